Source: an optimization exercise on an open RTL-to-GDS flow (aim: small area, a short achievable clock period and few clock cycles per item). Production flows keep margins and buffers that such runs may drop.
Only simulation tests tie the RTL to the original design; equivalence was not proved.
The runs stand in the order in which they began. Some may have run side by side, so a run need not build on the results above it, and the first need not be the original design.
Some runs may be left out. An edit can pass the tests and still lose a function that they never use.
Power is estimated from default activity; no workload was simulated.

==> flow/design.v <==
`timescale 1ns / 1ps
package bhs_pkg;
    localparam int DEF_BUCKET_COUNT     = 24;
    localparam int DEF_SLOTS_PER_BUCKET = 8;
    localparam int KEY_W = 31;
    localparam int CMD_W = 2;
    localparam int STS_W = 2;
    localparam logic [CMD_W-1:0] CMD_FIND   = 2'd0;
    localparam logic [CMD_W-1:0] CMD_INSERT = 2'd1;
    localparam logic [CMD_W-1:0] CMD_DELETE = 2'd2;
    localparam logic [STS_W-1:0] ST_OK   = 2'd0;
    localparam logic [STS_W-1:0] ST_MISS = 2'd1;
    localparam logic [STS_W-1:0] ST_FULL = 2'd2;
    typedef struct packed {
        logic [STS_W-1:0] status;
        logic             row_we;
    } t_upd_ctl;
    typedef enum logic {
        CLR_SWEEP,
        CLR_DONE
    } t_clr_state;
endpackage
`timescale 1ns / 1ps
import bhs_pkg::*;
module bhs_bucket_calc #(
    parameter int BUCKET_COUNT = DEF_BUCKET_COUNT
) (
    input  logic             i_clk,
    input  logic             i_s1_load,
    input  logic             i_s2_load,
    input  logic [CMD_W-1:0] i_cmd,
    input  logic [KEY_W-1:0] i_key,
    output logic [CMD_W-1:0] o_cmd,
    output logic [KEY_W-1:0] o_key,
    output logic [(BUCKET_COUNT > 1 ? $clog2(BUCKET_COUNT) : 1)-1:0] o_bucket
);
    localparam int BKT_W  = (BUCKET_COUNT > 1) ? $clog2(BUCKET_COUNT) : 1;
    localparam int RCP_SH = $clog2(BUCKET_COUNT);
    localparam int RCP_W  = KEY_W + 2;
    localparam int PROD_W = KEY_W + RCP_W;
    localparam logic [63:0] RECIP_FULL =
        ((64'd1 << (KEY_W + RCP_SH)) / 64'(BUCKET_COUNT)) + 64'd1;
    localparam logic [RCP_W-1:0] RECIP = RECIP_FULL[RCP_W-1:0];
    logic [CMD_W-1:0]  r1_cmd;
    logic [KEY_W-1:0]  r1_key;
    logic [CMD_W-1:0]  r2_cmd;
    logic [KEY_W-1:0]  r2_key;
    logic [KEY_W-1:0]  r2_quot;
    logic [PROD_W-1:0] w_prod;
    logic [KEY_W-1:0]  n_quot;
    logic [KEY_W-1:0]  w_qd;
    logic [KEY_W-1:0]  w_rem;
    always_ff @(posedge i_clk) begin
        if (i_s1_load) begin
            r1_cmd <= i_cmd;
            r1_key <= i_key;
        end
    end
    assign w_prod = PROD_W'(r1_key) * PROD_W'(RECIP);
    assign n_quot = KEY_W'(w_prod >> (KEY_W + RCP_SH));
    always_ff @(posedge i_clk) begin
        if (i_s2_load) begin
            r2_cmd  <= r1_cmd;
            r2_key  <= r1_key;
            r2_quot <= n_quot;
        end
    end
    assign w_qd  = r2_quot * KEY_W'(BUCKET_COUNT);
    assign w_rem = r2_key - w_qd;
    assign o_cmd    = r2_cmd;
    assign o_key    = r2_key;
    assign o_bucket = w_rem[BKT_W-1:0];
endmodule
`timescale 1ns / 1ps
import bhs_pkg::*;
module bhs_row_store #(
    parameter int BUCKET_COUNT     = DEF_BUCKET_COUNT,
    parameter int SLOTS_PER_BUCKET = DEF_SLOTS_PER_BUCKET
) (
    input  logic                                 i_clk,
    input  logic                                 i_rst_n,
    input  logic                                 i_rd_en,
    input  logic [(BUCKET_COUNT > 1 ? $clog2(BUCKET_COUNT) : 1)-1:0] i_rd_addr,
    input  logic                                 i_wr_en,
    input  logic [(BUCKET_COUNT > 1 ? $clog2(BUCKET_COUNT) : 1)-1:0] i_wr_addr,
    input  logic [SLOTS_PER_BUCKET*KEY_W-1:0]    i_wr_keys,
    input  logic [SLOTS_PER_BUCKET-1:0]          i_wr_valid,
    output logic [SLOTS_PER_BUCKET*KEY_W-1:0]    o_rd_keys,
    output logic [SLOTS_PER_BUCKET-1:0]          o_rd_valid,
    output logic                                 o_ready
);
    localparam int BKT_W = (BUCKET_COUNT > 1) ? $clog2(BUCKET_COUNT) : 1;
    localparam int ROW_W = SLOTS_PER_BUCKET * KEY_W;
    logic [ROW_W-1:0]            mem_keys  [BUCKET_COUNT];
    logic [SLOTS_PER_BUCKET-1:0] mem_valid [BUCKET_COUNT];
    logic [ROW_W-1:0]            r_rd_keys;
    logic [SLOTS_PER_BUCKET-1:0] r_rd_valid;
    logic                        r_fwd_hit;
    logic [ROW_W-1:0]            r_fwd_keys;
    logic [SLOTS_PER_BUCKET-1:0] r_fwd_valid;
    bhs_pkg::t_clr_state                  r_clr_state;
    bhs_pkg::t_clr_state                  n_clr_state;
    logic [BKT_W-1:0]            r_clr_addr, n_clr_addr;
    logic                        w_v_we;
    logic [BKT_W-1:0]            w_v_addr;
    logic [SLOTS_PER_BUCKET-1:0] w_v_data;
    always_ff @(posedge i_clk) begin
        if (i_wr_en) begin
            mem_keys[i_wr_addr] <= i_wr_keys;
        end
        if (i_rd_en) begin
            r_rd_keys <= mem_keys[i_rd_addr];
        end
    end
    always_comb begin
        if (r_clr_state == CLR_SWEEP) begin
            w_v_we   = 1'b1;
            w_v_addr = r_clr_addr;
            w_v_data = '0;
        end else begin
            w_v_we   = i_wr_en;
            w_v_addr = i_wr_addr;
            w_v_data = i_wr_valid;
        end
    end
    always_ff @(posedge i_clk) begin
        if (w_v_we) begin
            mem_valid[w_v_addr] <= w_v_data;
        end
        if (i_rd_en) begin
            r_rd_valid <= mem_valid[i_rd_addr];
        end
    end
    always_ff @(posedge i_clk) begin
        if (!i_rst_n) begin
            r_fwd_hit <= 1'b0;
        end else if (i_rd_en) begin
            r_fwd_hit <= i_wr_en && (i_wr_addr == i_rd_addr);
        end
    end
    always_ff @(posedge i_clk) begin
        if (i_rd_en) begin
            r_fwd_keys  <= i_wr_keys;
            r_fwd_valid <= i_wr_valid;
        end
    end
    assign o_rd_keys  = r_fwd_hit ? r_fwd_keys  : r_rd_keys;
    assign o_rd_valid = r_fwd_hit ? r_fwd_valid : r_rd_valid;
    always_ff @(posedge i_clk) begin
        if (!i_rst_n) begin
            r_clr_state <= CLR_SWEEP;
            r_clr_addr  <= '0;
        end else begin
            r_clr_state <= n_clr_state;
            r_clr_addr  <= n_clr_addr;
        end
    end
    always_comb begin
        n_clr_state = r_clr_state;
        n_clr_addr  = r_clr_addr;
        o_ready     = 1'b0;
        case (r_clr_state)
            CLR_SWEEP: begin
                n_clr_addr = r_clr_addr + 1'b1;
                if (r_clr_addr == BKT_W'(BUCKET_COUNT - 1)) begin
                    n_clr_state = CLR_DONE;
                end
            end
            CLR_DONE: begin
                o_ready = 1'b1;
            end
            default: begin
                n_clr_state = CLR_SWEEP;
                n_clr_addr  = '0;
            end
        endcase
    end
endmodule
`timescale 1ns / 1ps
import bhs_pkg::*;
module bhs_update #(
    parameter int SLOTS_PER_BUCKET = DEF_SLOTS_PER_BUCKET
) (
    input  logic [CMD_W-1:0]                  i_cmd,
    input  logic [KEY_W-1:0]                  i_key,
    input  logic [SLOTS_PER_BUCKET*KEY_W-1:0] i_row_keys,
    input  logic [SLOTS_PER_BUCKET-1:0]       i_row_valid,
    output bhs_pkg::t_upd_ctl                     o_ctl,
    output logic [SLOTS_PER_BUCKET*KEY_W-1:0] o_new_keys,
    output logic [SLOTS_PER_BUCKET-1:0]       o_new_valid
);
    logic [SLOTS_PER_BUCKET-1:0]       w_hit;
    logic [SLOTS_PER_BUCKET-1:0]       w_free;
    logic [SLOTS_PER_BUCKET-1:0]       w_first;
    logic [SLOTS_PER_BUCKET*KEY_W-1:0] w_ins_keys;
    logic                              w_hit_any;
    logic                              w_full;
    always_comb begin
        for (int s = 0; s < SLOTS_PER_BUCKET; s++) begin
            w_hit[s] = i_row_valid[s] && (i_row_keys[s*KEY_W +: KEY_W] == i_key);
        end
    end
    assign w_free    = ~i_row_valid;
    assign w_first   = w_free & (~w_free + SLOTS_PER_BUCKET'(1));
    assign w_hit_any = |w_hit;
    assign w_full    = ~|w_free;
    always_comb begin
        for (int s = 0; s < SLOTS_PER_BUCKET; s++) begin
            w_ins_keys[s*KEY_W +: KEY_W] = w_first[s] ? i_key : i_row_keys[s*KEY_W +: KEY_W];
        end
    end
    always_comb begin
        o_ctl.status = ST_MISS;
        o_ctl.row_we = 1'b0;
        o_new_keys   = i_row_keys;
        o_new_valid  = i_row_valid;
        case (i_cmd)
            CMD_FIND: begin
                o_ctl.status = w_hit_any ? ST_OK : ST_MISS;
            end
            CMD_INSERT: begin
                if (w_hit_any) begin
                    o_ctl.status = ST_MISS;
                end else if (w_full) begin
                    o_ctl.status = ST_FULL;
                end else begin
                    o_ctl.status = ST_OK;
                    o_ctl.row_we = 1'b1;
                    o_new_keys   = w_ins_keys;
                    o_new_valid  = i_row_valid | w_first;
                end
            end
            CMD_DELETE: begin
                if (w_hit_any) begin
                    o_ctl.status = ST_OK;
                    o_ctl.row_we = 1'b1;
                    o_new_valid  = i_row_valid & ~w_hit;
                end
            end
            default: begin
                o_ctl.status = ST_MISS;
            end
        endcase
    end
endmodule
`timescale 1ns / 1ps
import bhs_pkg::*;
module bucketed_hash_set #(
    parameter int BUCKET_COUNT     = DEF_BUCKET_COUNT,
    parameter int SLOTS_PER_BUCKET = DEF_SLOTS_PER_BUCKET
) (
    input  logic      i_clk,
    input  logic      i_rst_n,
    input  logic             i_req_valid,
    output logic             o_req_ready,
    input  logic [CMD_W-1:0] i_req_command,
    input  logic [KEY_W-1:0] i_req_key,
    output logic             o_rsp_valid,
    input  logic             i_rsp_ready,
    output logic [STS_W-1:0] o_rsp_status
);
    localparam int BKT_W = (BUCKET_COUNT > 1) ? $clog2(BUCKET_COUNT) : 1;
    localparam int ROW_W = SLOTS_PER_BUCKET * KEY_W;
    logic r_v1, r_v2, r_v3, r_out_v;
    logic n_v1, n_v2, n_v3, n_out_v;
    logic [STS_W-1:0] r_out_status;
    logic [CMD_W-1:0] r3_cmd;
    logic [KEY_W-1:0] r3_key;
    logic [BKT_W-1:0] r3_bucket;
    logic w_free_out, w_mv1, w_mv2, w_mv3, w_take1, w_take2, w_take3, w_acc;
    logic w_store_ready;
    logic w_wr_en;
    logic [CMD_W-1:0]            w2_cmd;
    logic [KEY_W-1:0]            w2_key;
    logic [BKT_W-1:0]            w2_bucket;
    logic [ROW_W-1:0]            w_rd_keys;
    logic [SLOTS_PER_BUCKET-1:0] w_rd_valid;
    logic [ROW_W-1:0]            w_new_keys;
    logic [SLOTS_PER_BUCKET-1:0] w_new_valid;
    bhs_pkg::t_upd_ctl                  w_upd;
    assign w_free_out = !r_out_v || i_rsp_ready;
    assign w_mv3      = r_v3 && w_free_out;
    assign w_take3    = !r_v3 || w_mv3;
    assign w_mv2      = r_v2 && w_take3;
    assign w_take2    = !r_v2 || w_mv2;
    assign w_mv1      = r_v1 && w_take2;
    assign w_take1    = !r_v1 || w_mv1;
    assign o_req_ready = w_take1 && w_store_ready;
    assign w_acc       = i_req_valid && o_req_ready;
    assign n_v1    = w_acc || (r_v1 && !w_mv1);
    assign n_v2    = w_mv1 || (r_v2 && !w_mv2);
    assign n_v3    = w_mv2 || (r_v3 && !w_mv3);
    assign n_out_v = w_mv3 || (r_out_v && !i_rsp_ready);
    always_ff @(posedge i_clk) begin
        if (!i_rst_n) begin
            r_v1    <= 1'b0;
            r_v2    <= 1'b0;
            r_v3    <= 1'b0;
            r_out_v <= 1'b0;
        end else begin
            r_v1    <= n_v1;
            r_v2    <= n_v2;
            r_v3    <= n_v3;
            r_out_v <= n_out_v;
        end
    end
    bhs_bucket_calc #(
        .BUCKET_COUNT (BUCKET_COUNT)
    ) u_calc (
        .i_clk     (i_clk),
        .i_s1_load (w_acc),
        .i_s2_load (w_mv1),
        .i_cmd     (i_req_command),
        .i_key     (i_req_key),
        .o_cmd     (w2_cmd),
        .o_key     (w2_key),
        .o_bucket  (w2_bucket)
    );
    always_ff @(posedge i_clk) begin
        if (w_mv2) begin
            r3_cmd    <= w2_cmd;
            r3_key    <= w2_key;
            r3_bucket <= w2_bucket;
        end
    end
    assign w_wr_en = w_mv3 && w_upd.row_we;
    bhs_row_store #(
        .BUCKET_COUNT     (BUCKET_COUNT),
        .SLOTS_PER_BUCKET (SLOTS_PER_BUCKET)
    ) u_store (
        .i_clk      (i_clk),
        .i_rst_n    (i_rst_n),
        .i_rd_en    (w_mv2),
        .i_rd_addr  (w2_bucket),
        .i_wr_en    (w_wr_en),
        .i_wr_addr  (r3_bucket),
        .i_wr_keys  (w_new_keys),
        .i_wr_valid (w_new_valid),
        .o_rd_keys  (w_rd_keys),
        .o_rd_valid (w_rd_valid),
        .o_ready    (w_store_ready)
    );
    bhs_update #(
        .SLOTS_PER_BUCKET (SLOTS_PER_BUCKET)
    ) u_update (
        .i_cmd       (r3_cmd),
        .i_key       (r3_key),
        .i_row_keys  (w_rd_keys),
        .i_row_valid (w_rd_valid),
        .o_ctl       (w_upd),
        .o_new_keys  (w_new_keys),
        .o_new_valid (w_new_valid)
    );
    always_ff @(posedge i_clk) begin
        if (w_mv3) begin
            r_out_status <= w_upd.status;
        end
    end
    assign o_rsp_valid  = r_out_v;
    assign o_rsp_status = r_out_status;
endmodule
==> flow/run.sh <==
#!/bin/bash
# synth_recipe.tcl (not shown) runs the flow's synth.tcl, then flattens the netlist and writes it again
# the make line also repeats each setting of config.mk as NAME=value (left out here)
make -C /OpenROAD-flow-scripts/flow DESIGN_CONFIG=/design/flow/config.mk WORK_HOME=/design/flow/orfs CLKGATE_MAP_FILE= SYNTH_SCRIPT=/design/flow/synth_recipe.tcl finish
==> flow/config.mk <==
export PLATFORM = sky130hd
export DESIGN_NAME = bucketed_hash_set
export DESIGN_NICKNAME = bucketed_hash_set
export VERILOG_FILES = /design/flow/design.v
export SDC_FILE = /design/flow/constraint.sdc
export NUM_CORES = 4
export LEC_CHECK = 0
export CAP_MARGIN = 20
export CORE_MARGIN = 2
export CORE_UTILIZATION = 40
export SLEW_MARGIN = 20
export SYNTH_MEMORY_MAX_BITS = 16384
==> flow/constraint.sdc <==
create_clock -name core_clock -period 8.5 [get_ports {i_clk}]
set_input_delay 1.7000 -clock core_clock [delete_from_list [all_inputs] [get_ports {i_clk}]]
set_output_delay 1.7000 -clock core_clock [all_outputs]
set_load 0.01 [all_outputs]
==> results of run 1 <==
-- metrics by stage --
stage                     std cells  area [µm²]
after floorplan               11730      267300
after global placement        20680      283800
after detailed placement      20690      284100
after CTS                     21930      305900
after global routing          21930      306500
final                         21930      306500
-- registers in the layout (all words and copies together) (netlist names), 5 cells and up --
register and flops:
u_store.r_rd_valid 8, r3_key 31, u_store.r_fwd_keys 248, u_calc.r1_key 31, u_calc.r2_key 31, u_store.r_clr_addr 5, u_store.mem_keys 5952, u_store.r_fwd_valid 8
u_store.mem_valid 192, u_store.r_rd_keys 248
-- worst paths after layout --
path,end,slack (ns),cells after the start
worst max-delay path,u_store.mem_keys[7][198]$_DFFE_PP_,1.26,12
worst min-delay path,r3_key[8]$_DFFE_PP_,0.40,0
worst min register to register,r3_key[8]$_DFFE_PP_,0.40,0
worst max register to register,u_store.mem_keys[7][198]$_DFFE_PP_,1.26,12
-- placed cells by master (no fill, tap or decap), types with 52 or more instances in the layout --
cell type	n
fa_1	168
o21ai_0	281
edfxtp_1	6761
buf_12	184
xnor2_1	261
clkbuf_1	132
ha_1	177
mux2i_1	625
mux4_2	1792
clkbuf_16	688
clkinv_2	124
buf_4	412
inv_1	257
clkinv_1	182
mux2i_4	72
nand2_1	300
nor2_1	52
-- routing by layer --
| layer | up-vias | part of all wire (%) |
|---|---|---|
| li1 | 50550 | - |
| met1 | 69390 | 42 |
| met2 | 5130 | 48 |
| met3 | 887 | 7.3 |
| met4 | 2 | 2.6 |
| met5 | - | 0.0013 |
-- worst max-delay path: stages (launching register included) --
cell	delay (ns)
edfxtp_1	0.78
buf_4	0.35
clkinv_1	0.85
xnor2_1	0.81
nand4_1	0.40
nor4_2	0.88
a2111oi_4	0.20
nand2_2	0.44
buf_4	0.26
or3_4	0.77
buf_4	0.29
mux2i_2	0.62
buf_4	0.32
-- kinds of logic (layout without fill, tap and decap cells) --
| family | Yosys count | after routing |
|---|---|---|
| buf+inv | 870 | 2154 |
| other cells | 0 | 6 |
| simple gates | 558 | 558 |
| mux | 2531 | 2531 |
| compound gates | 381 | 381 |
| flops | 6772 | 6772 |
| fa+ha+maj | 346 | 346 |
| xor+xnor | 276 | 276 |
-- cell type report --
cell class,instances,area (µm²),area share (%)
Sequential cell,6772,203200,66.31
Multi-Input combinational cell,4092,62010,20.23
Clock buffer,820,17710,5.779
Tap cell,8909,11150,3.637
Timing Repair Buffer,640,7242,2.363
Clock inverter,420,4089,1.334
Inverter,274,1032,0.3368
Antenna cell,6,15.01,0.004899
==> reports/results.txt, run 1 <==
Worst setup EP type = register
Vias in the first global route = 127,400
Max Clk Rate = 138.2 MHz
Initial antenna violation count = 10
Cell with the most instances after synthesis = edfxtp_1
Final WL = 702,200 µm
Initial Utilization = 40.09%
Hold WC Path Type = register to register
Final period utilization = 85.12%
Final-report max-slew violation count = 0
Final hold violations = 0
Die Width = 821.4 µm
Critical Path RT = 9.45 ns
Max Fanout on Critical Path = 22
Largest net degree at the start of global routing = 147
Synth top area cells = edfxtp_1, mux4_2, mux2i_1, fa_1, xnor2_1
Wire length per cell = 32.02 µm
Netlist Area Pre-Place = 267,200 µm²
GRT Total Usage = 20.41%
Synth top area share = 75.97%
Mux cell area share after synthesis = 17.87%
Clk latency of the worst-skew pair = 1.16 ns
Simple-gate portion of the synthesized area = 0.9659%
GPL Wtd Cong = 0.8012
DRT Pass-1 Iters = 5
Post-synthesis cell type count = 60
H-tree Lvls = 6
Final core utilization = 45.98%
Rows = 300
Synth cell count leaders = edfxtp_1, mux4_2, mux2i_1
Clk sinks = 6,772
Ports = 41
M3 GR Usage = 3.155%
Compound-Gate Fraction of Synth Area = 0.7833%
R2r startpoint = r3_key[29]$_DFFE_PP_
Cts repair resizes = 0
Placeable Area = 666,600 µm²
Die area = 674,600 µm²
Worst-Margin Slew = 1.266 ns
Hpwl dp = 377,900 µm
Total negative slack = 0 ns
PnR worst setup slack = 1.265 ns
Die Ht = 821.4 µm
First-pass GRT wire length = 991,600 µm
CTS clk-pin slew, worst paths = 0.06 ns
Gr ovfl total = 0
Routed Antenna Nets = 0
Hold buffer count at cts = 0
Crit path arrival time = 8.19 ns
Fin crit period = 7.235 ns
Iteration-0 DRC Markers = 15,350
Seq/Total Area, Yosys = 76.05%
Max Cap Violations = 0
Nets@finish = 12,850
Clock Tree Root = clkbuf_16
Post-CTS setup buffers = 0
Vias = 126,000
Post-synth top area cell = edfxtp_1
Met1 GRT Util = 29.46%
Final Setup Violations = 0
Drt via density = 5.743
Slew HR = 15.00%
Fill cells = 54,860
Clk buf depth = 4
XOR/XNOR Fraction of Synth Area = 0.9046%
Main synth FF type = edfxtp_1
Ratio of cells with drive above 1 in the final layout = 27.17%
Clock Skew = 0.09727 ns
RSZ-0062 raised after global routing = false
YS warnings = 4
M2 GR Usage = 32.86%
Adder-cell share of the synthesized area = 2.092%
Critical Setup Path Class = register to register
Async SR Flop Fraction = 0%
Largest family of logic cells by synthesized area = multiplexers
Hold_sp = u_calc.r2_key[8]$_DFFE_PP_
DRC violation count after routing = 0
PortBufs = 40
Syn nets = 12,120
Status = finished clean
Number of synthesized register bits = 6,772
Place WS = 1.311 ns
Post-synth EDFFs = 6,761
Critical path startpoint = r3_key[29]$_DFFE_PP_
Synth-to-Final Area Change = 14.69%
CTS tree = built
Startpoint Class = register
GR peak layer = met2
Syn Inst Count = 11,730
Syn Area/Cell = 22.77 µm²
Hold WS = 0.3978 ns
TritonCTS Buffers = 686
Testbench counts, summed over its fixed seeds: cycles 24,224, items 24,000.
Power of run 1 is not shown: the default activity estimate is doubtful for this run.
==> run 2: changes to the inputs <==
==> flow/design.v (replaced) <==
`timescale 1ns / 1ps
package bhs_pkg;
    localparam int DEF_BUCKET_COUNT     = 24;
    localparam int DEF_SLOTS_PER_BUCKET = 8;
    localparam int KEY_W = 31;
    localparam int CMD_W = 2;
    localparam int STS_W = 2;
    localparam int TAG_W = KEY_W - 4;
    localparam int ROW_N = 24;
    localparam logic [CMD_W-1:0] CMD_FIND   = 2'd0;
    localparam logic [CMD_W-1:0] CMD_INSERT = 2'd1;
    localparam logic [CMD_W-1:0] CMD_DELETE = 2'd2;
    localparam logic [STS_W-1:0] ST_OK   = 2'd0;
    localparam logic [STS_W-1:0] ST_MISS = 2'd1;
    localparam logic [STS_W-1:0] ST_FULL = 2'd2;
endpackage
`timescale 1ns / 1ps
import bhs_pkg::*;
module bhs_bucket_calc (
    input  logic [KEY_W-1:0] i_key,
    output logic [2:0]       o_lo,
    output logic [1:0]       o_m3,
    output logic [ROW_N-1:0] o_sel,
    output logic [TAG_W-1:0] o_tag
);
    function automatic logic [1:0] add3(input logic [1:0] a, input logic [1:0] b);
        logic [2:0] s;
        logic [1:0] r;
        s = {1'b0, a} + {1'b0, b};
        if (s >= 3'd3) r = s[1:0] - 2'd3;
        else r = s[1:0];
        add3 = r;
    endfunction
    logic [1:0] l0 [16];
    logic [1:0] l1 [8];
    logic [1:0] l2 [4];
    logic [1:0] l3 [2];
    logic [2:0] w_oh8;
    logic [7:0] w_lo_oh;
    logic [2:0] w_m3_oh;
    always_comb begin
        for (int i = 0; i < 15; i++) begin
            l0[i] = (i_key[2*i +: 2] == 2'd3) ? 2'd0 : i_key[2*i +: 2];
        end
        l0[15] = {1'b0, i_key[30]};
        for (int i = 0; i < 8; i++) l1[i] = add3(l0[2*i], l0[2*i+1]);
        for (int i = 0; i < 4; i++) l2[i] = add3(l1[2*i], l1[2*i+1]);
        for (int i = 0; i < 2; i++) l3[i] = add3(l2[2*i], l2[2*i+1]);
        o_m3 = add3(l3[0], l3[1]);
    end
    assign o_lo  = i_key[2:0];
    assign o_tag = {i_key[30:5], i_key[4:3] == 2'd3};
    always_comb begin
        for (int i = 0; i < 8; i++) w_lo_oh[i] = (o_lo == 3'(i));
        for (int j = 0; j < 3; j++) w_m3_oh[j] = (o_m3 == 2'(j));
        for (int i = 0; i < 8; i++)
            for (int j = 0; j < 3; j++)
                o_sel[3*i+j] = w_lo_oh[i] & w_m3_oh[j];
    end
endmodule
`timescale 1ns / 1ps
import bhs_pkg::*;
module bhs_row_store #(
    parameter int SLOTS = DEF_SLOTS_PER_BUCKET
) (
    input  logic             i_clk,
    input  logic             i_rst_n,
    input  logic [ROW_N-1:0] i_rd_sel,
    input  logic [TAG_W-1:0] i_rd_tag,
    output logic [SLOTS-1:0] o_rd_eq,
    output logic [SLOTS-1:0] o_rd_valid,
    input  logic             i_wr_en,
    input  logic [ROW_N-1:0] i_wr_sel,
    input  logic [SLOTS-1:0] i_wr_valid,
    input  logic [SLOTS-1:0] i_wr_slot,
    input  logic [TAG_W-1:0] i_wr_tag
);
    logic [SLOTS*TAG_W-1:0] mem_tag   [ROW_N];
    logic [SLOTS-1:0]       mem_valid [ROW_N];
    logic [SLOTS*TAG_W-1:0] w_rd_tags;
    always_ff @(posedge i_clk) begin
        for (int r = 0; r < ROW_N; r++) begin
            for (int s = 0; s < SLOTS; s++) begin
                if (i_wr_en && i_wr_sel[r] && i_wr_slot[s]) begin
                    mem_tag[r][s*TAG_W +: TAG_W] <= i_wr_tag;
                end
            end
        end
    end
    always_ff @(posedge i_clk) begin
        for (int r = 0; r < ROW_N; r++) begin
            if (!i_rst_n) begin
                mem_valid[r] <= '0;
            end else if (i_wr_en && i_wr_sel[r]) begin
                mem_valid[r] <= i_wr_valid;
            end
        end
    end
    always_comb begin
        w_rd_tags  = '0;
        o_rd_valid = '0;
        for (int r = 0; r < ROW_N; r++) begin
            w_rd_tags  = w_rd_tags  | ({(SLOTS*TAG_W){i_rd_sel[r]}} & mem_tag[r]);
            o_rd_valid = o_rd_valid | ({SLOTS{i_rd_sel[r]}} & mem_valid[r]);
        end
        for (int s = 0; s < SLOTS; s++) begin
            o_rd_eq[s] = (w_rd_tags[s*TAG_W +: TAG_W] == i_rd_tag);
        end
    end
endmodule
`timescale 1ns / 1ps
import bhs_pkg::*;
module bhs_update #(
    parameter int SLOTS = DEF_SLOTS_PER_BUCKET
) (
    input  logic [CMD_W-1:0] i_cmd,
    input  logic [SLOTS-1:0] i_valid,
    input  logic [SLOTS-1:0] i_eq,
    output logic [STS_W-1:0] o_status,
    output logic [SLOTS-1:0] o_new_valid,
    output logic [SLOTS-1:0] o_ins_slot
);
    logic [SLOTS-1:0] w_hit;
    logic [SLOTS-1:0] w_free;
    logic [SLOTS-1:0] w_first;
    logic             w_hit_any;
    logic             w_full;
    assign w_hit     = i_valid & i_eq;
    assign w_free    = ~i_valid;
    assign w_first   = w_free & (~w_free + SLOTS'(1));
    assign w_hit_any = |w_hit;
    assign w_full    = ~|w_free;
    always_comb begin
        o_status    = ST_MISS;
        o_new_valid = i_valid;
        o_ins_slot  = '0;
        case (i_cmd)
            CMD_FIND: begin
                o_status = w_hit_any ? ST_OK : ST_MISS;
            end
            CMD_INSERT: begin
                if (w_hit_any) begin
                    o_status = ST_MISS;
                end else if (w_full) begin
                    o_status = ST_FULL;
                end else begin
                    o_status    = ST_OK;
                    o_new_valid = i_valid | w_first;
                    o_ins_slot  = w_first;
                end
            end
            CMD_DELETE: begin
                if (w_hit_any) begin
                    o_status    = ST_OK;
                    o_new_valid = i_valid & ~w_hit;
                end
            end
            default: begin
                o_status = ST_MISS;
            end
        endcase
    end
endmodule
`timescale 1ns / 1ps
import bhs_pkg::*;
module bucketed_hash_set #(
    parameter int SLOTS = DEF_SLOTS_PER_BUCKET
) (
    input  logic             i_clk,
    input  logic             i_rst_n,
    input  logic             i_req_valid,
    output logic             o_req_ready,
    input  logic [CMD_W-1:0] i_req_command,
    input  logic [KEY_W-1:0] i_req_key,
    output logic             o_rsp_valid,
    input  logic             i_rsp_ready,
    output logic [STS_W-1:0] o_rsp_status
);
    localparam int CAP = 6;
    logic             r_ready;
    logic [2:0]       r_cnt;
    logic [CAP-1:0]   r_occ;
    logic [CAP-1:0][STS_W-1:0] r_q;
    logic             w_acc, w_pop;
    logic [CAP-1:0]   w_occ_sh;
    logic [CAP-1:0][STS_W-1:0] w_q_sh;
    logic             s1_v, s2_v, s3_v;
    logic [CMD_W-1:0] s1_cmd, s2_cmd, s3_cmd;
    logic [KEY_W-1:0] s1_key;
    logic [TAG_W-1:0] s2_tag, s3_tag;
    logic [ROW_N-1:0] s2_sel, s3_sel;
    logic [4:0]       s2_row, s3_row;
    logic [SLOTS-1:0] s3_eq, s3_rv;
    logic             s3_fwd, s3_teq;
    logic [SLOTS-1:0] p_vnew, p_ins;
    logic [2:0]       w1_lo;
    logic [1:0]       w1_m3;
    logic [ROW_N-1:0] w1_sel;
    logic [TAG_W-1:0] w1_tag;
    logic [SLOTS-1:0] w2_eq, w2_rv;
    logic [SLOTS-1:0] w3_v, w3_eq;
    logic [STS_W-1:0] w3_status;
    logic [SLOTS-1:0] w3_new_valid, w3_ins;
    assign w_acc = i_req_valid && r_ready;
    assign w_pop = r_occ[0] && i_rsp_ready;
    always_ff @(posedge i_clk) begin
        s1_v   <= i_rst_n && w_acc;
        s1_cmd <= i_req_command;
        s1_key <= i_req_key;
    end
    bhs_bucket_calc u_calc (
        .i_key (s1_key),
        .o_lo  (w1_lo),
        .o_m3  (w1_m3),
        .o_sel (w1_sel),
        .o_tag (w1_tag)
    );
    always_ff @(posedge i_clk) begin
        s2_v   <= i_rst_n && s1_v;
        s2_cmd <= s1_cmd;
        s2_tag <= w1_tag;
        s2_sel <= w1_sel;
        s2_row <= {w1_lo, w1_m3};
    end
    bhs_row_store #(
        .SLOTS (SLOTS)
    ) u_store (
        .i_clk      (i_clk),
        .i_rst_n    (i_rst_n),
        .i_rd_sel   (s2_sel),
        .i_rd_tag   (s2_tag),
        .o_rd_eq    (w2_eq),
        .o_rd_valid (w2_rv),
        .i_wr_en    (s3_v),
        .i_wr_sel   (s3_sel),
        .i_wr_valid (w3_new_valid),
        .i_wr_slot  (w3_ins),
        .i_wr_tag   (s3_tag)
    );
    always_ff @(posedge i_clk) begin
        s3_v   <= i_rst_n && s2_v;
        s3_cmd <= s2_cmd;
        s3_tag <= s2_tag;
        s3_sel <= s2_sel;
        s3_row <= s2_row;
        s3_eq  <= w2_eq;
        s3_rv  <= w2_rv;
        s3_fwd <= i_rst_n && s2_v && s3_v && (s2_row == s3_row);
        s3_teq <= (s2_tag == s3_tag);
    end
    always_comb begin
        w3_v = s3_fwd ? p_vnew : s3_rv;
        for (int s = 0; s < SLOTS; s++) begin
            w3_eq[s] = (s3_fwd && p_ins[s]) ? s3_teq : s3_eq[s];
        end
    end
    bhs_update #(
        .SLOTS (SLOTS)
    ) u_update (
        .i_cmd       (s3_cmd),
        .i_valid     (w3_v),
        .i_eq        (w3_eq),
        .o_status    (w3_status),
        .o_new_valid (w3_new_valid),
        .o_ins_slot  (w3_ins)
    );
    always_ff @(posedge i_clk) begin
        p_vnew <= w3_new_valid;
        p_ins  <= w3_ins;
    end
    always_comb begin
        w_occ_sh = w_pop ? (r_occ >> 1) : r_occ;
        for (int i = 0; i < CAP - 1; i++) begin
            w_q_sh[i] = w_pop ? r_q[i+1] : r_q[i];
        end
        w_q_sh[CAP-1] = r_q[CAP-1];
    end
    always_ff @(posedge i_clk) begin
        for (int i = 0; i < CAP; i++) begin
            r_q[i] <= w_occ_sh[i] ? w_q_sh[i] : w3_status;
        end
        if (!i_rst_n) begin
            r_occ <= '0;
        end else if (s3_v) begin
            r_occ <= {w_occ_sh[CAP-2:0], 1'b1};
        end else begin
            r_occ <= w_occ_sh;
        end
    end
    always_ff @(posedge i_clk) begin
        if (!i_rst_n) begin
            r_cnt   <= '0;
            r_ready <= 1'b1;
        end else begin
            r_cnt <= r_cnt + 3'(w_acc) - 3'(w_pop);
            if (w_acc && !w_pop) begin
                r_ready <= (r_cnt < 3'(CAP - 1));
            end else if (w_pop) begin
                r_ready <= 1'b1;
            end
        end
    end
    assign o_req_ready  = r_ready;
    assign o_rsp_valid  = r_occ[0];
    assign o_rsp_status = r_q[0];
endmodule
==> run 2 against run 1 <==
Net effect: still clean on timing, DRC and antenna; die area fell by 24%; flip-flop and latch count fell by 1188; count of clock-buffer cells in the layout fell by 52; synthesized cell count rose by 1.4%; critical path depth rose by 11; final cell count fell by 11%; worst setup slack improved by 0.67 ns; via count rose by 0.46%; core utilization barely moved; critical path type unchanged.
==> reports/results.txt, run 2 <==
Status = finished clean
Clock Skew = 0.07749 ns
CTS tree = built
Clk buf depth = 4
Worst setup EP type = register
Post-synthesis cell type count = 61
Placeable Area = 505,200 µm²
Gr ovfl total = 0
Largest net degree at the start of global routing = 190
Worst-Margin Slew = 1.234 ns
Post-synth top area cell = edfxtp_1
Final period utilization = 77.22%
Post-CTS setup buffers = 0
Syn Inst Count = 11,900
Slowest CP cell = fa_1
CTS clk-pin slew, worst paths = 0.06 ns
Initial antenna violation count = 50
Hold buffer count at cts = 0
RSZ-0062 raised after global routing = false
Critical Setup Path Class = register to register
Largest regs = u_store.mem_tag (5184), u_store.mem_valid (192), s1_key (31)
Post-DP Area = 214,600 µm²
H-tree Lvls = 6
Cell with the most instances after synthesis = edfxtp_1
Synth top area cells = edfxtp_1, a22oi_1, dfxtp_1, nand2_1, clkbuf_1
Fin crit period = 6.564 ns
Commonest non-fill, non-tap cells in the layout = edfxtp_1, a22oi_1, nand2_1, clkbuf_16, buf_4
Synth-to-Final Area Change = 14.43%
Peak supply drop = 993.6 µV
Final Power = 60.31 mW
Max Clk Rate = 152.3 MHz
First-pass GRT wire length = 967,500 µm
CP most frequent cell = ha_1
Async SR Flop Fraction = 0%
Cell Pwr Density = 259.7 nW/µm²
Syn nets = 11,990
Nets@finish = 12,310
Vias = 126,500
Final-report max-slew violation count = 0
Routed Antenna Nets = 0
Hpwl dp = 352,500 µm
GPL Wtd Cong = 0.8356
Post-synth EDFFs = 5,196
DRC violation count after routing = 0
Fill cells = 42,690
Initial Utilization = 40.18%
DRT Pass-1 Iters = 6
Total negative slack = 0 ns
Clock Tree Root = clkbuf_16
Synth cell count leaders = edfxtp_1, a22oi_1, nand2_1
Crit-path max cell delay = 0.49 ns
Max Fanout on Critical Path = 8
Rows = 261
Hold WC Path Type = register to register
Ports = 41
Cts repair resizes = 0
Final Cell Area = 232,300 µm²
Final hold violations = 0
Vias in the first global route = 116,900
Leakage = 73.46 nW
Final WL = 715,800 µm
YS warnings = 10
Ratio of cells with drive above 1 in the final layout = 12.23%
Die Ht = 716.3 µm
Max FFs per register = 5,184
Commonest non-fill, non-tap cell in the layout = edfxtp_1
Flop-to-flop setup slack = 1.94 ns
Drt via density = 6.513
Startpoint Class = register
Final core utilization = 45.97%
Iteration-0 DRC Markers = 22,180
Number of synthesized register bits = 5,584
Clk latency of the worst-skew pair = 1.10 ns
Slew HR = 17.72%
Syn Area/Cell = 17.06 µm²
Main synth FF type = edfxtp_1
Die Width = 716.3 µm
Crit path arrival time = 7.50 ns
TritonCTS Buffers = 572
Max Cap Violations = 0
Clk sinks = 5,584
Largest register by flop count = u_store.mem_tag
Netlist Area Pre-Place = 203,000 µm²
Wire length per cell = 36.84 µm
Seq/Total Area, Yosys = 80.70%
Final Setup Violations = 0
Worst-path cell chain = nor2b_1, ha_1, fa_1, ha_1, nor2_1, o21ai_0, ha_1, fa_1, ha_1, or3_1, a21oi_1, ha_1, fa_1, ha_1, or3_1, a21oi_1, ha_1, fa_1, ha_1, o32ai_1, inv_1, nand2_1, nor2_1
Die area = 513,100 µm²
Critical Path RT = 9.43 ns
GRT Total Usage = 27.00%
PortBufs = 40
Synth top area share = 76.88%
-- run 2: layout make-up --
| type | count | area (µm²) | area share [%] |
|---|---|---|---|
| clock inverter | 265 | 2016 | 0.8679 |
| timing repair buffer | 495 | 4417 | 1.902 |
| antenna | 53 | 132.6 | 0.05710 |
| inverter | 25 | 93.84 | 0.04040 |
| multi-input combinational | 5533 | 37660 | 16.21 |
| sequential | 5584 | 164000 | 70.63 |
| tap | 6706 | 8391 | 3.613 |
| clock buffer | 768 | 15510 | 6.678 |
-- run 2: where the power goes --
part,internal [mW],total [mW],switching [mW]
Combinational,1.80,6.03,4.23
Sequential,30.1,30.4,0.326
Clock,13.2,23.9,10.6
-- run 2: through the flow --
step	std cells	setup WS, ns	hold slack [ns]
global route	19380	1.445	0.3377
global placement	18340	1.860	0.3170
detailed placement	18340	1.971	0.3206
CTS	19380	1.957	0.3321
finish	19430	1.936	0.3286
floorplan	11900	2.450	0.3096
-- run 2: worst max-delay path: cells and delay by family (launching register included) --
kind | cells | cell delay (ns)
compound gates | 4 | 0.94
fa+ha+maj | 12 | 3.53
simple gates | 6 | 1.43
buf+inv | 1 | 0.11
flops | 1 | 0.41
-- run 2: cells by family after synthesis --
logic type | synth area share (%)
simple gates | 5.101
compound gates | 11.86
flops | 80.70
buf+inv | 1.496
mux | 0.1782
xor+xnor | 0.2503
fa+ha+maj | 0.4143
-- run 2: final timing paths --
check,from,end,cells past startpoint
worst max-delay path,s1_key[0]$_DFF_P_,s2_sel[8]$_DFF_P_,23
worst min-delay path,s2_cmd[0]$_DFF_P_,s3_cmd[0]$_DFF_P_,0
worst max register to register,s1_key[0]$_DFF_P_,s2_sel[8]$_DFF_P_,23
worst min register to register,s2_cmd[0]$_DFF_P_,s3_cmd[0]$_DFF_P_,0
-- run 2: layer usage --
| metal | vias to the layer above | GRT usage (%) | share of wire (%) |
|---|---|---|---|
| met3 | 1525 | 5.851 | 13 |
| met2 | 9656 | 43.18 | 46 |
| met1 | 65830 | 36.70 | 37 |
| li1 | 49520 | - | - |
| met4 | 6 | 9.150 | 3.9 |
| met5 | - | 0 | 0.0052 |
Testbench counts for the RTL of run 2, summed over its fixed seeds: cycles 24,032, items 24,000.
==> run 3: changes to the inputs <==
--- a/flow/design.v
+++ b/flow/design.v
@@ -23,36 +23,36 @@
     output logic [ROW_N-1:0] o_sel,
     output logic [TAG_W-1:0] o_tag
 );
-    function automatic logic [1:0] add3(input logic [1:0] a, input logic [1:0] b);
-        logic [2:0] s;
-        logic [1:0] r;
-        s = {1'b0, a} + {1'b0, b};
-        if (s >= 3'd3) r = s[1:0] - 2'd3;
-        else r = s[1:0];
-        add3 = r;
+    function automatic logic [2:0] add3(input logic [2:0] a, input logic [2:0] b);
+        logic [2:0] c;
+        c[0] = (a[0] & b[0]) | (a[1] & b[2]) | (a[2] & b[1]);
+        c[1] = (a[0] & b[1]) | (a[1] & b[0]) | (a[2] & b[2]);
+        c[2] = (a[0] & b[2]) | (a[2] & b[0]) | (a[1] & b[1]);
+        add3 = c;
     endfunction
-    logic [1:0] l0 [16];
-    logic [1:0] l1 [8];
-    logic [1:0] l2 [4];
-    logic [1:0] l3 [2];
-    logic [2:0] w_oh8;
+    logic [2:0] l0 [16];
+    logic [2:0] l1 [8];
+    logic [2:0] l2 [4];
+    logic [2:0] l3 [2];
     logic [7:0] w_lo_oh;
     logic [2:0] w_m3_oh;
     always_comb begin
         for (int i = 0; i < 15; i++) begin
-            l0[i] = (i_key[2*i +: 2] == 2'd3) ? 2'd0 : i_key[2*i +: 2];
+            l0[i][0] = (i_key[2*i +: 2] == 2'd0) | (i_key[2*i +: 2] == 2'd3);
+            l0[i][1] = (i_key[2*i +: 2] == 2'd1);
+            l0[i][2] = (i_key[2*i +: 2] == 2'd2);
         end
-        l0[15] = {1'b0, i_key[30]};
+        l0[15] = {1'b0, i_key[30], !i_key[30]};
         for (int i = 0; i < 8; i++) l1[i] = add3(l0[2*i], l0[2*i+1]);
         for (int i = 0; i < 4; i++) l2[i] = add3(l1[2*i], l1[2*i+1]);
         for (int i = 0; i < 2; i++) l3[i] = add3(l2[2*i], l2[2*i+1]);
-        o_m3 = add3(l3[0], l3[1]);
+        w_m3_oh = add3(l3[0], l3[1]);
+        o_m3 = {w_m3_oh[2], w_m3_oh[1]};
     end
     assign o_lo  = i_key[2:0];
     assign o_tag = {i_key[30:5], i_key[4:3] == 2'd3};
     always_comb begin
         for (int i = 0; i < 8; i++) w_lo_oh[i] = (o_lo == 3'(i));
-        for (int j = 0; j < 3; j++) w_m3_oh[j] = (o_m3 == 2'(j));
         for (int i = 0; i < 8; i++)
             for (int j = 0; j < 3; j++)
                 o_sel[3*i+j] = w_lo_oh[i] & w_m3_oh[j];
@@ -65,29 +65,97 @@
 ) (
     input  logic             i_clk,
     input  logic             i_rst_n,
+    input  logic [2:0]       i_phase,
     input  logic [ROW_N-1:0] i_rd_sel,
+    input  logic [4:0]       i_rd_row,
     input  logic [TAG_W-1:0] i_rd_tag,
     output logic [SLOTS-1:0] o_rd_eq,
     output logic [SLOTS-1:0] o_rd_valid,
     input  logic             i_wr_en,
     input  logic [ROW_N-1:0] i_wr_sel,
+    input  logic [4:0]       i_wr_row,
     input  logic [SLOTS-1:0] i_wr_valid,
-    input  logic [SLOTS-1:0] i_wr_slot,
-    input  logic [TAG_W-1:0] i_wr_tag
+    input  logic             i_wr_park,
+    input  logic             i_wr_ovf,
+    input  logic [2:0]       i_wr_slot,
+    input  logic [TAG_W-1:0] i_wr_tag,
+    output logic [SLOTS-1:0] o_avail,
+    output logic             o_ovf,
+    output logic             o_ovf_stay
 );
-    logic [SLOTS*TAG_W-1:0] mem_tag   [ROW_N];
+    logic [SLOTS*TAG_W-1:0] ring  [ROW_N];
     logic [SLOTS-1:0]       mem_valid [ROW_N];
+    logic [SLOTS-1:0]       pend_v;
+    logic [4:0]             pend_row [SLOTS];
+    logic [TAG_W-1:0]       pend_tag [SLOTS];
+    logic                   ovf_v;
+    logic [4:0]             ovf_row;
+    logic [2:0]             ovf_slot;
+    logic [TAG_W-1:0]       ovf_tag;
+    logic [TAG_W-1:0]       w_bus;
+    logic [ROW_N-1:0]       w_ring_we;
+    logic [SLOTS-1:0]       w_pend_free;
+    logic                   w_drain;
+    logic [2:0]             w_ovf_p;
     logic [SLOTS*TAG_W-1:0] w_rd_tags;
+    logic [SLOTS-1:0]       w_eq_pos;
+    logic [SLOTS-1:0]       w_eq_ring;
+    always_comb begin
+        w_bus = pend_tag[i_phase];
+        for (int r = 0; r < ROW_N; r++) begin
+            w_ring_we[r] = pend_v[i_phase] && (pend_row[i_phase] == {3'(r / 3), 2'(r % 3)});
+        end
+    end
     always_ff @(posedge i_clk) begin
         for (int r = 0; r < ROW_N; r++) begin
-            for (int s = 0; s < SLOTS; s++) begin
-                if (i_wr_en && i_wr_sel[r] && i_wr_slot[s]) begin
-                    mem_tag[r][s*TAG_W +: TAG_W] <= i_wr_tag;
-                end
+            ring[r][TAG_W-1:0] <= w_ring_we[r] ? w_bus : ring[r][SLOTS*TAG_W-1 -: TAG_W];
+            ring[r][SLOTS*TAG_W-1:TAG_W] <= ring[r][(SLOTS-1)*TAG_W-1:0];
+        end
+    end
+    always_comb begin
+        for (int p = 0; p < SLOTS; p++) begin
+            w_pend_free[p] = !pend_v[p] || (i_phase == 3'(p));
+        end
+        for (int l = 0; l < SLOTS; l++) begin
+            o_avail[l] = w_pend_free[SLOTS-1-l];
+        end
+        w_ovf_p = ~ovf_slot;
+        w_drain = ovf_v && w_pend_free[w_ovf_p];
+    end
+    always_ff @(posedge i_clk) begin
+        for (int p = 0; p < SLOTS; p++) begin
+            if (!i_rst_n) begin
+                pend_v[p] <= 1'b0;
+            end else if (i_wr_en && i_wr_park && (i_wr_slot == 3'(SLOTS-1-p))) begin
+                pend_v[p]   <= 1'b1;
+                pend_row[p] <= i_wr_row;
+                pend_tag[p] <= i_wr_tag;
+            end else if (w_drain && (w_ovf_p == 3'(p))) begin
+                pend_v[p]   <= 1'b1;
+                pend_row[p] <= ovf_row;
+                pend_tag[p] <= ovf_tag;
+            end else if (i_phase == 3'(p)) begin
+                pend_v[p] <= 1'b0;
             end
         end
     end
     always_ff @(posedge i_clk) begin
+        if (!i_rst_n) begin
+            ovf_v <= 1'b0;
+        end else if (i_wr_en && i_wr_ovf) begin
+            ovf_v <= 1'b1;
+        end else if (w_drain) begin
+            ovf_v <= 1'b0;
+        end
+        if (i_wr_en && i_wr_ovf) begin
+            ovf_row  <= i_wr_row;
+            ovf_slot <= i_wr_slot;
+            ovf_tag  <= i_wr_tag;
+        end
+    end
+    assign o_ovf      = ovf_v;
+    assign o_ovf_stay = ovf_v && !w_drain;
+    always_ff @(posedge i_clk) begin
         for (int r = 0; r < ROW_N; r++) begin
             if (!i_rst_n) begin
                 mem_valid[r] <= '0;
@@ -100,11 +168,26 @@
         w_rd_tags  = '0;
         o_rd_valid = '0;
         for (int r = 0; r < ROW_N; r++) begin
-            w_rd_tags  = w_rd_tags  | ({(SLOTS*TAG_W){i_rd_sel[r]}} & mem_tag[r]);
+            w_rd_tags  = w_rd_tags  | ({(SLOTS*TAG_W){i_rd_sel[r]}} & ring[r]);
             o_rd_valid = o_rd_valid | ({SLOTS{i_rd_sel[r]}} & mem_valid[r]);
         end
-        for (int s = 0; s < SLOTS; s++) begin
-            o_rd_eq[s] = (w_rd_tags[s*TAG_W +: TAG_W] == i_rd_tag);
+        for (int j = 0; j < SLOTS; j++) begin
+            w_eq_pos[j] = (w_rd_tags[j*TAG_W +: TAG_W] == i_rd_tag);
+        end
+        for (int l = 0; l < SLOTS; l++) begin
+            w_eq_ring[l] = 1'b0;
+            for (int j = 0; j < SLOTS; j++) begin
+                if (i_phase == 3'((j - l) & (SLOTS - 1))) w_eq_ring[l] = w_eq_pos[j];
+            end
+        end
+        for (int l = 0; l < SLOTS; l++) begin
+            if (ovf_v && ovf_row == i_rd_row && ovf_slot == 3'(l)) begin
+                o_rd_eq[l] = (ovf_tag == i_rd_tag);
+            end else if (pend_v[SLOTS-1-l] && pend_row[SLOTS-1-l] == i_rd_row) begin
+                o_rd_eq[l] = (pend_tag[SLOTS-1-l] == i_rd_tag);
+            end else begin
+                o_rd_eq[l] = w_eq_ring[l];
+            end
         end
     end
 endmodule
@@ -116,24 +199,44 @@
     input  logic [CMD_W-1:0] i_cmd,
     input  logic [SLOTS-1:0] i_valid,
     input  logic [SLOTS-1:0] i_eq,
+    input  logic [SLOTS-1:0] i_avail,
     output logic [STS_W-1:0] o_status,
     output logic [SLOTS-1:0] o_new_valid,
-    output logic [SLOTS-1:0] o_ins_slot
+    output logic [SLOTS-1:0] o_ins_slot,
+    output logic [2:0]       o_slot,
+    output logic             o_park,
+    output logic             o_ovf
 );
     logic [SLOTS-1:0] w_hit;
     logic [SLOTS-1:0] w_free;
-    logic [SLOTS-1:0] w_first;
+    logic [SLOTS-1:0] w_cand;
+    logic [SLOTS-1:0] w_first_c;
+    logic [SLOTS-1:0] w_first_f;
+    logic [SLOTS-1:0] w_pick;
     logic             w_hit_any;
     logic             w_full;
+    logic             w_any_c;
     assign w_hit     = i_valid & i_eq;
     assign w_free    = ~i_valid;
-    assign w_first   = w_free & (~w_free + SLOTS'(1));
+    assign w_cand    = w_free & i_avail;
+    assign w_first_c = w_cand & (~w_cand + SLOTS'(1));
+    assign w_first_f = w_free & (~w_free + SLOTS'(1));
     assign w_hit_any = |w_hit;
     assign w_full    = ~|w_free;
+    assign w_any_c   = |w_cand;
+    assign w_pick    = w_any_c ? w_first_c : w_first_f;
+    always_comb begin
+        o_slot = '0;
+        for (int s = 0; s < SLOTS; s++) begin
+            if (w_pick[s]) o_slot = o_slot | 3'(s);
+        end
+    end
     always_comb begin
         o_status    = ST_MISS;
         o_new_valid = i_valid;
         o_ins_slot  = '0;
+        o_park      = 1'b0;
+        o_ovf       = 1'b0;
         case (i_cmd)
             CMD_FIND: begin
                 o_status = w_hit_any ? ST_OK : ST_MISS;
@@ -145,8 +248,10 @@
                     o_status = ST_FULL;
                 end else begin
                     o_status    = ST_OK;
-                    o_new_valid = i_valid | w_first;
-                    o_ins_slot  = w_first;
+                    o_new_valid = i_valid | w_pick;
+                    o_ins_slot  = w_pick;
+                    o_park      = w_any_c;
+                    o_ovf       = !w_any_c;
                 end
             end
             CMD_DELETE: begin
@@ -193,6 +298,7 @@
     logic [SLOTS-1:0] s3_eq, s3_rv;
     logic             s3_fwd, s3_teq;
     logic [SLOTS-1:0] p_vnew, p_ins;
+    logic [2:0]       r_phase;
     logic [2:0]       w1_lo;
     logic [1:0]       w1_m3;
     logic [ROW_N-1:0] w1_sel;
@@ -201,12 +307,26 @@
     logic [SLOTS-1:0] w3_v, w3_eq;
     logic [STS_W-1:0] w3_status;
     logic [SLOTS-1:0] w3_new_valid, w3_ins;
+    logic [SLOTS-1:0] w3_avail;
+    logic [2:0]       w3_slot;
+    logic             w3_park, w3_ovf, w3_dec;
+    logic             w_hold, w_ovf_stay;
     assign w_acc = i_req_valid && r_ready;
     assign w_pop = r_occ[0] && i_rsp_ready;
     always_ff @(posedge i_clk) begin
-        s1_v   <= i_rst_n && w_acc;
-        s1_cmd <= i_req_command;
-        s1_key <= i_req_key;
+        if (!i_rst_n) r_phase <= '0;
+        else          r_phase <= r_phase + 3'd1;
+    end
+    always_ff @(posedge i_clk) begin
+        if (!i_rst_n) begin
+            s1_v <= 1'b0;
+        end else if (!w_hold) begin
+            s1_v <= w_acc;
+        end
+        if (!w_hold) begin
+            s1_cmd <= i_req_command;
+            s1_key <= i_req_key;
+        end
     end
     bhs_bucket_calc u_calc (
         .i_key (s1_key),
@@ -216,38 +336,60 @@
         .o_tag (w1_tag)
     );
     always_ff @(posedge i_clk) begin
-        s2_v   <= i_rst_n && s1_v;
-        s2_cmd <= s1_cmd;
-        s2_tag <= w1_tag;
-        s2_sel <= w1_sel;
-        s2_row <= {w1_lo, w1_m3};
+        if (!i_rst_n) begin
+            s2_v <= 1'b0;
+        end else if (!w_hold) begin
+            s2_v <= s1_v;
+        end
+        if (!w_hold) begin
+            s2_cmd <= s1_cmd;
+            s2_tag <= w1_tag;
+            s2_sel <= w1_sel;
+            s2_row <= {w1_lo, w1_m3};
+        end
     end
     bhs_row_store #(
         .SLOTS (SLOTS)
     ) u_store (
         .i_clk      (i_clk),
         .i_rst_n    (i_rst_n),
+        .i_phase    (r_phase),
         .i_rd_sel   (s2_sel),
+        .i_rd_row   (s2_row),
         .i_rd_tag   (s2_tag),
         .o_rd_eq    (w2_eq),
         .o_rd_valid (w2_rv),
-        .i_wr_en    (s3_v),
+        .i_wr_en    (w3_dec),
         .i_wr_sel   (s3_sel),
+        .i_wr_row   (s3_row),
         .i_wr_valid (w3_new_valid),
-        .i_wr_slot  (w3_ins),
-        .i_wr_tag   (s3_tag)
+        .i_wr_park  (w3_park),
+        .i_wr_ovf   (w3_ovf),
+        .i_wr_slot  (w3_slot),
+        .i_wr_tag   (s3_tag),
+        .o_avail    (w3_avail),
+        .o_ovf      (w_hold),
+        .o_ovf_stay (w_ovf_stay)
     );
     always_ff @(posedge i_clk) begin
-        s3_v   <= i_rst_n && s2_v;
-        s3_cmd <= s2_cmd;
-        s3_tag <= s2_tag;
-        s3_sel <= s2_sel;
-        s3_row <= s2_row;
-        s3_eq  <= w2_eq;
-        s3_rv  <= w2_rv;
-        s3_fwd <= i_rst_n && s2_v && s3_v && (s2_row == s3_row);
-        s3_teq <= (s2_tag == s3_tag);
+        if (!i_rst_n) begin
+            s3_v   <= 1'b0;
+            s3_fwd <= 1'b0;
+        end else if (!w_hold) begin
+            s3_v   <= s2_v;
+            s3_fwd <= s2_v && s3_v && (s2_row == s3_row);
+        end
+        if (!w_hold) begin
+            s3_cmd <= s2_cmd;
+            s3_tag <= s2_tag;
+            s3_sel <= s2_sel;
+            s3_row <= s2_row;
+            s3_eq  <= w2_eq;
+            s3_rv  <= w2_rv;
+            s3_teq <= (s2_tag == s3_tag);
+        end
     end
+    assign w3_dec = s3_v && !w_hold;
     always_comb begin
         w3_v = s3_fwd ? p_vnew : s3_rv;
         for (int s = 0; s < SLOTS; s++) begin
@@ -260,13 +402,19 @@
         .i_cmd       (s3_cmd),
         .i_valid     (w3_v),
         .i_eq        (w3_eq),
+        .i_avail     (w3_avail),
         .o_status    (w3_status),
         .o_new_valid (w3_new_valid),
-        .o_ins_slot  (w3_ins)
+        .o_ins_slot  (w3_ins),
+        .o_slot      (w3_slot),
+        .o_park      (w3_park),
+        .o_ovf       (w3_ovf)
     );
     always_ff @(posedge i_clk) begin
-        p_vnew <= w3_new_valid;
-        p_ins  <= w3_ins;
+        if (!w_hold) begin
+            p_vnew <= w3_new_valid;
+            p_ins  <= w3_ins;
+        end
     end
     always_comb begin
         w_occ_sh = w_pop ? (r_occ >> 1) : r_occ;
@@ -281,7 +429,7 @@
         end
         if (!i_rst_n) begin
             r_occ <= '0;
-        end else if (s3_v) begin
+        end else if (w3_dec) begin
             r_occ <= {w_occ_sh[CAP-2:0], 1'b1};
         end else begin
             r_occ <= w_occ_sh;
@@ -293,10 +441,14 @@
             r_ready <= 1'b1;
         end else begin
             r_cnt <= r_cnt + 3'(w_acc) - 3'(w_pop);
-            if (w_acc && !w_pop) begin
+            if ((w3_dec && w3_ovf) || w_ovf_stay) begin
+                r_ready <= 1'b0;
+            end else if (w_acc && !w_pop) begin
                 r_ready <= (r_cnt < 3'(CAP - 1));
             end else if (w_pop) begin
                 r_ready <= 1'b1;
+            end else begin
+                r_ready <= (r_cnt < 3'(CAP));
             end
         end
     end
--- a/flow/config.mk
+++ b/flow/config.mk
@@ -8,5 +8,6 @@
 export CAP_MARGIN = 20
 export CORE_MARGIN = 2
 export CORE_UTILIZATION = 40
+export SETUP_SLACK_MARGIN = 5.0
 export SLEW_MARGIN = 20
 export SYNTH_MEMORY_MAX_BITS = 16384
==> run 3 against run 2 <==
Net effect: largest cell class unchanged; die area shrank 13%; total power shrank 5.8%; still clean on timing, DRC and antenna; via count is 2.7% higher; combinational power fell by 61%.
==> reports/results.txt, run 3 <==
Post-DP Area = 185,200 µm²
Largest regs = u_store.ring (5184), u_store.pend_tag (216), u_store.mem_valid (192)
GRT Total Usage = 31.61%
Initial Utilization = 40.11%
Hpwl dp = 453,700 µm
Syn Inst Count = 13,510
Worst-Margin Slew = 1.317 ns
Placed cell count = 18,810
Nets@finish = 14,190
Die Ht = 669.1 µm
Ratio of cells with drive above 1 in the final layout = 22.89%
Ports = 41
Drt via density = 6.341
Post-synth EDFFs = 485
Fill cells = 36,950
DRT Pass-1 Iters = 10
Iteration-0 DRC Markers = 23,000
Fin crit period = 4.399 ns
Synth top area cells = dfxtp_1, a22oi_1, edfxtp_1, mux2_2, nand4_1
Final-report max-slew violation count = 0
Critical Setup Path Class = register to register
Initial antenna violation count = 67
Syn nets = 13,590
Crit path arrival time = 5.31 ns
Total negative slack = 0 ns
Max Clk Rate = 227.3 MHz
Final Cell Area = 220,300 µm²
Critical Path RT = 9.42 ns
Cell Pwr Density = 257.8 nW/µm²
Clk latency of the worst-skew pair = 1.11 ns
Final period utilization = 51.75%
Startpoint Class = register
Max Cap Violations = 0
Seq/Total Area, Yosys = 69.34%
Register area = 122,700 µm²
Clock Skew = 0.08118 ns
Multi-input gate area = 55,550 µm²
Commonest non-fill, non-tap cells in the layout = dfxtp_1, a22oi_1, clkbuf_16, nand4_1, mux2_2
PortBufs = 40
Synth top area share = 61.11%
CTS clk-pin slew, worst paths = 0.07 ns
Peak supply drop = 246.4 µV
Syn Area/Cell = 13.10 µm²
Max FFs per register = 5,184
Die Width = 669.1 µm
Worst setup EP type = register
DRC violation count after routing = 0
Hold WC Path Type = register to register
Final Setup Violations = 0
Die area = 447,700 µm²
Commonest non-fill, non-tap cell in the layout = dfxtp_1
Clock Tree Root = clkbuf_16
RSZ-0062 raised after global routing = true
Wire length per cell = 37.99 µm
YS warnings = 12
Max Fanout on Critical Path = 49
Main synth FF type = dfxtp_1
TritonCTS Buffers = 570
Clk buf depth = 4
Cell with the most instances after synthesis = dfxtp_1
Vias = 130,000
Finished Layout Cells = 20,500
Final WL = 778,800 µm
Placeable Area = 441,100 µm²
CTS tree = built
Netlist Area Pre-Place = 177,000 µm²
Gr ovfl total = 0
H-tree Lvls = 6
GPL Wtd Cong = 0.9769
Routed Antenna Nets = 0
Largest register by flop count = u_store.ring
Rows = 244
Synth-to-Final Area Change = 24.49%
Post-synth top area cell = dfxtp_1
Vias in the first global route = 121,500
Post-synthesis cell type count = 71
Status = finished clean
Leakage = 82.03 nW
Slew HR = 11.60%
Clk sinks = 5,887
Final hold violations = 0
Largest net degree at the start of global routing = 140
Synth cell count leaders = dfxtp_1, a22oi_1, mux2_2
Async SR Flop Fraction = 0%
Number of synthesized register bits = 5,887
First-pass GRT wire length = 994,800 µm
-- run 3: cell types whose count changed after synthesis, moves of 224 or more --
cell,delta
nand2_1,-392
mux2_2,+924
edfxtp_1,-4711
xor2_1,+227
buf_2,+224
nand4_1,+325
dfxtp_1,+5014
-- run 3: logic make-up (layout without fill, tap and decap cells) --
logic type | after synthesis | in the layout | synth area share [%]
multiplexers | 980 | 980 | 6.240
AO/OA/AOI/OAI | 3253 | 3253 | 13.89
AND/OR/NAND/NOR | 1813 | 1828 | 5.398
buffers and inverters | 1050 | 2092 | 2.426
adder cells (fa/ha/maj) | 48 | 48 | 0.3436
flip-flops | 5887 | 5887 | 69.34
other | 0 | 30 | 0
XOR/XNOR | 477 | 477 | 2.361
-- run 3: path summary, 6_finish.rpt --
check | endpoint | cells after the start | slack [ns] | startpoint
setup / recovery | s3_eq[1]$_DFFE_PN_ | 14 | 4.10 | s2_sel[20]$_DFFE_PN_
hold / removal | u_store.ring[14][175]$_DFF_P_ | 0 | 0.30 | u_store.ring[14][148]$_DFF_P_
setup reg to reg | s3_eq[1]$_DFFE_PN_ | 14 | 4.10 | s2_sel[20]$_DFFE_PN_
hold reg to reg | u_store.ring[14][175]$_DFF_P_ | 0 | 0.30 | u_store.ring[14][148]$_DFF_P_
-- run 3: layout make-up --
class,instances,area share [%]
Antenna cell,30,0.03408
Clock buffer,825,7.559
Clock inverter,208,1.212
Inverter,72,0.1329
Multi-Input combinational cell,6586,25.22
Sequential cell,5887,55.71
Tap cell,5904,3.353
Timing Repair Buffer,987,6.781
-- run 3: report_power, final --
group / internal [mW] / switching [mW]
combinational: 0.653 / 1.73
sequential: 28.1 / 0.180
clock: 15.0 / 11.2
total: 43.7 / 13.1
-- run 3: routing by layer --
layer	vias up	share of wire [%]	track usage (%)
met2	10980	41	45.77
met5	-	0.049	0
met1	64370	36	41.07
met3	2867	14	9.151
li1	51730	-	-
met4	40	8.6	20.71
-- run 3: stage by stage --
step / setup WS (ns) / utilization, % / hold slack (ns) / power, mW
after CTS: 4.438 / 48.32 / 0.2982 / 56.37
after global routing: 4.225 / 49.92 / 0.3271 / 57.83
after floorplan: 3.644 / - / 0.3311 / 29.53
after detailed placement: 2.259 / 41.99 / 0.3364 / 30.54
final: 4.101 / 49.94 / 0.2993 / 56.80
after global placement: 2.333 / 41.95 / 0.3323 / 30.54
-- run 3: critical path, cell delays in order (launching register included) --
cell and delay (ns):
edfxtp_1 0.47, buf_4 0.19, buf_12 0.14, buf_12 0.18, a22oi_1 0.27, nand4_1 0.23
or4_4 0.61, a211oi_2 0.29, nand4_1 0.39, nor4_4 0.31, buf_6 0.21, nand2_4 0.12
a221oi_4 0.30, o31ai_2 0.12, a221oi_1 0.26
-- run 3: what timing repair did --
action,4_1_cts,5_1_grt
hold buffers,0,0
cloned,85,87
gates resized for setup,712,741
setup buffers,270,186
pin swaps,142,124
hold endpoints to repair,0,0
endpoints found under the setup margin,1267,1161
Testbench counts for the RTL of run 3, summed over its fixed seeds: cycles 24,230, items 24,000.
==> run 4: changes to the inputs <==
--- a/flow/design.v
+++ b/flow/design.v
@@ -77,65 +77,123 @@
     input  logic [SLOTS-1:0] i_wr_valid,
     input  logic             i_wr_park,
     input  logic             i_wr_ovf,
-    input  logic [2:0]       i_wr_slot,
+    input  logic [SLOTS-1:0] i_wr_pick,
     input  logic [TAG_W-1:0] i_wr_tag,
     output logic [SLOTS-1:0] o_avail,
     output logic             o_ovf,
     output logic             o_ovf_stay
 );
+    localparam int PEND_N = 4;
     logic [SLOTS*TAG_W-1:0] ring  [ROW_N];
-    logic [SLOTS-1:0]       mem_valid [ROW_N];
-    logic [SLOTS-1:0]       pend_v;
-    logic [4:0]             pend_row [SLOTS];
-    logic [TAG_W-1:0]       pend_tag [SLOTS];
+    logic [SLOTS-1:0]       vring [ROW_N];
+    logic [PEND_N-1:0]      pend_v;
+    logic [4:0]             pend_row [PEND_N];
+    logic [2:0]             pend_ph  [PEND_N];
+    logic [TAG_W-1:0]       pend_tag [PEND_N];
+    logic [PEND_N-1:0]      r_ld;
+    logic [ROW_N-1:0]       r_ld_we;
+    logic [TAG_W-1:0]       r_ld_tag;
     logic                   ovf_v;
     logic [4:0]             ovf_row;
-    logic [2:0]             ovf_slot;
+    logic [2:0]             ovf_ph;
     logic [TAG_W-1:0]       ovf_tag;
-    logic [TAG_W-1:0]       w_bus;
-    logic [ROW_N-1:0]       w_ring_we;
-    logic [SLOTS-1:0]       w_pend_free;
+    logic [2:0]             w_ph_next;
+    logic [PEND_N-1:0]      w_ld_next;
+    logic [TAG_W-1:0]       w_ld_tag;
+    logic [ROW_N-1:0]       w_ld_we;
+    logic [PEND_N-1:0]      w_efree;
+    logic [PEND_N-1:0]      w_alloc;
+    logic                   w_any_free;
+    logic [SLOTS-1:0]       w_ph_busy;
+    logic [2:0]             w_dph [SLOTS];
+    logic [2:0]             w_pick_ph;
     logic                   w_drain;
-    logic [2:0]             w_ovf_p;
+    logic                   w_new;
+    logic                   w_park;
     logic [SLOTS*TAG_W-1:0] w_rd_tags;
-    logic [SLOTS-1:0]       w_eq_pos;
     logic [SLOTS-1:0]       w_eq_ring;
+    logic [PEND_N-1:0]      w_pm;
+    logic [PEND_N-1:0]      w_pe;
+    logic [2:0]             w_rph [SLOTS];
+    function automatic logic [4:0] row_code(input int r);
+        row_code = {3'(r / 3), 2'(r % 3)};
+    endfunction
     always_comb begin
-        w_bus = pend_tag[i_phase];
-        for (int r = 0; r < ROW_N; r++) begin
-            w_ring_we[r] = pend_v[i_phase] && (pend_row[i_phase] == {3'(r / 3), 2'(r % 3)});
+        w_ph_next = i_phase + 3'd1;
+        w_ld_tag  = '0;
+        w_ld_we   = '0;
+        for (int k = 0; k < PEND_N; k++) begin
+            w_ld_next[k] = pend_v[k] && !r_ld[k] && (pend_ph[k] == w_ph_next);
+            w_ld_tag     = w_ld_tag | ({TAG_W{w_ld_next[k]}} & pend_tag[k]);
+            for (int r = 0; r < ROW_N; r++) begin
+                if (w_ld_next[k] && pend_row[k] == row_code(r)) w_ld_we[r] = 1'b1;
+            end
         end
     end
     always_ff @(posedge i_clk) begin
+        if (!i_rst_n) begin
+            r_ld    <= '0;
+            r_ld_we <= '0;
+        end else begin
+            r_ld    <= w_ld_next;
+            r_ld_we <= w_ld_we;
+        end
+        r_ld_tag <= w_ld_tag;
+    end
+    always_ff @(posedge i_clk) begin
         for (int r = 0; r < ROW_N; r++) begin
-            ring[r][TAG_W-1:0] <= w_ring_we[r] ? w_bus : ring[r][SLOTS*TAG_W-1 -: TAG_W];
+            ring[r][TAG_W-1:0] <= r_ld_we[r] ? r_ld_tag : ring[r][SLOTS*TAG_W-1 -: TAG_W];
             ring[r][SLOTS*TAG_W-1:TAG_W] <= ring[r][(SLOTS-1)*TAG_W-1:0];
         end
     end
+    always_ff @(posedge i_clk) begin
+        for (int r = 0; r < ROW_N; r++) begin
+            if (!i_rst_n) begin
+                vring[r] <= '0;
+            end else if (i_wr_en && i_wr_sel[r]) begin
+                vring[r] <= {i_wr_valid[SLOTS-3:0], i_wr_valid[SLOTS-1:SLOTS-2]};
+            end else begin
+                vring[r] <= {vring[r][SLOTS-2:0], vring[r][SLOTS-1]};
+            end
+        end
+    end
     always_comb begin
-        for (int p = 0; p < SLOTS; p++) begin
-            w_pend_free[p] = !pend_v[p] || (i_phase == 3'(p));
+        for (int j = 0; j < SLOTS; j++) begin
+            w_dph[j] = i_phase + 3'(6 - j);
+        end
+        w_efree    = ~pend_v | r_ld;
+        w_any_free = |w_efree;
+        w_ph_busy  = '0;
+        for (int k = 0; k < PEND_N; k++) begin
+            for (int p = 0; p < SLOTS; p++) begin
+                if (pend_v[k] && !r_ld[k] && pend_ph[k] == 3'(p)) w_ph_busy[p] = 1'b1;
+            end
+        end
+        for (int j = 0; j < SLOTS; j++) begin
+            o_avail[j] = w_any_free && !w_ph_busy[w_dph[j]];
         end
-        for (int l = 0; l < SLOTS; l++) begin
-            o_avail[l] = w_pend_free[SLOTS-1-l];
+        w_drain   = ovf_v && w_any_free && !w_ph_busy[ovf_ph];
+        w_pick_ph = '0;
+        for (int j = 0; j < SLOTS; j++) begin
+            w_pick_ph = w_pick_ph | ({3{i_wr_pick[j]}} & w_dph[j]);
         end
-        w_ovf_p = ~ovf_slot;
-        w_drain = ovf_v && w_pend_free[w_ovf_p];
+        w_alloc = w_efree & (~w_efree + PEND_N'(1));
+        w_park  = i_wr_en && i_wr_park;
+        w_new   = w_park || w_drain;
     end
     always_ff @(posedge i_clk) begin
-        for (int p = 0; p < SLOTS; p++) begin
+        for (int k = 0; k < PEND_N; k++) begin
             if (!i_rst_n) begin
-                pend_v[p] <= 1'b0;
-            end else if (i_wr_en && i_wr_park && (i_wr_slot == 3'(SLOTS-1-p))) begin
-                pend_v[p]   <= 1'b1;
-                pend_row[p] <= i_wr_row;
-                pend_tag[p] <= i_wr_tag;
-            end else if (w_drain && (w_ovf_p == 3'(p))) begin
-                pend_v[p]   <= 1'b1;
-                pend_row[p] <= ovf_row;
-                pend_tag[p] <= ovf_tag;
-            end else if (i_phase == 3'(p)) begin
-                pend_v[p] <= 1'b0;
+                pend_v[k] <= 1'b0;
+            end else if (w_alloc[k] && w_new) begin
+                pend_v[k] <= 1'b1;
+            end else if (r_ld[k]) begin
+                pend_v[k] <= 1'b0;
+            end
+            if (w_alloc[k]) begin
+                pend_row[k] <= ovf_v ? ovf_row : i_wr_row;
+                pend_tag[k] <= ovf_v ? ovf_tag : i_wr_tag;
+                pend_ph[k]  <= ovf_v ? ovf_ph  : w_pick_ph;
             end
         end
     end
@@ -147,46 +205,36 @@
         end else if (w_drain) begin
             ovf_v <= 1'b0;
         end
-        if (i_wr_en && i_wr_ovf) begin
-            ovf_row  <= i_wr_row;
-            ovf_slot <= i_wr_slot;
-            ovf_tag  <= i_wr_tag;
+        if (!ovf_v) begin
+            ovf_row <= i_wr_row;
+            ovf_tag <= i_wr_tag;
+            ovf_ph  <= w_pick_ph;
         end
     end
     assign o_ovf      = ovf_v;
     assign o_ovf_stay = ovf_v && !w_drain;
-    always_ff @(posedge i_clk) begin
-        for (int r = 0; r < ROW_N; r++) begin
-            if (!i_rst_n) begin
-                mem_valid[r] <= '0;
-            end else if (i_wr_en && i_wr_sel[r]) begin
-                mem_valid[r] <= i_wr_valid;
-            end
-        end
-    end
     always_comb begin
         w_rd_tags  = '0;
         o_rd_valid = '0;
         for (int r = 0; r < ROW_N; r++) begin
             w_rd_tags  = w_rd_tags  | ({(SLOTS*TAG_W){i_rd_sel[r]}} & ring[r]);
-            o_rd_valid = o_rd_valid | ({SLOTS{i_rd_sel[r]}} & mem_valid[r]);
+            o_rd_valid = o_rd_valid | ({SLOTS{i_rd_sel[r]}} & vring[r]);
         end
         for (int j = 0; j < SLOTS; j++) begin
-            w_eq_pos[j] = (w_rd_tags[j*TAG_W +: TAG_W] == i_rd_tag);
+            w_eq_ring[j] = (w_rd_tags[j*TAG_W +: TAG_W] == i_rd_tag);
+            w_rph[j]     = i_phase + 3'(7 - j);
         end
-        for (int l = 0; l < SLOTS; l++) begin
-            w_eq_ring[l] = 1'b0;
-            for (int j = 0; j < SLOTS; j++) begin
-                if (i_phase == 3'((j - l) & (SLOTS - 1))) w_eq_ring[l] = w_eq_pos[j];
-            end
+        for (int k = 0; k < PEND_N; k++) begin
+            w_pm[k] = pend_v[k] && (pend_row[k] == i_rd_row);
+            w_pe[k] = (pend_tag[k] == i_rd_tag);
         end
-        for (int l = 0; l < SLOTS; l++) begin
-            if (ovf_v && ovf_row == i_rd_row && ovf_slot == 3'(l)) begin
-                o_rd_eq[l] = (ovf_tag == i_rd_tag);
-            end else if (pend_v[SLOTS-1-l] && pend_row[SLOTS-1-l] == i_rd_row) begin
-                o_rd_eq[l] = (pend_tag[SLOTS-1-l] == i_rd_tag);
-            end else begin
-                o_rd_eq[l] = w_eq_ring[l];
+        for (int j = 0; j < SLOTS; j++) begin
+            o_rd_eq[j] = w_eq_ring[j];
+            for (int k = 0; k < PEND_N; k++) begin
+                if (w_pm[k] && pend_ph[k] == w_rph[j]) o_rd_eq[j] = w_pe[k];
+            end
+            if (ovf_v && ovf_row == i_rd_row && ovf_ph == w_rph[j]) begin
+                o_rd_eq[j] = (ovf_tag == i_rd_tag);
             end
         end
     end
@@ -203,7 +251,7 @@
     output logic [STS_W-1:0] o_status,
     output logic [SLOTS-1:0] o_new_valid,
     output logic [SLOTS-1:0] o_ins_slot,
-    output logic [2:0]       o_slot,
+    output logic [SLOTS-1:0] o_pick,
     output logic             o_park,
     output logic             o_ovf
 );
@@ -225,12 +273,7 @@
     assign w_full    = ~|w_free;
     assign w_any_c   = |w_cand;
     assign w_pick    = w_any_c ? w_first_c : w_first_f;
-    always_comb begin
-        o_slot = '0;
-        for (int s = 0; s < SLOTS; s++) begin
-            if (w_pick[s]) o_slot = o_slot | 3'(s);
-        end
-    end
+    assign o_pick = w_pick;
     always_comb begin
         o_status    = ST_MISS;
         o_new_valid = i_valid;
@@ -308,7 +351,8 @@
     logic [STS_W-1:0] w3_status;
     logic [SLOTS-1:0] w3_new_valid, w3_ins;
     logic [SLOTS-1:0] w3_avail;
-    logic [2:0]       w3_slot;
+    logic [SLOTS-1:0] w3_pick;
+    logic [SLOTS-1:0] w3_pv, w3_pi;
     logic             w3_park, w3_ovf, w3_dec;
     logic             w_hold, w_ovf_stay;
     assign w_acc = i_req_valid && r_ready;
@@ -365,7 +409,7 @@
         .i_wr_valid (w3_new_valid),
         .i_wr_park  (w3_park),
         .i_wr_ovf   (w3_ovf),
-        .i_wr_slot  (w3_slot),
+        .i_wr_pick  (w3_pick),
         .i_wr_tag   (s3_tag),
         .o_avail    (w3_avail),
         .o_ovf      (w_hold),
@@ -387,13 +431,18 @@
             s3_eq  <= w2_eq;
             s3_rv  <= w2_rv;
             s3_teq <= (s2_tag == s3_tag);
+        end else begin
+            s3_eq  <= {s3_eq[SLOTS-2:0], s3_eq[SLOTS-1]};
+            s3_rv  <= {s3_rv[SLOTS-2:0], s3_rv[SLOTS-1]};
         end
     end
     assign w3_dec = s3_v && !w_hold;
+    assign w3_pv = {p_vnew[SLOTS-2:0], p_vnew[SLOTS-1]};
+    assign w3_pi = {p_ins[SLOTS-2:0], p_ins[SLOTS-1]};
     always_comb begin
-        w3_v = s3_fwd ? p_vnew : s3_rv;
+        w3_v = s3_fwd ? w3_pv : s3_rv;
         for (int s = 0; s < SLOTS; s++) begin
-            w3_eq[s] = (s3_fwd && p_ins[s]) ? s3_teq : s3_eq[s];
+            w3_eq[s] = (s3_fwd && w3_pi[s]) ? s3_teq : s3_eq[s];
         end
     end
     bhs_update #(
@@ -406,7 +455,7 @@
         .o_status    (w3_status),
         .o_new_valid (w3_new_valid),
         .o_ins_slot  (w3_ins),
-        .o_slot      (w3_slot),
+        .o_pick      (w3_pick),
         .o_park      (w3_park),
         .o_ovf       (w3_ovf)
     );
@@ -414,6 +463,9 @@
         if (!w_hold) begin
             p_vnew <= w3_new_valid;
             p_ins  <= w3_ins;
+        end else begin
+            p_vnew <= w3_pv;
+            p_ins  <= w3_pi;
         end
     end
     always_comb begin
==> run 4 against run 3 <==
Net effect: clock skew fell by 0.034 ns; final cell count fell by 5.5%; total power fell by 3.0%; combinational power fell by 24%; via count fell by 7.3%; register-to-register slack improved by 0.13 ns; area after synthesis fell by 4.2%; count of clock-buffer cells in the layout fell by 12; global-route usage fell by 0.83 points; die area fell by 4.1%; largest cell class unchanged.
==> reports/results.txt, run 4 <==
Syn nets = 13,040
GPL Wtd Cong = 0.9785
Max Clk Rate = 234.3 MHz
Slew HR = 18.19%
Number of synthesized register bits = 5,822
Clock power share = 46.5%
H-tree Lvls = 6
WHS Path Cells = 0
Largest net degree at the start of global routing = 113
CTS clk-pin slew, worst paths = 0.06 ns
Register area = 119,700 µm²
Max Cap Violations = 0
Flop-to-flop setup slack = 4.23 ns
Cell Pwr Density = 268.1 nW/µm²
PortBufs = 40
Synth cell count leaders = dfxtp_1, a22oi_1, mux2_2
Vias in the first global route = 114,600
Ratio of cells with drive above 1 in the final layout = 20.73%
Worst setup EP type = register
YS warnings = 15
Worst Reg2Reg Path Length in Cells = 12
First-pass GRT wire length = 926,200 µm
Hold WC Path Type = register to register
Peak supply drop = 235.2 µV
Seq/Total Area, Yosys = 70.51%
Clk sinks = 5,822
Hold WS = 0.3245 ns
Worst r2r dst = s3_eq[5]$_DFF_P_
DRT Pass-1 Iters = 8
Fill cells = 36,600
Largest regs = u_store.ring (5184), u_store.vring (192), u_store.pend_tag (108)
Gr ovfl total = 0
Post-synth EDFFs = 302
Total negative slack = 0 ns
Crit path arrival time = 5.25 ns
Comb power frac = 3.3%
Switching Power = 12.30 mW
Die Width = 655.1 µm
TritonCTS Buffers = 562
Wire length per cell = 36.41 µm
WHS Endpoint = u_store.ring[11][156]$_DFF_P_
Nets@finish = 13,320
Hpwl dp = 423,700 µm
Initial antenna violation count = 55
Routed Antenna Nets = 0
Die Ht = 655.1 µm
Hold_sp = u_store.ring[11][129]$_DFF_P_
Final hold violations = 0
Final WL = 705,100 µm
Switching Share = 22.33%
Worst-Margin Slew = 1.223 ns
Largest register by flop count = u_store.ring
CTS tree = built
Startpoint Class = register
GRT Total Usage = 30.78%
Initial Utilization = 40.10%
Final-report max-slew violation count = 0
Drt via density = 6.221
Syn Area/Cell = 13.08 µm²
Int Pwr = 42.80 mW
Max FFs per register = 5,184
Post-synth top area cell = dfxtp_1
DRC violation count after routing = 0
Clk latency of the worst-skew pair = 1.09 ns
Critical Setup Path Class = register to register
Rows = 239
R2r startpoint = s2_sel[12]$_DFFE_PN_
Die area = 429,200 µm²
Leakage = 75.94 nW
Commonest non-fill, non-tap cell in the layout = dfxtp_1
Clk buf depth = 4
Iteration-0 DRC Markers = 19,340
Hold buffer count at cts = 0
Final Setup Violations = 0
Ports = 41
Clock Tree Root = clkbuf_16
Status = finished clean
Multi-input gate area = 50,620 µm²
Post-synthesis cell type count = 79
Synth-to-Final Area Change = 21.20%
Placeable Area = 422,800 µm²
Async SR Flop Fraction = 0%
Main synth FF type = dfxtp_1
RSZ-0062 raised after global routing = true
Vias = 120,500
Netlist Area Pre-Place = 169,600 µm²
Clock Skew = 0.04671 ns
Syn Inst Count = 12,960
Fin crit period = 4.269 ns
Sequential power share = 50.2%
Cell with the most instances after synthesis = dfxtp_1
Max Fanout on Critical Path = 30
Final period utilization = 50.22%
Critical Path RT = 9.48 ns
Synth top area share = 65.17%
Final core utilization = 48.61%
Synth top area cells = dfxtp_1, a22oi_1, edfxtp_1, mux2_2, nand4_1
Commonest non-fill, non-tap cells in the layout = dfxtp_1, a22oi_1, mux2_2, clkbuf_16, nand4_1
-- run 4: changes by cell type after synthesis, sizes merged, moves of 55 or more --
cell / change
dfxtp: +118
nand4: -57
a22oi: -108
nand3: +86
o22ai: +59
nand2: -123
mux2: -257
a22o: +55
buf: -221
clkbuf: +176
edfxtp: -183
xor2: -59
-- run 4: worst max-delay path, cell delays in order (launching register included) --
cell	delay, ns
edfxtp_1	0.35
buf_4	0.27
buf_6	0.27
a22oi_1	0.24
nand4_1	0.21
nor3_4	0.46
xor2_1	0.21
nand4_1	0.63
nor4_4	0.51
nand4_1	0.38
a21oi_2	0.28
o21ai_1	0.07
a41oi_1	0.21
-- run 4: area by class of cell --
cell class              count  area share (%)
well taps                5663           3.448
clock inverters           200           1.140
diodes                     19         0.02313
inverters                  62          0.1248
repair buffers            640           4.305
flip-flops and latches   5822           58.23
clock buffers             813           8.096
multi-input cells        6147           24.63
-- run 4: through the flow --
| step | area (µm²) | cells | worst slack, ns | power (mW) |
|---|---|---|---|---|
| after CTS | 202600 | 19250 | 4.597 | 54.87 |
| final | 205500 | 19370 | 4.231 | 55.10 |
| after global routing | 205500 | 19350 | 4.357 | 56.19 |
| after floorplan | 169600 | 12960 | 5.043 | 28.92 |
| after global placement | 176500 | 18010 | 2.544 | 29.55 |
| after detailed placement | 176600 | 18020 | 3.036 | 29.55 |
-- run 4: kinds of logic (layout without fill, tap and decap cells) --
logic type,after synthesis,in the layout,synth area share [%]
other,0,19,0
XOR/XNOR,404,404,2.087
adder cells (fa/ha/maj),44,44,0.3291
flip-flops,5822,5822,70.51
AO/OA/AOI/OAI,3221,3221,14.46
multiplexers,775,775,5.104
buffers and inverters,995,1715,2.224
AND/OR/NAND/NOR,1702,1703,5.279
-- run 4: routing by layer --
layer | global-route usage [%] | wire (µm) | vias up
li1 | - | - | 48980
met1 | 40.50 | 269800 | 60180
met2 | 45.18 | 294500 | 9037
met3 | 8.106 | 87990 | 2255
met4 | 18.67 | 52750 | 24
met5 | 0 | 165 | -
-- run 4: power groups by stage --
stage / clock (mW) / combinational, mW / sequential [mW]
after floorplan: 0 / 0.673 / 28.2
after global placement: 0 / 1.25 / 28.3
after detailed placement: 0 / 1.25 / 28.3
after CTS: 25.6 / 1.61 / 27.7
after global routing: 26.7 / 1.80 / 27.7
final: 25.6 / 1.82 / 27.7
-- run 4: worst max path at each step --
stage | from | endpoint | cells past startpoint
after CTS | s2_sel[17]$_DFFE_PN_ | s3_eq[5]$_DFF_P_ | 13
after floorplan | r_phase[0]$_SDFF_PN0_ | u_store.pend_ph[0][2]$_DFFE_PN_ | 13
final | s2_sel[12]$_DFFE_PN_ | s3_eq[5]$_DFF_P_ | 12
after global placement | s2_sel[20]$_DFFE_PN_ | s3_eq[4]$_DFF_P_ | 10
after detailed placement | s2_sel[4]$_DFFE_PN_ | s3_eq[4]$_DFF_P_ | 12
after global routing | s2_sel[23]$_DFFE_PN_ | s3_eq[5]$_DFF_P_ | 14
-- run 4: what timing repair did --
action                                  CTS  global route
setup buffers                           162            61
gates resized for setup                 663           314
endpoints found under the setup margin  279           258
gates cloned                             64            32
pin swaps                               128           141
Testbench counts for the RTL of run 4, summed over its fixed seeds: cycles 24,308, items 24,000.
==> run 5: changes to the inputs <==
--- a/flow/design.v
+++ b/flow/design.v
@@ -18,10 +18,7 @@
 import bhs_pkg::*;
 module bhs_bucket_calc (
     input  logic [KEY_W-1:0] i_key,
-    output logic [2:0]       o_lo,
-    output logic [1:0]       o_m3,
-    output logic [ROW_N-1:0] o_sel,
-    output logic [TAG_W-1:0] o_tag
+    output logic [2:0]       o_m3
 );
     function automatic logic [2:0] add3(input logic [2:0] a, input logic [2:0] b);
         logic [2:0] c;
@@ -34,8 +31,6 @@
     logic [2:0] l1 [8];
     logic [2:0] l2 [4];
     logic [2:0] l3 [2];
-    logic [7:0] w_lo_oh;
-    logic [2:0] w_m3_oh;
     always_comb begin
         for (int i = 0; i < 15; i++) begin
             l0[i][0] = (i_key[2*i +: 2] == 2'd0) | (i_key[2*i +: 2] == 2'd3);
@@ -46,16 +41,7 @@
         for (int i = 0; i < 8; i++) l1[i] = add3(l0[2*i], l0[2*i+1]);
         for (int i = 0; i < 4; i++) l2[i] = add3(l1[2*i], l1[2*i+1]);
         for (int i = 0; i < 2; i++) l3[i] = add3(l2[2*i], l2[2*i+1]);
-        w_m3_oh = add3(l3[0], l3[1]);
-        o_m3 = {w_m3_oh[2], w_m3_oh[1]};
-    end
-    assign o_lo  = i_key[2:0];
-    assign o_tag = {i_key[30:5], i_key[4:3] == 2'd3};
-    always_comb begin
-        for (int i = 0; i < 8; i++) w_lo_oh[i] = (o_lo == 3'(i));
-        for (int i = 0; i < 8; i++)
-            for (int j = 0; j < 3; j++)
-                o_sel[3*i+j] = w_lo_oh[i] & w_m3_oh[j];
+        o_m3 = add3(l3[0], l3[1]);
     end
 endmodule
 `timescale 1ns / 1ps
@@ -70,6 +56,8 @@
     input  logic [4:0]       i_rd_row,
     input  logic [TAG_W-1:0] i_rd_tag,
     output logic [SLOTS-1:0] o_rd_eq,
+    output logic [SLOTS-1:0] o_rd_ovr,
+    output logic [SLOTS-1:0] o_rd_oeq,
     output logic [SLOTS-1:0] o_rd_valid,
     input  logic             i_wr_en,
     input  logic [ROW_N-1:0] i_wr_sel,
@@ -94,6 +82,11 @@
     logic [ROW_N-1:0]       r_ld_we;
     logic [TAG_W-1:0]       r_ld_tag;
     logic                   ovf_v;
+    logic [SLOTS-1:0]       r_ph_busy;
+    logic                   r_any_free;
+    logic [SLOTS-1:0]       w_busy_n;
+    logic                   w_free_n;
+    logic [2:0]             w_new_ph;
     logic [4:0]             ovf_row;
     logic [2:0]             ovf_ph;
     logic [TAG_W-1:0]       ovf_tag;
@@ -111,7 +104,6 @@
     logic                   w_new;
     logic                   w_park;
     logic [SLOTS*TAG_W-1:0] w_rd_tags;
-    logic [SLOTS-1:0]       w_eq_ring;
     logic [PEND_N-1:0]      w_pm;
     logic [PEND_N-1:0]      w_pe;
     logic [2:0]             w_rph [SLOTS];
@@ -162,13 +154,8 @@
             w_dph[j] = i_phase + 3'(6 - j);
         end
         w_efree    = ~pend_v | r_ld;
-        w_any_free = |w_efree;
-        w_ph_busy  = '0;
-        for (int k = 0; k < PEND_N; k++) begin
-            for (int p = 0; p < SLOTS; p++) begin
-                if (pend_v[k] && !r_ld[k] && pend_ph[k] == 3'(p)) w_ph_busy[p] = 1'b1;
-            end
-        end
+        w_any_free = r_any_free;
+        w_ph_busy  = r_ph_busy;
         for (int j = 0; j < SLOTS; j++) begin
             o_avail[j] = w_any_free && !w_ph_busy[w_dph[j]];
         end
@@ -180,6 +167,29 @@
         w_alloc = w_efree & (~w_efree + PEND_N'(1));
         w_park  = i_wr_en && i_wr_park;
         w_new   = w_park || w_drain;
+        w_new_ph = ovf_v ? ovf_ph : w_pick_ph;
+        w_busy_n = '0;
+        w_free_n = 1'b0;
+        for (int k = 0; k < PEND_N; k++) begin
+            for (int p = 0; p < SLOTS; p++) begin
+                if (pend_v[k] && !r_ld[k] && !w_ld_next[k] && pend_ph[k] == 3'(p))
+                    w_busy_n[p] = 1'b1;
+            end
+            if (!((w_alloc[k] && w_new) || (pend_v[k] && !r_ld[k])) || w_ld_next[k])
+                w_free_n = 1'b1;
+        end
+        for (int p = 0; p < SLOTS; p++) begin
+            if (w_new && w_new_ph == 3'(p)) w_busy_n[p] = 1'b1;
+        end
+    end
+    always_ff @(posedge i_clk) begin
+        if (!i_rst_n) begin
+            r_ph_busy  <= '0;
+            r_any_free <= 1'b1;
+        end else begin
+            r_ph_busy  <= w_busy_n;
+            r_any_free <= w_free_n;
+        end
     end
     always_ff @(posedge i_clk) begin
         for (int k = 0; k < PEND_N; k++) begin
@@ -193,7 +203,7 @@
             if (w_alloc[k]) begin
                 pend_row[k] <= ovf_v ? ovf_row : i_wr_row;
                 pend_tag[k] <= ovf_v ? ovf_tag : i_wr_tag;
-                pend_ph[k]  <= ovf_v ? ovf_ph  : w_pick_ph;
+                pend_ph[k]  <= w_new_ph;
             end
         end
     end
@@ -221,20 +231,25 @@
             o_rd_valid = o_rd_valid | ({SLOTS{i_rd_sel[r]}} & vring[r]);
         end
         for (int j = 0; j < SLOTS; j++) begin
-            w_eq_ring[j] = (w_rd_tags[j*TAG_W +: TAG_W] == i_rd_tag);
-            w_rph[j]     = i_phase + 3'(7 - j);
+            o_rd_eq[j] = (w_rd_tags[j*TAG_W +: TAG_W] == i_rd_tag);
+            w_rph[j]   = i_phase + 3'(7 - j);
         end
         for (int k = 0; k < PEND_N; k++) begin
             w_pm[k] = pend_v[k] && (pend_row[k] == i_rd_row);
             w_pe[k] = (pend_tag[k] == i_rd_tag);
         end
         for (int j = 0; j < SLOTS; j++) begin
-            o_rd_eq[j] = w_eq_ring[j];
+            o_rd_ovr[j] = 1'b0;
+            o_rd_oeq[j] = 1'b0;
             for (int k = 0; k < PEND_N; k++) begin
-                if (w_pm[k] && pend_ph[k] == w_rph[j]) o_rd_eq[j] = w_pe[k];
+                if (w_pm[k] && pend_ph[k] == w_rph[j]) begin
+                    o_rd_ovr[j] = 1'b1;
+                    o_rd_oeq[j] = w_pe[k];
+                end
             end
             if (ovf_v && ovf_row == i_rd_row && ovf_ph == w_rph[j]) begin
-                o_rd_eq[j] = (ovf_tag == i_rd_tag);
+                o_rd_ovr[j] = 1'b1;
+                o_rd_oeq[j] = (ovf_tag == i_rd_tag);
             end
         end
     end
@@ -335,6 +350,10 @@
     logic             s1_v, s2_v, s3_v;
     logic [CMD_W-1:0] s1_cmd, s2_cmd, s3_cmd;
     logic [KEY_W-1:0] s1_key;
+    logic [2:0]       s1_m3;
+    logic [2:0]       w0_m3;
+    logic [SLOTS-1:0] s3_ovr, s3_oeq;
+    logic [SLOTS-1:0] w2_ovr, w2_oeq;
     logic [TAG_W-1:0] s2_tag, s3_tag;
     logic [ROW_N-1:0] s2_sel, s3_sel;
     logic [4:0]       s2_row, s3_row;
@@ -342,10 +361,9 @@
     logic             s3_fwd, s3_teq;
     logic [SLOTS-1:0] p_vnew, p_ins;
     logic [2:0]       r_phase;
-    logic [2:0]       w1_lo;
-    logic [1:0]       w1_m3;
     logic [ROW_N-1:0] w1_sel;
     logic [TAG_W-1:0] w1_tag;
+    logic [4:0]       w1_row;
     logic [SLOTS-1:0] w2_eq, w2_rv;
     logic [SLOTS-1:0] w3_v, w3_eq;
     logic [STS_W-1:0] w3_status;
@@ -370,15 +388,20 @@
         if (!w_hold) begin
             s1_cmd <= i_req_command;
             s1_key <= i_req_key;
+            s1_m3  <= w0_m3;
         end
     end
     bhs_bucket_calc u_calc (
-        .i_key (s1_key),
-        .o_lo  (w1_lo),
-        .o_m3  (w1_m3),
-        .o_sel (w1_sel),
-        .o_tag (w1_tag)
+        .i_key (i_req_key),
+        .o_m3  (w0_m3)
     );
+    always_comb begin
+        for (int i = 0; i < 8; i++)
+            for (int j = 0; j < 3; j++)
+                w1_sel[3*i+j] = (s1_key[2:0] == 3'(i)) && s1_m3[j];
+        w1_row = {s1_key[2:0], s1_m3[2], s1_m3[1]};
+        w1_tag = {s1_key[30:5], s1_key[4:3] == 2'd3};
+    end
     always_ff @(posedge i_clk) begin
         if (!i_rst_n) begin
             s2_v <= 1'b0;
@@ -389,7 +412,7 @@
             s2_cmd <= s1_cmd;
             s2_tag <= w1_tag;
             s2_sel <= w1_sel;
-            s2_row <= {w1_lo, w1_m3};
+            s2_row <= w1_row;
         end
     end
     bhs_row_store #(
@@ -402,6 +425,8 @@
         .i_rd_row   (s2_row),
         .i_rd_tag   (s2_tag),
         .o_rd_eq    (w2_eq),
+        .o_rd_ovr   (w2_ovr),
+        .o_rd_oeq   (w2_oeq),
         .o_rd_valid (w2_rv),
         .i_wr_en    (w3_dec),
         .i_wr_sel   (s3_sel),
@@ -429,10 +454,14 @@
             s3_sel <= s2_sel;
             s3_row <= s2_row;
             s3_eq  <= w2_eq;
+            s3_ovr <= w2_ovr;
+            s3_oeq <= w2_oeq;
             s3_rv  <= w2_rv;
             s3_teq <= (s2_tag == s3_tag);
         end else begin
             s3_eq  <= {s3_eq[SLOTS-2:0], s3_eq[SLOTS-1]};
+            s3_ovr <= {s3_ovr[SLOTS-2:0], s3_ovr[SLOTS-1]};
+            s3_oeq <= {s3_oeq[SLOTS-2:0], s3_oeq[SLOTS-1]};
             s3_rv  <= {s3_rv[SLOTS-2:0], s3_rv[SLOTS-1]};
         end
     end
@@ -442,7 +471,9 @@
     always_comb begin
         w3_v = s3_fwd ? w3_pv : s3_rv;
         for (int s = 0; s < SLOTS; s++) begin
-            w3_eq[s] = (s3_fwd && w3_pi[s]) ? s3_teq : s3_eq[s];
+            if (s3_fwd && w3_pi[s]) w3_eq[s] = s3_teq;
+            else if (s3_ovr[s])     w3_eq[s] = s3_oeq[s];
+            else                    w3_eq[s] = s3_eq[s];
         end
     end
     bhs_update #(
==> run 5 against run 4 <==
Net effect: clock power rose by 2%; die area rose by 0.75%; area after synthesis rose by 0.76%; sequential share of layout area rose by 1.3 points; maximum frequency rose by 8.9%; synthesized cell count rose by 1.1%; register-to-register slack improved by 0.35 ns; combinational power fell by 21%; hold slack got worse by 0.013 ns; critical path depth fell by 2; global-route usage fell by 2.1 points.
==> reports/results.txt, run 5 <==
Worst-path cell chain = buf_12, buf_12, a22o_1, a221oi_1, nand3_1, nor3_2, xnor2_2, nor4_4, nand4_1, o41ai_2
CP most frequent cell = buf_12
Fill cells = 37,430
Number of synthesized register bits = 5,850
Commonest non-fill, non-tap cell in the layout = dfxtp_1
DRT Pass-1 Iters = 8
Largest regs = u_store.ring (5184), u_store.vring (192), u_store.pend_tag (108)
Placeable Area = 426,400 µm²
Peak supply drop = 223.8 µV
Largest net degree at the start of global routing = 170
Final WL = 675,200 µm
Clk buf depth = 4
GPL Wtd Cong = 0.9584
Max FFs per register = 5,184
Total negative slack = 0 ns
Largest register by flop count = u_store.ring
Wire length per cell = 34.82 µm
Final-report max-slew violation count = 0
Post-synth EDFFs = 305
Synth-to-Final Area Change = 18.18%
Leakage = 75.10 nW
Synth top area cells = dfxtp_1, a22oi_1, edfxtp_1, mux2_2, nand4_1
Hold WC Path Type = register to register
Routed Antenna Nets = 0
Final period utilization = 46.13%
Post-synth top area cell = dfxtp_1
Adder-cell share of the synthesized area = 0.3120%
Synth top area share = 64.97%
Initial antenna violation count = 58
Seq/Total Area, Yosys = 70.33%
Placed cell count = 18,150
Drt via density = 6.136
Nets@finish = 13,290
Slowest CP cell = nand4_1
Critical Path RT = 9.42 ns
Finished Layout Cells = 19,390
Post-synthesis cell type count = 84
Final hold violations = 0
TritonCTS Buffers = 570
Mux cell area share after synthesis = 4.992%
Critical Setup Path Class = register to register
Die Width = 657.6 µm
Slew HR = 19.47%
Syn Area/Cell = 13.03 µm²
H-tree Lvls = 6
GRT Total Usage = 28.65%
Iteration-0 DRC Markers = 18,480
CTS clk-pin slew, worst paths = 0.06 ns
Initial Utilization = 40.07%
Async SR Flop Fraction = 0%
PortBufs = 40
Final Setup Violations = 0
Worst-Margin Slew = 1.206 ns
Simple-gate portion of the synthesized area = 5.762%
Clk sinks = 5,850
CTS tree = built
RSZ-0062 raised after global routing = true
Hold_sp = u_store.ring[19][131]$_DFF_P_
Worst Reg2Reg Path Length in Cells = 10
Syn nets = 13,190
Main synth FF type = dfxtp_1
Ports = 41
Crit path arrival time = 4.84 ns
Vias in the first global route = 114,800
Final Power = 55.20 mW
Netlist Area Pre-Place = 170,900 µm²
R2r startpoint = s2_sel[0]$_DFFE_PN_
Fin crit period = 3.921 ns
First-pass GRT wire length = 888,300 µm
Flop-to-flop setup slack = 4.58 ns
Die Ht = 657.6 µm
WHS Endpoint = u_store.ring[19][158]$_DFF_P_
Die area = 432,400 µm²
Clock Skew = 0.05267 ns
Vias = 119,000
Compound-Gate Fraction of Synth Area = 14.20%
WHS Path Cells = 0
Worst r2r dst = s3_eq[3]$_DFF_P_
Synth cell count leaders = dfxtp_1, a22oi_1, mux2_2
Clock Tree Root = clkbuf_16
Crit-path max cell delay = 0.63 ns
DRC violation count after routing = 0
Largest family of logic cells by synthesized area = compound AO/OA/AOI/OAI gates
Status = finished clean
Commonest non-fill, non-tap cells in the layout = dfxtp_1, a22oi_1, mux2_2, clkbuf_16, nand4_1
Cell Pwr Density = 273.4 nW/µm²
Startpoint Class = register
Syn Inst Count = 13,110
Hpwl dp = 415,300 µm
Max Fanout on Critical Path = 43
Max Clk Rate = 255.0 MHz
Cell with the most instances after synthesis = dfxtp_1
Clk latency of the worst-skew pair = 1.06 ns
Max Cap Violations = 0
Ratio of cells with drive above 1 in the final layout = 17.60%
Worst setup EP type = register
XOR/XNOR Fraction of Synth Area = 2.189%
Rows = 240
Gr ovfl total = 0
YS warnings = 15
==> run 5: cell types whose count changed in the layout (fill, tap and decap cells not counted), sizes merged, moves of 55 or more <==
cell | previous run | this run
a22o | 176 | 233
a221oi | 179 | 234
a22oi | 2382 | 2217
nand4 | 573 | 505
nor3 | 248 | 313
nand3 | 169 | 269
buf | 526 | 386
==> run 5: worst max path at each step <==
stage | to | start | depth (start not counted)
final | s3_eq[3]$_DFF_P_ | s2_sel[0]$_DFFE_PN_ | 10
after global routing | s3_eq[3]$_DFF_P_ | s2_sel[11]$_DFFE_PN_ | 10
after CTS | s3_eq[3]$_DFF_P_ | s2_sel[17]$_DFFE_PN_ | 9
after detailed placement | s3_eq[0]$_DFF_P_ | s2_sel[12]$_DFFE_PN_ | 9
after global placement | s3_eq[0]$_DFF_P_ | s2_sel[10]$_DFFE_PN_ | 10
after floorplan | u_store.r_any_free$_SDFF_PP1_ | u_store.pend_v[0]$_SDFFE_PN0P_ | 6
==> run 5: cell families after synthesis <==
logic type,Yosys count
adder cells (fa/ha/maj),42
flip-flops,5850
multiplexers,751
XOR/XNOR,419
AND/OR/NAND/NOR,1905
AO/OA/AOI/OAI,3147
buffers and inverters,994
==> run 5: stage by stage <==
| step | util (%) | setup WS, ns | area, µm² | hold WS (ns) |
|---|---|---|---|---|
| floorplan | - | 4.601 | 171100 | 0.3308 |
| global placement | 41.67 | 3.425 | 177700 | 0.3320 |
| detailed placement | 41.68 | 3.875 | 177700 | 0.3359 |
| CTS | 46.72 | 4.787 | 199200 | 0.3117 |
| global route | 47.34 | 4.675 | 201900 | 0.3171 |
| finish | 47.35 | 4.579 | 201900 | 0.3116 |
==> run 5: layout make-up <==
class | count | area [µm²] | area share, %
Sequential cell | 5850 | 120300 | 59.56
Tap cell | 5687 | 7116 | 3.524
Multi-Input combinational cell | 6270 | 49600 | 24.56
Clock inverter | 204 | 2624 | 1.299
Clock buffer | 830 | 16740 | 8.289
Antenna cell | 28 | 70.07 | 0.03470
Timing Repair Buffer | 456 | 5241 | 2.596
Inverter | 67 | 264.0 | 0.1307
==> run 5: metal layers <==
layer  GRT usage, %  up-vias  routed length (µm)
li1               -    49090                   -
met1          37.12    59130              257300
met3          7.813     2027               84510
met2          43.17     8698              287600
met4          16.18       38               45480
met5              0        -                 313
==> run 5: what timing repair did <==
action	CTS	global route
endpoints found under the hold margin	0	0
setup endpoints to repair	244	221
hold buffers	0	0
cloned	15	32
resized for setup	273	251
setup buffers	31	101
pin swaps	40	82
==> run 5: report_power, final <==
group          leakage [nW]  internal (mW)  total, mW  switching, mW
Clock                  9.52           15.0       26.0           11.0
Combinational          17.7          0.364       1.44           1.07
Sequential             47.8           27.7       27.8         0.0836
Total                  75.1           43.0       55.2           12.2
==> run 5: worst max-delay path: cells and delay by family, from the launching register on <==
kind | cells | cell delay (ns)
flops | 1 | 0.54
simple gates | 4 | 1.45
xor+xnor | 1 | 0.20
buf+inv | 2 | 0.54
compound gates | 3 | 0.96
Testbench counts for the RTL of run 5, summed over its fixed seeds: cycles 24,308, items 24,000.
==> run 6: changes to the inputs <==
--- a/flow/design.v
+++ b/flow/design.v
@@ -18,7 +18,7 @@
 import bhs_pkg::*;
 module bhs_bucket_calc (
     input  logic [KEY_W-1:0] i_key,
-    output logic [2:0]       o_m3
+    output logic [11:0]      o_part
 );
     function automatic logic [2:0] add3(input logic [2:0] a, input logic [2:0] b);
         logic [2:0] c;
@@ -30,7 +30,6 @@
     logic [2:0] l0 [16];
     logic [2:0] l1 [8];
     logic [2:0] l2 [4];
-    logic [2:0] l3 [2];
     always_comb begin
         for (int i = 0; i < 15; i++) begin
             l0[i][0] = (i_key[2*i +: 2] == 2'd0) | (i_key[2*i +: 2] == 2'd3);
@@ -40,10 +39,22 @@
         l0[15] = {1'b0, i_key[30], !i_key[30]};
         for (int i = 0; i < 8; i++) l1[i] = add3(l0[2*i], l0[2*i+1]);
         for (int i = 0; i < 4; i++) l2[i] = add3(l1[2*i], l1[2*i+1]);
-        for (int i = 0; i < 2; i++) l3[i] = add3(l2[2*i], l2[2*i+1]);
-        o_m3 = add3(l3[0], l3[1]);
+        for (int i = 0; i < 4; i++) o_part[3*i +: 3] = l2[i];
     end
 endmodule
+module bhs_bucket_join (
+    input  logic [11:0] i_part,
+    output logic [2:0]  o_m3
+);
+    function automatic logic [2:0] add3(input logic [2:0] a, input logic [2:0] b);
+        logic [2:0] c;
+        c[0] = (a[0] & b[0]) | (a[1] & b[2]) | (a[2] & b[1]);
+        c[1] = (a[0] & b[1]) | (a[1] & b[0]) | (a[2] & b[2]);
+        c[2] = (a[0] & b[2]) | (a[2] & b[0]) | (a[1] & b[1]);
+        add3 = c;
+    endfunction
+    assign o_m3 = add3(add3(i_part[2:0], i_part[5:3]), add3(i_part[8:6], i_part[11:9]));
+endmodule
 `timescale 1ns / 1ps
 import bhs_pkg::*;
 module bhs_row_store #(
@@ -55,10 +66,11 @@
     input  logic [ROW_N-1:0] i_rd_sel,
     input  logic [4:0]       i_rd_row,
     input  logic [TAG_W-1:0] i_rd_tag,
-    output logic [SLOTS-1:0] o_rd_eq,
+    output logic [3*SLOTS-1:0] o_rd_part,
     output logic [SLOTS-1:0] o_rd_ovr,
     output logic [SLOTS-1:0] o_rd_oeq,
-    output logic [SLOTS-1:0] o_rd_valid,
+    input  logic [ROW_N-1:0] i_vl_sel,
+    output logic [SLOTS-1:0] o_vl_valid,
     input  logic             i_wr_en,
     input  logic [ROW_N-1:0] i_wr_sel,
     input  logic [4:0]       i_wr_row,
@@ -84,6 +96,8 @@
     logic                   ovf_v;
     logic [SLOTS-1:0]       r_ph_busy;
     logic                   r_any_free;
+    logic [SLOTS-1:0]       r_avail;
+    logic [SLOTS-1:0]       w_avail_n;
     logic [SLOTS-1:0]       w_busy_n;
     logic                   w_free_n;
     logic [2:0]             w_new_ph;
@@ -156,9 +170,7 @@
         w_efree    = ~pend_v | r_ld;
         w_any_free = r_any_free;
         w_ph_busy  = r_ph_busy;
-        for (int j = 0; j < SLOTS; j++) begin
-            o_avail[j] = w_any_free && !w_ph_busy[w_dph[j]];
-        end
+        o_avail = r_avail;
         w_drain   = ovf_v && w_any_free && !w_ph_busy[ovf_ph];
         w_pick_ph = '0;
         for (int j = 0; j < SLOTS; j++) begin
@@ -181,14 +193,19 @@
         for (int p = 0; p < SLOTS; p++) begin
             if (w_new && w_new_ph == 3'(p)) w_busy_n[p] = 1'b1;
         end
+        for (int j = 0; j < SLOTS; j++) begin
+            w_avail_n[j] = w_free_n && !w_busy_n[3'(i_phase + 3'(7 - j))];
+        end
     end
     always_ff @(posedge i_clk) begin
         if (!i_rst_n) begin
             r_ph_busy  <= '0;
             r_any_free <= 1'b1;
+            r_avail    <= '1;
         end else begin
             r_ph_busy  <= w_busy_n;
             r_any_free <= w_free_n;
+            r_avail    <= w_avail_n;
         end
     end
     always_ff @(posedge i_clk) begin
@@ -225,14 +242,16 @@
     assign o_ovf_stay = ovf_v && !w_drain;
     always_comb begin
         w_rd_tags  = '0;
-        o_rd_valid = '0;
+        o_vl_valid = '0;
         for (int r = 0; r < ROW_N; r++) begin
             w_rd_tags  = w_rd_tags  | ({(SLOTS*TAG_W){i_rd_sel[r]}} & ring[r]);
-            o_rd_valid = o_rd_valid | ({SLOTS{i_rd_sel[r]}} & vring[r]);
+            o_vl_valid = o_vl_valid | ({SLOTS{i_vl_sel[r]}} & vring[r]);
         end
         for (int j = 0; j < SLOTS; j++) begin
-            o_rd_eq[j] = (w_rd_tags[j*TAG_W +: TAG_W] == i_rd_tag);
-            w_rph[j]   = i_phase + 3'(7 - j);
+            for (int g = 0; g < 3; g++) begin
+                o_rd_part[3*j+g] = (w_rd_tags[j*TAG_W+9*g +: 9] == i_rd_tag[9*g +: 9]);
+            end
+            w_rph[j] = i_phase + 3'(7 - j);
         end
         for (int k = 0; k < PEND_N; k++) begin
             w_pm[k] = pend_v[k] && (pend_row[k] == i_rd_row);
@@ -282,8 +301,15 @@
     assign w_hit     = i_valid & i_eq;
     assign w_free    = ~i_valid;
     assign w_cand    = w_free & i_avail;
-    assign w_first_c = w_cand & (~w_cand + SLOTS'(1));
-    assign w_first_f = w_free & (~w_free + SLOTS'(1));
+    function automatic logic [SLOTS-1:0] first_soon(input logic [SLOTS-1:0] v);
+        logic [SLOTS-1:0] p, f, r;
+        for (int i = 0; i < SLOTS; i++) p[i] = v[(4 - i) & (SLOTS - 1)];
+        f = p & (~p + SLOTS'(1));
+        for (int i = 0; i < SLOTS; i++) r[(4 - i) & (SLOTS - 1)] = f[i];
+        first_soon = r;
+    endfunction
+    assign w_first_c = first_soon(w_cand);
+    assign w_first_f = first_soon(w_free);
     assign w_hit_any = |w_hit;
     assign w_full    = ~|w_free;
     assign w_any_c   = |w_cand;
@@ -339,7 +365,7 @@
     input  logic             i_rsp_ready,
     output logic [STS_W-1:0] o_rsp_status
 );
-    localparam int CAP = 6;
+    localparam int CAP = 7;
     logic             r_ready;
     logic [2:0]       r_cnt;
     logic [CAP-1:0]   r_occ;
@@ -350,8 +376,9 @@
     logic             s1_v, s2_v, s3_v;
     logic [CMD_W-1:0] s1_cmd, s2_cmd, s3_cmd;
     logic [KEY_W-1:0] s1_key;
-    logic [2:0]       s1_m3;
-    logic [2:0]       w0_m3;
+    logic [11:0]      s1_m3p;
+    logic [11:0]      w0_m3p;
+    logic [2:0]       w1_m3;
     logic [SLOTS-1:0] s3_ovr, s3_oeq;
     logic [SLOTS-1:0] w2_ovr, w2_oeq;
     logic [TAG_W-1:0] s2_tag, s3_tag;
@@ -359,12 +386,23 @@
     logic [4:0]       s2_row, s3_row;
     logic [SLOTS-1:0] s3_eq, s3_rv;
     logic             s3_fwd, s3_teq;
-    logic [SLOTS-1:0] p_vnew, p_ins;
+    logic [SLOTS-1:0] p_vnew, p_ins, p2_ins;
+    logic             b_v;
+    logic [CMD_W-1:0] b_cmd;
+    logic [TAG_W-1:0] b_tag;
+    logic [ROW_N-1:0] b_sel;
+    logic [4:0]       b_row;
+    logic [3*SLOTS-1:0] b_part;
+    logic [SLOTS-1:0] b_ovr, b_oeq;
+    logic             b_fwd2, b_teq2;
+    logic             s3_fwd2, s3_teq2;
+    logic [3*SLOTS-1:0] w2_part;
+    logic [SLOTS-1:0] wb_eq, wb_rv, wb_ovr, wb_oeq;
+    logic [SLOTS-1:0] w3_pi2;
     logic [2:0]       r_phase;
     logic [ROW_N-1:0] w1_sel;
     logic [TAG_W-1:0] w1_tag;
     logic [4:0]       w1_row;
-    logic [SLOTS-1:0] w2_eq, w2_rv;
     logic [SLOTS-1:0] w3_v, w3_eq;
     logic [STS_W-1:0] w3_status;
     logic [SLOTS-1:0] w3_new_valid, w3_ins;
@@ -388,18 +426,22 @@
         if (!w_hold) begin
             s1_cmd <= i_req_command;
             s1_key <= i_req_key;
-            s1_m3  <= w0_m3;
+            s1_m3p <= w0_m3p;
         end
     end
     bhs_bucket_calc u_calc (
         .i_key (i_req_key),
-        .o_m3  (w0_m3)
+        .o_part (w0_m3p)
+    );
+    bhs_bucket_join u_join (
+        .i_part (s1_m3p),
+        .o_m3   (w1_m3)
     );
     always_comb begin
         for (int i = 0; i < 8; i++)
             for (int j = 0; j < 3; j++)
-                w1_sel[3*i+j] = (s1_key[2:0] == 3'(i)) && s1_m3[j];
-        w1_row = {s1_key[2:0], s1_m3[2], s1_m3[1]};
+                w1_sel[3*i+j] = (s1_key[2:0] == 3'(i)) && w1_m3[j];
+        w1_row = {s1_key[2:0], w1_m3[2], w1_m3[1]};
         w1_tag = {s1_key[30:5], s1_key[4:3] == 2'd3};
     end
     always_ff @(posedge i_clk) begin
@@ -424,10 +466,11 @@
         .i_rd_sel   (s2_sel),
         .i_rd_row   (s2_row),
         .i_rd_tag   (s2_tag),
-        .o_rd_eq    (w2_eq),
+        .o_rd_part  (w2_part),
         .o_rd_ovr   (w2_ovr),
         .o_rd_oeq   (w2_oeq),
-        .o_rd_valid (w2_rv),
+        .i_vl_sel   (b_sel),
+        .o_vl_valid (wb_rv),
         .i_wr_en    (w3_dec),
         .i_wr_sel   (s3_sel),
         .i_wr_row   (s3_row),
@@ -442,22 +485,55 @@
     );
     always_ff @(posedge i_clk) begin
         if (!i_rst_n) begin
-            s3_v   <= 1'b0;
-            s3_fwd <= 1'b0;
+            b_v    <= 1'b0;
+            b_fwd2 <= 1'b0;
+        end else if (!w_hold) begin
+            b_v    <= s2_v;
+            b_fwd2 <= s2_v && s3_v && (s2_row == s3_row);
+        end
+        if (!w_hold) begin
+            b_cmd  <= s2_cmd;
+            b_tag  <= s2_tag;
+            b_sel  <= s2_sel;
+            b_row  <= s2_row;
+            b_part <= w2_part;
+            b_ovr  <= w2_ovr;
+            b_oeq  <= w2_oeq;
+            b_teq2 <= (s2_tag == s3_tag);
+        end else begin
+            b_part <= {b_part[3*SLOTS-4:0], b_part[3*SLOTS-1 -: 3]};
+            b_ovr  <= {b_ovr[SLOTS-2:0], b_ovr[SLOTS-1]};
+            b_oeq  <= {b_oeq[SLOTS-2:0], b_oeq[SLOTS-1]};
+        end
+    end
+    always_comb begin
+        for (int j = 0; j < SLOTS; j++) begin
+            wb_eq[(j + 1) % SLOTS] = &b_part[3*j +: 3];
+        end
+        wb_ovr = {b_ovr[SLOTS-2:0], b_ovr[SLOTS-1]};
+        wb_oeq = {b_oeq[SLOTS-2:0], b_oeq[SLOTS-1]};
+    end
+    always_ff @(posedge i_clk) begin
+        if (!i_rst_n) begin
+            s3_v    <= 1'b0;
+            s3_fwd  <= 1'b0;
+            s3_fwd2 <= 1'b0;
         end else if (!w_hold) begin
-            s3_v   <= s2_v;
-            s3_fwd <= s2_v && s3_v && (s2_row == s3_row);
+            s3_v    <= b_v;
+            s3_fwd  <= b_v && s3_v && (b_row == s3_row);
+            s3_fwd2 <= b_fwd2;
         end
         if (!w_hold) begin
-            s3_cmd <= s2_cmd;
-            s3_tag <= s2_tag;
-            s3_sel <= s2_sel;
-            s3_row <= s2_row;
-            s3_eq  <= w2_eq;
-            s3_ovr <= w2_ovr;
-            s3_oeq <= w2_oeq;
-            s3_rv  <= w2_rv;
-            s3_teq <= (s2_tag == s3_tag);
+            s3_cmd  <= b_cmd;
+            s3_tag  <= b_tag;
+            s3_sel  <= b_sel;
+            s3_row  <= b_row;
+            s3_eq   <= wb_eq;
+            s3_ovr  <= wb_ovr;
+            s3_oeq  <= wb_oeq;
+            s3_rv   <= wb_rv;
+            s3_teq  <= (b_tag == s3_tag);
+            s3_teq2 <= b_teq2;
         end else begin
             s3_eq  <= {s3_eq[SLOTS-2:0], s3_eq[SLOTS-1]};
             s3_ovr <= {s3_ovr[SLOTS-2:0], s3_ovr[SLOTS-1]};
@@ -468,11 +544,13 @@
     assign w3_dec = s3_v && !w_hold;
     assign w3_pv = {p_vnew[SLOTS-2:0], p_vnew[SLOTS-1]};
     assign w3_pi = {p_ins[SLOTS-2:0], p_ins[SLOTS-1]};
+    assign w3_pi2 = {p2_ins[SLOTS-2:0], p2_ins[SLOTS-1]};
     always_comb begin
         w3_v = s3_fwd ? w3_pv : s3_rv;
         for (int s = 0; s < SLOTS; s++) begin
-            if (s3_fwd && w3_pi[s]) w3_eq[s] = s3_teq;
-            else if (s3_ovr[s])     w3_eq[s] = s3_oeq[s];
+            if (s3_fwd && w3_pi[s])        w3_eq[s] = s3_teq;
+            else if (s3_fwd2 && w3_pi2[s]) w3_eq[s] = s3_teq2;
+            else if (s3_ovr[s])            w3_eq[s] = s3_oeq[s];
             else                    w3_eq[s] = s3_eq[s];
         end
     end
@@ -494,9 +572,11 @@
         if (!w_hold) begin
             p_vnew <= w3_new_valid;
             p_ins  <= w3_ins;
+            p2_ins <= w3_pi;
         end else begin
             p_vnew <= w3_pv;
             p_ins  <= w3_pi;
+            p2_ins <= w3_pi2;
         end
     end
     always_comb begin
--- a/flow/config.mk
+++ b/flow/config.mk
@@ -8,6 +8,8 @@
 export CAP_MARGIN = 20
 export CORE_MARGIN = 2
 export CORE_UTILIZATION = 40
+export CTS_CLUSTER_DIAMETER = 100
+export CTS_CLUSTER_SIZE = 20
 export SETUP_SLACK_MARGIN = 5.0
 export SLEW_MARGIN = 20
 export SYNTH_MEMORY_MAX_BITS = 16384
==> run 6 against run 5 <==
Net effect: count of clock-buffer cells in the layout is 441 lower; global-route usage decreased by 1.8 points; still clean on timing, DRC and antenna; clock skew increased by 0.0095 ns; final cell count down 1.9%; hold slack better by 0.0088 ns; critical path type unchanged; highest routed layer unchanged.
==> reports/results.txt, run 6 <==
Status = finished clean
Peak supply drop = 164.2 µV
Final-report max-slew violation count = 0
Slew HR = 22.78%
DRT Pass-1 Iters = 9
Commonest non-fill, non-tap cell in the layout = dfxtp_1
Wire length per cell = 32.64 µm
Synth top area share = 64.00%
Max Fanout on Critical Path = 99
Crit path arrival time = 4.44 ns
Final period utilization = 42.01%
Fin crit period = 3.571 ns
H-tree Lvls = 5
Worst-Margin Slew = 1.158 ns
Worst Reg2Reg Path Length in Cells = 9
Synth-to-Final Area Change = 9.898%
TritonCTS Buffers = 338
Slowest CP cell = nor3_1
Cell with the most instances after synthesis = dfxtp_1
Vias in the first global route = 111,400
Nets@finish = 13,270
Worst setup EP type = register
GPL Wtd Cong = 0.9197
Hpwl dp = 398,200 µm
Netlist Area Pre-Place = 175,300 µm²
Total negative slack = 0 ns
Critical Setup Path Class = register to register
Die Width = 666.0 µm
Synth top area cells = dfxtp_1, a22oi_1, edfxtp_1, mux2_2, nand4_1
Final hold violations = 0
Syn Inst Count = 13,470
Worst-path cell chain = buf_12, buf_16, a22oi_1, nand4_1, nor3_1, xnor2_1, nor4_1, nand4_1, o41ai_1
First-pass GRT wire length = 857,900 µm
Number of synthesized register bits = 5,981
Max Clk Rate = 280.1 MHz
Max FFs per register = 5,184
Final Setup Violations = 0
Die area = 443,600 µm²
Final WL = 621,100 µm
Hold_sp = u_store.ring[20][114]$_DFF_P_
Async SR Flop Fraction = 0%
Seq/Total Area, Yosys = 70.44%
Clk sinks = 5,981
Post-synth top area cell = dfxtp_1
Max Cap Violations = 0
Iteration-0 DRC Markers = 15,370
Finished Layout Cells = 19,030
Initial Utilization = 40.10%
Ports = 41
Clock Tree Root = clkbuf_16
Post-synthesis cell type count = 95
Largest net degree at the start of global routing = 121
Clk latency of the worst-skew pair = 1.01 ns
Syn nets = 13,550
Initial antenna violation count = 38
Gr ovfl total = 0
Clock Skew = 0.06217 ns
Cell Pwr Density = 239.8 nW/µm²
Startpoint Class = register
Main synth FF type = dfxtp_1
Largest register by flop count = u_store.ring
Flop-to-flop setup slack = 4.93 ns
WHS Endpoint = u_store.ring[20][141]$_DFF_P_
Hold buffer count at cts = 0
WHS Path Cells = 0
Clk buf depth = 4
Worst r2r dst = b_part[10]$_DFF_P_
Critical Path RT = 9.37 ns
R2r startpoint = s2_sel[3]$_DFFE_PN_
Syn Area/Cell = 13.01 µm²
DRC violation count after routing = 0
Post-synth EDFFs = 376
Commonest non-fill, non-tap cells in the layout = dfxtp_1, a22oi_1, mux2_2, nand4_1, nor2_1
Hold WC Path Type = register to register
Fill cells = 39,550
CTS clk-pin slew, worst paths = 0.09 ns
Placeable Area = 437,200 µm²
Routed Antenna Nets = 0
GRT Total Usage = 26.80%
Ratio of cells with drive above 1 in the final layout = 11.94%
RSZ-0062 raised after global routing = true
Leakage = 69.74 nW
Vias = 115,100
Largest regs = u_store.ring (5184), u_store.vring (192), u_store.pend_tag (108)
Rows = 243
Die Ht = 666.0 µm
Crit-path max cell delay = 0.53 ns
Synth cell count leaders = dfxtp_1, a22oi_1, mux2_2
Drt via density = 6.047
PortBufs = 40
Placed cell count = 18,540
CTS tree = built
YS warnings = 15
CP most frequent cell = nand4_1
==> run 6: per-stage QoR <==
step	cell area, µm²	hold WS (ns)	total power, mW	setup slack, ns	util, %
6_report	192700	0.3204	46.21	4.929	44.07
5_1_grt	192600	0.3320	47.34	4.905	44.06
4_1_cts	191900	0.3227	46.22	4.920	43.90
3_5_place_dp	181600	0.3361	30.28	4.004	41.53
3_3_place_gp	181500	0.3328	30.28	4.096	41.52
2_1_floorplan	175400	0.3311	29.72	5.030	-
==> run 6: logic make-up (layout without fill, tap and decap cells) <==
group	after synthesis	after routing	synth area share [%]
adder cells (fa/ha/maj)	41	41	0.2969
AO/OA/AOI/OAI	3248	3249	14.11
AND/OR/NAND/NOR	1979	1979	5.742
buffers and inverters	1003	788	2.171
XOR/XNOR	453	453	2.278
flip-flops	5981	5981	70.44
other	0	11	0
multiplexers	769	769	4.960
==> run 6: how the worst max path moves through the flow <==
stage	endpoint	slack, ns	startpoint
final	b_part[10]$_DFF_P_	4.93	s2_sel[3]$_DFFE_PN_
after global routing	u_store.r_avail[1]$_SDFF_PN1_	4.90	s3_fwd$_SDFFE_PN0N_
after CTS	u_store.r_avail[1]$_SDFF_PN1_	4.92	r_phase[1]$_SDFF_PN0_
after detailed placement	u_store.r_avail[1]$_SDFF_PN1_	4.00	s3_fwd$_SDFFE_PN0N_
after global placement	u_store.r_avail[5]$_SDFF_PN1_	4.10	s3_fwd$_SDFFE_PN0N_
after floorplan	u_store.r_avail[1]$_SDFF_PN1_	5.03	r_phase[0]$_SDFF_PN0_
==> run 6: critical path, delay by kind of cell (launching register included) <==
family,cells,cell delay [ns]
and+or+nand+nor,4,1.27
buffers and inverters,2,0.63
AOI/OAI and AO/OA,2,0.54
DFF,1,0.42
xor gates and xnor gates,1,0.40
==> run 6: timing repair <==
item	4_1_cts	5_1_grt
setup buffers	35	20
setup endpoints to repair	293	184
cloned	10	0
pin swaps	14	23
resized for setup	127	97
==> run 6: area by class of cell <==
type,instances,area [µm²],share of cell area [%]
Sequential cell,5981,123600,64.16
Antenna cell,11,27.53,0.01429
Multi-Input combinational cell,6491,48990,25.43
Tap cell,5757,7203,3.739
Clock buffer,389,8777,4.556
Inverter,68,292.8,0.1520
Timing Repair Buffer,307,3392,1.761
Clock inverter,24,360.3,0.1870
==> run 6: where the power goes <==
part / switching [mW] / total (mW) / internal [mW]
logic: 0.938 / 1.25 / 0.315
clock network: 9.10 / 16.5 / 7.36
registers: 0.126 / 28.5 / 28.4
total: 10.2 / 46.2 / 36.0
==> run 6: metal layers <==
metal | vias up | global-route usage, % | wire length, µm | share of wire, %
li1 | 49030 | - | - | -
met1 | 57980 | 36.88 | 261100 | 42
met2 | 6631 | 40.63 | 269000 | 43
met3 | 1397 | 5.214 | 58350 | 9.4
met4 | 18 | 12.46 | 32520 | 5.2
met5 | - | 0 | 168 | 0.027
Testbench counts for the RTL of run 6, summed over its fixed seeds: cycles 24,216, items 24,000.
==> run 7: changes to the inputs <==
--- a/flow/design.v
+++ b/flow/design.v
@@ -403,6 +403,7 @@
     logic [ROW_N-1:0] w1_sel;
     logic [TAG_W-1:0] w1_tag;
     logic [4:0]       w1_row;
+    logic [4:0]       w1_nrow;
     logic [SLOTS-1:0] w3_v, w3_eq;
     logic [STS_W-1:0] w3_status;
     logic [SLOTS-1:0] w3_new_valid, w3_ins;
@@ -438,13 +439,17 @@
         .o_m3   (w1_m3)
     );
     always_comb begin
+        w1_row = {s1_key[2:0], w1_m3[2], w1_m3[1]};
+        w1_nrow = w_hold ? s2_row : w1_row;
         for (int i = 0; i < 8; i++)
             for (int j = 0; j < 3; j++)
-                w1_sel[3*i+j] = (s1_key[2:0] == 3'(i)) && w1_m3[j];
-        w1_row = {s1_key[2:0], w1_m3[2], w1_m3[1]};
+                w1_sel[3*i+j] = (w1_nrow == {3'(i), 2'(j)});
         w1_tag = {s1_key[30:5], s1_key[4:3] == 2'd3};
     end
     always_ff @(posedge i_clk) begin
+        s2_sel <= w1_sel;
+    end
+    always_ff @(posedge i_clk) begin
         if (!i_rst_n) begin
             s2_v <= 1'b0;
         end else if (!w_hold) begin
@@ -453,7 +458,6 @@
         if (!w_hold) begin
             s2_cmd <= s1_cmd;
             s2_tag <= w1_tag;
-            s2_sel <= w1_sel;
             s2_row <= w1_row;
         end
     end
==> run 7 against run 6 <==
Net effect: first-iteration DRC count is 4.7% lower; non-clock buffer count is 9 higher; clock skew is 0.033 ns higher; total power is 0.76% higher; flip-flop and latch count stayed put; global-route usage is 0.27 points lower; count of clock-buffer cells in the layout is 1 lower; area after synthesis hardly changed; largest cell class unchanged; largest power group unchanged.
==> reports/results.txt, run 7 <==
Iteration-0 DRC Markers = 14,660
Synth cell count leaders = dfxtp_1, a22oi_1, mux2_2
Simple-gate portion of the synthesized area = 5.779%
CP most frequent cell = a32oi_4
Clk buf depth = 4
YS warnings = 15
Clk sinks = 5,981
Commonest non-fill, non-tap cell in the layout = dfxtp_1
Largest regs = u_store.ring (5184), u_store.vring (192), u_store.pend_tag (108)
CTS clk-pin slew, worst paths = 0.09 ns
Gr ovfl total = 0
Number of synthesized register bits = 5,981
Final hold violations = 0
Total negative slack = 0 ns
XOR/XNOR Fraction of Synth Area = 2.260%
Crit path arrival time = 4.37 ns
Clock Tree Root = clkbuf_16
Placeable Area = 437,200 µm²
Largest net degree at the start of global routing = 102
Post-synthesis cell type count = 89
Fin crit period = 3.553 ns
Routed Antenna Nets = 0
Clock Skew = 0.09490 ns
TritonCTS Buffers = 341
Final Cell Area = 192,700 µm²
Post-DP Area = 181,700 µm²
Seq/Total Area, Yosys = 70.31%
Synth top area cells = dfxtp_1, a22oi_1, edfxtp_1, mux2_2, nand4_1
Nets@finish = 13,250
Peak supply drop = 220.6 µV
Largest register by flop count = u_store.ring
Post-synth EDFFs = 347
Startpoint Class = register
Placed cell count = 18,520
GRT Total Usage = 26.54%
Adder-cell share of the synthesized area = 0.2970%
Final period utilization = 41.80%
Compound-Gate Fraction of Synth Area = 14.27%
GPL Wtd Cong = 0.8960
DRC violation count after routing = 0
Largest family of logic cells by synthesized area = compound AO/OA/AOI/OAI gates
Initial Utilization = 40.08%
First-pass GRT wire length = 852,700 µm
Max Cap Violations = 0
Async SR Flop Fraction = 0%
Post-synth top area cell = dfxtp_1
Netlist Area Pre-Place = 175,200 µm²
PortBufs = 40
Rows = 243
Main synth FF type = dfxtp_1
Commonest non-fill, non-tap cells in the layout = dfxtp_1, a22oi_1, mux2_2, nand4_1, nand2_1
Final-report max-slew violation count = 0
Max FFs per register = 5,184
Vias in the first global route = 112,500
Syn Inst Count = 13,440
Worst-Margin Slew = 1.220 ns
Status = finished clean
Mux cell area share after synthesis = 4.939%
Wire length per cell = 32.36 µm
Hold WS = 0.2936 ns
Critical Path RT = 9.31 ns
Syn Area/Cell = 13.04 µm²
Critical Setup Path Class = register to register
Die Width = 665.9 µm
Initial antenna violation count = 33
Hpwl dp = 394,600 µm
Hold buffer count at cts = 0
Die Ht = 665.9 µm
Clk latency of the worst-skew pair = 1.02 ns
Drt via density = 6.006
Final Power = 46.56 mW
Die area = 443,400 µm²
Vias = 114,200
Slowest CP cell = or4b_4
RSZ-0062 raised after global routing = true
Cell with the most instances after synthesis = dfxtp_1
Worst-path cell chain = buf_6, buf_12, mux2i_4, nand2_2, and4_4, a32oi_4, a32oi_4, or4b_4, o31a_4, o31a_1, mux2_4, mux2i_1, o221ai_1
Fill cells = 39,620
Crit-path max cell delay = 0.52 ns
Max Fanout on Critical Path = 7
Leakage = 70.85 nW
Worst setup EP type = register
Cell Pwr Density = 241.6 nW/µm²
CTS tree = built
H-tree Lvls = 5
Ports = 41
Final WL = 615,100 µm
DRT Pass-1 Iters = 9
Final Setup Violations = 0
Slew HR = 18.68%
Syn nets = 13,520
Ratio of cells with drive above 1 in the final layout = 11.93%
Synth-to-Final Area Change = 9.945%
Finished Layout Cells = 19,010
Synth top area share = 64.36%
Max Clk Rate = 281.5 MHz
Hold WC Path Type = register to register
[run 7: path summary, 6_finish.rpt]
check / slack (ns) / from / to / depth (start not counted)
max: 4.95 / s3_fwd$_SDFFE_PN0N_ / u_store.r_avail[6]$_SDFF_PN1_ / 13
min: 0.29 / u_store.ring[20][129]$_DFF_P_ / u_store.ring[20][156]$_DFF_P_ / 0
max reg2reg: 4.95 / s3_fwd$_SDFFE_PN0N_ / u_store.r_avail[6]$_SDFF_PN1_ / 13
min reg2reg: 0.29 / u_store.ring[20][129]$_DFF_P_ / u_store.ring[20][156]$_DFF_P_ / 0
[run 7: final cells by class]
type / count / area (µm²) / share of cell area [%]
clock inverters: 31 / 513.0 / 0.2662
clock buffers: 388 / 8837 / 4.587
repair buffers: 316 / 3297 / 1.711
flip-flops and latches: 5981 / 123400 / 64.05
well taps: 5757 / 7203 / 3.739
inverters: 63 / 254.0 / 0.1318
multi-input cells: 6465 / 49140 / 25.50
diodes: 11 / 27.53 / 0.01429
[run 7: stage by stage]
| stage | utilization [%] | worst slack [ns] |
|---|---|---|
| after floorplan | - | 5.037 |
| after global placement | 41.55 | 3.778 |
| after detailed placement | 41.56 | 3.659 |
| after CTS | 43.93 | 4.954 |
| after global routing | 44.06 | 4.850 |
| final | 44.07 | 4.947 |
[run 7: kinds of logic (layout without fill, tap and decap cells)]
kind of cell | Yosys count | after routing
DFF | 5981 | 5981
muxes | 769 | 769
and+or+nand+nor | 1952 | 1952
other | 0 | 11
adders and majority gates | 41 | 41
xor gates and xnor gates | 449 | 449
AOI/OAI and AO/OA | 3254 | 3254
buffers and inverters | 995 | 798
[run 7: where the power goes]
group          total (mW)  internal, mW  switching [mW]
sequential           28.5          28.3           0.189
clock                16.7          7.45            9.20
combinational        1.37         0.317            1.06
total                46.6          36.1            10.4
[run 7: worst max-delay path: cells and delay by family (launching register included)]
family | cells | cell delay (ns)
AOI/OAI and AO/OA | 5 | 1.08
and+or+nand+nor | 3 | 0.91
muxes | 3 | 0.74
DFF | 1 | 0.42
buffers and inverters | 2 | 0.25
[run 7: routing by layer]
layer | vias to the layer above | routed length, µm | GRT usage, %
met1 | 57600 | 255900 | 35.81
li1 | 48880 | - | -
met5 | - | 147 | 0
met4 | 20 | 32650 | 12.36
met2 | 6310 | 271000 | 41.17
met3 | 1381 | 55400 | 5.018
[run 7: what timing repair did]
action | in CTS | in global routing
resized for setup | 112 | 77
endpoints found under the setup margin | 436 | 281
setup buffers | 47 | 19
pin swaps | 19 | 26
cloned | 0 | 1
Testbench counts for the RTL of run 7, summed over its fixed seeds: cycles 24,216, items 24,000.
==> run 8: changes to the inputs <==
==> flow/flow/run.sh (new file) <==
#!/bin/bash
set -euo pipefail
bash standard.sh SETUP_SLACK_MARGIN=5.3 finish > flow_make.log 2>&1
==> flow/standard.sh (new file) <==
#!/bin/bash
# synth_recipe.tcl (not shown) runs the flow's synth.tcl, then flattens the netlist and writes it again
# the make line also repeats each setting of config.mk as NAME=value (left out here)
make -C /OpenROAD-flow-scripts/flow DESIGN_CONFIG=/design/flow/config.mk WORK_HOME=/design/flow/orfs CLKGATE_MAP_FILE= SYNTH_SCRIPT=/design/flow/synth_recipe.tcl "${@:-finish}"
--- a/flow/config.mk
+++ b/flow/config.mk
@@ -10,6 +10,5 @@
 export CORE_UTILIZATION = 40
 export CTS_CLUSTER_DIAMETER = 100
 export CTS_CLUSTER_SIZE = 20
-export SETUP_SLACK_MARGIN = 5.0
 export SLEW_MARGIN = 20
 export SYNTH_MEMORY_MAX_BITS = 16384
removed: flow/run.sh
==> run 8 against run 7 <==
Net effect: count of clock-buffer cells in the layout grew 4; sequential share of layout area is 0.59 points lower; core utilization is 0.42 points higher; critical path depth unchanged; hold slack better by 0.0062 ns; still clean; wire length rose by 2.5%; final cell count up 0.46%; largest power group unchanged.
==> reports/results.txt, run 8 <==
Status = finished clean
Seq/Total Area, Yosys = 70.31%
CTS tree = built
Synth cell count leaders = dfxtp_1, a22oi_1, mux2_2
PortBufs = 40
Final Setup Violations = 0
Critical Setup Path Class = register to register
Worst setup EP type = register
Cell with the most instances after synthesis = dfxtp_1
Clk sinks = 5,981
Slew HR = 20.57%
First-pass GRT wire length = 854,100 µm
Max FFs per register = 5,184
Clock Tree Root = clkbuf_16
Nets@finish = 13,330
Post-DP Area = 181,600 µm²
Routed Antenna Nets = 0
Syn Area/Cell = 13.04 µm²
Synth-to-Final Area Change = 10.98%
Fill cells = 39,440
Hold WC Path Type = register to register
Main synth FF type = dfxtp_1
Final hold violations = 0
Multi-input gate area = 49,940 µm²
Post-synthesis cell type count = 89
Final-report max-slew violation count = 0
Rows = 243
Leakage = 71.56 nW
Die Width = 665.9 µm
Gr ovfl total = 0
CP most frequent cell = mux2i_4
Total negative slack = 0 ns
Critical Path RT = 9.29 ns
Crit path max-delay family = compound AO/OA/AOI/OAI gates
H-tree Lvls = 5
Async SR Flop Fraction = 0%
Vias = 116,400
Die Ht = 665.9 µm
Crit-path max cell delay = 0.57 ns
Slowest CP cell = or4b_4
Vias in the first global route = 111,400
DRT Pass-1 Iters = 9
RSZ-0062 raised after global routing = true
Peak supply drop = 186.0 µV
Post-synth EDFFs = 347
Hold WS = 0.2998 ns
Initial antenna violation count = 32
Final period utilization = 41.51%
Syn Inst Count = 13,440
Clock Skew = 0.07759 ns
Placed cell count = 18,510
Max Cap Violations = 0
Synth top area share = 64.36%
Synth top area cells = dfxtp_1, a22oi_1, edfxtp_1, mux2_2, nand4_1
TritonCTS Buffers = 339
Max Clk Rate = 283.4 MHz
Place WS = 3.735 ns
Die area = 443,400 µm²
Cell Pwr Density = 239.4 nW/µm²
YS warnings = 15
Iteration-0 DRC Markers = 16,970
Commonest non-fill, non-tap cell in the layout = dfxtp_1
Placeable Area = 437,200 µm²
Final WL = 630,600 µm
GRT Total Usage = 26.67%
Max Fanout on Critical Path = 8
Final Cell Area = 194,500 µm²
Largest net degree at the start of global routing = 97
Finished Layout Cells = 19,100
Commonest non-fill, non-tap cells in the layout = dfxtp_1, a22oi_1, mux2_2, nand4_1, nand2_1
DRC violation count after routing = 0
Initial Utilization = 40.08%
Register area = 123,400 µm²
Crit path arrival time = 4.32 ns
Final Power = 46.57 mW
Largest register by flop count = u_store.ring
Netlist Area Pre-Place = 175,200 µm²
Clk buf depth = 4
GPL Wtd Cong = 0.8974
Syn nets = 13,520
Crit path buf inv count = 2
CTS clk-pin slew, worst paths = 0.08 ns
Worst-Margin Slew = 1.191 ns
Clk latency of the worst-skew pair = 1.02 ns
PnR worst setup slack = 4.971 ns
Fin crit period = 3.529 ns
Number of synthesized register bits = 5,981
Hold buffer count at cts = 0
Ratio of cells with drive above 1 in the final layout = 13.30%
Worst-path cell chain = buf_12, mux2i_4, a222oi_1, and4_4, a21oi_4, a32oi_2, or4b_4, o31a_4, buf_6, o31ai_4, mux2i_4, o22ai_2, o41ai_2
Ports = 41
Wire length per cell = 33.02 µm
Post-synth top area cell = dfxtp_1
Startpoint Class = register
Final core utilization = 44.48%
Largest regs = u_store.ring (5184), u_store.vring (192), u_store.pend_tag (108)
Hpwl dp = 392,100 µm
Drt via density = 6.093
-- run 8: cell counts after synthesis --
No cell type changed its count.
-- run 8: cell families (layout without fill, tap and decap cells) --
| logic type | after synthesis | count (layout) | share of synthesized area (%) |
|---|---|---|---|
| adder cells (fa/ha/maj) | 41 | 41 | 0.2970 |
| other | 0 | 17 | 0 |
| AO/OA/AOI/OAI | 3254 | 3254 | 14.27 |
| XOR/XNOR | 449 | 449 | 2.260 |
| AND/OR/NAND/NOR | 1952 | 1961 | 5.779 |
| flip-flops | 5981 | 5981 | 70.31 |
| multiplexers | 769 | 769 | 4.939 |
| buffers and inverters | 995 | 870 | 2.151 |
-- run 8: timing repair --
item                                    4_1_cts  5_1_grt
endpoints found under the setup margin      353      176
hold endpoints to repair                      0        0
gates cloned                                  3       16
setup buffers                                71       64
pin swaps                                    27       53
gates resized for setup                     195      273
-- run 8: cell type report --
class,instances,area share (%)
antenna,17,0.02187
clock buffer,392,4.557
clock inverter,25,0.1821
inverter,63,0.1306
multi-input combinational,6474,25.68
sequential,5981,63.45
tap,5757,3.704
timing repair buffer,390,2.273
-- run 8: path summary, 6_finish.rpt --
kind	start	cells past startpoint	slack (ns)	to
worst max-delay path	s3_fwd$_SDFFE_PN0N_	13	4.97	u_store.r_avail[2]$_SDFF_PN1_
worst min-delay path	u_store.ring[9][48]$_DFF_P_	0	0.30	u_store.ring[9][75]$_DFF_P_
worst max register to register	s3_fwd$_SDFFE_PN0N_	13	4.97	u_store.r_avail[2]$_SDFF_PN1_
worst min register to register	u_store.ring[9][48]$_DFF_P_	0	0.30	u_store.ring[9][75]$_DFF_P_
-- run 8: metal layers --
layer	routed length, µm	vias up	global-route usage, %
li1	-	49100	-
met1	260800	58460	36.86
met2	271600	7327	40.39
met3	65910	1475	5.488
met4	32160	18	11.62
met5	118	-	0
-- run 8: worst reg2reg max path, cell delays in order (launching register included) --
cell and delay (ns):
dfxtp_4 0.37, buf_12 0.16, mux2i_4 0.32, a222oi_1 0.16
and4_4 0.27, a21oi_4 0.27, a32oi_2 0.18, or4b_4 0.57
o31a_4 0.14, buf_6 0.12, o31ai_4 0.31, mux2i_4 0.14
o22ai_2 0.20, o41ai_2 0.10
-- run 8: power breakdown --
part	switching [mW]	total [mW]	leakage (nW)	internal, mW
Sequential	0.177	28.5	49.0	28.3
Clock	9.12	16.5	4.50	7.43
Combinational	1.14	1.50	18.0	0.359
Total	10.4	46.6	71.6	36.1
==> run 9: changes to the inputs <==
--- a/flow/design.v
+++ b/flow/design.v
@@ -66,7 +66,7 @@
     input  logic [ROW_N-1:0] i_rd_sel,
     input  logic [4:0]       i_rd_row,
     input  logic [TAG_W-1:0] i_rd_tag,
-    output logic [3*SLOTS-1:0] o_rd_part,
+    output logic [4*SLOTS-1:0] o_rd_part,
     output logic [SLOTS-1:0] o_rd_ovr,
     output logic [SLOTS-1:0] o_rd_oeq,
     input  logic [ROW_N-1:0] i_vl_sel,
@@ -98,6 +98,7 @@
     logic                   r_any_free;
     logic [SLOTS-1:0]       r_avail;
     logic [SLOTS-1:0]       w_avail_n;
+    logic [SLOTS-1:0]       w_busy_old;
     logic [SLOTS-1:0]       w_busy_n;
     logic                   w_free_n;
     logic [2:0]             w_new_ph;
@@ -190,11 +191,14 @@
             if (!((w_alloc[k] && w_new) || (pend_v[k] && !r_ld[k])) || w_ld_next[k])
                 w_free_n = 1'b1;
         end
+        w_busy_old = w_busy_n;
         for (int p = 0; p < SLOTS; p++) begin
             if (w_new && w_new_ph == 3'(p)) w_busy_n[p] = 1'b1;
         end
         for (int j = 0; j < SLOTS; j++) begin
-            w_avail_n[j] = w_free_n && !w_busy_n[3'(i_phase + 3'(7 - j))];
+            w_avail_n[j] = w_free_n && !w_busy_old[3'(i_phase + 3'(7 - j))]
+                        && !(w_park && i_wr_pick[(j + SLOTS - 1) % SLOTS])
+                        && !(w_drain && ovf_ph == 3'(i_phase + 3'(7 - j)));
         end
     end
     always_ff @(posedge i_clk) begin
@@ -249,8 +253,9 @@
         end
         for (int j = 0; j < SLOTS; j++) begin
             for (int g = 0; g < 3; g++) begin
-                o_rd_part[3*j+g] = (w_rd_tags[j*TAG_W+9*g +: 9] == i_rd_tag[9*g +: 9]);
+                o_rd_part[4*j+g] = (w_rd_tags[j*TAG_W+7*g +: 7] == i_rd_tag[7*g +: 7]);
             end
+            o_rd_part[4*j+3] = (w_rd_tags[j*TAG_W+21 +: 6] == i_rd_tag[21 +: 6]);
             w_rph[j] = i_phase + 3'(7 - j);
         end
         for (int k = 0; k < PEND_N; k++) begin
@@ -392,11 +397,11 @@
     logic [TAG_W-1:0] b_tag;
     logic [ROW_N-1:0] b_sel;
     logic [4:0]       b_row;
-    logic [3*SLOTS-1:0] b_part;
+    logic [4*SLOTS-1:0] b_part;
     logic [SLOTS-1:0] b_ovr, b_oeq;
     logic             b_fwd2, b_teq2;
     logic             s3_fwd2, s3_teq2;
-    logic [3*SLOTS-1:0] w2_part;
+    logic [4*SLOTS-1:0] w2_part;
     logic [SLOTS-1:0] wb_eq, wb_rv, wb_ovr, wb_oeq;
     logic [SLOTS-1:0] w3_pi2;
     logic [2:0]       r_phase;
@@ -505,14 +510,14 @@
             b_oeq  <= w2_oeq;
             b_teq2 <= (s2_tag == s3_tag);
         end else begin
-            b_part <= {b_part[3*SLOTS-4:0], b_part[3*SLOTS-1 -: 3]};
+            b_part <= {b_part[4*SLOTS-5:0], b_part[4*SLOTS-1 -: 4]};
             b_ovr  <= {b_ovr[SLOTS-2:0], b_ovr[SLOTS-1]};
             b_oeq  <= {b_oeq[SLOTS-2:0], b_oeq[SLOTS-1]};
         end
     end
     always_comb begin
         for (int j = 0; j < SLOTS; j++) begin
-            wb_eq[(j + 1) % SLOTS] = &b_part[3*j +: 3];
+            wb_eq[(j + 1) % SLOTS] = &b_part[4*j +: 4];
         end
         wb_ovr = {b_ovr[SLOTS-2:0], b_ovr[SLOTS-1]};
         wb_oeq = {b_oeq[SLOTS-2:0], b_oeq[SLOTS-1]};
==> flow/run.sh (new file) <==
#!/bin/bash
# synth_recipe.tcl (not shown) runs the flow's synth.tcl, then flattens the netlist and writes it again
# the make line also repeats each setting of config.mk as NAME=value (left out here)
make -C /OpenROAD-flow-scripts/flow DESIGN_CONFIG=/design/flow/config.mk WORK_HOME=/design/flow/orfs CLKGATE_MAP_FILE= SYNTH_SCRIPT=/design/flow/synth_recipe.tcl finish
--- a/flow/config.mk
+++ b/flow/config.mk
@@ -10,5 +10,6 @@
 export CORE_UTILIZATION = 40
 export CTS_CLUSTER_DIAMETER = 100
 export CTS_CLUSTER_SIZE = 20
+export SETUP_SLACK_MARGIN = 5.0
 export SLEW_MARGIN = 20
 export SYNTH_MEMORY_MAX_BITS = 16384
removed: flow/flow/run.sh
removed: flow/standard.sh
==> run 9 against run 8 <==
Net effect: cell area shrank 1.5%; area after synthesis is 0.13% higher; global-route usage fell by 0.23 points; synthesized cell count up 0.30%; combinational power fell by 11%; first-iteration DRC count down 12%; count of clock-buffer cells in the layout down 6; clock skew shrank 0.016 ns; hold slack barely moved; sequential share of layout area is 1.1 points higher.
==> reports/results.txt, run 9 <==
Synth cell count leaders = dfxtp_1, a22oi_1, mux2_2
Critical Path RT = 9.35 ns
Largest register by flop count = u_store.ring
Final period utilization = 41.96%
Die Ht = 666.3 µm
Post-synth top area cell = dfxtp_1
Post-synth EDFFs = 347
Clock Skew = 0.06162 ns
CTS clk-pin slew, worst paths = 0.08 ns
Syn Inst Count = 13,480
Hold WC Path Type = register to register
PortBufs = 40
Peak supply drop = 166.8 µV
WHS Path Cells = 0
DRT Pass-1 Iters = 8
WL met1 = 256,100 µm
Clk sinks = 5,989
Total negative slack = 0 ns
Max Clk Rate = 280.4 MHz
Max FFs per register = 5,184
Hpwl dp = 394,200 µm
Die area = 444,000 µm²
Max Fanout on Critical Path = 47
Gr ovfl total = 0
Crit path arrival time = 4.42 ns
GPL Wtd Cong = 0.9062
Netlist Area Pre-Place = 175,500 µm²
Synth-to-Final Area Change = 9.142%
Vias = 115,000
PnR worst setup slack = 4.933 ns
WHS Endpoint = u_store.ring[4][86]$_DFF_P_
Drt via density = 6.057
R2r startpoint = s2_sel[23]$_DFF_P_
Placeable Area = 437,500 µm²
First-pass GRT wire length = 852,600 µm
Cell with the most instances after synthesis = dfxtp_1
Post-synthesis cell type count = 90
DRC violation count after routing = 0
Flop-to-flop setup slack = 4.93 ns
Nets@finish = 13,240
Number of synthesized register bits = 5,989
TritonCTS Buffers = 337
Ratio of cells with drive above 1 in the final layout = 11.13%
Critical Setup Path Class = register to register
Commonest non-fill, non-tap cell in the layout = dfxtp_1
RSZ-0062 raised after global routing = true
Final-report max-slew violation count = 0
Clock Tree Root = clkbuf_16
Leakage = 69.24 nW
Worst Reg2Reg Path Length in Cells = 7
YS warnings = 15
Status = finished clean
Initial Utilization = 40.11%
Largest regs = u_store.ring (5184), u_store.vring (192), u_store.pend_tag (108)
Cell Pwr Density = 241.7 nW/µm²
Syn nets = 13,560
Main synth FF type = dfxtp_1
Synth top area cells = dfxtp_1, a22oi_1, edfxtp_1, mux2_2, nand4_1
Seq/Total Area, Yosys = 70.31%
Clk latency of the worst-skew pair = 1.00 ns
Max Cap Violations = 0
Final Setup Violations = 0
Vias in the first global route = 113,200
Final hold violations = 0
Place WS = 3.594 ns
Iteration-0 DRC Markers = 14,940
Wire length per cell = 32.32 µm
Top Layer Used = met5
Rows = 243
Synth top area share = 64.37%
Clk buf depth = 4
Die Width = 666.3 µm
Hold_sp = u_store.ring[4][59]$_DFF_P_
Commonest non-fill, non-tap cells in the layout = dfxtp_1, a22oi_1, mux2_2, nand4_1, nand2_1
CTS tree = built
Final WL = 613,600 µm
Met2 Routed Length = 272,700 µm
Initial antenna violation count = 21
Fin crit period = 3.567 ns
Detailed-routed wire length on met3 = 51,840 µm
Hold buffer count at cts = 0
Slew HR = 20.14%
Ports = 41
Worst-Margin Slew = 1.198 ns
Largest net degree at the start of global routing = 100
Worst setup EP type = register
GRT Total Usage = 26.45%
Routed Antenna Nets = 0
Startpoint Class = register
Syn Area/Cell = 13.02 µm²
Worst r2r dst = b_part[14]$_DFF_P_
H-tree Lvls = 5
Async SR Flop Fraction = 0%
==> run 9: metrics by stage <==
step	total power, mW	std cells	util, %	cell area, µm²	hold WS [ns]
finish	46.29	18990	43.77	191500	0.3002
global route	47.41	18980	43.77	191500	0.3142
CTS	46.29	18980	43.68	191100	0.2961
detailed placement	30.52	18560	41.56	181800	0.3359
global placement	30.52	18560	41.56	181800	0.3323
floorplan	29.83	13480	-	175500	0.3311
==> run 9: final cells by class <==
class,count,area [µm²]
inverters,68,274.0
clock inverters,19,302.8
well taps,5757,7203
diodes,4,10.01
flip-flops and latches,5989,123600
multi-input cells,6497,48830
clock buffers,386,8723
fillers,39520,246000
repair buffers,267,2603
==> run 9: timing repair <==
| action | CTS | global route |
|---|---|---|
| cloned | 1 | 0 |
| pin swaps | 5 | 2 |
| resized for setup | 40 | 52 |
| setup buffers | 10 | 8 |
| setup endpoints to repair | 292 | 164 |
==> run 9: worst max path at each step <==
stage / startpoint / end / cells after the start
floorplan: r_phase[0]$_SDFF_PN0_ / u_store.r_avail[2]$_SDFF_PN1_ / 12
global placement: r_phase[0]$_SDFF_PN0_ / u_store.r_avail[2]$_SDFF_PN1_ / 10
detailed placement: r_phase[0]$_SDFF_PN0_ / u_store.r_avail[6]$_SDFF_PN1_ / 9
CTS: s3_fwd$_SDFFE_PN0N_ / u_store.r_ph_busy[4]$_SDFF_PN0_ / 9
global route: s2_sel[4]$_DFF_P_ / b_part[2]$_DFF_P_ / 8
finish: s2_sel[23]$_DFF_P_ / b_part[14]$_DFF_P_ / 7
==> run 9: power breakdown <==
group | internal (mW) | total [mW] | switching, mW | leakage [nW]
Combinational | 0.290 | 1.34 | 1.05 | 15.7
Clock | 7.31 | 16.4 | 9.05 | 4.40
Sequential | 28.4 | 28.6 | 0.216 | 49.1
Total | 36.0 | 46.3 | 10.3 | 69.2
==> run 9: metal layers <==
metal  vias up  global-route usage [%]
li1      49190                       -
met1     57880                   35.67
met2      6524                   41.35
met3      1402                   4.364
met4         8                   12.68
met5         -                       0
==> run 9: critical path, stage by stage (launching register included) <==
cell     delay [ns]
dfxtp_4        0.75
buf_4          0.77
a22oi_1        0.15
nand4_1        0.16
nor3_1         0.08
xor2_1         0.76
nand4_1        0.34
o41ai_1        0.42
==> run 9: cells by family after synthesis <==
group,Yosys count,synth area share (%)
adder cells (fa/ha/maj),41,0.2966
AND/OR/NAND/NOR,1935,5.654
XOR/XNOR,449,2.270
AO/OA/AOI/OAI,3309,14.42
buffers and inverters,996,2.161
multiplexers,762,4.896
flip-flops,5989,70.31
Testbench counts for the RTL of run 9, summed over its fixed seeds: cycles 24,216, items 24,000.
==> run 10: changes to the inputs <==
--- a/flow/design.v
+++ b/flow/design.v
@@ -86,6 +86,8 @@
     localparam int PEND_N = 4;
     logic [SLOTS*TAG_W-1:0] ring  [ROW_N];
     logic [SLOTS-1:0]       vring [ROW_N];
+    logic [ROW_N-1:0]       r_vw_we;
+    logic [SLOTS-1:0]       r_vw_data;
     logic [PEND_N-1:0]      pend_v;
     logic [4:0]             pend_row [PEND_N];
     logic [2:0]             pend_ph  [PEND_N];
@@ -154,11 +156,19 @@
         end
     end
     always_ff @(posedge i_clk) begin
+        if (!i_rst_n) begin
+            r_vw_we <= '0;
+        end else begin
+            r_vw_we <= i_wr_en ? i_wr_sel : '0;
+        end
+        r_vw_data <= {i_wr_valid[SLOTS-2:0], i_wr_valid[SLOTS-1]};
+    end
+    always_ff @(posedge i_clk) begin
         for (int r = 0; r < ROW_N; r++) begin
             if (!i_rst_n) begin
                 vring[r] <= '0;
-            end else if (i_wr_en && i_wr_sel[r]) begin
-                vring[r] <= {i_wr_valid[SLOTS-3:0], i_wr_valid[SLOTS-1:SLOTS-2]};
+            end else if (r_vw_we[r]) begin
+                vring[r] <= {r_vw_data[SLOTS-3:0], r_vw_data[SLOTS-1:SLOTS-2]};
             end else begin
                 vring[r] <= {vring[r][SLOTS-2:0], vring[r][SLOTS-1]};
             end
@@ -388,14 +398,14 @@
     logic [SLOTS-1:0] w2_ovr, w2_oeq;
     logic [TAG_W-1:0] s2_tag, s3_tag;
     logic [ROW_N-1:0] s2_sel, s3_sel;
+    logic [ROW_N-1:0] b_sel;
     logic [4:0]       s2_row, s3_row;
     logic [SLOTS-1:0] s3_eq, s3_rv;
     logic             s3_fwd, s3_teq;
-    logic [SLOTS-1:0] p_vnew, p_ins, p2_ins;
+    logic [SLOTS-1:0] p_vnew, p_ins, p2_ins, p2_vnew;
     logic             b_v;
     logic [CMD_W-1:0] b_cmd;
     logic [TAG_W-1:0] b_tag;
-    logic [ROW_N-1:0] b_sel;
     logic [4:0]       b_row;
     logic [4*SLOTS-1:0] b_part;
     logic [SLOTS-1:0] b_ovr, b_oeq;
@@ -403,7 +413,7 @@
     logic             s3_fwd2, s3_teq2;
     logic [4*SLOTS-1:0] w2_part;
     logic [SLOTS-1:0] wb_eq, wb_rv, wb_ovr, wb_oeq;
-    logic [SLOTS-1:0] w3_pi2;
+    logic [SLOTS-1:0] w3_pi2, w3_pv2;
     logic [2:0]       r_phase;
     logic [ROW_N-1:0] w1_sel;
     logic [TAG_W-1:0] w1_tag;
@@ -503,7 +513,6 @@
         if (!w_hold) begin
             b_cmd  <= s2_cmd;
             b_tag  <= s2_tag;
-            b_sel  <= s2_sel;
             b_row  <= s2_row;
             b_part <= w2_part;
             b_ovr  <= w2_ovr;
@@ -522,6 +531,13 @@
         wb_ovr = {b_ovr[SLOTS-2:0], b_ovr[SLOTS-1]};
         wb_oeq = {b_oeq[SLOTS-2:0], b_oeq[SLOTS-1]};
     end
+    always_comb begin
+        for (int i = 0; i < 8; i++)
+            for (int j = 0; j < 3; j++) begin
+                b_sel[3*i+j]  = (b_row  == {3'(i), 2'(j)});
+                s3_sel[3*i+j] = (s3_row == {3'(i), 2'(j)});
+            end
+    end
     always_ff @(posedge i_clk) begin
         if (!i_rst_n) begin
             s3_v    <= 1'b0;
@@ -535,7 +551,6 @@
         if (!w_hold) begin
             s3_cmd  <= b_cmd;
             s3_tag  <= b_tag;
-            s3_sel  <= b_sel;
             s3_row  <= b_row;
             s3_eq   <= wb_eq;
             s3_ovr  <= wb_ovr;
@@ -554,8 +569,11 @@
     assign w3_pv = {p_vnew[SLOTS-2:0], p_vnew[SLOTS-1]};
     assign w3_pi = {p_ins[SLOTS-2:0], p_ins[SLOTS-1]};
     assign w3_pi2 = {p2_ins[SLOTS-2:0], p2_ins[SLOTS-1]};
+    assign w3_pv2 = {p2_vnew[SLOTS-2:0], p2_vnew[SLOTS-1]};
     always_comb begin
-        w3_v = s3_fwd ? w3_pv : s3_rv;
+        if (s3_fwd)       w3_v = w3_pv;
+        else if (s3_fwd2) w3_v = w3_pv2;
+        else              w3_v = s3_rv;
         for (int s = 0; s < SLOTS; s++) begin
             if (s3_fwd && w3_pi[s])        w3_eq[s] = s3_teq;
             else if (s3_fwd2 && w3_pi2[s]) w3_eq[s] = s3_teq2;
@@ -582,10 +600,12 @@
             p_vnew <= w3_new_valid;
             p_ins  <= w3_ins;
             p2_ins <= w3_pi;
+            p2_vnew <= w3_pv;
         end else begin
             p_vnew <= w3_pv;
             p_ins  <= w3_pi;
             p2_ins <= w3_pi2;
+            p2_vnew <= w3_pv2;
         end
     end
     always_comb begin
==> run 10 against run 9 <==
Net effect: largest cell class unchanged; maximum frequency fell by 0.47%; final cell count decreased by 0.56%; cell area decreased by 0.26%; non-clock buffer count fell by 24; critical path depth is 1 higher; highest routed layer unchanged; largest power group unchanged; combinational power up 3%; die area fell by 0.17%; via count down 1.1%.
==> reports/results.txt, run 10 <==
Status = finished clean
Slew HR = 21.94%
Largest regs = u_store.ring (5184), u_store.vring (192), u_store.pend_tag (108)
Post-synth EDFFs = 299
Startpoint Class = register
Worst setup EP type = register
Post-synthesis cell type count = 87
Syn Inst Count = 13,380
Peak supply drop = 177.7 µV
Gr ovfl total = 0
Routed Antenna Nets = 0
Final WL = 609,100 µm
RSZ-0062 raised after global routing = true
PnR worst setup slack = 4.916 ns
Post-synth top area cell = dfxtp_1
Cell Pwr Density = 242.7 nW/µm²
Number of synthesized register bits = 5,981
Clock power share = 35.5%
Clock Tree Root = clkbuf_16
Hpwl dp = 390,900 µm
Cell with the most instances after synthesis = dfxtp_1
WHS Endpoint = u_store.ring[10][214]$_DFF_P_
Final Cell Area = 191,000 µm²
Flop-to-flop setup slack = 4.92 ns
M2 GR Usage = 40.59%
CTS tree = built
Initial antenna violation count = 30
Leakage = 68.90 nW
Final period utilization = 42.16%
Drt via density = 6.021
Synth top area share = 64.93%
Hold WC Path Type = register to register
Switching Share = 22.39%
WHS Path Cells = 0
Clk sinks = 5,981
Syn Area/Cell = 13.09 µm²
Sequential power share = 61.5%
Final hold violations = 0
Seq/Total Area, Yosys = 70.06%
Clk latency of the worst-skew pair = 1.01 ns
Vias in the first global route = 111,000
CTS clk-pin slew, worst paths = 0.09 ns
Ports = 41
Crit path arrival time = 4.42 ns
R2r startpoint = s2_sel[19]$_DFF_P_
Clock Skew = 0.06600 ns
Post-DP Area = 181,400 µm²
Critical Path RT = 9.34 ns
First-pass GRT wire length = 842,200 µm
Final core utilization = 43.69%
DRC violation count after routing = 0
Nets@finish = 13,120
Final-report max-slew violation count = 0
PortBufs = 40
Async SR Flop Fraction = 0%
Largest net degree at the start of global routing = 173
Iteration-0 DRC Markers = 15,210
Synth top area cells = dfxtp_1, a22oi_1, edfxtp_1, mux2_2, nand4_1
Clk buf depth = 4
Max Fanout on Critical Path = 78
Fill cells = 39,700
Switching Power = 10.38 mW
Critical Setup Path Class = register to register
Hold buffer count at cts = 0
Worst-Margin Slew = 1.169 ns
Rows = 243
H-tree Lvls = 5
Hold WS = 0.3277 ns
Place WS = 4.197 ns
Max FFs per register = 5,184
Commonest non-fill, non-tap cells in the layout = dfxtp_1, a22oi_1, mux2_2, nand4_1, nor2_1
Vias = 113,700
Ratio of cells with drive above 1 in the final layout = 11.08%
Max Clk Rate = 279.1 MHz
Commonest non-fill, non-tap cell in the layout = dfxtp_1
M3 GR Usage = 5.605%
GPL Wtd Cong = 0.9347
Register area = 122,900 µm²
Multi-input gate area = 49,010 µm²
Placed cell count = 18,440
TritonCTS Buffers = 339
Final Power = 46.36 mW
Comb power frac = 3.0%
Die Ht = 665.8 µm
Hold_sp = u_store.ring[10][187]$_DFF_P_
Synth-to-Final Area Change = 9.035%
Fin crit period = 3.584 ns
Main synth FF type = dfxtp_1
Total negative slack = 0 ns
Max Cap Violations = 0
GR peak layer = met2
Syn nets = 13,460
GRT Total Usage = 26.24%
Wire length per cell = 32.26 µm
Synth cell count leaders = dfxtp_1, a22oi_1, mux2_2
Initial Utilization = 40.07%
Int Pwr = 35.98 mW
DRT Pass-1 Iters = 9
Largest register by flop count = u_store.ring
Worst r2r dst = b_part[20]$_DFF_P_
Final Setup Violations = 0
Finished Layout Cells = 18,880
Placeable Area = 437,200 µm²
Die area = 443,300 µm²
Met1 GRT Util = 35.28%
YS warnings = 15
Netlist Area Pre-Place = 175,200 µm²
Die Width = 665.8 µm
Worst Reg2Reg Path Length in Cells = 8
[run 10: cell families after synthesis]
family | share of synthesized area (%)
DFF | 70.06
AOI/OAI and AO/OA | 13.59
and+or+nand+nor | 5.465
buffers and inverters | 2.138
muxes | 6.162
xor gates and xnor gates | 2.288
adders and majority gates | 0.2971
[run 10: how the worst max path moves through the flow]
stage	from	end	slack (ns)	cells after the start
floorplan	u_store.pend_v[0]$_SDFFE_PN0P_	u_store.pend_ph[3][0]$_DFFE_PP_	4.93	4
global placement	i_rst_n	u_store.vring[0][4]$_SDFF_PN0_	4.20	5
detailed placement	r_phase[1]$_SDFF_PN0_	u_store.r_ld_we[3]$_SDFF_PN0_	4.20	10
CTS	r_phase[1]$_SDFF_PN0_	u_store.r_avail[3]$_SDFF_PN1_	5.01	10
global route	r_phase[0]$_SDFF_PN0_	u_store.r_avail[0]$_SDFF_PN1_	4.99	10
finish	s2_sel[19]$_DFF_P_	b_part[20]$_DFF_P_	4.92	8
[run 10: layout make-up]
class	instances	area share (%)
clock buffer	383	4.600
multi-input combinational	6416	25.66
tap	5757	3.771
inverter	63	0.1317
clock inverter	24	0.1965
timing repair buffer	243	1.266
sequential	5981	64.36
antenna	14	0.01834
[run 10: routing by layer]
metal | wire [µm] | share of wire [%] | vias up
met5 | 108 | 0.018 | -
met1 | 252900 | 42 | 57180
met3 | 57780 | 9.5 | 1392
met4 | 30290 | 5.0 | 12
met2 | 268000 | 44 | 6492
li1 | - | - | 48610
[run 10: worst max-delay path, cell delays in order (launching register included)]
cell	delay [ns]
dfxtp_4	0.52
buf_12	0.27
buf_6	0.43
a221oi_1	0.43
nand3_1	0.14
nor3_2	0.44
xor2_1	0.37
nand4_1	0.14
o41ai_1	0.39
[run 10: what timing repair did]
action	in CTS	in global routing
gates cloned	1	0
setup buffers	4	11
resized for setup	26	29
setup endpoints to repair	112	46
pin swaps	1	2
[run 10: power by group through the flow]
| stage | clock network, mW | logic (mW) | registers [mW] |
|---|---|---|---|
| floorplan | 0 | 0.758 | 29.0 |
| global placement | 0 | 1.29 | 29.2 |
| detailed placement | 0 | 1.29 | 29.2 |
| CTS | 16.5 | 1.31 | 28.5 |
| global route | 17.5 | 1.40 | 28.5 |
| finish | 16.5 | 1.38 | 28.5 |
Testbench counts for the RTL of run 10, summed over its fixed seeds: cycles 24,216, items 24,000.
==> run 11: changes to the inputs <==
==> flow/flow/run.sh (new file) <==
#!/bin/bash
set -euo pipefail
bash standard.sh SETUP_SLACK_MARGIN=5.3 finish > flow_make.log 2>&1
==> flow/standard.sh (new file) <==
#!/bin/bash
# synth_recipe.tcl (not shown) runs the flow's synth.tcl, then flattens the netlist and writes it again
# the make line also repeats each setting of config.mk as NAME=value (left out here)
make -C /OpenROAD-flow-scripts/flow DESIGN_CONFIG=/design/flow/config.mk WORK_HOME=/design/flow/orfs CLKGATE_MAP_FILE= SYNTH_SCRIPT=/design/flow/synth_recipe.tcl "${@:-finish}"
--- a/flow/config.mk
+++ b/flow/config.mk
@@ -10,6 +10,5 @@
 export CORE_UTILIZATION = 40
 export CTS_CLUSTER_DIAMETER = 100
 export CTS_CLUSTER_SIZE = 20
-export SETUP_SLACK_MARGIN = 5.0
 export SLEW_MARGIN = 20
 export SYNTH_MEMORY_MAX_BITS = 16384
removed: flow/run.sh
==> run 11 against run 10 <==
Net effect: still clean on timing, DRC and antenna; core utilization is 0.39 points higher; global-route usage increased by 0.42 points; total power hardly changed; wire length is 1.8% higher; hold slack got worse by 0.022 ns; cell area up 0.90%; flip-flop and latch count is the same; first-iteration DRC count increased by 2.5%; clock power is essentially flat; synthesized cell count unchanged; maximum frequency up 7.5%; register-to-register slack better by 0.25 ns; highest routed layer unchanged.
==> reports/results.txt, run 11 <==
Status = finished clean
Routed Antenna Nets = 0
Worst-Margin Slew = 1.260 ns
H-tree Lvls = 5
Die Ht = 665.8 µm
Max Cap Violations = 0
Multi-input gate area = 49,650 µm²
GPL Wtd Cong = 0.9261
Final-report max-slew violation count = 0
Crit-path max cell delay = 0.54 ns
M2 GR Usage = 41.20%
Startpoint Class = register
Synth top area share = 64.93%
Initial Utilization = 40.07%
Hold_sp = u_store.ring[1][176]$_DFF_P_
CTS clk-pin slew, worst paths = 0.08 ns
Hold WC Path Type = register to register
Total negative slack = 0 ns
Final period utilization = 39.24%
Leakage = 69.66 nW
Fill cells = 39,560
Final Setup Violations = 0
Syn Area/Cell = 13.09 µm²
Drt via density = 6.051
Ratio of cells with drive above 1 in the final layout = 12.33%
Critical Path RT = 9.36 ns
Clock Tree Root = clkbuf_16
Synth cell count leaders = dfxtp_1, a22oi_1, mux2_2
CTS tree = built
Syn nets = 13,460
R2r startpoint = s2_sel[8]$_DFF_P_
Syn Inst Count = 13,380
Post-synth top area cell = dfxtp_1
Final WL = 620,300 µm
TritonCTS Buffers = 338
Critical path startpoint = s2_sel[8]$_DFF_P_
Worst-path cell chain = buf_12, a22o_1, a221oi_1, nand3_1, nor3_1, xor2_2, nand4_1, o41ai_1
Hold buffer count at cts = 0
Async SR Flop Fraction = 0%
Slew HR = 15.97%
Fin crit period = 3.335 ns
Clk buf depth = 4
Max Fanout on Critical Path = 80
Netlist Area Pre-Place = 175,200 µm²
GRT Total Usage = 26.65%
Rows = 243
Worst setup EP type = register
Hpwl dp = 395,700 µm
Max Clk Rate = 299.9 MHz
DRT Pass-1 Iters = 8
Max FFs per register = 5,184
Critical Setup Path Class = register to register
Synth top area cells = dfxtp_1, a22oi_1, edfxtp_1, mux2_2, nand4_1
Final core utilization = 44.08%
Largest regs = u_store.ring (5184), u_store.vring (192), u_store.pend_tag (108)
GR peak layer = met2
Die area = 443,300 µm²
Initial antenna violation count = 34
Clk sinks = 5,981
Register area = 122,900 µm²
Largest net degree at the start of global routing = 150
YS warnings = 15
Gr ovfl total = 0
Vias = 114,700
Die Width = 665.8 µm
Synth-to-Final Area Change = 10.01%
Clk latency of the worst-skew pair = 1.01 ns
DRC violation count after routing = 0
Largest register by flop count = u_store.ring
Post-synth EDFFs = 299
Nets@finish = 13,200
Ports = 41
Slowest CP cell = dfxtp_4
Cell with the most instances after synthesis = dfxtp_1
Wire length per cell = 32.72 µm
RSZ-0062 raised after global routing = true
Main synth FF type = dfxtp_1
Place WS = 4.111 ns
Iteration-0 DRC Markers = 15,590
PortBufs = 40
Vias in the first global route = 112,000
Crit path buf inv count = 1
Commonest non-fill, non-tap cell in the layout = dfxtp_1
Crit path arrival time = 4.20 ns
First-pass GRT wire length = 854,300 µm
Commonest non-fill, non-tap cells in the layout = dfxtp_1, a22oi_1, mux2_2, nand4_1, nor2_1
Placeable Area = 437,200 µm²
Final hold violations = 0
M3 GR Usage = 5.526%
Peak supply drop = 221.7 µV
Cell Pwr Density = 240.7 nW/µm²
PnR worst setup slack = 5.165 ns
Crit path max-delay family = compound AO/OA/AOI/OAI gates
Clock Skew = 0.07521 ns
Met1 GRT Util = 36.16%
Post-synthesis cell type count = 87
Number of synthesized register bits = 5,981
Seq/Total Area, Yosys = 70.06%
[run 11: area by class of cell]
type	count	share of cell area, %
antenna	15	0.01948
clock buffer	380	4.548
clock inverter	22	0.1604
inverter	63	0.1415
multi-input combinational	6416	25.76
sequential	5981	63.79
tap	5757	3.738
timing repair buffer	326	1.842
[run 11: kinds of logic (layout without fill, tap and decap cells)]
| group | count (synthesis) | after routing | share of synthesized area, % |
|---|---|---|---|
| DFF | 5981 | 5981 | 70.06 |
| adders and majority gates | 41 | 41 | 0.2971 |
| buffers and inverters | 984 | 791 | 2.138 |
| xor gates and xnor gates | 453 | 453 | 2.288 |
| AOI/OAI and AO/OA | 3075 | 3075 | 13.59 |
| muxes | 976 | 976 | 6.162 |
| and+or+nand+nor | 1870 | 1871 | 5.465 |
| other | 0 | 15 | 0 |
[run 11: worst paths after layout]
check / endpoint / slack (ns) / cells after the start
worst min-delay path: u_store.ring[1][203]$_DFF_P_ / 0.31 / 0
worst max register to register: b_part[8]$_DFF_P_ / 5.17 / 8
worst max-delay path: b_part[8]$_DFF_P_ / 5.17 / 8
worst min register to register: u_store.ring[1][203]$_DFF_P_ / 0.31 / 0
[run 11: worst register-to-register path: cells and delay by family, from the launching register on]
kind | cells | cell delay (ns)
compound gates | 3 | 1.21
flops | 1 | 0.54
xor+xnor | 1 | 0.33
simple gates | 3 | 0.85
buf+inv | 1 | 0.27
[run 11: layer usage]
metal	vias up	wire length [µm]
met1	57790	256500
met4	6	30360
li1	48760	-
met3	1406	60850
met5	-	30
met2	6762	272500
[run 11: repair_timing]
action | CTS | global route
pin swaps | 12 | 18
resized for setup | 147 | 111
cloned | 5 | 3
setup buffers | 21 | 42
setup endpoints to repair | 356 | 153
[run 11: metrics by stage]
step                      instance area [µm²]  hold slack [ns]  cells  power (mW)
after floorplan                        175200           0.3311  13380       29.78
after global placement                 181600           0.3319  18470       30.49
after detailed placement               181600           0.3359  18470       30.49
after CTS                              191700           0.3204  18900       46.37
after global routing                   192700           0.3203  18950       47.51
final                                  192700           0.3061  18960       46.39
[run 11: report_power, final]
part	switching, mW	internal, mW	total, mW	leakage (nW)
sequential	0.178	28.3	28.5	48.8
combinational	1.18	0.348	1.52	16.4
clock	9.03	7.37	16.4	4.43
total	10.4	36.0	46.4	69.7
==> run 12: changes to the inputs <==
==> flow/flow/run.sh (replaced) <==
#!/bin/bash
set -euo pipefail
bash standard.sh SETUP_SLACK_MARGIN=5.4 finish > flow_make.log 2>&1
--- a/flow/config.mk
+++ b/flow/config.mk
@@ -9,6 +9,6 @@
 export CORE_MARGIN = 2
 export CORE_UTILIZATION = 40
 export CTS_CLUSTER_DIAMETER = 100
-export CTS_CLUSTER_SIZE = 20
+export CTS_CLUSTER_SIZE = 25
 export SLEW_MARGIN = 20
 export SYNTH_MEMORY_MAX_BITS = 16384
==> run 12 against run 11 <==
Net effect: still clean; count of clock-buffer cells in the layout decreased by 61; flip-flop and latch count unchanged; critical path depth unchanged; area after synthesis unchanged; hold slack improved by 0.0054 ns; clock power decreased by 9%; clock skew increased by 0.024 ns; total power decreased by 3.0%; combinational power increased by 4%; via count increased by 0.45%.
==> reports/results.txt, run 12 <==
Vias in the first global route = 111,700
Worst setup EP type = register
Clk sinks = 5,981
PortBufs = 40
H-tree Lvls = 5
Netlist Area Pre-Place = 175,200 µm²
Initial antenna violation count = 25
Total negative slack = 0 ns
Final Setup Violations = 0
Max Clk Rate = 308.1 MHz
Hold WC Path Type = register to register
Largest net degree at the start of global routing = 118
DRC violation count after routing = 0
Iteration-0 DRC Markers = 16,910
Cell with the most instances after synthesis = dfxtp_1
Cell Pwr Density = 234.5 nW/µm²
Startpoint Class = register
Synth top area cells = dfxtp_1, a22oi_1, edfxtp_1, mux2_2, nand4_1
Peak supply drop = 168.0 µV
Final WL = 626,700 µm
CTS tree = built
Max FFs per register = 5,184
Largest regs = u_store.ring (5184), u_store.vring (192), u_store.pend_tag (108)
Die Width = 665.8 µm
Placeable Area = 437,200 µm²
Async SR Flop Fraction = 0%
Post-synth top area cell = dfxtp_1
Clk buf depth = 4
Ports = 41
Final Cell Area = 192,000 µm²
Main synth FF type = dfxtp_1
Syn Inst Count = 13,380
Syn nets = 13,460
Fill cells = 39,620
Die area = 443,300 µm²
Register area = 122,900 µm²
Status = finished clean
Final hold violations = 0
Commonest non-fill, non-tap cell in the layout = dfxtp_1
Worst-Margin Slew = 1.225 ns
DRT Pass-1 Iters = 9
Crit path arrival time = 4.09 ns
Syn Area/Cell = 13.09 µm²
Post-DP Area = 181,500 µm²
Hold buffer count at cts = 0
Max Cap Violations = 0
Clock Tree Root = clkbuf_16
Hpwl dp = 391,900 µm
GRT Total Usage = 26.83%
Nets@finish = 13,170
Multi-input gate area = 49,970 µm²
Fin crit period = 3.246 ns
Synth-to-Final Area Change = 9.600%
Synth top area share = 64.93%
Final core utilization = 43.91%
First-pass GRT wire length = 857,200 µm
Clk latency of the worst-skew pair = 1.00 ns
Initial Utilization = 40.07%
GPL Wtd Cong = 0.9282
RSZ-0062 raised after global routing = true
Wire length per cell = 33.12 µm
Largest register by flop count = u_store.ring
Ratio of cells with drive above 1 in the final layout = 12.36%
Leakage = 69.22 nW
Vias = 115,200
Synth cell count leaders = dfxtp_1, a22oi_1, mux2_2
Seq/Total Area, Yosys = 70.06%
Max Fanout on Critical Path = 69
Rows = 243
Clock Skew = 0.09911 ns
YS warnings = 15
Number of synthesized register bits = 5,981
Critical Path RT = 9.34 ns
Routed Antenna Nets = 0
Final period utilization = 38.18%
Final-report max-slew violation count = 0
Die Ht = 665.8 µm
Post-synthesis cell type count = 87
Gr ovfl total = 0
TritonCTS Buffers = 278
Slew HR = 18.24%
CTS clk-pin slew, worst paths = 0.10 ns
Critical Setup Path Class = register to register
Post-synth EDFFs = 299
Commonest non-fill, non-tap cells in the layout = dfxtp_1, a22oi_1, mux2_2, nand4_1, nor2_1
Drt via density = 6.090
Final Power = 45.02 mW
==> run 12: cell counts after synthesis <==
Identical to the previous run, type by type.
==> run 12: power breakdown <==
group          total [mW]  internal [mW]  switching [mW]
clock                14.9           6.21            8.74
combinational        1.58          0.368            1.22
sequential           28.5           28.3           0.174
==> run 12: routing by layer <==
layer | share of wire, % | track usage [%]
met1 | 41 | 36.35
met4 | 5.7 | 12.80
met2 | 44 | 41.35
met5 | 0.017 | 0
met3 | 9.3 | 5.044
==> run 12: logic make-up (layout without fill, tap and decap cells) <==
logic type / Yosys count / count (layout) / share of synthesized area [%]
flops: 5981 / 5981 / 70.06
other cells: 0 / 13 / 0
simple gates: 1870 / 1872 / 5.465
compound gates: 3075 / 3075 / 13.59
buf+inv: 984 / 754 / 2.138
fa+ha+maj: 41 / 41 / 0.2971
mux: 976 / 976 / 6.162
xor+xnor: 453 / 453 / 2.288
==> run 12: repair_timing <==
item | in CTS | in global routing
gates resized for setup | 160 | 154
setup buffers | 49 | 59
pin swaps | 5 | 31
endpoints found under the hold margin | 0 | 0
cloned | 10 | 3
setup endpoints to repair | 237 | 153
==> run 12: area by class of cell <==
class / count / area share [%]
Clock inverter: 19 / 0.1238
Tap cell: 5757 / 3.752
Timing Repair Buffer: 353 / 2.090
Sequential cell: 5981 / 64.03
Multi-Input combinational cell: 6417 / 26.03
Antenna cell: 13 / 0.01694
Inverter: 63 / 0.1440
Clock buffer: 319 / 3.819
==> run 12: critical path: stages (launching register included) <==
cell,delay [ns]
dfxtp_4,0.48
buf_16,0.28
buf_8,0.36
a221oi_1,0.41
nand3_1,0.19
nor3_4,0.32
xor2_1,0.28
nand4_1,0.23
o41ai_1,0.28
==> run 12: metrics by stage <==
step / hold WS [ns] / instances / setup WS (ns)
finish: 0.3114 / 18920 / 5.254
global route: 0.3284 / 18910 / 5.282
CTS: 0.3209 / 18850 / 5.297
detailed placement: 0.3359 / 18450 / 4.340
global placement: 0.3322 / 18450 / 4.425
floorplan: 0.3311 / 13380 / 5.405
==> run 12: final timing paths <==
kind / endpoint / depth (start not counted) / slack [ns] / startpoint
max: b_part[19]$_DFF_P_ / 8 / 5.25 / s2_sel[2]$_DFF_P_
min: u_store.ring[4][33]$_DFF_P_ / 0 / 0.31 / u_store.ring[4][6]$_DFF_P_
max reg2reg: b_part[19]$_DFF_P_ / 8 / 5.25 / s2_sel[2]$_DFF_P_
min reg2reg: u_store.ring[4][33]$_DFF_P_ / 0 / 0.31 / u_store.ring[4][6]$_DFF_P_
==> run 13: changes to the inputs <==
==> flow/flow/run.sh (replaced) <==
#!/bin/bash
set -euo pipefail
bash standard.sh SETUP_SLACK_MARGIN=5.55 finish > flow_make.log 2>&1
--- a/flow/config.mk
+++ b/flow/config.mk
@@ -12,3 +12,4 @@
 export CTS_CLUSTER_SIZE = 25
 export SLEW_MARGIN = 20
 export SYNTH_MEMORY_MAX_BITS = 16384
+export TNS_END_PERCENT = 10
==> run 13 against run 12 <==
Net effect: still clean; sequential power hardly changed; register-to-register slack got worse by 0.05 ns; combinational power grew 6%; maximum frequency is 1.4% lower; via count decreased by 0.38%; count of clock-buffer cells in the layout rose by 2; area after synthesis unchanged; critical path depth did not move; total power up 0.36%; worst setup slack got worse by 0.045 ns; cell area rose by 0.26%; critical path type unchanged.
==> reports/results.txt, run 13 <==
Comb power frac = 3.7%
Worst-Margin Slew = 1.248 ns
Clock Skew = 0.06022 ns
Cell Pwr Density = 234.7 nW/µm²
Synth top area cells = dfxtp_1, a22oi_1, edfxtp_1, mux2_2, nand4_1
GPL Wtd Cong = 0.9220
Nets@finish = 13,210
Final hold violations = 0
Wire length per cell = 33.30 µm
Iteration-0 DRC Markers = 15,740
DRC violation count after routing = 0
Drt via density = 6.057
RSZ-0062 raised after global routing = true
YS warnings = 15
CP endpoint = b_part[21]$_DFF_P_
PortBufs = 40
Final period utilization = 38.72%
Clk latency of the worst-skew pair = 0.99 ns
Largest register by flop count = u_store.ring
Flop-to-flop setup slack = 5.21 ns
Gr ovfl total = 0
Worst Reg2Reg Path Length in Cells = 8
Crit path arrival time = 4.16 ns
Status = finished clean
Clock power share = 33.3%
Sequential power share = 63.0%
Largest regs = u_store.ring (5184), u_store.vring (192), u_store.pend_tag (108)
Crit-path max cell delay = 0.67 ns
Critical path startpoint = s2_sel[1]$_DFF_P_
Critical Setup Path Class = register to register
Crit path buf inv count = 1
H-tree Lvls = 5
Initial antenna violation count = 33
R2r startpoint = s2_sel[1]$_DFF_P_
Die area = 443,300 µm²
Placeable Area = 437,200 µm²
PnR worst setup slack = 5.209 ns
Commonest non-fill, non-tap cells in the layout = dfxtp_1, a22oi_1, mux2_2, nand4_1, nor2_1
Critical Path RT = 9.36 ns
Clock Tree Root = clkbuf_16
Routed Antenna Nets = 0
Switching Power = 10.19 mW
Switching Share = 22.56%
Post-synth EDFFs = 299
CTS tree = built
Total negative slack = 0 ns
Worst-path cell chain = buf_12, a22o_1, a221oi_1, nand3_1, nor3_1, xor2_1, nand4_1, o41ai_1
WP depth = 8
Vias in the first global route = 111,100
Multi-input gate area = 50,070 µm²
Synth-to-Final Area Change = 9.888%
Clk sinks = 5,981
Cell with the most instances after synthesis = dfxtp_1
Fin crit period = 3.291 ns
Ports = 41
Final WL = 631,100 µm
Fill cells = 39,550
Number of synthesized register bits = 5,981
Rows = 243
Startpoint Class = register
Final-report max-slew violation count = 0
Async SR Flop Fraction = 0%
Slowest CP cell = nor3_1
Final Setup Violations = 0
Hold WS = 0.3235 ns
Worst setup EP type = register
Syn Inst Count = 13,380
Post-synthesis cell type count = 87
DRT Pass-1 Iters = 9
Max Fanout on Critical Path = 76
Max Clk Rate = 303.9 MHz
Hold buffer count at cts = 0
Place WS = 4.206 ns
Die Width = 665.8 µm
Largest net degree at the start of global routing = 152
Commonest non-fill, non-tap cell in the layout = dfxtp_1
Register area = 122,900 µm²
Initial Utilization = 40.07%
Main synth FF type = dfxtp_1
Max Cap Violations = 0
Synth top area share = 64.93%
Ratio of cells with drive above 1 in the final layout = 12.75%
Hpwl dp = 397,500 µm
Peak supply drop = 154.4 µV
First-pass GRT wire length = 849,600 µm
Hold WC Path Type = register to register
Seq/Total Area, Yosys = 70.06%
Die Ht = 665.8 µm
Max FFs per register = 5,184
GRT Total Usage = 26.61%
CTS clk-pin slew, worst paths = 0.10 ns
Vias = 114,800
Worst r2r dst = b_part[21]$_DFF_P_
Netlist Area Pre-Place = 175,200 µm²
TritonCTS Buffers = 279
Int Pwr = 34.99 mW
Clk buf depth = 4
Leakage = 69.50 nW
Syn Area/Cell = 13.09 µm²
Post-synth top area cell = dfxtp_1
Slew HR = 16.82%
Hold_sp = u_store.ring[23][155]$_DFF_P_
Syn nets = 13,460
Synth cell count leaders = dfxtp_1, a22oi_1, mux2_2
Crit path max-delay family = compound AO/OA/AOI/OAI gates
==> run 13: layout make-up <==
class	count	area share, %
diodes	10	0.01300
clock buffers	321	3.841
clock inverters	20	0.1183
inverters	63	0.1391
multi-input cells	6416	26.01
flip-flops and latches	5981	63.86
well taps	5757	3.742
repair buffers	387	2.276
==> run 13: worst min-delay path by stage <==
stage | endpoint | cells after the start | slack, ns
2_1_floorplan | u_store.ring[0][178]$_DFF_P_ | 0 | 0.33
3_3_place_gp | u_store.ring[11][195]$_DFF_P_ | 0 | 0.33
3_5_place_dp | u_store.ring[2][136]$_DFF_P_ | 0 | 0.34
4_1_cts | u_store.ring[17][144]$_DFF_P_ | 0 | 0.32
5_1_grt | u_store.ring[10][180]$_DFF_P_ | 0 | 0.33
6_report | u_store.ring[23][182]$_DFF_P_ | 0 | 0.32
==> run 13: layer usage <==
layer / global-route usage, % / share of wire (%)
met5: 0 / 0.016
met4: 12.36 / 5.2
met1: 35.90 / 41
met2: 41.49 / 44
met3: 4.801 / 9.2
==> run 13: logic make-up (layout without fill, tap and decap cells) <==
kind of cell	Yosys count	after routing	synth area share, %
other	0	10	0
buffers and inverters	984	791	2.138
AND/OR/NAND/NOR	1870	1871	5.465
XOR/XNOR	453	453	2.288
multiplexers	976	976	6.162
flip-flops	5981	5981	70.06
AO/OA/AOI/OAI	3075	3075	13.59
adder cells (fa/ha/maj)	41	41	0.2971
==> run 13: metrics by stage <==
stage	total power, mW	area [µm²]	instances	utilization, %
6_report	45.18	192500	18960	44.03
5_1_grt	46.21	192500	18950	44.02
4_1_cts	45.02	190600	18870	43.59
3_5_place_dp	30.50	181400	18470	41.50
3_3_place_gp	30.49	181400	18470	41.50
2_1_floorplan	29.78	175200	13380	-
==> run 13: what timing repair did <==
action,CTS,global route
endpoints found under the hold margin,0,0
cloned,3,11
gates resized for setup,179,194
pin swaps,27,20
setup buffers,62,61
setup endpoints to repair,401,213
==> run 13: power groups by stage <==
stage | clock network (mW) | logic [mW] | registers (mW)
2_1_floorplan | 0 | 0.758 | 29.0
3_3_place_gp | 0 | 1.31 | 29.2
3_5_place_dp | 0 | 1.32 | 29.2
4_1_cts | 15.1 | 1.46 | 28.5
5_1_grt | 16.1 | 1.68 | 28.5
6_report | 15.0 | 1.68 | 28.5
==> run 14: changes to the inputs <==
==> flow/flow/run.sh (replaced) <==
#!/bin/bash
set -euo pipefail
bash standard.sh SETUP_SLACK_MARGIN=5.4 finish > flow_make.log 2>&1
==> run 14 against run 13 <==
Net effect: still clean on timing, DRC and antenna; die area did not move; hold slack worse by 0.0049 ns; synthesized cell count unchanged; via count decreased by 0.34%; first-iteration DRC count shrank 3.6%; register-to-register slack is essentially flat; wire length shrank 0.82%; final cell count down 0.18%; global-route usage decreased by 0.077 points; largest power group unchanged.
==> reports/results.txt, run 14 <==
CP endpoint = b_part[16]$_DFF_P_
GPL Wtd Cong = 0.9220
Final hold violations = 0
Hold buffer count at cts = 0
Main synth FF type = dfxtp_1
Number of synthesized register bits = 5,981
Startpoint Class = register
DRT Pass-1 Iters = 11
Max Fanout on Critical Path = 25
Rows = 243
YS warnings = 15
Iteration-0 DRC Markers = 15,180
DRC violation count after routing = 0
Critical path startpoint = s2_sel[17]$_DFF_P_
Die area = 443,300 µm²
Critical Setup Path Class = register to register
Critical Path RT = 9.37 ns
Wire length per cell = 33.09 µm
CTS tree = built
Placeable Area = 437,200 µm²
Worst r2r dst = b_part[16]$_DFF_P_
Worst Reg2Reg Path Length in Cells = 9
Crit path arrival time = 4.15 ns
Max Cap Violations = 0
Synth cell count leaders = dfxtp_1, a22oi_1, mux2_2
Cell Pwr Density = 235.6 nW/µm²
Commonest non-fill, non-tap cells in the layout = dfxtp_1, a22oi_1, mux2_2, nand4_1, nor2_1
Post-synth top area cell = dfxtp_1
Initial antenna violation count = 33
Commonest non-fill, non-tap cell in the layout = dfxtp_1
Hold WC Path Type = register to register
R2r startpoint = s2_sel[17]$_DFF_P_
Syn nets = 13,460
Syn Area/Cell = 13.09 µm²
Final-report max-slew violation count = 0
Netlist Area Pre-Place = 175,200 µm²
Cell with the most instances after synthesis = dfxtp_1
Final Setup Violations = 0
Worst setup EP type = register
Die Ht = 665.8 µm
First-pass GRT wire length = 847,500 µm
Largest register by flop count = u_store.ring
PortBufs = 40
Fill cells = 39,610
Async SR Flop Fraction = 0%
Synth top area cells = dfxtp_1, a22oi_1, edfxtp_1, mux2_2, nand4_1
GRT Total Usage = 26.53%
Post-synth EDFFs = 299
Clk latency of the worst-skew pair = 1.00 ns
Slew HR = 18.98%
CTS clk-pin slew, worst paths = 0.10 ns
Synth-to-Final Area Change = 9.345%
Routed Antenna Nets = 0
Max Clk Rate = 304.9 MHz
Post-synthesis cell type count = 87
Ports = 41
RSZ-0062 raised after global routing = true
Syn Inst Count = 13,380
Final Power = 45.13 mW
Hold_sp = u_store.ring[17][117]$_DFF_P_
Largest regs = u_store.ring (5184), u_store.vring (192), u_store.pend_tag (108)
Final WL = 626,000 µm
Clk sinks = 5,981
Hpwl dp = 397,500 µm
Die Width = 665.8 µm
Vias = 114,400
Seq/Total Area, Yosys = 70.06%
Gr ovfl total = 0
Clk buf depth = 4
Synth top area share = 64.93%
Clock Tree Root = clkbuf_16
Leakage = 69.10 nW
Vias in the first global route = 110,900
Flop-to-flop setup slack = 5.22 ns
Worst-Margin Slew = 1.215 ns
Clock Skew = 0.06515 ns
TritonCTS Buffers = 279
Multi-input gate area = 49,620 µm²
Nets@finish = 13,170
Total negative slack = 0 ns
Fin crit period = 3.280 ns
Drt via density = 6.048
Ratio of cells with drive above 1 in the final layout = 11.97%
Peak supply drop = 153.9 µV
H-tree Lvls = 5
Final period utilization = 38.58%
Largest net degree at the start of global routing = 152
Max FFs per register = 5,184
Status = finished clean
Hold WS = 0.3186 ns
Register area = 122,900 µm²
Initial Utilization = 40.07%
## run 14: cell counts after synthesis
Identical to the previous run, type by type.
## run 14: layout make-up
| cell class | count | area share (%) |
|---|---|---|
| antenna | 11 | 0.01437 |
| clock buffer | 321 | 3.860 |
| clock inverter | 20 | 0.1189 |
| inverter | 63 | 0.1359 |
| multi-input combinational | 6416 | 25.90 |
| sequential | 5981 | 64.17 |
| tap | 5757 | 3.760 |
| timing repair buffer | 351 | 2.033 |
## run 14: timing repair
item	in CTS	in global routing
pin swaps	13	9
setup endpoints to repair	373	179
gates resized for setup	145	115
setup buffers	42	48
gates cloned	3	8
## run 14: logic make-up (layout without fill, tap and decap cells)
logic type | Yosys count | after routing | share of synthesized area, %
simple gates | 1870 | 1871 | 5.465
flops | 5981 | 5981 | 70.06
xor+xnor | 453 | 453 | 2.288
mux | 976 | 976 | 6.162
fa+ha+maj | 41 | 41 | 0.2971
compound gates | 3075 | 3075 | 13.59
other cells | 0 | 11 | 0
buf+inv | 984 | 755 | 2.138
## run 14: worst min path at each step
stage               cells past startpoint                             to  slack, ns
global route                            0  u_store.ring[10][180]$_DFF_P_       0.33
detailed placement                      0   u_store.ring[2][136]$_DFF_P_       0.34
global placement                        0  u_store.ring[11][195]$_DFF_P_       0.33
finish                                  0  u_store.ring[17][144]$_DFF_P_       0.32
CTS                                     0  u_store.ring[17][144]$_DFF_P_       0.32
floorplan                               0   u_store.ring[0][178]$_DFF_P_       0.33
## run 14: worst max-delay path, cell delays in order (launching register included)
cell and delay (ns):
dfxtp_4 0.47, buf_4 0.30, buf_4 0.32, a22o_1 0.26, a221oi_1 0.20, nand3_1 0.14, nor3_1 0.83, xor2_1 0.26
nand2_1 0.08, o41ai_1 0.23
## run 14: per-stage QoR
stage | utilization, % | instance area (µm²) | instances | setup WS (ns)
4_1_cts | 43.51 | 190200 | 18850 | 5.240
3_3_place_gp | 41.50 | 181400 | 18470 | 4.188
6_report | 43.81 | 191600 | 18920 | 5.220
2_1_floorplan | - | 175200 | 13380 | 5.123
3_5_place_dp | 41.50 | 181400 | 18470 | 4.206
5_1_grt | 43.81 | 191500 | 18910 | 5.224
## run 14: per-layer routing
layer	GRT usage (%)	vias up	share of wire [%]	wire, µm
met5	0	-	0.011	66
met4	12.11	12	5.3	32900
met3	4.589	1465	8.9	55910
met2	41.41	6673	44	275500
met1	35.96	57590	42	261600
li1	-	48680	-	-
## run 14: where the power goes
part	switching (mW)	leakage, nW	internal, mW	total [mW]
Clock	8.77	3.73	6.28	15.0
Combinational	1.24	16.5	0.369	1.61
Sequential	0.167	48.8	28.3	28.5

[re-timing with driven ports]
How much do the figures lean on ideal ports? The routed layouts below were timed once more, with nothing changed but the port constraints.
Step 1 sets driving cells, clkbuf_16 on the clock port and buf_2 on the other inputs (assumed; they add their load-dependent delay and slew).
Step 2 moves the port delays by t, midway between the first and last clock arrival at a register: inputs arrive t later, outputs are due t later. That takes back most of the time a late clock gives input paths.
Three values: ideal ports, drivers, drivers and shift; two values: the first two.
run	shift t [ns]	setup slack, ns	worst hold slack (ns)	latest minus earliest clock arrival (ns)
run 1	1.252	1.265 / 1.265 / 1.265	0.398 / 0.398 / 0.398	0.099 / 0.098
run 2	1.186	1.936 / 1.936 / 1.936	0.329 / 0.329 / 0.329	0.078 / 0.078
run 3	1.188	4.101 / 4.101 / 4.101	0.299 / 0.299 / 0.299	0.087 / 0.087
run 4	1.163	4.231 / 4.231 / 4.124	0.325 / 0.325 / 0.325	0.079 / 0.079
run 5	1.148	4.579 / 4.579 / 4.073	0.312 / 0.312 / 0.312	0.057 / 0.058
run 6	1.108	4.929 / 4.929 / 4.130	0.320 / 0.320 / 0.320	0.067 / 0.067
run 7	1.102	4.947 / 4.947 / 4.459	0.294 / 0.294 / 0.294	0.106 / 0.107
run 8	1.109	4.971 / 4.971 / 4.616	0.300 / 0.300 / 0.300	0.081 / 0.081
run 9	1.066	4.933 / 4.933 / 4.500	0.300 / 0.300 / 0.300	0.074 / 0.074
run 10	1.087	4.916 / 4.916 / 4.112	0.328 / 0.328 / 0.328	0.086 / 0.085
run 11	1.092	5.165 / 5.165 / 4.556	0.306 / 0.306 / 0.306	0.087 / 0.088
run 12	1.054	5.254 / 5.254 / 4.453	0.311 / 0.311 / 0.311	0.108 / 0.109
run 13	1.082	5.209 / 5.209 / 4.558	0.323 / 0.323 / 0.323	0.074 / 0.074
run 14	1.085	5.220 / 5.215 / 4.387	0.319 / 0.319 / 0.319	0.076 / 0.076
After both steps every run listed still meets setup and hold. The setup slack of run 14, which loses most, moves by -0.005 ns with the drivers and by -0.833 ns with both steps.
